This design comes from an exercise in tuning for small area, a short achievable clock period and few clock cycles per item on the open sky130 flow, not from production work. Only simulation tests tie the RTL to the original design; equivalence was not proved. Runs are listed by start time; runs that overlapped did not see each other's results, and the first one shown may already differ from the original design. The series may have gaps, and a smaller design here may also do less where the tests do not look. Power figures rest on the tool's default switching activity, not on a simulated workload.

## flow/design.v

```verilog
`timescale 1ns/1ns
`default_nettype none
module scratchpad (
  input  logic clk,
  input  logic rst_n,
  input  logic if_req,
  input  logic if_op,
  input  logic [6-1:0] if_addr,
  input  logic [16-1:0] if_wdata,
  output logic if_ack,
  input  logic wt_req,
  input  logic wt_op,
  input  logic [6-1:0] wt_addr,
  input  logic [16-1:0] wt_wdata,
  output logic wt_ack,
  input  logic fd_req,
  input  logic fd_op,
  input  logic [6-1:0] fd_addr,
  input  logic [16-1:0] fd_wdata,
  output logic fd_ack,
  output logic [16-1:0] rdata
);
  localparam logic [1:0] SP_IDLE   = 2'd0;
  localparam logic [1:0] SP_ACCESS = 2'd1;
  localparam logic [1:0] SP_ACK    = 2'd2;
  logic [1:0] state_q;
  logic [1:0] gnt_q;   
  logic [1:0] pick;
  logic any_req;
  logic [2:0] req_vec;
  logic [1:0] ord0, ord1, ord2;
  logic sel_op;
  logic [6-1:0] sel_addr;
  logic [16-1:0] sel_wdata;
  logic [16-1:0] mem [0:48-1];
  logic [16-1:0] rdata_q;
  assign req_vec = {fd_req, wt_req, if_req};
  always_comb begin
    case (gnt_q)
      2'd0: begin ord0 = 2'd1; ord1 = 2'd2; ord2 = 2'd0; end
      2'd1: begin ord0 = 2'd2; ord1 = 2'd0; ord2 = 2'd1; end
      2'd2: begin ord0 = 2'd0; ord1 = 2'd1; ord2 = 2'd2; end
      default: begin ord0 = 2'd1; ord1 = 2'd2; ord2 = 2'd0; end
    endcase
    any_req = |req_vec;
    if (req_vec[ord0]) pick = ord0;
    else if (req_vec[ord1]) pick = ord1;
    else if (req_vec[ord2]) pick = ord2;
    else pick = gnt_q;
  end
  always_comb begin
    case (gnt_q)
      2'd0: begin sel_op = if_op; sel_addr = if_addr; sel_wdata = if_wdata; end
      2'd1: begin sel_op = wt_op; sel_addr = wt_addr; sel_wdata = wt_wdata; end
      default: begin sel_op = fd_op; sel_addr = fd_addr; sel_wdata = fd_wdata; end
    endcase
  end
  always_ff @(posedge clk or negedge rst_n) begin
    if (!rst_n) begin
      state_q <= SP_IDLE;
      gnt_q <= 2'd2;   
    end else begin
      case (state_q)
        SP_IDLE: if (any_req) begin
          gnt_q <= pick;
          state_q <= SP_ACCESS;
        end
        SP_ACCESS: state_q <= SP_ACK;
        SP_ACK: if (!req_vec[gnt_q]) state_q <= SP_IDLE;   
        default: state_q <= SP_IDLE;
      endcase
    end
  end
  always_ff @(posedge clk) begin
    if (state_q == SP_ACCESS) begin
      if (sel_op) mem[sel_addr] <= sel_wdata;
      rdata_q <= mem[sel_addr];
    end
  end
  assign if_ack = (state_q == SP_ACK) && (gnt_q == 2'd0);
  assign wt_ack = (state_q == SP_ACK) && (gnt_q == 2'd1);
  assign fd_ack = (state_q == SP_ACK) && (gnt_q == 2'd2);
  assign rdata = rdata_q;
endmodule
`default_nettype wire
`timescale 1ns/1ns
`default_nettype none
module tile_loader #(
  parameter int BASE = 0,
  parameter int WORDS = 16
) (
  input  logic clk,
  input  logic rst_n,
  input  logic [16-1:0] dat,
  input  logic vld,
  output logic rdy,
  output logic bus_req,
  output logic bus_op,
  output logic [6-1:0] bus_addr,
  output logic [16-1:0] bus_wdata,
  input  logic bus_ack,
  output logic tile_full,
  input  logic tile_release
);
  localparam int CW = $clog2(WORDS + 1);
  logic [CW-1:0] cnt_q;   
  logic busy_q;
  assign tile_full = (cnt_q == CW'(WORDS));
  assign bus_op = 1'b1;   
  always_ff @(posedge clk or negedge rst_n) begin
    if (!rst_n) begin
      rdy <= 1'b1;
      busy_q <= 1'b0;
      cnt_q <= '0;
      bus_req <= 1'b0;
      bus_addr <= '0;
    end else if (tile_release) begin
      cnt_q <= '0;
      rdy <= 1'b1;
    end else if (vld && rdy) begin
      bus_req <= 1'b1;
      bus_addr <= 6'(BASE) + 6'(cnt_q);
      rdy <= 1'b0;
      busy_q <= 1'b1;
    end else if (bus_req && bus_ack) begin
      bus_req <= 1'b0;
    end else if (busy_q && !bus_req && !bus_ack) begin
      busy_q <= 1'b0;
      cnt_q <= cnt_q + 1'b1;
      rdy <= (cnt_q != CW'(WORDS - 1));
    end
  end
  always_ff @(posedge clk) begin
    if (vld && rdy) bus_wdata <= dat;
  end
endmodule
`default_nettype wire
`timescale 1ns/1ns
`default_nettype none
module array_feeder (
  input  logic clk,
  input  logic rst_n,
  output logic bus_req,
  output logic bus_op,
  output logic [6-1:0] bus_addr,
  output logic [16-1:0] bus_wdata,
  input  logic bus_ack,
  input  logic [16-1:0] bus_rdata,
  input  logic weights_full,
  input  logic ifmap_full,
  output logic tile_release,
  output logic weight_load,
  output logic [4*16-1:0] weight_row,
  output logic row_vld,
  output logic [4*16-1:0] row_data,
  input  logic [$clog2(8+1)-1:0] free_slots
);
  localparam int DIM = 4;
  localparam int W = 16;
  localparam int LAT = 2 * DIM;   
  localparam int IW = $clog2(8 * DIM);
  localparam logic [1:0] FD_IDLE    = 2'd0;
  localparam logic [1:0] FD_WEIGHTS = 2'd1;   
  localparam logic [1:0] FD_STREAM  = 2'd2;   
  localparam logic [1:0] FD_FINISH  = 2'd3;
  logic [1:0] state_q;
  logic [IW-1:0] idx_q;
  logic [DIM*W-1:0] pix_q;
  logic pix_ready_q;
  logic [LAT-1:0] launch_q;
  logic [2:0] inflight_q;
  logic bus_done;
  logic bus_free;
  logic credit_ok;
  logic go;
  assign bus_done = bus_req && bus_ack;
  assign bus_free = !bus_req && !bus_ack;
  assign credit_ok = {2'b00, free_slots} >= ({3'b000, inflight_q} << 2) + 6'd4;
  assign go = (state_q == FD_STREAM) && pix_ready_q && credit_ok;
  assign tile_release = (state_q == FD_FINISH);
  assign row_vld = launch_q[0];
  assign bus_op = 1'b0;   
  assign bus_wdata = '0;
  always_ff @(posedge clk or negedge rst_n) begin
    if (!rst_n) begin
      state_q <= FD_IDLE;
      idx_q <= '0;
      pix_ready_q <= 1'b0;
      weight_load <= 1'b0;
      bus_req <= 1'b0;
      bus_addr <= '0;
    end else begin
      weight_load <= 1'b0;
      case (state_q)
        FD_IDLE: if (weights_full && ifmap_full && inflight_q == '0) begin
          idx_q <= '0;
          state_q <= FD_WEIGHTS;
        end
        FD_WEIGHTS: begin
          if (bus_free) begin
            bus_req <= 1'b1;
            bus_addr <= 6'(0) + 6'({~idx_q[3:2], idx_q[1:0]});
          end
          if (bus_done) begin
            bus_req <= 1'b0;
            weight_load <= (idx_q[1:0] == 2'd3);
            idx_q <= idx_q + 1'b1;
            if (idx_q == IW'(DIM * DIM - 1)) begin
              idx_q <= '0;
              state_q <= FD_STREAM;
            end
          end
        end
        FD_STREAM: begin
          if (bus_free && !pix_ready_q) begin
            bus_req <= 1'b1;
            bus_addr <= 6'(16) + 6'(idx_q);
          end
          if (bus_done) begin
            bus_req <= 1'b0;
            idx_q <= idx_q + 1'b1;
            if (idx_q[1:0] == 2'd3) pix_ready_q <= 1'b1;
          end
          if (go) begin
            pix_ready_q <= 1'b0;
            if (idx_q == '0) state_q <= FD_FINISH;   
          end
        end
        FD_FINISH: state_q <= FD_IDLE;
        default: state_q <= FD_IDLE;
      endcase
    end
  end
  always_ff @(posedge clk) begin
    if (bus_done && state_q == FD_WEIGHTS) weight_row[idx_q[1:0]*W +: W] <= bus_rdata;
    if (bus_done && state_q == FD_STREAM) pix_q[idx_q[1:0]*W +: W] <= bus_rdata;
  end
  always_ff @(posedge clk or negedge rst_n) begin
    if (!rst_n) begin
      launch_q <= '0;
      inflight_q <= '0;
    end else begin
      launch_q <= {launch_q[LAT-2:0], go};
      inflight_q <= inflight_q + {2'b00, go} - {2'b00, launch_q[LAT-1]};
    end
  end
  for (genvar r = 0; r < DIM; r++) begin : g_skew
    logic [(r+1)*W-1:0] chain_q;
    if (r == 0) begin : g_first
      always_ff @(posedge clk) begin
        if (go) chain_q[W-1:0] <= pix_q[r*W +: W];
      end
    end else begin : g_more
      always_ff @(posedge clk) begin
        if (go) chain_q[W-1:0] <= pix_q[r*W +: W];
        chain_q[(r+1)*W-1:W] <= chain_q[r*W-1:0];
      end
    end
    assign row_data[r*W +: W] = chain_q[r*W +: W];
  end
endmodule
`default_nettype wire
`timescale 1ns/1ns
`default_nettype none
module systolic_array (
  input  logic clk,
  input  logic rst_n,
  input  logic weight_load,
  input  logic [4*16-1:0] weight_row,
  input  logic row_vld,
  input  logic [4*16-1:0] row_data,
  output logic [4*32-1:0] col_sum,
  output logic [4-1:0] col_vld
);
  localparam int DIM = 4;
  localparam int AW = 16;
  localparam int WW = 16;
  localparam int OW = 32;
  logic [DIM*DIM*WW-1:0] w_all;
  logic [DIM*DIM*AW-1:0] a_all;   
  logic [DIM*DIM*OW-1:0] s_all;   
  logic [DIM*DIM-1:0] v_all;
  for (genvar r = 0; r < DIM; r++) begin : g_row
    for (genvar c = 0; c < DIM; c++) begin : g_col
      logic [AW-1:0] a_in;
      logic [OW-1:0] s_in;
      logic [WW-1:0] w_in;
      logic v_in;
      logic [WW-1:0] w_q;
      logic [AW-1:0] a_q;
      logic [OW-1:0] s_q;
      logic v_q;
      if (c == 0) begin : g_left
        assign a_in = row_data[r*AW +: AW];
      end else begin : g_inner
        assign a_in = a_all[(r*DIM+c-1)*AW +: AW];
      end
      if (r == 0) begin : g_top
        assign s_in = '0;   
        assign w_in = weight_row[c*WW +: WW];
        if (c == 0) begin : g_corner
          assign v_in = row_vld;
        end else begin : g_edge
          assign v_in = v_all[c-1];   
        end
      end else begin : g_below
        assign s_in = s_all[((r-1)*DIM+c)*OW +: OW];
        assign w_in = w_all[((r-1)*DIM+c)*WW +: WW];
        assign v_in = v_all[(r-1)*DIM+c];
      end
      always_ff @(posedge clk) begin
        if (weight_load) w_q <= w_in;
        s_q <= s_in + OW'(a_in) * OW'(w_q);
      end
      if (c < DIM - 1) begin : g_pass
        always_ff @(posedge clk) a_q <= a_in;
      end else begin : g_nopass
        assign a_q = '0;
      end
      always_ff @(posedge clk or negedge rst_n) begin
        if (!rst_n) v_q <= 1'b0;
        else v_q <= v_in;
      end
      assign w_all[(r*DIM+c)*WW +: WW] = w_q;
      assign a_all[(r*DIM+c)*AW +: AW] = a_q;
      assign s_all[(r*DIM+c)*OW +: OW] = s_q;
      assign v_all[r*DIM+c] = v_q;
    end
  end
  for (genvar c = 0; c < DIM; c++) begin : g_out
    assign col_sum[c*OW +: OW] = s_all[((DIM-1)*DIM+c)*OW +: OW];
    assign col_vld[c] = v_all[(DIM-1)*DIM+c];
  end
endmodule
`default_nettype wire
`timescale 1ns/1ns
`default_nettype none
module ofmap_drain (
  input  logic clk,
  input  logic rst_n,
  input  logic [4*32-1:0] col_sum,
  input  logic [4-1:0] col_vld,
  output logic [32-1:0] ofmap_dat,
  output logic ofmap_vld,
  input  logic ofmap_rdy,
  output logic [$clog2(8+1)-1:0] free_slots
);
  localparam int DIM = 4;
  localparam int OW = 32;
  localparam int DEPTH = 8;
  localparam int PW = $clog2(DEPTH);
  localparam int FW = $clog2(DEPTH + 1);
  logic [DIM*OW-1:0] al_sum;
  logic [DIM-1:0] al_vld;
  logic [OW-1:0] mem [0:DEPTH-1];
  logic [PW-1:0] wr_q;
  logic [PW-1:0] rd_q;
  logic [FW-1:0] count_q;
  logic push;
  logic pop;
  for (genvar c = 0; c < DIM; c++) begin : g_deskew
    localparam int L = DIM - 1 - c;
    if (L == 0) begin : g_direct
      assign al_sum[c*OW +: OW] = col_sum[c*OW +: OW];
      assign al_vld[c] = col_vld[c];
    end else begin : g_delay
      logic [L*OW-1:0] d_q;
      logic [L-1:0] v_q;
      if (L == 1) begin : g_one
        always_ff @(posedge clk) d_q <= col_sum[c*OW +: OW];
        always_ff @(posedge clk or negedge rst_n) begin
          if (!rst_n) v_q <= '0;
          else v_q <= col_vld[c];
        end
      end else begin : g_chain
        always_ff @(posedge clk) d_q <= {d_q[(L-1)*OW-1:0], col_sum[c*OW +: OW]};
        always_ff @(posedge clk or negedge rst_n) begin
          if (!rst_n) v_q <= '0;
          else v_q <= {v_q[L-2:0], col_vld[c]};
        end
      end
      assign al_sum[c*OW +: OW] = d_q[(L-1)*OW +: OW];
      assign al_vld[c] = v_q[L-1];
    end
  end
  assign push = &al_vld;   
  assign pop = ofmap_vld && ofmap_rdy;
  always_ff @(posedge clk) begin
    if (push) begin
      for (int k = 0; k < DIM; k++) mem[wr_q + PW'(k)] <= al_sum[k*OW +: OW];   
    end
  end
  always_ff @(posedge clk or negedge rst_n) begin
    if (!rst_n) begin
      wr_q <= '0;
      rd_q <= '0;
      count_q <= '0;
    end else begin
      if (push) wr_q <= wr_q + PW'(DIM);
      if (pop) rd_q <= rd_q + 1'b1;
      count_q <= count_q + (push ? FW'(DIM) : '0) - FW'(pop);
    end
  end
  assign ofmap_dat = mem[rd_q];
  assign ofmap_vld = (count_q != '0);
  assign free_slots = FW'(DEPTH) - count_q;
endmodule
`default_nettype wire
`timescale 1ns/1ns
`default_nettype none
module conv_top (
  input  logic clk,
  input  logic rst_n,
  input  logic [16-1:0] ifmap_dat,
  input  logic ifmap_vld,
  output logic ifmap_rdy,
  input  logic [16-1:0] weights_dat,
  input  logic weights_vld,
  output logic weights_rdy,
  output logic [32-1:0] ofmap_dat,
  output logic ofmap_vld,
  input  logic ofmap_rdy
);
  localparam int DIM = 4;
  localparam int AW = 6;
  localparam int DW = 16;
  logic weights_full;
  logic ifmap_full;
  logic tile_release;
  logic weight_load;
  logic [DIM*16-1:0] weight_row;
  logic row_vld;
  logic [DIM*16-1:0] row_data;
  logic [DIM*32-1:0] col_sum;
  logic [DIM-1:0] col_vld;
  logic [$clog2(8+1)-1:0] free_slots;
  logic if_req, if_op, if_ack;
  logic [AW-1:0] if_addr;
  logic [DW-1:0] if_wdata;
  logic wt_req, wt_op, wt_ack;
  logic [AW-1:0] wt_addr;
  logic [DW-1:0] wt_wdata;
  logic fd_req, fd_op, fd_ack;
  logic [AW-1:0] fd_addr;
  logic [DW-1:0] fd_wdata;
  logic [DW-1:0] spad_rdata;
  scratchpad u_scratchpad (
    .clk(clk), .rst_n(rst_n),
    .if_req(if_req), .if_op(if_op), .if_addr(if_addr), .if_wdata(if_wdata), .if_ack(if_ack),
    .wt_req(wt_req), .wt_op(wt_op), .wt_addr(wt_addr), .wt_wdata(wt_wdata), .wt_ack(wt_ack),
    .fd_req(fd_req), .fd_op(fd_op), .fd_addr(fd_addr), .fd_wdata(fd_wdata), .fd_ack(fd_ack),
    .rdata(spad_rdata)
  );
  tile_loader #(.BASE(16), .WORDS(8 * DIM)) ifmap_loader (
    .clk(clk), .rst_n(rst_n),
    .dat(ifmap_dat), .vld(ifmap_vld), .rdy(ifmap_rdy),
    .bus_req(if_req), .bus_op(if_op), .bus_addr(if_addr), .bus_wdata(if_wdata), .bus_ack(if_ack),
    .tile_full(ifmap_full), .tile_release(tile_release)
  );
  tile_loader #(.BASE(0), .WORDS(DIM * DIM)) weight_loader (
    .clk(clk), .rst_n(rst_n),
    .dat(weights_dat), .vld(weights_vld), .rdy(weights_rdy),
    .bus_req(wt_req), .bus_op(wt_op), .bus_addr(wt_addr), .bus_wdata(wt_wdata), .bus_ack(wt_ack),
    .tile_full(weights_full), .tile_release(tile_release)
  );
  array_feeder u_feeder (
    .clk(clk), .rst_n(rst_n),
    .bus_req(fd_req), .bus_op(fd_op), .bus_addr(fd_addr), .bus_wdata(fd_wdata),
    .bus_ack(fd_ack), .bus_rdata(spad_rdata),
    .weights_full(weights_full), .ifmap_full(ifmap_full), .tile_release(tile_release),
    .weight_load(weight_load), .weight_row(weight_row),
    .row_vld(row_vld), .row_data(row_data), .free_slots(free_slots)
  );
  systolic_array u_array (
    .clk(clk), .rst_n(rst_n),
    .weight_load(weight_load), .weight_row(weight_row),
    .row_vld(row_vld), .row_data(row_data),
    .col_sum(col_sum), .col_vld(col_vld)
  );
  ofmap_drain u_drain (
    .clk(clk), .rst_n(rst_n),
    .col_sum(col_sum), .col_vld(col_vld),
    .ofmap_dat(ofmap_dat), .ofmap_vld(ofmap_vld), .ofmap_rdy(ofmap_rdy),
    .free_slots(free_slots)
  );
endmodule
`default_nettype wire
```

## flow/run.sh

```bash
#!/bin/bash
# synth_recipe.tcl (not shown) runs the flow's synth.tcl, then flattens the netlist and writes it again
# the make line also repeats each setting of config.mk as NAME=value (left out here)
make -C /OpenROAD-flow-scripts/flow DESIGN_CONFIG=/design/flow/config.mk WORK_HOME=/design/flow/orfs CLKGATE_MAP_FILE= SYNTH_SCRIPT=/design/flow/synth_recipe.tcl finish
```

## flow/config.mk

```make
export PLATFORM = sky130hd
export DESIGN_NAME = conv_top
export DESIGN_NICKNAME = conv_top
export VERILOG_FILES = /design/flow/design.v
export SDC_FILE = /design/flow/constraint.sdc
export NUM_CORES = 4
export LEC_CHECK = 0
export CAP_MARGIN = 20
export CORE_MARGIN = 2
export CORE_UTILIZATION = 40
export SLEW_MARGIN = 20
```

## flow/constraint.sdc

```tcl
create_clock -name core_clock -period 8.0 [get_ports {clk}]
set_input_delay 1.6000 -clock core_clock [delete_from_list [all_inputs] [get_ports {clk}]]
set_output_delay 1.6000 -clock core_clock [all_outputs]
set_load 0.01 [all_outputs]
```

==> results of run 1 <==
-- synthesized netlist by cell type (all sizes together) (45+ instances only) --
| cell type | n |
|---|---|
| o21bai | 63 |
| a22o | 58 |
| xor2 | 111 |
| ha | 1636 |
| fa | 3478 |
| a221oi | 142 |
| nor3 | 68 |
| and3 | 45 |
| inv | 5107 |
| a31oi | 49 |
| dfrtp | 64 |
| nor2 | 297 |
| a21o | 201 |
| and2 | 1971 |
| o21a | 59 |
| nor2b | 60 |
| buf | 90 |
| dfxtp | 992 |
| a21oi | 413 |
| o21ai | 369 |
| mux4 | 64 |
| xnor2 | 359 |
| nand2 | 2730 |
| clkbuf | 620 |
| nand2b | 56 |
| a211oi | 79 |
| nand3 | 198 |
| edfxtp | 1520 |
-- layout make-up --
cell class / instances / area, um^2
inverters: 5107 / 19200
well taps: 7452 / 9320
multi-input cells: 13000 / 135000
diodes: 95 / 238
repair buffers: 309 / 2580
clock inverters: 168 / 1920
flip-flops and latches: 2579 / 67200
fillers: 52600 / 314000
clock buffers: 361 / 7730
-- sequential cells by signal, indices dropped and copies added (netlist names), 5 cells and up --
name                          flops
ifmap_loader.bus_addr             6
ifmap_loader.bus_wdata           16
ifmap_loader.cnt_q                6
u_array.g_row.g_col.a_q         192
u_array.g_row.g_col.s_q         512
u_array.g_row.g_col.w_q         256
u_drain.g_deskew.g_delay.d_q    192
u_drain.mem                     256
u_feeder.bus_addr                 6
u_feeder.g_skew.chain_q         160
u_feeder.idx_q                    5
u_feeder.launch_q                 5
u_feeder.pix_q                   64
u_feeder.weight_row              64
u_scratchpad.mem                768
u_scratchpad.rdata_q             16
weight_loader.bus_addr            5
weight_loader.bus_wdata          16
weight_loader.cnt_q               5
-- per-layer routing --
| layer | share of wire [%] | GRT usage (%) | vias to the layer above |
|---|---|---|---|
| li1 | - | - | 65200 |
| met5 | 0.0090 | 0 | - |
| met1 | 44 | 27.5 | 73100 |
| met2 | 47 | 33.5 | 3770 |
| met3 | 5.5 | 2.56 | 794 |
| met4 | 4.0 | 7.26 | 8 |
-- per-stage QoR --
stage                     instance area [um^2]  hold WS (ns)
final                                   243000         0.306
after global routing                    243000         0.306
after CTS                               243000         0.302
after detailed placement                233000         0.312
after global placement                  233000         0.310
after floorplan                         224000         0.310
-- power breakdown --
part,internal (mW),leakage [nW],switching [mW]
Combinational,8.12,86.2,13.8
Clock,7.71,4.67,5.91
Sequential,16.7,23.0,1.27
-- worst min path at each step --
stage                                                              to  slack (ns)
after global routing           u_feeder.g_skew[3].chain_q[38]$_DFF_P_        0.31
final                          u_feeder.g_skew[3].chain_q[41]$_DFF_P_        0.31
after global placement    u_drain.g_deskew[1].g_delay.d_q[19]$_DFF_P_        0.31
after CTS                  u_drain.g_deskew[1].g_delay.d_q[6]$_DFF_P_        0.30
after floorplan            u_drain.g_deskew[0].g_delay.d_q[0]$_DFF_P_        0.31
after detailed placement  u_drain.g_deskew[0].g_delay.d_q[37]$_DFF_P_        0.31
-- cell families (layout without fill, tap and decap cells) --
| logic type | Yosys count | in the layout | synth area share (%) |
|---|---|---|---|
| XOR/XNOR | 470 | 470 | 1.84 |
| flip-flops | 2579 | 2579 | 30.0 |
| other | 0 | 95 | 0 |
| buffers and inverters | 5817 | 5945 | 9.79 |
| AO/OA/AOI/OAI | 1721 | 1721 | 5.18 |
| AND/OR/NAND/NOR | 5539 | 5539 | 12.0 |
| adder cells (fa/ha/maj) | 5115 | 5115 | 40.2 |
| multiplexers | 128 | 128 | 0.953 |
==> impl_metrics.csv, run 1 <==
group,metric,value,unit
sta,fin_tns_setup,0,ns
cts,post_cts_buffers,0,
global_routing,gr-total-overflow,0,
cts,clockBufferDepth,4,
cts,htreeDepth,5,
cts,cts.repair.resized,0,
setup_path,path_common_cell,"fa_1",
placement,hpwl,438000,um
sta,slew_headroom,19.7,%
sta,setup_violations,0,
cells_and_area,final_cells,29000,
power_and_ir_drop,power.density,220,nW/um^2
worst_hold_path,holdPathStages,0,
drt,firstDrtPassIters,8,
synth,ys_top_cells_by_area,"fa_1 (31%), edfxtp_1 (20%), ha_1 (9.1%)",
setup_path,reg2reg_from,"u_array.g_row[1].g_col[2].a_q[11]$_DFF_P_",
setup_path,required,8.84,ns
setup_path,critPathMaxFanout,16,
cells_and_area,fin_util,43.7,%
global_routing,grt_pass1_wl,901000,um
synth,ys_types,101,
cts,clk_pin_slew,0.06,ns
floorplan,fp.dieW,752,um
cts,numCtsBuffers,288,
synth,synth_seq_cells,2579,
sta,postLayoutSetupSlackWorst,1.07,ns
synth,synth.largest_area_cell,"fa_1",
cells_and_area,fin_nets,26400,
cts,cts_root_buffer,"clkbuf_16",
drt,drt-total-wl,569000,um
sta,finClkSkew,0.100,ns
synth,synth_nets,26500,
synth,postSynthAreaPerCell,10.5,um^2
power_and_ir_drop,leakagePower,114,nW
setup_path,reg2reg_slack,1.07,ns
synth,ys_seq_area_share,30.0,%
cts,cts_hold_buf,0,
synth,ys.flop_type,"edfxtp_1",
placement,portBuffers,71,
synth,yosysTopAreaCellShare,31.1,%
floorplan,die_h,752,um
global_routing,grt_pass1_vias,154000,
cells_and_area,syn_to_final_growth,8.62,%
drt,wire_per_inst,19.6,um
global_routing,grt_max_degree,124,
setup_path,crit_path_start_kind,"flop",
power_and_ir_drop,finalPower,53.5,mW
setup_path,crit_path_end,"u_array.g_row[1].g_col[3].s_q[31]$_DFF_P_",
sta,worstMarginPinSlew,1.20,ns
worst_hold_path,hp-class,"flop to flop",
drt,ant_nets,0,
setup_path,path_depth,21,
setup_path,setup.worst_path.class,"flop to flop",
synth,netlist_area,224000,um^2
synth,synth_cells,21400,
drt,viasPerCell,4.92,
setup_path,critPathArrivalTime,7.77,ns
placement,place_ws,1.08,ns
power_and_ir_drop,vdd_drop_max,273,uV
cells_and_area,final_cell_mix,"inv_1 (5107), fa_1 (3478), nand2_1 (2728), and2_1 (1965), ha_1 (1634)",
floorplan,pin_count,72,
drt,vias,143000,
sta,hold_viol,0,
setup_path,cp-end-kind,"flop",
sta,rsz0062_at_grt,"no",
floorplan,coreArea,557000,um^2
setup_path,slowest_stage,"dfxtp_1",
synth,synth_edf_count,1520,
setup_path,crit_family,"adder cells",
run,cap_violations,0,
setup_path,r2r_cells,21,
outcome,outcome,"complete, no violations",
setup_path,cp_num_buf_inv,3,
cells_and_area,final_common_cell,"inv_1",
global_routing,grt_usage,20.3,%
sta,period_needed,6.93,ns
placement,gp_congestion,0.876,
drt,drt_iter0_markers,9561,
placement,place_inst,28400,
setup_path,crit-reg2reg-capture,"u_array.g_row[1].g_col[3].s_q[31]$_DFF_P_",
global_routing,antenna_found_initial,27,
sta,fmax,144,MHz
cts,cts.sinks,2579,
sta,period_share,86.7,%
setup_path,path_cells,"nand2_1, fa_1, fa_1, fa_1, inv_1, fa_1, fa_1, inv_1, fa_1, inv_1, ha_1, a21o_1, a21oi_1, nor2b_1, a31oi_1, o31ai_1, o41ai_2, o31a_1, o21a_1, nor4_1, a311o_1",
sta,slew_violations,0,
worst_hold_path,hold_path_startpoint,"u_feeder.g_skew[3].chain_q[25]$_DFF_P_",
setup_path,critPathMaxStageDelay,0.90,ns
floorplan,design.die.area,566000,um^2
cells_and_area,drive_gt1_share,4.38,%
setup_path,cp-startpoint,"u_array.g_row[1].g_col[2].a_q[11]$_DFF_P_",
floorplan,num_rows,274,
synth,async_flop_share,2.60,%
floorplan,start_util,40.2,%
drt,drc,0,
synth,yosysWarnings,6,
cts,cts_tree,"built",
cts,clk_latency,1.00,ns
Testbench counts, summed over its fixed seeds: cycles 59,736, jobs 128.
## Run 2: large edit since run 1, in outline
flow/design.v: 487 -> 4034 lines; modules unchanged: 0
  conv_top: edited, 76 -> 4031 lines, shown in part
  removed: scratchpad, tile_loader, array_feeder, systolic_array, ofmap_drain
  code outside the modules changed too, not shown
==> module conv_top as of run 2, first 61 of 4031 lines <==
module conv_top (
  input  logic clk,
  input  logic rst_n,
  input  logic [15:0] ifmap_dat,
  input  logic ifmap_vld,
  output logic ifmap_rdy,
  input  logic [15:0] weights_dat,
  input  logic weights_vld,
  output logic weights_rdy,
  output logic [31:0] ofmap_dat,
  output logic ofmap_vld,
  input  logic ofmap_rdy
);
  function automatic logic [24:0] booth_enc(input logic [15:0] y);
    logic [24:0] e;
    e[0] = y[0] ^ 1'b0;
    e[1] = (y[1] & ~y[0] & ~1'b0) | (~y[1] & y[0] & 1'b0);
    e[2] = y[1];
    e[3] = y[2] ^ y[1];
    e[4] = (y[3] & ~y[2] & ~y[1]) | (~y[3] & y[2] & y[1]);
    e[5] = y[3];
    e[6] = y[4] ^ y[3];
    e[7] = (y[5] & ~y[4] & ~y[3]) | (~y[5] & y[4] & y[3]);
    e[8] = y[5];
    e[9] = y[6] ^ y[5];
    e[10] = (y[7] & ~y[6] & ~y[5]) | (~y[7] & y[6] & y[5]);
    e[11] = y[7];
    e[12] = y[8] ^ y[7];
    e[13] = (y[9] & ~y[8] & ~y[7]) | (~y[9] & y[8] & y[7]);
    e[14] = y[9];
    e[15] = y[10] ^ y[9];
    e[16] = (y[11] & ~y[10] & ~y[9]) | (~y[11] & y[10] & y[9]);
    e[17] = y[11];
    e[18] = y[12] ^ y[11];
    e[19] = (y[13] & ~y[12] & ~y[11]) | (~y[13] & y[12] & y[11]);
    e[20] = y[13];
    e[21] = y[14] ^ y[13];
    e[22] = (y[15] & ~y[14] & ~y[13]) | (~y[15] & y[14] & y[13]);
    e[23] = y[15];
    e[24] = y[15];    booth_enc = e;
  endfunction
  logic [1:0] ph;   
  always_ff @(posedge clk or negedge rst_n) begin
    if (!rst_n) ph <= 2'd0;
    else ph <= ph + 2'd1;
  end
  logic [15:0] x_in;
  logic x_in_v;
  logic [15:0] a0, a1, a2, a3;   
  logic [2:0] a_n;
  logic [24:0] h0, h1, h2, h3;   
  logic hv;
  logic [1:0] lp_oc;   
  logic [2:0] lp_pix;   
  logic pix_avail, hfree, hload, go, x_moved;
  logic [2:0] q_nx;
  logic [15:0] w_in;
  logic w_in_v;
  logic [4:0] n_ins;   
  logic [3:0] sdone;   
  logic [3:0] wval;   
==> impl_metrics.csv, run 2 <==
group,metric,value,unit
outcome,outcome,"complete, no violations",
cts,cts.sinks,1115,
synth,yosys-top-cells-count,"dfxtp_1 (755), inv_1 (616), fa_1 (593)",
sta,worstMarginPinSlew,1.19,ns
sta,period_needed,4.11,ns
sta,fmax,243,MHz
power_and_ir_drop,power.density,375,nW/um^2
synth,synth_compound_area_share,8.62,%
cells_and_area,fin_nets,5501,
cts,numCtsBuffers,112,
setup_path,crit-reg2reg-capture,"st1[133]$_DFF_P_",
placement,hpwl,123000,um
synth,ys_types,72,
cts,cts_tree,"built",
drt,drc,0,
drt,viasPerCell,5.27,
drt,drt-total-wl,170000,um
synth,async_flop_share,3.59,%
power_and_ir_drop,vdd_drop_max,274,uV
worst_hold_path,holdPathStages,0,
synth,synthAdderAreaFrac,22.6,%
sta,fin_tns_setup,0,ns
synth,yosysTopAreaCellShare,26.5,%
cts,cts_hold_buf,0,
cts,cts.repair.resized,0,
synth,ys.flop_type,"dfxtp_1",
power_and_ir_drop,switching_share,36.9,%
synth,netlist_area,57000,um^2
setup_path,setup.worst_path.class,"flop to flop",
setup_path,critPathArrivalTime,4.69,ns
worst_hold_path,hold_path_startpoint,"st1[0]$_DFF_P_",
setup_path,reg2reg_slack,3.89,ns
floorplan,die_h,381,um
sta,finClkSkew,0.0784,ns
setup_path,critPathMaxFanout,13,
floorplan,design.die.area,145000,um^2
cells_and_area,fin_util,44.9,%
synth,synth_seq_cells,1115,
power_and_ir_drop,power_frac_seq,35.5,%
sta,slew_violations,0,
cells_and_area,syn_to_final_growth,11.4,%
global_routing,grt_max_degree,61,
floorplan,start_util,40.3,%
cells_and_area,final_cell_mix,"dfxtp_1 (755), inv_1 (616), fa_1 (593), a22oi_1 (480), nand2_1 (400)",
worst_hold_path,hp-class,"flop to flop",
cells_and_area,largestRegisters,"st1: 181 flops, st2: 62 flops",
global_routing,grt_pass1_wl,250000,um
floorplan,pin_count,72,
cells_and_area,drive_gt1_share,8.68,%
synth,yosys-mux-area-fraction,2.47,%
cells_and_area,largest_register_ffs,181,
drt,wire_per_inst,25.1,um
drt,drt_iter0_markers,3717,
cts,clockBufferDepth,3,
cts,post_cts_buffers,0,
power_and_ir_drop,leakagePower,25.0,nW
setup_path,crit_path_start_kind,"flop",
sta,slew_headroom,20.4,%
worst_hold_path,worstHoldEndpoint,"st2[0]$_DFF_P_",
synth,ys_seq_area_share,45.2,%
floorplan,num_rows,138,
sta,period_share,51.4,%
cts,clk_latency,0.78,ns
synth,synth_nets,5582,
synth,synth_simple_gate_area_share,4.81,%
synth,synth_edf_count,320,
drt,ant_nets,0,
global_routing,grt_pass1_vias,37100,
synth,synth_comb_area_leader,"adder cells",
floorplan,coreArea,141000,um^2
sta,setup_violations,0,
cts,clk_pin_slew,0.07,ns
setup_path,r2r_cells,11,
drt,firstDrtPassIters,7,
sta,hold_viol,0,
cts,htreeDepth,3,
placement,portBuffers,71,
sta,rsz0062_at_grt,"no",
cells_and_area,max_flop_register,"st1",
synth,synth.largest_area_cell,"dfxtp_1",
cells_and_area,final_common_cell,"dfxtp_1",
power_and_ir_drop,clkPwrFrac,23.6,%
setup_path,required,8.58,ns
floorplan,fp.dieW,381,um
cts,cts_root_buffer,"clkbuf_16",
synth,synth_cells,4870,
global_routing,gr-total-overflow,0,
synth,ys_top_cells_by_area,"dfxtp_1 (27%), fa_1 (21%), edfxtp_1 (17%)",
synth,yosysMostFrequentCell,"dfxtp_1",
drt,vias,35700,
run,cap_violations,0,
synth,yosysWarnings,1,
placement,gp_congestion,1.01,
setup_path,cp-end-kind,"flop",
synth,postSynthAreaPerCell,11.7,um^2
power_and_ir_drop,p_int,15.0,mW
power_and_ir_drop,switchingPower,8.79,mW
setup_path,reg2reg_from,"h0[2]$_DFFE_PP_",
power_and_ir_drop,comb_power_share,41.0,%
global_routing,grt_usage,23.4,%
synth,yosys.area_share.xor_xnor,9.62,%
global_routing,antenna_found_initial,8,
run 2: worst max-delay path by stage:
stage	start	slack, ns	cells after the start	endpoint
final	h0[2]$_DFFE_PP_	3.89	11	st1[133]$_DFF_P_
after CTS	h0[2]$_DFFE_PP_	3.92	11	st1[133]$_DFF_P_
after detailed placement	h0[2]$_DFFE_PP_	3.98	11	st1[133]$_DFF_P_
after floorplan	ph[0]$_DFF_PN0_	2.96	7	a1[0]$_DFFE_PP_
after global routing	h0[2]$_DFFE_PP_	3.75	11	st1[133]$_DFF_P_
after global placement	h0[2]$_DFFE_PP_	3.96	8	st1[115]$_DFF_P_
run 2: cell type report:
class	instances	area, um^2
Antenna cell	2	5.00
Clock buffer	149	3240
Clock inverter	60	786
Fill cell	13100	77900
Inverter	632	2370
Multi-Input combinational cell	2748	27500
Sequential cell	1115	25700
Tap cell	1890	2360
Timing Repair Buffer	180	1520
run 2: logic make-up (layout without fill, tap and decap cells):
family                     after synthesis  in the layout
and+or+nand+nor                        625            625
xor gates and xnor gates               626            626
DFF                                   1115           1115
adders and majority gates              675            675
other                                    0              2
muxes                                  128            128
buffers and inverters                 1007           1021
AOI/OAI and AO/OA                      694            694
run 2: critical path, cell delays in order, from the launching register on:
cell      delay [ns]
edfxtp_1        0.52
clkinv_1        0.70
fa_1            0.71
inv_1           0.15
fa_1            0.20
inv_1           0.06
fa_1            0.42
fa_1            0.43
inv_1           0.09
fa_1            0.15
inv_1           0.05
fa_1            0.43
run 2: stage by stage:
| step | area [um^2] | worst slack, ns | total power, mW | hold WS (ns) | instances |
|---|---|---|---|---|---|
| CTS | 63500 | 3.92 | 24.0 | 0.296 | 6774 |
| detailed placement | 59500 | 3.98 | 18.4 | 0.312 | 6565 |
| finish | 63500 | 3.89 | 23.8 | 0.306 | 6776 |
| global route | 63500 | 3.75 | 25.8 | 0.301 | 6774 |
| floorplan | 57000 | 2.96 | 14.8 | 0.310 | 4870 |
| global placement | 59500 | 3.96 | 18.1 | 0.310 | 6565 |
run 2: metal layers:
metal | vias to the layer above | GRT usage (%) | share of wire, %
met5 | - | 0 | 0.044
met4 | 10 | 9.24 | 4.2
met3 | 468 | 8.97 | 12
met2 | 2003 | 33.5 | 41
met1 | 17800 | 31.7 | 42
li1 | 15500 | - | -
run 2: power by group through the flow:
| stage | Clock, mW | Sequential [mW] | Combinational (mW) |
|---|---|---|---|
| 2_1_floorplan | 0 | 8.37 | 6.39 |
| 3_3_place_gp | 0 | 8.54 | 9.58 |
| 3_5_place_dp | 0 | 8.58 | 9.80 |
| 4_1_cts | 5.73 | 8.47 | 9.84 |
| 5_1_grt | 5.94 | 8.60 | 11.3 |
| 6_report | 5.61 | 8.44 | 9.75 |
Testbench counts for the RTL of run 2, summed over its fixed seeds: cycles 4,304, jobs 128.
==> run 3: changes to the inputs <==
--- a/flow/config.mk
+++ b/flow/config.mk
@@ -5,7 +5,9 @@
 export SDC_FILE = /design/flow/constraint.sdc
 export NUM_CORES = 4
 export LEC_CHECK = 0
+export ABC_CLOCK_PERIOD_IN_PS = 2500
 export CAP_MARGIN = 20
 export CORE_MARGIN = 2
 export CORE_UTILIZATION = 40
+export SETUP_SLACK_MARGIN = 5
 export SLEW_MARGIN = 20
==> impl_metrics.csv, run 3 <==
group,metric,value,unit
cells_and_area,largest_register_ffs,181,
drt,wire_per_inst,26.0,um
synth,ys_top_cells_by_area,"dfxtp_1 (27%), fa_1 (21%), edfxtp_1 (17%)",
floorplan,fp.dieW,381,um
synth,async_flop_share,3.59,%
drt,drc,0,
worst_hold_path,hold_path_startpoint,"ws2_3[15]$_DFF_P_",
worst_hold_path,hp-class,"flop to flop",
sta,rsz0062_at_grt,"yes",
setup_path,reg2reg_from,"h1[17]$_DFFE_PP_",
power_and_ir_drop,leakagePower,27.7,nW
sta,fmax,302,MHz
setup_path,required,8.68,ns
drt,wl_met1,73500,um
setup_path,path_cells,"bufinv_16, fa_2, inv_2, fa_2, inv_2, fa_2, fa_2, fa_2, xnor2_2, xnor2_1, xnor2_1",
synth,synth_cells,4870,
floorplan,coreArea,141000,um^2
synth,synth_seq_cells,1115,
cells_and_area,syn_to_final_growth,24.8,%
sta,hold_viol,0,
setup_path,r2r_cells,11,
placement,gp_congestion,0.977,
synth,yosysMostFrequentCell,"dfxtp_1",
power_and_ir_drop,vdd_drop_max,215,uV
cells_and_area,largestRegisters,"st1: 181 flops, st2: 62 flops",
sta,slew_violations,0,
setup_path,slowest_stage,"fa_2",
power_and_ir_drop,p_int,15.2,mW
cells_and_area,max_flop_register,"st1",
drt,firstDrtPassIters,8,
cts,cts.sinks,1115,
synth,ys_types,72,
setup_path,crit_path_start_kind,"flop",
worst_hold_path,holdPathStages,0,
cts,clk_latency,0.76,ns
drt,routed-wl-met3,23600,um
outcome,outcome,"complete, no violations",
synth,netlist_area,57000,um^2
cts,cts_root_buffer,"clkbuf_16",
placement,place_inst,6549,
cts,cts_hold_buf,0,
global_routing,gr-total-overflow,0,
synth,synth.largest_area_cell,"dfxtp_1",
sta,setup_violations,0,
power_and_ir_drop,clkPwrFrac,22.2,%
global_routing,grt_max_degree,73,
cts,numCtsBuffers,111,
synth,ys.flop_type,"dfxtp_1",
setup_path,reg2reg_slack,4.69,ns
cells_and_area,fin_util,50.3,%
global_routing,grt_usage,25.0,%
cells_and_area,fin_nets,5859,
power_and_ir_drop,power_frac_seq,34.9,%
sta,slew_headroom,30.4,%
global_routing,antenna_found_initial,7,
drt,top_layer,"met5",
cts,clockBufferDepth,3,
sta,finClkSkew,0.0743,ns
floorplan,design.die.area,145000,um^2
worst_hold_path,worstHoldEndpoint,"ws2_2[15]$_DFF_P_",
drt,ant_nets,0,
setup_path,cp-startpoint,"h1[17]$_DFFE_PP_",
power_and_ir_drop,power.density,340,nW/um^2
cts,clk_pin_slew,0.07,ns
synth,yosys-top-cells-count,"dfxtp_1 (755), inv_1 (616), fa_1 (593)",
power_and_ir_drop,switching_share,37.0,%
cells_and_area,drive_gt1_share,29.9,%
cts,htreeDepth,3,
floorplan,num_rows,138,
synth,ys_seq_area_share,45.2,%
drt,drt-total-wl,186000,um
drt,drt_iter0_markers,4379,
floorplan,start_util,40.3,%
drt,vias,38000,
power_and_ir_drop,finalPower,24.2,mW
drt,viasPerCell,5.33,
sta,fin_tns_setup,0,ns
setup_path,setup.worst_path.class,"flop to flop",
synth,synth_edf_count,320,
cells_and_area,final_cells,7134,
sta,period_share,41.3,%
floorplan,pin_count,72,
setup_path,cp-end-kind,"flop",
synth,synth_nets,5582,
setup_path,critPathMaxFanout,3,
power_and_ir_drop,comb_power_share,42.9,%
setup_path,path_common_cell,"fa_2",
global_routing,grt_pass1_wl,266000,um
setup_path,critPathArrivalTime,3.99,ns
synth,yosysWarnings,1,
cts,cts_tree,"built",
setup_path,crit-reg2reg-capture,"st1[180]$_DFF_P_",
drt,dr_wl_met2,77000,um
setup_path,critPathMaxStageDelay,0.55,ns
placement,portBuffers,71,
cells_and_area,final_cell_mix,"dfxtp_1 (730), inv_1 (511), nand2_1 (396), edfxtp_1 (320), fa_2 (317)",
synth,postSynthAreaPerCell,11.7,um^2
global_routing,grt_pass1_vias,38800,
run,cap_violations,0,
synth,yosysTopAreaCellShare,26.5,%
floorplan,die_h,381,um
sta,period_needed,3.31,ns
cells_and_area,final_common_cell,"dfxtp_1",
power_and_ir_drop,switchingPower,8.93,mW
placement,hpwl,121000,um
sta,worstMarginPinSlew,1.04,ns
==> run 3: changes by cell type in the layout (fill, tap and decap cells not counted), moves of 68 or more <==
cell	change
fa_1	-317
fa_2	+317
a22oi_1	-214
inv_1	-105
buf_4	+138
a22oi_2	+214
buf_12	+122
inv_2	+90
xnor2_2	+68
xnor2_1	-71
==> run 3: worst max-delay path, delay by kind of cell (launching register included) <==
kind,cells,cell delay [ns]
xor+xnor,3,0.48
flops,1,0.52
buf+inv,3,0.41
fa+ha+maj,5,1.82
==> run 3: how the worst max path moves through the flow <==
stage	to	slack (ns)	cells after the start
6_report	st1[180]$_DFF_P_	4.69	11
5_1_grt	st1[180]$_DFF_P_	4.62	13
4_1_cts	st1[80]$_DFF_P_	4.74	9
3_5_place_dp	q_n[1]$_DFF_PN0_	4.01	9
3_3_place_gp	q_n[1]$_DFF_PN0_	3.99	9
2_1_floorplan	a1[0]$_DFFE_PP_	4.10	7
==> run 3: routing by layer <==
layer  global-route usage [%]  vias up
li1                         -    16300
met5                        0        -
met2                     35.8     2406
met1                     32.9    18700
met3                     9.35      664
met4                     12.7       16
==> run 3: power by group through the flow <==
stage / Combinational, mW / Sequential (mW) / Clock (mW)
after detailed placement: 9.85 / 8.58 / 0
after CTS: 10.2 / 8.47 / 5.50
after global routing: 11.8 / 8.60 / 5.73
after floorplan: 6.49 / 8.37 / 0
after global placement: 9.57 / 8.54 / 0
final: 10.4 / 8.44 / 5.36
==> run 3: kinds of logic after synthesis <==
group                      synth area share, %
AOI/OAI and AO/OA                         8.62
adders and majority gates                 22.6
muxes                                     2.47
and+or+nand+nor                           4.81
DFF                                       45.2
buffers and inverters                     6.69
xor gates and xnor gates                  9.62
==> run 3: metrics by stage <==
| step | area (um^2) | setup slack, ns | hold WS (ns) |
|---|---|---|---|
| final | 71100 | 4.69 | 0.285 |
| after global routing | 71100 | 4.62 | 0.299 |
| after CTS | 68700 | 4.74 | 0.290 |
| after detailed placement | 60000 | 4.01 | 0.312 |
| after global placement | 60000 | 3.99 | 0.310 |
| after floorplan | 58900 | 4.10 | 0.310 |
==> run 3: timing repair <==
action	4_1_cts	5_1_grt
cloned	14	4
setup buffers	271	86
endpoints found under the setup margin	378	272
pin swaps	135	201
gates resized for setup	585	403
==> run 3: layout make-up <==
type	instances	area [um^2]
Fill cell	12200	70300
Multi-Input combinational cell	2748	30100
Sequential cell	1115	25800
Timing Repair Buffer	536	6290
Clock buffer	156	3270
Inverter	632	2620
Tap cell	1890	2360
Clock inverter	52	616
Timing Repair inverter	3	18.8
Antenna cell	2	5.00
--- run 4: outline of the changes from run 3 ---
flow/design.v: 4034 -> 4048 lines; modules unchanged: 0
  conv_top: edited, 4031 -> 4045 lines, shown in part
==> module conv_top, changes in run 4, first 57 of 2601 lines <==
@@ -75,7 +75,7 @@
   logic [31:0] oq0, oq1, oq2;   
   logic [1:0] q_rp, q_wp, q_n;
   logic pop, o_free, push;
-  logic [180:0] st1, st1_d;
+  logic [215:0] st1, st1_d;
   logic [63:0] st2, st2_d;
   logic pp1;
   logic pp2;
@@ -1979,8 +1979,6 @@
   logic c1900;
   logic s1901;
   logic c1902;
-  logic s1903;
-  logic c1904;
   assign sfull = n_ins[4];
   assign go = hv && (lp_oc == ph) && wval[ph] && (cred != 3'd0);
   assign pix_avail = (a_n == 3'd4) || (a_n == 3'd3 && x_in_v);
@@ -1996,6 +1994,32 @@
   assign pop = ofmap_vld && ofmap_rdy;
   assign o_free = !ofmap_vld || ofmap_rdy;
   assign push = v2;
+  logic [2:0] cred_h, cred_r;
+  logic [1:0] rp_h, rp_r, wp_h, wp_r, qn_h, qn_r;
+  logic ov_h, ov_r;
+  logic [1:0] rp_inc, wp_inc;
+  assign rp_inc = (q_rp == 2'd2) ? 2'd0 : q_rp + 2'd1;
+  assign wp_inc = (q_wp == 2'd2) ? 2'd0 : q_wp + 2'd1;
+  always_comb begin
+    cred_h = cred - {2'b00, go};
+    if (!ofmap_vld) begin
+      ov_h = (q_n != 2'd0) || push;
+      rp_h = (q_n != 2'd0) ? rp_inc : q_rp;
+      wp_h = (push && q_n != 2'd0) ? wp_inc : q_wp;
+      qn_h = (q_n != 2'd0) ? q_n - 2'd1 + {1'b0, push} : 2'd0;
+    end else begin
+      ov_h = 1'b1;
+      rp_h = q_rp;
+      wp_h = push ? wp_inc : q_wp;
+      qn_h = q_n + {1'b0, push};
+    end
+    cred_r = cred - {2'b00, go} + {2'b00, ofmap_vld};
+    ov_r = (q_n != 2'd0) || push;
+    rp_r = (q_n != 2'd0) ? rp_inc : q_rp;
+    wp_r = (push && q_n != 2'd0) ? wp_inc : q_wp;
+    qn_r = q_n;
+    if (q_n != 2'd0 && !push) qn_r = q_n - 2'd1;
+  end
   always_ff @(posedge clk or negedge rst_n) begin
     if (!rst_n) begin
       x_in_v <= 1'b0;
@@ -2041,19 +2065,11 @@
       end
       v1 <= go;
       v2 <= v1;
-      cred <= cred - {2'b00, go} + {2'b00, pop};
-      if (o_free) begin
==> impl_metrics.csv, run 4 <==
group,metric,value,unit
synth,yosysTopAreaCellShare,27.3,%
sta,period_share,37.9,%
cells_and_area,max_flop_register,"st1",
sta,whs,0.307,ns
global_routing,antenna_found_initial,11,
cells_and_area,final_common_cell,"dfxtp_1",
sta,worstMarginPinSlew,1.08,ns
cells_and_area,fin_area,67500,um^2
drt,viasPerCell,5.27,
cells_and_area,fin_util,46.9,%
drt,drc,0,
synth,ys.flop_type,"dfxtp_1",
cells_and_area,largestRegisters,"st1: 216 flops, st2: 63 flops",
cts,clk_latency,0.78,ns
synth,synth_seq_cells,1151,
power_and_ir_drop,leakagePower,27.4,nW
global_routing,grt_pass1_wl,259000,um
setup_path,reg2reg_from,"wr2_0[13]$_DFF_P_",
cells_and_area,fin_nets,5834,
synth,ys_seq_area_share,45.5,%
placement,dpl_cell_area,60500,um^2
sta,period_needed,3.03,ns
synth,synth_cells,5001,
setup_path,critPathMaxStageDelay,0.43,ns
worst_hold_path,hold_path_startpoint,"ws2_1[11]$_DFF_P_",
synth,synth.largest_area_cell,"dfxtp_1",
floorplan,pin_count,72,
cts,htreeDepth,3,
drt,vias,37600,
setup_path,crit_path_start_kind,"flop",
synth,postSynthAreaPerCell,11.6,um^2
cells_and_area,syn_to_final_growth,16.2,%
sta,slew_headroom,27.9,%
cells_and_area,final_cell_mix,"dfxtp_1 (772), inv_1 (724), fa_1 (581), a22oi_1 (477), xnor2_1 (423)",
floorplan,die_h,385,um
floorplan,design.die.area,148000,um^2
placement,portBuffers,71,
placement,hpwl,122000,um
synth,netlist_area,58100,um^2
global_routing,grt_max_degree,67,
sta,fmax,330,MHz
floorplan,fp.dieW,385,um
synth,ys_top_cells_by_area,"dfxtp_1 (27%), fa_1 (20%), edfxtp_1 (17%)",
worst_hold_path,hp-class,"flop to flop",
drt,wire_per_inst,24.9,um
setup_path,crit-reg2reg-capture,"st1[78]$_DFF_P_",
floorplan,coreArea,144000,um^2
setup_path,r2r_cells,7,
drt,firstDrtPassIters,6,
setup_path,critPathArrivalTime,1.43,ns
setup_path,slowest_stage,"dfrtp_2",
setup_path,required,6.40,ns
cells_and_area,largest_register_ffs,216,
cells_and_area,final_cells,7120,
sta,fin_tns_setup,0,ns
synth,yosys-top-cells-count,"dfxtp_1 (791), inv_1 (728), fa_1 (592)",
sta,rsz0062_at_grt,"yes",
synth,async_flop_share,3.48,%
cts,cts_root_buffer,"clkbuf_16",
cts,clockBufferDepth,3,
setup_path,cp-end-kind,"primary output",
cts,cts_hold_buf,0,
cts,numCtsBuffers,115,
setup_path,critPathMaxFanout,2,
cts,cts_tree,"built",
cts,clk_pin_slew,0.06,ns
synth,synth_edf_count,320,
global_routing,grt_pass1_vias,38200,
worst_hold_path,holdPathStages,0,
synth,synth_nets,5717,
sta,setup_violations,0,
power_and_ir_drop,power.density,383,nW/um^2
synth,yosysMostFrequentCell,"dfxtp_1",
drt,ant_nets,0,
drt,drt_iter0_markers,4091,
cells_and_area,antenna_cells,0,
placement,place_inst,6688,
global_routing,grt_usage,23.9,%
sta,slew_violations,0,
synth,yosysWarnings,1,
setup_path,setup.worst_path.class,"flop to primary output",
run,cap_violations,0,
synth,ys_types,69,
outcome,outcome,"complete, no violations",
sta,finClkSkew,0.0584,ns
drt,drt-total-wl,177000,um
setup_path,reg2reg_slack,5.01,ns
floorplan,num_rows,139,
sta,hold_viol,0,
worst_hold_path,worstHoldEndpoint,"ws2_0[11]$_DFF_P_",
setup_path,path_cells,"buf_12, buf_6",
global_routing,gr-total-overflow,0,
cells_and_area,drive_gt1_share,13.2,%
floorplan,start_util,40.4,%
cts,cts.sinks,1151,
placement,gp_congestion,1.00,
power_and_ir_drop,vdd_drop_max,306,uV
run 4: worst max path at each step:
stage	startpoint	end	slack (ns)
after floorplan	ph[0]$_DFF_PN0_	a0[0]$_DFFE_PP_	2.82
after global placement	h2[23]$_DFFE_PP_	st1[215]$_DFF_P_	4.12
after detailed placement	h0[5]$_DFFE_PP_	st1[61]$_DFF_P_	4.11
after CTS	weights_rdy$_DFF_PN0_	weights_rdy	4.89
after global routing	weights_rdy$_DFF_PN0_	weights_rdy	4.90
final	weights_rdy$_DFF_PN0_	weights_rdy	4.97
run 4: metal layers:
metal  vias up  global-route usage, %  wire, um
li1      16200                      -         -
met1     18500                   31.4     70700
met2      2295                   35.5     75100
met3       587                   8.22     22100
met4         6                   11.3      9510
met5         -                      0        44
run 4: cell families after synthesis:
logic type / Yosys count / share of synthesized area [%]
compound gates: 691 / 8.39
xor+xnor: 632 / 9.53
fa+ha+maj: 679 / 22.3
buf+inv: 1127 / 7.29
flops: 1151 / 45.5
mux: 134 / 2.55
simple gates: 587 / 4.40
run 4: critical path: cells and delay by family (launching register included):
family | cells | cell delay, ns
DFF | 1 | 0.43
buffers and inverters | 2 | 0.25
run 4: repair_timing:
action	4_1_cts	5_1_grt
setup endpoints to repair	360	181
pin swaps	2	10
cloned	1	1
resized for setup	153	75
hold endpoints to repair	0	0
setup buffers	197	17
run 4: area by class of cell:
class / instances / area (um^2)
fillers: 12900 / 76300
multi-input cells: 2723 / 27600
flip-flops and latches: 1151 / 26500
repair buffers: 382 / 4200
clock buffers: 152 / 3140
inverters: 745 / 2870
well taps: 1903 / 2380
clock inverters: 64 / 812
run 4: through the flow:
stage	setup WS (ns)	total power, mW
finish	4.97	25.9
global route	4.90	28.2
CTS	4.89	26.1
detailed placement	4.11	20.5
global placement	4.12	20.0
floorplan	2.82	16.3
run 4: power by group:
group	total [mW]	internal, mW	switching [mW]
Combinational	11.5	4.67	6.87
Sequential	8.84	8.10	0.742
Clock	5.49	3.15	2.34
Total	25.9	15.9	9.96
Testbench counts for the RTL of run 4, summed over its fixed seeds: cycles 4,304, jobs 128.
==> run 5: changes to the inputs <==
==> flow/flow/run.sh (new file) <==
#!/bin/bash
# Standard layout, with one netlist step between synthesis and floorplan:
# fa_polarity.py flips full-adder cells (FA(~a,~b,~c) = ~FA(a,b,c)) so that
# fewer inverters sit between them. Registers and other cells are untouched.
set -euo pipefail
WORK=$(pwd)
R=$WORK/orfs/results/$FLOW_PLATFORM/conv_top/base
bash standard.sh synth > $WORK/flow_synth.log 2>&1
cp $R/1_2_yosys.v $WORK/yosys_standard.v
python3 $WORK/flow/fa_polarity.py $WORK/yosys_standard.v $R/1_2_yosys.v > $WORK/fa_polarity.log 2>&1
rm -f $R/1_synth.odb $R/1_synth.sdc
bash standard.sh finish > $WORK/flow_layout.log 2>&1
==> flow/flow/fa_polarity.py (new file) <==
#!/usr/bin/env python3
"""Choose the polarity of each full-adder cell in a mapped netlist so that
fewer inverters are needed, and rewrite the netlist.

A full adder is self-dual: FA(~a, ~b, ~c) = (~sum, ~carry). Synthesis leaves
inverters between adder cells wherever it picked the wrong polarity; this
flips adders (greedy local search) to remove them. Registers and all other
cells are untouched; the function of the netlist is unchanged.

usage: fa_polarity.py IN.v OUT.v
"""
import re
import sys
from collections import defaultdict

src = open(sys.argv[1]).read()

FA_RE = re.compile(r'sky130_fd_sc_hd__fa_\d+$')
INV_RE = re.compile(r'sky130_fd_sc_hd__(inv|clkinv)_\d+$')

# split module body into cell instances and other statements
m = re.search(r'(module\s+\w+\s*\(.*?\);)(.*)(endmodule)', src, re.S)
head, body, tail = src[:m.start(2)], m.group(2), src[m.end(2):]

cell_re = re.compile(r'^\s*(sky130_fd_sc_hd__\w+)\s+(\S+)\s*\((.*?)\);\s*$', re.S | re.M)
pin_re = re.compile(r'\.(\w+)\s*\(\s*(.*?)\s*\)\s*(?:,|$)', re.S)

cells = []   # [type, name, {pin: net}, span]
for cm in cell_re.finditer(body):
    pins = dict((p, n.strip()) for p, n in pin_re.findall(cm.group(3)))
    cells.append([cm.group(1), cm.group(2), pins, cm.span()])

OUTPINS = {'X', 'Y', 'Q', 'Q_N', 'SUM', 'COUT', 'HI', 'LO'}

# nets referenced outside cell instances (assigns, ports) are fixed
rest = cell_re.sub('', body)
fixed_nets = set()
for st in re.findall(r'^\s*assign\s+(.*?);', rest, re.M | re.S):
    for tok in re.findall(r'\\\S+|[A-Za-z_][\w$]*(?:\s*\[\d+(?::\d+)?\])?', st):
        fixed_nets.add(tok.strip())
out_ports = set(re.findall(r'^\s*output\s+(?:\[[^\]]*\]\s*)?(\w+)\s*;', body, re.M))
def is_port_net(net):
    b = re.sub(r'\s*\[.*$', '', net.lstrip('\\').strip())
    return b in out_ports

driver = {}
loads = defaultdict(list)  # net -> [(cell index, pin)]
for i, (t, n, pins, sp) in enumerate(cells):
    for p, net in pins.items():
        if p in OUTPINS:
            driver[net] = (i, p)
        else:
            loads[net].append((i, p))

# collapse inverters: a net driven by an inverter whose input is a plain net
def is_inv(i):
    return INV_RE.match(cells[i][0]) is not None

def base(net):
    """(root net, polarity) for a net, following inverters"""
    pol = 0
    seen = 0
    while net in driver and is_inv(driver[net][0]) and seen < 8:
        net = cells[driver[net][0]][2]['A']
        pol ^= 1
        seen += 1
    return net, pol

fas = [i for i, c in enumerate(cells) if FA_RE.match(c[0])]
fa_set = set(fas)

# inverters we may remove: all inverter cells (they are recreated as needed)
# but keep inverters whose output net is fixed (assign/port) or drives
# something we cannot re-point (we re-point any cell input pin).
removable_inv = set()
for i, c in enumerate(cells):
    if is_inv(i):
        y = c[2]['Y']
        if y in fixed_nets or is_port_net(y):
            continue
        removable_inv.add(i)

# consumers: every non-removable-inverter input pin, expressed on the root
# consumer entries: (cell idx, pin, root, need_pol)
cons = []
for i, (t, n, pins, sp) in enumerate(cells):
    if i in removable_inv:
        continue
    for p, net in pins.items():
        if p in OUTPINS:
            continue
        if net.startswith("1'b") or net in fixed_nets and net not in driver:
            # constant or port-like
            pass
        r, pol = base(net) if net not in fixed_nets else (net, 0)
        # if the path goes through a non-removable inverter, base() stops? handle
        cons.append((i, p, net, r, pol))

# root -> list of consumer indices
by_root = defaultdict(list)
for k, (i, p, net, r, pol) in enumerate(cons):
    by_root[r].append(k)

flip = defaultdict(int)  # fa cell idx -> 0/1

def root_flip(r):
    d = driver.get(r)
    if d and d[0] in fa_set:
        return flip[d[0]]
    return 0

def need(k):
    i, p, net, r, pol = cons[k]
    f = flip[i] if (i in fa_set and p in ('A', 'B', 'CIN')) else 0
    return pol ^ root_flip(r) ^ f

def root_cost(r):
    return 1 if any(need(k) for k in by_root[r]) else 0

# roots touched by each FA: its input roots and its output roots
fa_roots = {}
for i in fas:
    rs = set()
    for p in ('A', 'B', 'CIN'):
        net = cells[i][2][p]
        rs.add(base(net)[0] if net not in fixed_nets else net)
    for p in ('SUM', 'COUT'):
        rs.add(cells[i][2][p])
    fa_roots[i] = rs

total = sum(root_cost(r) for r in by_root)
sys.stderr.write("inverters before: %d cells, modelled %d\n" % (len(removable_inv), total))
def flippable(i):
    return all(not (cells[i][2][p] in fixed_nets or is_port_net(cells[i][2][p])) for p in ('SUM', 'COUT'))

for it in range(20):
    changed = 0
    for i in fas:
        if not flippable(i):
            continue
        rs = fa_roots[i]
        before = sum(root_cost(r) for r in rs)
        flip[i] ^= 1
        after = sum(root_cost(r) for r in rs)
        if after < before:
            changed += 1
            total += after - before
        else:
            flip[i] ^= 1
    if not changed:
        break
sys.stderr.write("after flips: modelled %d inverters, %d adders flipped\n" % (total, sum(flip.values())))

# ---- rewrite
# physical net of a root: FA outputs keep their net names (carrying the
# flipped value if flipped); a root needing inversion gets one new inverter
def esc(net):
    return net + ' ' if net.startswith('\\') else net

new_cells = []
inv_of = {}
cnt = [0]
def inv_net(r):
    if r not in inv_of:
        cnt[0] += 1
        nn = 'fapol_n%d' % cnt[0]
        inv_of[r] = nn
        new_cells.append('  sky130_fd_sc_hd__inv_1 fapol_i%d (\n    .A(%s),\n    .Y(%s)\n  );\n' % (cnt[0], esc(phys_root(r)), nn))
    return inv_of[r]

# flipped adders drive renamed nets (they carry the complement)
ren = {}
for i in fas:
    if flip[i]:
        for p in ('SUM', 'COUT'):
            cnt[0] += 1
            ren[cells[i][2][p]] = 'fapol_p%d' % cnt[0]

def phys_root(r):
    return ren.get(r, r)

newpins = defaultdict(dict)
for i in fas:
    if flip[i]:
        for p in ('SUM', 'COUT'):
            newpins[i][p] = ren[cells[i][2][p]]
for k, (i, p, net, r, pol) in enumerate(cons):
    nd = need(k)
    phys = inv_net(r) if nd else phys_root(r)
    if phys != net:
        newpins[i][p] = phys

out = []
pos = 0
wires = []
for i, (t, n, pins, sp) in enumerate(cells):
    out.append(body[pos:sp[0]])
    pos = sp[1]
    if i in removable_inv:
        continue
    pp = dict(pins)
    pp.update(newpins.get(i, {}))
    text = '  %s %s (\n%s\n  );' % (t, n, ',\n'.join('    .%s(%s)' % (a, esc(b)) for a, b in pp.items()))
    out.append(text)
out.append(body[pos:])
decl = ''.join('  wire %s;\n' % v for v in list(inv_of.values()) + list(ren.values()))
res = head + '\n' + decl + ''.join(out) + ''.join(new_cells) + tail
open(sys.argv[2], 'w').write(res)
sys.stderr.write("inverters after: %d\n" % len(inv_of))
==> flow/standard.sh (new file) <==
#!/bin/bash
# synth_recipe.tcl (not shown) runs the flow's synth.tcl, then flattens the netlist and writes it again
# the make line also repeats each setting of config.mk as NAME=value (left out here)
make -C /OpenROAD-flow-scripts/flow DESIGN_CONFIG=/design/flow/config.mk WORK_HOME=/design/flow/orfs CLKGATE_MAP_FILE= SYNTH_SCRIPT=/design/flow/synth_recipe.tcl "${@:-finish}"
--- a/flow/config.mk
+++ b/flow/config.mk
@@ -8,6 +8,6 @@
 export ABC_CLOCK_PERIOD_IN_PS = 2500
 export CAP_MARGIN = 20
 export CORE_MARGIN = 2
-export CORE_UTILIZATION = 40
+export CORE_UTILIZATION = 55
 export SETUP_SLACK_MARGIN = 5
 export SLEW_MARGIN = 20
removed: flow/run.sh
==> impl_metrics.csv, run 5 <==
group,metric,value,unit
floorplan,num_rows,117,
sta,whs,0.305,ns
worst_hold_path,hold_path_startpoint,"wr0_1[8]$_DFF_P_",
drt,wire_per_inst,28.8,um
setup_path,cp-startpoint,"h0[20]$_DFFE_PP_",
setup_path,critPathMaxFanout,9,
sta,period_share,38.0,%
setup_path,crit-reg2reg-capture,"st1[69]$_DFF_P_",
placement,portBuffers,71,
sta,slew_violations,0,
cells_and_area,largestRegisters,"st1: 216 flops, st2: 63 flops",
synth,netlist_area,56400,um^2
run,cap_violations,0,
sta,rsz0062_at_grt,"yes",
synth,postSynthAreaPerCell,12.4,um^2
cells_and_area,final_common_cell,"dfxtp_1",
placement,place_ws,4.31,ns
cts,cts.sinks,1151,
cts,htreeDepth,3,
global_routing,gr-total-overflow,0,
setup_path,reg2reg_from,"h0[20]$_DFFE_PP_",
cells_and_area,fin_nets,5398,
cells_and_area,fill_cells,8004,
setup_path,cp_num_buf_inv,3,
setup_path,critPathArrivalTime,3.63,ns
global_routing,grt_pass1_vias,37100,
floorplan,die_h,324,um
placement,hpwl,118000,um
sta,fin_tns_setup,0,ns
cells_and_area,largest_register_ffs,216,
sta,slew_headroom,27.1,%
setup_path,path_cells,"inv_4, buf_8, fa_1, fa_1, fa_1, fa_1, inv_1",
drt,vias,36300,
synth,synth_cells,4563,
worst_hold_path,hp-class,"flop to flop",
placement,gp_congestion,1.03,
setup_path,r2r_cells,7,
cells_and_area,fin_util,63.8,%
cts,clk_latency,0.73,ns
setup_path,setup.worst_path.class,"flop to flop",
cells_and_area,final_cell_mix,"dfxtp_1 (766), fa_1 (586), a22oi_1 (479), xnor2_1 (421), nand2_1 (391)",
sta,fmax,329,MHz
sta,hold_viol,0,
setup_path,crit_family,"adder cells",
outcome,outcome,"complete, no violations",
synth,yosysWarnings,1,
setup_path,path_common_cell,"fa_1",
drt,drt_iter0_markers,4739,
sta,setup_violations,0,
floorplan,coreArea,102000,um^2
drt,firstDrtPassIters,6,
worst_hold_path,holdPathStages,0,
cts,cts_root_buffer,"clkbuf_16",
sta,postLayoutSetupSlackWorst,4.96,ns
cells_and_area,multi_input_area,27600,um^2
setup_path,path_depth,7,
sta,finClkSkew,0.0565,ns
global_routing,grt_max_degree,68,
sta,period_needed,3.04,ns
drt,drc,0,
floorplan,design.die.area,105000,um^2
drt,ant_nets,0,
cells_and_area,syn_to_final_growth,15.0,%
setup_path,cp-end-kind,"flop",
floorplan,fp.dieW,324,um
global_routing,antenna_found_initial,10,
cts,clk_pin_slew,0.06,ns
setup_path,crit_path_start_kind,"flop",
setup_path,critPathMaxStageDelay,0.61,ns
sta,worstMarginPinSlew,1.09,ns
power_and_ir_drop,power.density,385,nW/um^2
cells_and_area,max_flop_register,"st1",
synth,synth_nets,5279,
cts,numCtsBuffers,111,
power_and_ir_drop,leakagePower,25.0,nW
floorplan,pin_count,72,
floorplan,start_util,55.5,%
cts,cts_tree,"built",
cts,cts_hold_buf,0,
setup_path,slowest_stage,"fa_1",
setup_path,reg2reg_slack,4.96,ns
global_routing,grt_pass1_wl,255000,um
power_and_ir_drop,vdd_drop_max,256,uV
drt,drt-total-wl,177000,um
drt,viasPerCell,5.91,
cells_and_area,seq_area,26500,um^2
worst_hold_path,worstHoldEndpoint,"wr0_0[8]$_DFF_P_",
global_routing,grt_usage,34.2,%
setup_path,required,8.59,ns
cells_and_area,drive_gt1_share,14.2,%
cts,clockBufferDepth,3,
-- run 5: final cells by class --
cell class / count / share of cell area [%]
antenna: 4 / 0.0154
clock buffer: 158 / 4.88
clock inverter: 54 / 1.03
inverter: 307 / 1.87
multi-input combinational: 2724 / 42.5
sequential: 1151 / 40.9
tap: 1368 / 2.64
timing repair buffer: 387 / 6.16
-- run 5: timing repair --
item                                    4_1_cts  5_1_grt
endpoints found under the setup margin      390      231
hold endpoints to repair                      0        0
setup buffers                               211       12
gates cloned                                  1        1
pin swaps                                     4        4
resized for setup                           126       66
-- run 5: through the flow --
step / cell area, um^2 / cells / power, mW
global placement: 58100 / 5711 / 19.3
detailed placement: 58100 / 5711 / 19.7
CTS: 64600 / 6135 / 25.2
floorplan: 56500 / 4563 / 15.8
finish: 64900 / 6153 / 25.0
global route: 64900 / 6149 / 27.0
-- run 5: how the worst max path moves through the flow --
| stage | slack (ns) | to |
|---|---|---|
| floorplan | 2.82 | a0[0]$_DFFE_PP_ |
| global placement | 4.26 | st1[120]$_DFF_P_ |
| detailed placement | 4.31 | st1[69]$_DFF_P_ |
| CTS | 4.90 | st1[69]$_DFF_P_ |
| global route | 4.92 | st1[69]$_DFF_P_ |
| finish | 4.96 | st1[69]$_DFF_P_ |
-- run 5: report_power, final --
part | total (mW) | leakage, nW | switching (mW) | internal, mW
clock network | 5.38 | 1.88 | 2.26 | 3.11
logic | 10.7 | 13.2 | 6.12 | 4.63
registers | 8.88 | 9.97 | 0.781 | 8.10
-- run 5: routing by layer --
metal / vias up / GRT usage, % / wire, um
li1: 15300 / - / -
met1: 17900 / 44.0 / 68100
met2: 2417 / 50.7 / 75200
met3: 710 / 13.2 / 23200
met4: 8 / 17.0 / 10500
met5: - / 0 / 101
==> run 6: changes to the inputs <==
==> flow/flow/run.sh (replaced) <==
#!/bin/bash
# Standard layout with two changes:
#  - one netlist step between synthesis and floorplan: fa_polarity.py flips
#    full-adder cells (FA(~a,~b,~c) = ~FA(a,b,c)) so that fewer inverters sit
#    between them; registers and other cells are untouched;
#  - repair_timing aims for a setup slack margin of MARGIN ns (the clock and
#    all constraints stay the design's).
set -euo pipefail
MARGIN=5.25
WORK=$(pwd)
R=$WORK/orfs/results/$FLOW_PLATFORM/conv_top/base
sed "s/SETUP_SLACK_MARGIN=[0-9.]*/SETUP_SLACK_MARGIN=$MARGIN/" standard.sh > $WORK/flow_standard_margin.sh
grep -q "SETUP_SLACK_MARGIN=$MARGIN" $WORK/flow_standard_margin.sh
bash $WORK/flow_standard_margin.sh synth > $WORK/flow_synth.log 2>&1
cp $R/1_2_yosys.v $WORK/yosys_standard.v
python3 $WORK/flow/fa_polarity.py $WORK/yosys_standard.v $R/1_2_yosys.v > $WORK/fa_polarity.log 2>&1
rm -f $R/1_synth.odb $R/1_synth.sdc
bash $WORK/flow_standard_margin.sh finish > $WORK/flow_layout.log 2>&1
==> impl_metrics.csv, run 6 <==
group,metric,value,unit
sta,fmax,333,MHz
setup_path,path_cells,"buf_12, buf_6",
cells_and_area,fin_area,68000,um^2
drt,vias,36500,
drt,ant_nets,0,
outcome,outcome,"complete, no violations",
setup_path,r2r_cells,9,
cells_and_area,final_cell_mix,"dfxtp_1 (765), fa_1 (425), nand2_1 (389), xnor2_1 (372), a22oi_1 (330)",
cts,htreeDepth,3,
cells_and_area,max_flop_register,"st1",
synth,synth_cells,4563,
worst_hold_path,worstHoldEndpoint,"wr0_1[3]$_DFF_P_",
setup_path,critPathMaxFanout,2,
setup_path,slowest_stage,"dfrtp_2",
cells_and_area,fin_util,66.9,%
setup_path,reg2reg_slack,5.08,ns
floorplan,pin_count,72,
placement,hpwl,116000,um
sta,whs,0.313,ns
cells_and_area,largestRegisters,"st1: 216 flops, st2: 63 flops",
floorplan,die_h,324,um
cts,clk_latency,0.73,ns
cts,clk_pin_slew,0.06,ns
global_routing,grt_usage,33.8,%
sta,fin_tns_setup,0,ns
setup_path,crit_path_start_kind,"flop",
global_routing,gr-total-overflow,0,
setup_path,setup.worst_path.class,"flop to primary output",
worst_hold_path,hp-class,"flop to flop",
floorplan,start_util,55.5,%
floorplan,num_rows,117,
drt,viasPerCell,5.88,
cts,clockBufferDepth,3,
sta,hold_viol,0,
setup_path,cp-end-kind,"primary output",
worst_hold_path,hold_path_startpoint,"wr0_2[3]$_DFF_P_",
sta,slew_headroom,40.5,%
drt,drt-total-wl,177000,um
cells_and_area,syn_to_final_growth,20.6,%
cts,cts_hold_buf,0,
setup_path,crit-reg2reg-capture,"st1[88]$_DFF_P_",
setup_path,crit_family,"flip-flops",
global_routing,grt_pass1_wl,254000,um
power_and_ir_drop,power.density,374,nW/um^2
setup_path,critPathMaxStageDelay,0.42,ns
floorplan,design.die.area,105000,um^2
drt,drt_iter0_markers,4473,
cells_and_area,fin_nets,5461,
cells_and_area,final_common_cell,"dfxtp_1",
drt,firstDrtPassIters,6,
sta,worstMarginPinSlew,0.886,ns
worst_hold_path,holdPathStages,0,
global_routing,grt_max_degree,67,
cts,cts_root_buffer,"clkbuf_16",
cts,cts.sinks,1151,
sta,finClkSkew,0.0491,ns
drt,wire_per_inst,28.5,um
global_routing,grt_pass1_vias,37500,
sta,rsz0062_at_grt,"yes",
placement,gp_congestion,1.01,
synth,netlist_area,56400,um^2
power_and_ir_drop,vdd_drop_max,272,uV
floorplan,fp.dieW,324,um
run,cap_violations,0,
placement,dpl_cell_area,58200,um^2
cts,cts_tree,"built",
floorplan,coreArea,102000,um^2
synth,postSynthAreaPerCell,12.4,um^2
sta,slew_violations,0,
synth,yosysWarnings,1,
setup_path,reg2reg_from,"h1[7]$_DFFE_PP_",
global_routing,antenna_found_initial,4,
synth,synth_nets,5279,
sta,period_needed,3.00,ns
placement,portBuffers,71,
setup_path,critPathArrivalTime,1.40,ns
drt,drc,0,
setup_path,cp_num_buf_inv,2,
cts,numCtsBuffers,112,
cells_and_area,largest_register_ffs,216,
sta,period_share,37.5,%
power_and_ir_drop,leakagePower,25.9,nW
setup_path,required,6.40,ns
sta,setup_violations,0,
cells_and_area,antenna_cells,0,
cells_and_area,drive_gt1_share,24.8,%
-- run 6: stage by stage --
step / setup WS (ns) / power (mW) / std cells
2_1_floorplan: 2.82 / 15.8 / 4563
3_3_place_gp: 4.46 / 19.3 / 5714
4_1_cts: 4.95 / 25.1 / 6161
5_1_grt: 4.96 / 27.4 / 6211
6_report: 5.00 / 25.5 / 6211
3_5_place_dp: 4.36 / 19.6 / 5714
-- run 6: worst reg2reg max path: cells and delay by family, from the launching register on --
family / cells / cell delay [ns]
AOI/OAI and AO/OA: 1 / 0.22
xor gates and xnor gates: 1 / 0.09
adders and majority gates: 3 / 1.64
buffers and inverters: 4 / 0.41
DFF: 1 / 0.45
-- run 6: timing repair --
action / CTS / global route
setup buffers: 227 / 46
gates resized for setup: 428 / 408
pin swaps: 102 / 214
cloned: 8 / 4
setup endpoints to repair: 484 / 301
-- run 6: worst max-delay path by stage --
stage | from | endpoint | slack [ns] | cells past startpoint
3_5_place_dp | a_n[0]$_DFFE_PN0P_ | a0[12]$_DFFE_PP_ | 4.36 | 8
5_1_grt | weights_rdy$_DFF_PN0_ | weights_rdy | 4.96 | 2
2_1_floorplan | ph[0]$_DFF_PN0_ | a0[0]$_DFFE_PP_ | 2.82 | 8
3_3_place_gp | ofmap_rdy | q_rp[0]$_DFFE_PN0P_ | 4.46 | 5
4_1_cts | weights_rdy$_DFF_PN0_ | weights_rdy | 4.95 | 2
6_report | weights_rdy$_DFF_PN0_ | weights_rdy | 5.00 | 2
-- run 6: area by class of cell --
class | count | area [um^2]
clock inverter | 44 | 462
multi-input combinational | 2724 | 29400
clock buffer | 168 | 3290
timing repair buffer | 449 | 5320
inverter | 307 | 1270
fill | 7533 | 33700
tap | 1368 | 1710
sequential | 1151 | 26500
-- run 6: where the power goes --
| part | total (mW) | switching [mW] | internal (mW) |
|---|---|---|---|
| sequential | 8.88 | 0.784 | 8.10 |
| clock | 5.26 | 2.26 | 3.00 |
| combinational | 11.3 | 6.29 | 5.04 |
-- run 6: metal layers --
layer	share of wire, %	GRT usage (%)	vias to the layer above	wire length (um)
li1	-	-	15400	-
met1	39	43.7	18100	68100
met2	43	50.2	2357	75400
met3	13	12.0	703	22500
met4	6.1	17.9	6	10800
met5	0.024	0	-	42
==> run 7: changes to the inputs <==
--- a/flow/design.v
+++ b/flow/design.v
@@ -42,9 +42,10 @@
     e[24] = y[15];    booth_enc = e;
   endfunction
   logic [1:0] ph;   
+  logic [1:0] ph_nx;
   always_ff @(posedge clk or negedge rst_n) begin
     if (!rst_n) ph <= 2'd0;
-    else ph <= ph + 2'd1;
+    else ph <= ph_nx;
   end
   logic [15:0] x_in;
   logic x_in_v;
@@ -1992,7 +1993,8 @@
   assign xfer = sfull && !sdone[ph] && (!wval[ph] || (go && lp_pix == 3'd7));
   assign n_ins_nx = (xfer && ((sdone | (4'b0001 << ph)) == 4'hf)) ? 5'd0 : n_ins + {4'b0000, ins};
   assign w_busy_nx = weights_rdy || (w_in_v && !ins);
-  assign ins_nx = !n_ins_nx[4] && (n_ins_nx[1:0] == ph + 2'd1);
+  assign ins_nx = !n_ins_nx[4] && (n_ins_nx[1:0] == ph_nx);
+  assign ph_nx = (n_ins == 5'd0 && wval == 4'd0 && !w_in_v) ? 2'd0 : ph + 2'd1;
   assign pop = ofmap_vld && ofmap_rdy;
   assign o_free = !ofmap_vld || ofmap_rdy;
   assign push = v2;
==> flow/flow/run.sh (replaced) <==
#!/bin/bash
# Standard layout, with one netlist step between synthesis and floorplan:
# fa_polarity.py flips full-adder cells (FA(~a,~b,~c) = ~FA(a,b,c)) so that
# fewer inverters sit between them. Registers and other cells are untouched.
set -euo pipefail
WORK=$(pwd)
R=$WORK/orfs/results/$FLOW_PLATFORM/conv_top/base
bash standard.sh synth > $WORK/flow_synth.log 2>&1
cp $R/1_2_yosys.v $WORK/yosys_standard.v
python3 $WORK/flow/fa_polarity.py $WORK/yosys_standard.v $R/1_2_yosys.v > $WORK/fa_polarity.log 2>&1
rm -f $R/1_synth.odb $R/1_synth.sdc
bash standard.sh finish > $WORK/flow_layout.log 2>&1
==> impl_metrics.csv, run 7 <==
group,metric,value,unit
synth,netlist_area,56400,um^2
setup_path,setup.worst_path.class,"flop to primary output",
placement,gp_congestion,1.02,
setup_path,critPathArrivalTime,1.46,ns
sta,whs,0.307,ns
drt,wire_per_inst,28.7,um
global_routing,grt_pass1_wl,256000,um
run,cap_violations,0,
cts,htreeDepth,3,
outcome,outcome,"complete, no violations",
power_and_ir_drop,power_frac_seq,35.4,%
floorplan,start_util,55.4,%
cts,cts_root_buffer,"clkbuf_16",
cells_and_area,max_flop_register,"st1",
power_and_ir_drop,switching_share,36.7,%
setup_path,required,6.40,ns
drt,drt_iter0_markers,4462,
placement,place_ws,4.45,ns
setup_path,path_cells,"buf_12, clkbuf_2",
drt,ant_nets,0,
floorplan,fp.dieW,324,um
sta,period_needed,3.06,ns
cells_and_area,syn_to_final_growth,15.2,%
setup_path,r2r_cells,7,
power_and_ir_drop,finalPower,25.5,mW
placement,hpwl,120000,um
floorplan,pin_count,72,
sta,fin_tns_setup,0,ns
cts,clockBufferDepth,3,
cts,numCtsBuffers,111,
cells_and_area,fin_area,65000,um^2
sta,finClkSkew,0.0340,ns
setup_path,critPathMaxStageDelay,0.38,ns
sta,period_share,38.3,%
sta,hold_viol,0,
global_routing,grt_usage,34.2,%
floorplan,die_h,324,um
cts,cts_tree,"built",
worst_hold_path,hp-class,"flop to flop",
cells_and_area,antenna_cells,0,
setup_path,crit_family,"flip-flops",
synth,synth_cells,4567,
sta,slew_headroom,38.6,%
power_and_ir_drop,p_int,16.2,mW
setup_path,cp_num_buf_inv,2,
power_and_ir_drop,switchingPower,9.36,mW
floorplan,num_rows,117,
setup_path,reg2reg_from,"wr0_0[13]$_DFF_P_",
setup_path,crit_path_start_kind,"flop",
cells_and_area,final_cell_mix,"dfxtp_1 (774), fa_1 (588), a22oi_1 (481), xnor2_1 (419), nand2_1 (397)",
worst_hold_path,worstHoldEndpoint,"wr1_1[6]$_DFF_P_",
sta,rsz0062_at_grt,"yes",
floorplan,coreArea,102000,um^2
sta,worstMarginPinSlew,0.920,ns
placement,place_inst,5735,
setup_path,slowest_stage,"dfrtp_1",
cts,clk_pin_slew,0.07,ns
global_routing,antenna_found_initial,6,
setup_path,critPathMaxFanout,20,
setup_path,reg2reg_slack,5.03,ns
sta,fmax,326,MHz
cts,cts.sinks,1151,
sta,slew_violations,0,
cts,clk_latency,0.72,ns
power_and_ir_drop,leakagePower,25.1,nW
cells_and_area,fill_cells,7916,
drt,drc,0,
cells_and_area,largest_register_ffs,216,
synth,synth_nets,5283,
cells_and_area,drive_gt1_share,14.0,%
cells_and_area,final_common_cell,"dfxtp_1",
global_routing,gr-total-overflow,0,
worst_hold_path,holdPathStages,0,
global_routing,grt_max_degree,72,
cells_and_area,largestRegisters,"st1: 216 flops, st2: 63 flops",
cells_and_area,fin_nets,5403,
drt,drt-total-wl,177000,um
floorplan,design.die.area,105000,um^2
sta,setup_violations,0,
power_and_ir_drop,clkPwrFrac,21.6,%
global_routing,grt_pass1_vias,36900,
setup_path,crit-reg2reg-capture,"st1[99]$_DFF_P_",
power_and_ir_drop,comb_power_share,43.0,%
sta,postLayoutSetupSlackWorst,4.94,ns
setup_path,cp-end-kind,"primary output",
cells_and_area,final_cells,6152,
drt,firstDrtPassIters,7,
drt,viasPerCell,5.87,
drt,vias,36100,
power_and_ir_drop,vdd_drop_max,314,uV
synth,postSynthAreaPerCell,12.4,um^2
placement,portBuffers,71,
power_and_ir_drop,power.density,393,nW/um^2
cts,cts_hold_buf,0,
worst_hold_path,hold_path_startpoint,"wr1_2[6]$_DFF_P_",
cells_and_area,fin_util,63.9,%
synth,yosysWarnings,1,
placement,dpl_cell_area,58300,um^2
-- run 7: changes by cell type in the layout (fill, tap and decap cells not counted), moves of 29 or more --
cell,change
a22oi_1,+151
a22oi_2,-149
buf_12,-37
buf_2,-31
buf_4,+36
buf_6,-41
fa_1,+163
fa_2,-163
inv_1,+35
inv_2,-29
xnor2_1,+47
xnor2_2,-49
-- run 7: routing by layer --
layer  track usage [%]  vias up  routed length [um]
met3              13.1      682               23000
met1              44.5    17800               68600
met5                 0        -                  37
met2              50.4     2316               74300
li1                  -    15300                   -
met4              16.7        6               10800
-- run 7: worst max path at each step --
stage                     startpoint         endpoint  depth (start not counted)
6_report       weights_rdy$_DFF_PN0_      weights_rdy                          2
4_1_cts        weights_rdy$_DFF_PN0_      weights_rdy                          2
3_3_place_gp        h1[20]$_DFFE_PP_  st1[69]$_DFF_P_                          6
2_1_floorplan        ph[0]$_DFF_PN0_  a0[0]$_DFFE_PP_                          8
3_5_place_dp        h1[20]$_DFFE_PP_  st1[69]$_DFF_P_                          6
5_1_grt        weights_rdy$_DFF_PN0_      weights_rdy                          2
-- run 7: layout make-up --
| type | instances | area, um^2 | area share (%) |
|---|---|---|---|
| timing repair buffer | 385 | 4050 | 6.23 |
| tap | 1368 | 1710 | 2.63 |
| inverter | 309 | 1200 | 1.85 |
| sequential | 1151 | 26500 | 40.8 |
| clock buffer | 149 | 3200 | 4.92 |
| multi-input combinational | 2729 | 27600 | 42.4 |
| clock inverter | 61 | 744 | 1.15 |
-- run 7: worst reg2reg max path, delay by kind of cell (launching register included) --
kind | cells | cell delay (ns)
xor gates and xnor gates | 1 | 0.33
adders and majority gates | 3 | 1.60
DFF | 1 | 0.35
buffers and inverters | 2 | 0.41
AOI/OAI and AO/OA | 1 | 0.19
-- run 7: timing repair --
item	4_1_cts	5_1_grt
setup buffers	197	9
gates cloned	0	1
setup endpoints to repair	354	199
gates resized for setup	118	51
pin swaps	3	1
-- run 7: power groups by stage --
stage / clock [mW] / sequential [mW] / combinational, mW
after floorplan: 0 / 8.83 / 7.30
after global placement: 0 / 9.11 / 10.6
after detailed placement: 0 / 9.14 / 10.9
after CTS: 5.62 / 9.03 / 11.0
after global routing: 5.85 / 9.18 / 12.4
final: 5.52 / 9.03 / 11.0
Testbench counts for the RTL of run 7, summed over its fixed seeds: cycles 4,288, jobs 128.
==> run 8: changes to the inputs <==
--- a/flow/design.v
+++ b/flow/design.v
@@ -57,12 +57,10 @@
   logic [2:0] lp_pix;   
   logic pix_avail, hfree, hload, go, x_moved;
   logic [2:0] q_nx;
-  logic [15:0] w_in;
-  logic w_in_v;
   logic [4:0] n_ins;   
   logic [3:0] sdone;   
   logic [3:0] wval;   
-  logic ins, sfull, xfer, w_busy_nx, ins_nx;
+  logic ins, sfull, xfer;
   logic [4:0] n_ins_nx;
   logic [15:0] wr0_0, wr0_1, wr0_2, wr0_3;
   logic [15:0] wr1_0, wr1_1, wr1_2, wr1_3;
@@ -1989,12 +1987,10 @@
   assign hload = pix_avail && hfree;
   assign x_moved = x_in_v && (hload || a_n != 3'd4);
   assign q_nx = a_n + {2'b00, x_in_v} + {2'b00, ifmap_rdy} - (hload ? 3'd4 : 3'd0);
-  assign ins = w_in_v && !sfull && (ph == n_ins[1:0]);
+  assign ins = weights_vld && weights_rdy;
   assign xfer = sfull && !sdone[ph] && (!wval[ph] || (go && lp_pix == 3'd7));
   assign n_ins_nx = (xfer && ((sdone | (4'b0001 << ph)) == 4'hf)) ? 5'd0 : n_ins + {4'b0000, ins};
-  assign w_busy_nx = weights_rdy || (w_in_v && !ins);
-  assign ins_nx = !n_ins_nx[4] && (n_ins_nx[1:0] == ph_nx);
-  assign ph_nx = (n_ins == 5'd0 && wval == 4'd0 && !w_in_v) ? 2'd0 : ph + 2'd1;
+  assign ph_nx = (n_ins == 5'd0 && wval == 4'd0 && !ins) ? 2'd0 : ph + 2'd1;
   assign pop = ofmap_vld && ofmap_rdy;
   assign o_free = !ofmap_vld || ofmap_rdy;
   assign push = v2;
@@ -2032,7 +2028,6 @@
       hv <= 1'b0;
       lp_oc <= 2'd0;
       lp_pix <= 3'd0;
-      w_in_v <= 1'b0;
       weights_rdy <= 1'b0;
       n_ins <= 5'd0;
       sdone <= 4'd0;
@@ -2058,8 +2053,7 @@
         lp_oc <= lp_oc + 2'd1;
         if (lp_oc == 2'd3) lp_pix <= lp_pix + 3'd1;
       end
-      w_in_v <= weights_rdy ? weights_vld : (w_in_v && !ins);
-      weights_rdy <= !w_busy_nx || ins_nx;
+      weights_rdy <= !n_ins_nx[4] && (n_ins_nx[1:0] == ph_nx);
       n_ins <= n_ins_nx;
       if (xfer) begin
         sdone <= ((sdone | (4'b0001 << ph)) == 4'hf) ? 4'd0 : (sdone | (4'b0001 << ph));
@@ -2092,11 +2086,10 @@
     end
   end
   always_ff @(posedge clk) begin
-    if (weights_rdy) w_in <= weights_dat;
     ws0_0 <= ws0_1;
     ws0_1 <= ws0_2;
     ws0_2 <= ws0_3;
-    ws0_3 <= (ins && n_ins[3:2] == 2'd0) ? w_in : ws0_0;
+    ws0_3 <= (ins && n_ins[3:2] == 2'd0) ? weights_dat : ws0_0;
     wr0_0 <= wr0_1;
     wr0_1 <= wr0_2;
     wr0_2 <= wr0_3;
@@ -2104,7 +2097,7 @@
     ws1_0 <= ws1_1;
     ws1_1 <= ws1_2;
     ws1_2 <= ws1_3;
-    ws1_3 <= (ins && n_ins[3:2] == 2'd1) ? w_in : ws1_0;
+    ws1_3 <= (ins && n_ins[3:2] == 2'd1) ? weights_dat : ws1_0;
     wr1_0 <= wr1_1;
     wr1_1 <= wr1_2;
     wr1_2 <= wr1_3;
@@ -2112,7 +2105,7 @@
     ws2_0 <= ws2_1;
     ws2_1 <= ws2_2;
     ws2_2 <= ws2_3;
-    ws2_3 <= (ins && n_ins[3:2] == 2'd2) ? w_in : ws2_0;
+    ws2_3 <= (ins && n_ins[3:2] == 2'd2) ? weights_dat : ws2_0;
     wr2_0 <= wr2_1;
     wr2_1 <= wr2_2;
     wr2_2 <= wr2_3;
@@ -2120,7 +2113,7 @@
     ws3_0 <= ws3_1;
     ws3_1 <= ws3_2;
     ws3_2 <= ws3_3;
-    ws3_3 <= (ins && n_ins[3:2] == 2'd3) ? w_in : ws3_0;
+    ws3_3 <= (ins && n_ins[3:2] == 2'd3) ? weights_dat : ws3_0;
     wr3_0 <= wr3_1;
     wr3_1 <= wr3_2;
     wr3_2 <= wr3_3;
==> impl_metrics.csv, run 8 <==
group,metric,value,unit
cells_and_area,drive_gt1_share,15.0,%
setup_path,setup.worst_path.class,"flop to flop",
cts,cts_tree,"built",
placement,hpwl,120000,um
power_and_ir_drop,leakagePower,25.1,nW
power_and_ir_drop,comb_power_share,47.1,%
global_routing,gr-total-overflow,0,
global_routing,grt_usage,34.1,%
setup_path,critPathMaxStageDelay,0.65,ns
cts,clk_latency,0.71,ns
cells_and_area,final_common_cell,"dfxtp_1",
floorplan,coreArea,101000,um^2
power_and_ir_drop,vdd_drop_max,289,uV
setup_path,slowest_stage,"fa_2",
floorplan,design.die.area,104000,um^2
sta,period_share,37.5,%
power_and_ir_drop,p_int,16.7,mW
sta,fin_tns_setup,0,ns
placement,gp_congestion,1.00,
power_and_ir_drop,switching_share,39.0,%
sta,finClkSkew,0.0346,ns
synth,synth_cells,4553,
cells_and_area,final_cell_mix,"dfxtp_1 (768), fa_1 (576), a22oi_1 (478), xnor2_1 (419), nand2_1 (397)",
global_routing,grt_max_degree,73,
synth,netlist_area,56000,um^2
setup_path,path_common_cell,"fa_1",
setup_path,required,8.56,ns
cells_and_area,fin_nets,5406,
drt,drt_iter0_markers,4378,
sta,rsz0062_at_grt,"yes",
drt,firstDrtPassIters,10,
worst_hold_path,hp-class,"flop to flop",
cts,clockBufferDepth,3,
sta,worstMarginPinSlew,1.23,ns
cts,cts_root_buffer,"clkbuf_16",
sta,period_needed,3.00,ns
global_routing,grt_pass1_wl,254000,um
cells_and_area,antenna_cells,0,
cells_and_area,fill_cells,7884,
floorplan,start_util,55.3,%
cts,htreeDepth,3,
placement,place_inst,5700,
drt,vias,36100,
setup_path,crit-reg2reg-capture,"st1[61]$_DFF_P_",
floorplan,fp.dieW,323,um
power_and_ir_drop,clkPwrFrac,19.7,%
synth,postSynthAreaPerCell,12.3,um^2
setup_path,reg2reg_slack,5.00,ns
setup_path,cp-end-kind,"flop",
power_and_ir_drop,power_frac_seq,33.2,%
synth,synth_nets,5269,
drt,wire_per_inst,28.5,um
setup_path,critPathMaxFanout,10,
setup_path,critPathArrivalTime,3.56,ns
floorplan,num_rows,117,
power_and_ir_drop,finalPower,27.3,mW
global_routing,antenna_found_initial,3,
placement,place_ws,4.12,ns
cells_and_area,largestRegisters,"st1: 216 flops, st2: 63 flops",
setup_path,r2r_cells,7,
sta,hold_viol,0,
setup_path,crit_path_start_kind,"flop",
sta,fmax,333,MHz
setup_path,reg2reg_from,"h0[5]$_DFFE_PP_",
synth,yosysWarnings,1,
sta,slew_headroom,17.1,%
global_routing,grt_pass1_vias,37000,
worst_hold_path,worstHoldEndpoint,"wr1_0[3]$_DFF_P_",
drt,drc,0,
cells_and_area,largest_register_ffs,216,
sta,setup_violations,0,
floorplan,die_h,323,um
sta,slew_violations,0,
cells_and_area,syn_to_final_growth,15.9,%
run,cap_violations,0,
drt,viasPerCell,5.87,
cells_and_area,final_cells,6155,
worst_hold_path,hold_path_startpoint,"wr1_1[3]$_DFF_P_",
drt,drt-total-wl,176000,um
power_and_ir_drop,power.density,421,nW/um^2
cts,cts.sinks,1134,
drt,ant_nets,0,
sta,postLayoutSetupSlackWorst,5.00,ns
outcome,outcome,"complete, no violations",
cts,clk_pin_slew,0.08,ns
worst_hold_path,holdPathStages,0,
cells_and_area,max_flop_register,"st1",
floorplan,pin_count,72,
placement,portBuffers,71,
setup_path,path_cells,"clkinvlp_4, buf_4, xnor2_1, fa_1, inv_1, fa_2, fa_1",
power_and_ir_drop,switchingPower,10.7,mW
cts,numCtsBuffers,113,
==> run 8: how the worst max path moves through the flow <==
stage                              from                    end  slack (ns)  cells after the start
global route            ph[0]$_DFF_PN0_  weights_rdy$_DFF_PN0_        4.93                      8
floorplan               ph[0]$_DFF_PN0_        h0[0]$_DFFE_PP_        3.48                      6
detailed placement     h2[23]$_DFFE_PP_        st1[99]$_DFF_P_        4.12                      6
finish                  h0[5]$_DFFE_PP_        st1[61]$_DFF_P_        5.00                      7
global placement       h2[23]$_DFFE_PP_        st1[99]$_DFF_P_        4.17                      6
CTS                 ifmap_rdy$_DFF_PN0_              ifmap_rdy        4.87                      1
==> run 8: cell type report <==
cell class                 instances  area, um^2  share of cell area [%]
clock buffer                     156        3300                    5.08
tap                             1368        1710                    2.64
inverter                         307        1210                    1.87
timing repair buffer             399        4350                    6.71
multi-input combinational       2735       27700                    42.7
sequential                      1134       26000                    40.1
clock inverter                    56         581                   0.895
==> run 8: critical path, delay by kind of cell (launching register included) <==
family                     cells  cell delay (ns)
xor gates and xnor gates       1             0.18
DFF                            1             0.56
adders and majority gates      3             1.63
buffers and inverters          3             0.47
==> run 8: per-layer routing <==
metal / GRT usage, % / up-vias / part of all wire (%)
met5: 0.185 / - / 0.032
met4: 18.4 / 6 / 6.3
met3: 12.7 / 648 / 13
met2: 49.5 / 2428 / 42
met1: 44.4 / 17800 / 39
li1: - / 15300 / -
==> run 8: through the flow <==
step	instance area, um^2	utilization (%)	hold WS [ns]
floorplan	56000	-	0.310
global placement	57600	56.9	0.310
detailed placement	57700	56.9	0.312
CTS	64500	63.6	0.320
global route	64900	64.0	0.322
finish	64900	64.0	0.309
==> run 8: power groups by stage <==
stage                     registers (mW)  logic (mW)  clock network, mW
after floorplan                     8.82        8.34                  0
after global placement              9.18        12.4                  0
after detailed placement            9.21        12.8                  0
after CTS                           9.07        12.8               5.48
after global routing                9.23        14.5               5.72
final                               9.08        12.9               5.37
==> run 8: repair_timing <==
| action | 4_1_cts | 5_1_grt |
|---|---|---|
| setup buffers | 231 | 10 |
| gates cloned | 0 | 1 |
| hold buffers | 0 | 0 |
| pin swaps | 2 | 15 |
| setup endpoints to repair | 444 | 270 |
| resized for setup | 125 | 77 |
Testbench counts for the RTL of run 8, summed over its fixed seeds: cycles 4,280, jobs 128.
==> run 9: changes to the inputs <==
--- a/flow/design.v
+++ b/flow/design.v
@@ -73,8 +73,9 @@
   logic [2:0] cred;   
   logic v1, v2;
   logic [31:0] res;
-  logic [31:0] oq0, oq1, oq2;   
-  logic [1:0] q_rp, q_wp, q_n;
+  logic [31:0] oq0, oq1;   
+  logic q_rp, q_wp;
+  logic [1:0] q_n;
   logic pop, o_free, push;
   logic [215:0] st1, st1_d;
   logic [63:0] st2, st2_d;
@@ -1981,7 +1982,7 @@
   logic s1901;
   logic c1902;
   assign sfull = n_ins[4];
-  assign go = hv && (lp_oc == ph) && wval[ph] && (cred != 3'd0);
+  assign go = hv && (lp_oc == ph) && wval[ph] && (cred != 3'd0 || pop);
   assign pix_avail = (a_n == 3'd4) || (a_n == 3'd3 && x_in_v);
   assign hfree = !hv || (go && lp_oc == 2'd3);
   assign hload = pix_avail && hfree;
@@ -1994,14 +1995,13 @@
   assign pop = ofmap_vld && ofmap_rdy;
   assign o_free = !ofmap_vld || ofmap_rdy;
   assign push = v2;
-  logic [2:0] cred_h, cred_r;
-  logic [1:0] rp_h, rp_r, wp_h, wp_r, qn_h, qn_r;
+  logic rp_h, rp_r, wp_h, wp_r;
+  logic [1:0] qn_h, qn_r;
   logic ov_h, ov_r;
-  logic [1:0] rp_inc, wp_inc;
-  assign rp_inc = (q_rp == 2'd2) ? 2'd0 : q_rp + 2'd1;
-  assign wp_inc = (q_wp == 2'd2) ? 2'd0 : q_wp + 2'd1;
+  logic rp_inc, wp_inc;
+  assign rp_inc = !q_rp;
+  assign wp_inc = !q_wp;
   always_comb begin
-    cred_h = cred - {2'b00, go};
     if (!ofmap_vld) begin
       ov_h = (q_n != 2'd0) || push;
       rp_h = (q_n != 2'd0) ? rp_inc : q_rp;
@@ -2013,7 +2013,6 @@
       wp_h = push ? wp_inc : q_wp;
       qn_h = q_n + {1'b0, push};
     end
-    cred_r = cred - {2'b00, go} + {2'b00, ofmap_vld};
     ov_r = (q_n != 2'd0) || push;
     rp_r = (q_n != 2'd0) ? rp_inc : q_rp;
     wp_r = (push && q_n != 2'd0) ? wp_inc : q_wp;
@@ -2032,12 +2031,12 @@
       n_ins <= 5'd0;
       sdone <= 4'd0;
       wval <= 4'd0;
-      cred <= 3'd4;
+      cred <= 3'd3;
       v1 <= 1'b0;
       v2 <= 1'b0;
       ofmap_vld <= 1'b0;
-      q_rp <= 2'd0;
-      q_wp <= 2'd0;
+      q_rp <= 1'b0;
+      q_wp <= 1'b0;
       q_n <= 2'd0;
     end else begin
       x_in_v <= ifmap_rdy ? ifmap_vld : (x_in_v && !x_moved);
@@ -2063,7 +2062,7 @@
       end
       v1 <= go;
       v2 <= v1;
-      cred <= ofmap_rdy ? cred_r : cred_h;
+      cred <= cred - {2'b00, go} + {2'b00, pop};
       ofmap_vld <= ofmap_rdy ? ov_r : ov_h;
       q_rp <= ofmap_rdy ? rp_r : rp_h;
       q_wp <= ofmap_rdy ? wp_r : wp_h;
@@ -4030,13 +4029,12 @@
   assign res = st2[31:0] + st2[63:32];
   always_ff @(posedge clk) begin
     if (o_free) begin
-      if (q_n != 2'd0) ofmap_dat <= (q_rp == 2'd0) ? oq0 : ((q_rp == 2'd1) ? oq1 : oq2);
+      if (q_n != 2'd0) ofmap_dat <= q_rp ? oq1 : oq0;
       else ofmap_dat <= res;
     end
     if (push) begin
-      if (q_wp == 2'd0) oq0 <= res;
-      if (q_wp == 2'd1) oq1 <= res;
-      if (q_wp == 2'd2) oq2 <= res;
+      if (!q_wp) oq0 <= res;
+      else oq1 <= res;
     end
   end
 endmodule
==> impl_metrics.csv, run 9 <==
group,metric,value,unit
drt,ant_nets,0,
cts,clk_pin_slew,0.06,ns
setup_path,required,8.56,ns
power_and_ir_drop,finalPower,25.2,mW
cells_and_area,largestRegisters,"st1: 216 flops, st2: 63 flops",
floorplan,num_rows,116,
synth,netlist_area,55000,um^2
synth,synth_nets,5221,
placement,dpl_cell_area,56600,um^2
drt,drt-total-wl,166000,um
floorplan,pin_count,72,
placement,hpwl,116000,um
sta,slew_violations,0,
sta,rsz0062_at_grt,"yes",
floorplan,start_util,55.3,%
cells_and_area,final_common_cell,"dfxtp_1",
setup_path,slowest_stage,"fa_1",
setup_path,cp_num_buf_inv,3,
setup_path,path_common_cell,"fa_1",
floorplan,die_h,320,um
cells_and_area,final_cell_mix,"dfxtp_1 (765), fa_1 (570), a22oi_1 (482), xnor2_1 (412), nand2_1 (392)",
cts,htreeDepth,3,
drt,drt_iter0_markers,3845,
synth,postSynthAreaPerCell,12.2,um^2
drt,firstDrtPassIters,7,
setup_path,critPathMaxStageDelay,0.80,ns
placement,place_ws,3.32,ns
cells_and_area,fin_util,64.1,%
cts,clk_latency,0.74,ns
cts,numCtsBuffers,107,
setup_path,crit_path_start_kind,"flop",
setup_path,crit-reg2reg-capture,"st1[45]$_DFF_P_",
synth,synth_cells,4506,
cts,cts_tree,"built",
sta,hold_viol,0,
cells_and_area,fin_nets,5347,
drt,viasPerCell,5.86,
run,cap_violations,0,
floorplan,fp.dieW,320,um
setup_path,r2r_cells,6,
setup_path,reg2reg_slack,4.99,ns
global_routing,grt_pass1_wl,243000,um
cells_and_area,drive_gt1_share,15.0,%
setup_path,critPathMaxFanout,3,
placement,place_inst,5588,
global_routing,grt_usage,32.7,%
sta,setup_violations,0,
global_routing,grt_max_degree,73,
floorplan,coreArea,99600,um^2
cts,cts_hold_buf,0,
sta,fin_tns_setup,0,ns
setup_path,path_depth,6,
sta,period_needed,3.01,ns
sta,slew_headroom,29.9,%
setup_path,cp-startpoint,"h2[17]$_DFFE_PP_",
setup_path,crit_path_end,"st1[45]$_DFF_P_",
setup_path,critPathArrivalTime,3.57,ns
drt,vias,35300,
cts,cts_root_buffer,"clkbuf_16",
floorplan,design.die.area,103000,um^2
global_routing,grt_pass1_vias,36200,
outcome,outcome,"complete, no violations",
setup_path,path_cells,"clkinvlp_4, buf_4, fa_1, fa_1, fa_1, inv_1",
cells_and_area,final_cells,6025,
sta,worstMarginPinSlew,1.05,ns
placement,gp_congestion,0.989,
setup_path,cp-end-kind,"flop",
sta,whs,0.308,ns
sta,finClkSkew,0.0867,ns
synth,yosysWarnings,1,
sta,postLayoutSetupSlackWorst,4.99,ns
drt,drc,0,
power_and_ir_drop,leakagePower,24.7,nW
power_and_ir_drop,vdd_drop_max,330,uV
cells_and_area,max_flop_register,"st1",
sta,fmax,332,MHz
drt,wire_per_inst,27.6,um
power_and_ir_drop,power.density,396,nW/um^2
setup_path,reg2reg_from,"h2[17]$_DFFE_PP_",
cells_and_area,syn_to_final_growth,15.9,%
worst_hold_path,hp-class,"flop to flop",
setup_path,crit_family,"adder cells",
sta,period_share,37.6,%
cts,clockBufferDepth,3,
global_routing,antenna_found_initial,2,
cells_and_area,fin_area,63800,um^2
cells_and_area,largest_register_ffs,216,
cts,cts.sinks,1100,
setup_path,setup.worst_path.class,"flop to flop",
placement,portBuffers,71,
global_routing,gr-total-overflow,0,
run 9: timing repair:
item,4_1_cts,5_1_grt
setup endpoints to repair,489,152
gates resized for setup,142,85
pin swaps,4,20
cloned,2,0
setup buffers,222,8
endpoints found under the hold margin,0,0
run 9: worst register-to-register path: stages (launching register included):
cell        delay, ns
edfxtp_1         0.52
clkinvlp_4       0.16
buf_4            0.20
fa_1             0.81
fa_1             0.56
fa_1             0.57
inv_1            0.07
run 9: where the power goes:
| group | total (mW) | switching (mW) | leakage, nW | internal [mW] |
|---|---|---|---|---|
| registers | 8.54 | 0.753 | 9.49 | 7.79 |
| clock network | 5.21 | 2.16 | 1.87 | 3.05 |
| logic | 11.5 | 6.54 | 13.4 | 4.93 |
| total | 25.2 | 9.45 | 24.7 | 15.8 |
run 9: how the worst min path moves through the flow:
| stage | from | endpoint | slack, ns | cells after the start |
|---|---|---|---|---|
| after detailed placement | wr0_1[0]$_DFF_P_ | wr0_0[0]$_DFF_P_ | 0.31 | 0 |
| after global placement | wr1_2[7]$_DFF_P_ | wr1_1[7]$_DFF_P_ | 0.31 | 0 |
| final | ws1_3[6]$_DFF_P_ | ws1_2[6]$_DFF_P_ | 0.31 | 0 |
| after floorplan | st1[0]$_DFF_P_ | st2[0]$_DFF_P_ | 0.31 | 0 |
| after CTS | ws1_3[6]$_DFF_P_ | ws1_2[6]$_DFF_P_ | 0.31 | 0 |
| after global routing | wr2_1[6]$_DFF_P_ | wr2_0[6]$_DFF_P_ | 0.31 | 0 |
run 9: final cells by class:
cell class,count,area (um^2)
Sequential cell,1100,25000
Multi-Input combinational cell,2729,27800
Timing Repair Buffer,386,4320
Tap cell,1298,1620
Antenna cell,3,7.51
Clock inverter,47,609
Fill cell,7695,35800
Inverter,308,1210
Clock buffer,154,3210
run 9: layer usage:
layer,vias to the layer above,track usage [%],wire length [um]
met3,631,11.1,20400
met1,17300,43.7,65900
met5,-,0.0473,27
met2,2265,48.3,70800
met4,4,15.4,9170
li1,15100,-,-
Testbench counts for the RTL of run 9, summed over its fixed seeds: cycles 4,280, jobs 128.
==> run 10: changes to the inputs <==
--- a/flow/config.mk
+++ b/flow/config.mk
@@ -8,6 +8,8 @@
 export ABC_CLOCK_PERIOD_IN_PS = 2500
 export CAP_MARGIN = 20
 export CORE_MARGIN = 2
-export CORE_UTILIZATION = 55
+export CORE_UTILIZATION = 62
+export CTS_CLUSTER_DIAMETER = 100
+export CTS_CLUSTER_SIZE = 20
 export SETUP_SLACK_MARGIN = 5
 export SLEW_MARGIN = 20
==> impl_metrics.csv, run 10 <==
group,metric,value,unit
outcome,outcome,"complete, no violations",
sta,period_share,37.7,%
setup_path,crit_path_end,"st1[69]$_DFF_P_",
placement,place_inst,5437,
cells_and_area,final_cell_mix,"dfxtp_1 (754), fa_1 (577), a22oi_1 (480), xnor2_1 (419), nand2_1 (392)",
synth,synth_cells,4506,
synth,postSynthAreaPerCell,12.2,um^2
cts,clk_pin_slew,0.08,ns
cells_and_area,largestRegisters,"st1: 216 flops, st2: 63 flops",
global_routing,antenna_found_initial,8,
setup_path,reg2reg_slack,4.98,ns
sta,hold_viol,0,
sta,period_needed,3.02,ns
placement,portBuffers,71,
setup_path,critPathMaxFanout,18,
sta,slew_violations,0,
sta,worstMarginPinSlew,1.09,ns
sta,finClkSkew,0.0567,ns
setup_path,crit-reg2reg-capture,"st1[69]$_DFF_P_",
cts,htreeDepth,3,
cells_and_area,drive_gt1_share,13.7,%
cells_and_area,max_flop_register,"st1",
drt,wire_per_inst,28.1,um
setup_path,cp-startpoint,"wr2_0[4]$_DFF_P_",
cts,clk_latency,0.68,ns
placement,dpl_cell_area,56300,um^2
cells_and_area,fin_area,62000,um^2
floorplan,design.die.area,91200,um^2
cts,numCtsBuffers,67,
sta,fmax,331,MHz
global_routing,gr-total-overflow,0,
worst_hold_path,hp-class,"flop to flop",
setup_path,cp-end-kind,"flop",
global_routing,grt_usage,36.3,%
floorplan,pin_count,72,
cells_and_area,fin_util,70.3,%
drt,viasPerCell,6.15,
setup_path,required,8.57,ns
floorplan,coreArea,88200,um^2
drt,vias,35800,
drt,drt_iter0_markers,4196,
cells_and_area,fin_nets,5329,
cells_and_area,largest_register_ffs,216,
drt,firstDrtPassIters,7,
global_routing,grt_max_degree,66,
global_routing,grt_pass1_wl,239000,um
synth,synth_nets,5221,
sta,slew_headroom,27.3,%
power_and_ir_drop,power.density,381,nW/um^2
cts,cts.sinks,1100,
setup_path,reg2reg_from,"wr2_0[4]$_DFF_P_",
sta,rsz0062_at_grt,"yes",
placement,gp_congestion,1.02,
floorplan,start_util,62.4,%
sta,fin_tns_setup,0,ns
setup_path,setup.worst_path.class,"flop to flop",
setup_path,r2r_cells,6,
sta,whs,0.286,ns
cells_and_area,final_common_cell,"dfxtp_1",
cells_and_area,final_cells,5816,
floorplan,fp.dieW,302,um
power_and_ir_drop,vdd_drop_max,296,uV
global_routing,grt_pass1_vias,36600,
setup_path,crit_path_start_kind,"flop",
synth,yosysWarnings,1,
cells_and_area,syn_to_final_growth,12.7,%
cts,clockBufferDepth,3,
floorplan,die_h,302,um
sta,setup_violations,0,
cts,cts_root_buffer,"clkbuf_16",
drt,ant_nets,0,
placement,hpwl,112000,um
run,cap_violations,0,
synth,netlist_area,55000,um^2
drt,drt-total-wl,164000,um
cts,cts_tree,"built",
setup_path,critPathArrivalTime,3.59,ns
drt,drc,0,
floorplan,num_rows,109,
power_and_ir_drop,leakagePower,23.9,nW
run 10: worst max-delay path, cell delays in order (launching register included):
cell     delay [ns]
dfxtp_2        0.73
a22oi_1        0.16
xor2_1         0.19
fa_1           0.74
fa_1           0.50
fa_1           0.52
inv_1          0.04
run 10: what timing repair did:
action | in CTS | in global routing
setup buffers | 237 | 32
gates cloned | 4 | 0
pin swaps | 11 | 12
resized for setup | 132 | 74
hold buffers | 0 | 0
endpoints found under the setup margin | 499 | 90
run 10: metal layers:
layer / GRT usage [%] / part of all wire, % / vias to the layer above
met5: 0 / 0.095 / -
met1: 46.9 / 38 / 17500
met2: 53.4 / 43 / 2473
met3: 13.5 / 13 / 763
met4: 19.4 / 6.3 / 6
li1: - / - / 15000
run 10: power by group:
part	switching, mW	internal [mW]
Sequential	0.892	7.78
Combinational	6.54	4.97
Clock	1.84	1.62
Total	9.27	14.4
run 10: layout make-up:
type | count | area [um^2]
multi-input combinational | 2731 | 27800
fill | 6259 | 26200
sequential | 1100 | 25000
timing repair buffer | 406 | 4490
clock buffer | 92 | 1790
tap | 1165 | 1460
inverter | 308 | 1220
clock inverter | 11 | 225
antenna | 3 | 7.51
run 10: worst min-delay path by stage:
stage	from	to	slack, ns	depth (start not counted)
6_report	wr1_1[9]$_DFF_P_	wr1_0[9]$_DFF_P_	0.29	0
5_1_grt	wr1_1[9]$_DFF_P_	wr1_0[9]$_DFF_P_	0.28	0
3_5_place_dp	wr3_1[13]$_DFF_P_	wr3_0[13]$_DFF_P_	0.31	0
4_1_cts	wr1_1[9]$_DFF_P_	wr1_0[9]$_DFF_P_	0.28	0
2_1_floorplan	st1[0]$_DFF_P_	st2[0]$_DFF_P_	0.31	0
3_3_place_gp	ws3_1[0]$_DFF_P_	ws3_0[0]$_DFF_P_	0.31	0
run 10: through the flow:
step | worst slack [ns] | total power, mW
finish | 4.98 | 23.6
global route | 4.94 | 25.6
CTS | 5.00 | 23.6
detailed placement | 3.10 | 20.0
global placement | 3.13 | 19.6
floorplan | 3.62 | 16.1
==> run 11: changes to the inputs <==
==> flow/config.mk (replaced) <==
export PLATFORM = sky130hd
export DESIGN_NAME = conv_top
export DESIGN_NICKNAME = conv_top
export VERILOG_FILES = /design/flow/design.v
export SDC_FILE = /design/flow/constraint.sdc
export NUM_CORES = 4
export LEC_CHECK = 0
export ABC_AREA = 1
export ABC_CLOCK_PERIOD_IN_PS = 2500
export CAP_MARGIN = 20
export CORE_MARGIN = 2
export CORE_UTILIZATION = 55
export SETUP_SLACK_MARGIN = 5
export SLEW_MARGIN = 20
==> impl_metrics.csv, run 11 <==
group,metric,value,unit
drt,wire_per_inst,27.3,um
sta,postLayoutSetupSlackWorst,4.90,ns
setup_path,crit-reg2reg-capture,"st1[182]$_DFF_P_",
cells_and_area,seq_area,25000,um^2
global_routing,grt_pass1_wl,259000,um
cts,cts_tree,"built",
setup_path,path_common_cell,"fa_1",
synth,netlist_area,54400,um^2
outcome,outcome,"complete, no violations",
cells_and_area,final_common_cell,"dfxtp_1",
floorplan,start_util,55.4,%
power_and_ir_drop,switching_share,34.4,%
setup_path,critPathMaxStageDelay,0.55,ns
worst_hold_path,hold_path_startpoint,"wr2_1[4]$_DFF_P_",
global_routing,grt_pass1_vias,38100,
sta,period_share,38.7,%
setup_path,setup.worst_path.class,"flop to flop",
cts,cts_hold_buf,0,
drt,vias,38000,
floorplan,num_rows,115,
sta,fmax,323,MHz
synth,postSynthAreaPerCell,11.4,um^2
power_and_ir_drop,switchingPower,7.56,mW
drt,drt-total-wl,180000,um
placement,place_inst,5924,
synth,yosysWarnings,1,
worst_hold_path,holdPathStages,0,
floorplan,fp.dieW,318,um
drt,drt_iter0_markers,4648,
cells_and_area,max_flop_register,"st1",
sta,rsz0062_at_grt,"yes",
cts,clk_latency,0.75,ns
power_and_ir_drop,clkPwrFrac,24.8,%
cells_and_area,final_cells,6596,
power_and_ir_drop,vdd_drop_max,389,uV
cells_and_area,drive_gt1_share,21.4,%
drt,drc,0,
worst_hold_path,hp-class,"flop to flop",
floorplan,design.die.area,101000,um^2
setup_path,reg2reg_from,"h1[19]$_DFFE_PP_",
power_and_ir_drop,p_int,14.4,mW
setup_path,required,8.63,ns
synth,synth_cells,4757,
floorplan,coreArea,98100,um^2
sta,slew_headroom,35.5,%
cells_and_area,largestRegisters,"st1: 216 flops, st2: 63 flops",
global_routing,antenna_found_initial,7,
power_and_ir_drop,comb_power_share,37.3,%
cts,clockBufferDepth,3,
cts,cts_root_buffer,"clkbuf_16",
drt,viasPerCell,5.77,
drt,firstDrtPassIters,9,
placement,gp_congestion,1.06,
cells_and_area,fin_nets,5931,
setup_path,cp_num_buf_inv,3,
sta,slew_violations,0,
setup_path,reg2reg_slack,4.90,ns
drt,ant_nets,0,
setup_path,critPathMaxFanout,5,
global_routing,grt_usage,35.3,%
floorplan,pin_count,72,
cts,numCtsBuffers,107,
sta,hold_viol,0,
placement,hpwl,130000,um
run,cap_violations,0,
setup_path,r2r_cells,8,
cts,cts.sinks,1100,
cts,htreeDepth,3,
cells_and_area,syn_to_final_growth,23.4,%
setup_path,slowest_stage,"fa_2",
setup_path,cp-end-kind,"flop",
setup_path,critPathArrivalTime,3.73,ns
placement,place_ws,3.23,ns
worst_hold_path,worstHoldEndpoint,"wr2_0[4]$_DFF_P_",
sta,worstMarginPinSlew,0.966,ns
power_and_ir_drop,power.density,327,nW/um^2
sta,finClkSkew,0.0868,ns
sta,fin_tns_setup,0,ns
cts,clk_pin_slew,0.08,ns
cells_and_area,final_cell_mix,"dfxtp_1 (764), xor2_1 (549), fa_1 (529), nand2_1 (491), inv_1 (452)",
power_and_ir_drop,power_frac_seq,37.8,%
setup_path,crit_family,"adder cells",
cells_and_area,largest_register_ffs,216,
global_routing,grt_max_degree,59,
floorplan,die_h,318,um
synth,synth_nets,5472,
cells_and_area,fill_cells,7231,
global_routing,gr-total-overflow,0,
sta,period_needed,3.10,ns
setup_path,path_cells,"clkinvlp_4, buf_4, o22ai_1, xor2_1, fa_2, fa_1, fa_1, inv_1",
power_and_ir_drop,leakagePower,28.3,nW
placement,portBuffers,71,
cells_and_area,multi_input_area,27100,um^2
sta,setup_violations,0,
setup_path,crit_path_start_kind,"flop",
-- run 11: metrics by stage --
stage | util, % | instance area [um^2] | hold WS [ns] | total power, mW
global route | 68.4 | 67100 | 0.313 | 23.8
global placement | 57.1 | 56100 | 0.309 | 16.5
floorplan | - | 54500 | 0.310 | 13.8
CTS | 66.8 | 65600 | 0.304 | 22.3
finish | 68.4 | 67100 | 0.285 | 22.0
detailed placement | 57.1 | 56100 | 0.312 | 16.8
-- run 11: routing by layer --
metal | track usage, % | up-vias | wire length, um
li1 | - | 16300 | -
met1 | 45.8 | 18500 | 68100
met2 | 51.3 | 2472 | 74400
met3 | 13.4 | 767 | 23800
met4 | 18.9 | 10 | 13400
met5 | 0.946 | - | 167
-- run 11: timing repair --
action | CTS | global route
resized for setup | 291 | 218
endpoints found under the setup margin | 415 | 136
setup buffers | 415 | 44
pin swaps | 33 | 144
gates cloned | 6 | 4
-- run 11: layout make-up --
class / count / area share (%)
inverters: 620 / 4.36
diodes: 2 / 0.00746
repair inverters: 4 / 0.0410
flip-flops and latches: 1100 / 37.2
multi-input cells: 2810 / 40.4
clock inverters: 54 / 1.15
clock buffers: 146 / 4.78
repair buffers: 573 / 9.61
well taps: 1287 / 2.40
-- run 11: power by group through the flow --
stage	Combinational [mW]	Sequential, mW	Clock [mW]
after floorplan	5.51	8.29	0
after global placement	8.14	8.41	0
after detailed placement	8.40	8.45	0
after CTS	8.44	8.33	5.56
after global routing	9.51	8.46	5.79
final	8.19	8.31	5.45
-- run 11: worst max path at each step --
stage	startpoint	end	cells past startpoint
2_1_floorplan	ofmap_rdy	h0[0]$_DFFE_PP_	8
3_3_place_gp	ofmap_rdy	h1[19]$_DFFE_PP_	10
3_5_place_dp	ofmap_rdy	h0[19]$_DFFE_PP_	10
4_1_cts	h3[9]$_DFFE_PP_	st1[109]$_DFF_P_	8
5_1_grt	h3[15]$_DFFE_PP_	st1[159]$_DFF_P_	9
6_report	h1[19]$_DFFE_PP_	st1[182]$_DFF_P_	8
==> run 12: changes to the inputs <==
==> flow/config.mk (replaced) <==
export PLATFORM = sky130hd
export DESIGN_NAME = conv_top
export DESIGN_NICKNAME = conv_top
export VERILOG_FILES = /design/flow/design.v
export SDC_FILE = /design/flow/constraint.sdc
export NUM_CORES = 4
export LEC_CHECK = 0
export ABC_CLOCK_PERIOD_IN_PS = 2500
export CAP_MARGIN = 20
export CORE_MARGIN = 2
export CORE_UTILIZATION = 62
export CTS_CLUSTER_DIAMETER = 100
export CTS_CLUSTER_SIZE = 20
export SETUP_SLACK_MARGIN = 4.85
export SLEW_MARGIN = 20
==> impl_metrics.csv, run 12 <==
group,metric,value,unit
setup_path,reg2reg_slack,4.85,ns
floorplan,coreArea,88200,um^2
cells_and_area,largestRegisters,"st1: 216 flops, st2: 63 flops",
sta,setup_violations,0,
setup_path,cp-startpoint,"wr2_0[5]$_DFF_P_",
placement,hpwl,112000,um
drt,drc,0,
global_routing,grt_pass1_wl,232000,um
sta,fin_tns_setup,0,ns
cts,cts_root_buffer,"clkbuf_16",
cells_and_area,drive_gt1_share,11.7,%
cells_and_area,syn_to_final_growth,11.2,%
setup_path,slowest_stage,"dfxtp_2",
synth,synth_nets,5221,
cts,numCtsBuffers,68,
cells_and_area,fill_cells,6370,
drt,firstDrtPassIters,6,
sta,hold_viol,0,
sta,slew_headroom,26.7,%
sta,slew_violations,0,
floorplan,pin_count,72,
setup_path,critPathArrivalTime,3.69,ns
cts,htreeDepth,3,
placement,gp_congestion,1.03,
setup_path,setup.worst_path.class,"flop to flop",
drt,vias,35000,
setup_path,reg2reg_from,"wr2_0[5]$_DFF_P_",
worst_hold_path,hold_path_startpoint,"wr1_2[3]$_DFF_P_",
cells_and_area,final_cells,5748,
cts,clk_latency,0.69,ns
cells_and_area,final_cell_mix,"dfxtp_1 (756), fa_1 (591), a22oi_1 (482), xnor2_1 (426), nand2_1 (392)",
sta,rsz0062_at_grt,"yes",
sta,period_needed,3.15,ns
sta,fmax,318,MHz
outcome,outcome,"complete, no violations",
cts,clk_pin_slew,0.08,ns
drt,drt_iter0_markers,4358,
worst_hold_path,hp-class,"flop to flop",
floorplan,num_rows,109,
cts,cts_hold_buf,0,
setup_path,path_common_cell,"fa_1",
global_routing,antenna_found_initial,3,
worst_hold_path,worstHoldEndpoint,"wr1_1[3]$_DFF_P_",
sta,whs,0.319,ns
setup_path,crit-reg2reg-capture,"st1[109]$_DFF_P_",
power_and_ir_drop,leakagePower,23.5,nW
setup_path,critPathMaxFanout,18,
sta,finClkSkew,0.0643,ns
setup_path,cp-end-kind,"flop",
setup_path,required,8.54,ns
power_and_ir_drop,power.density,384,nW/um^2
cts,cts_tree,"built",
cells_and_area,fin_area,61200,um^2
cts,clockBufferDepth,3,
setup_path,critPathMaxStageDelay,0.80,ns
synth,netlist_area,55000,um^2
global_routing,gr-total-overflow,0,
cells_and_area,final_common_cell,"dfxtp_1",
cts,cts.sinks,1100,
synth,synth_cells,4506,
global_routing,grt_pass1_vias,35800,
sta,period_share,39.4,%
setup_path,crit_family,"adder cells",
synth,yosysWarnings,1,
setup_path,path_cells,"a22oi_1, xnor2_1, fa_1, fa_1, fa_1, inv_1",
drt,drt-total-wl,158000,um
placement,portBuffers,71,
setup_path,cp_num_buf_inv,1,
sta,worstMarginPinSlew,1.10,ns
floorplan,fp.dieW,302,um
cells_and_area,largest_register_ffs,216,
drt,ant_nets,0,
power_and_ir_drop,vdd_drop_max,273,uV
floorplan,die_h,302,um
floorplan,start_util,62.4,%
placement,place_inst,5439,
setup_path,r2r_cells,6,
drt,viasPerCell,6.09,
run,cap_violations,0,
global_routing,grt_usage,35.0,%
drt,wire_per_inst,27.5,um
worst_hold_path,holdPathStages,0,
global_routing,grt_max_degree,69,
setup_path,crit_path_start_kind,"flop",
synth,postSynthAreaPerCell,12.2,um^2
placement,dpl_cell_area,56300,um^2
cells_and_area,max_flop_register,"st1",
cells_and_area,fin_nets,5262,
floorplan,design.die.area,91200,um^2
[run 12: how the worst max path moves through the flow]
stage / cells after the start / endpoint / slack [ns]
3_3_place_gp: 6 / h1[2]$_DFFE_PP_ / 3.21
3_5_place_dp: 6 / h1[2]$_DFFE_PP_ / 3.14
4_1_cts: 8 / ofmap_dat[24]$_DFFE_PN_ / 4.81
2_1_floorplan: 4 / h0[0]$_DFFE_PP_ / 3.62
6_report: 6 / st1[109]$_DFF_P_ / 4.85
5_1_grt: 7 / h1[2]$_DFFE_PP_ / 4.83
[run 12: metal layers]
layer	track usage, %	routed length, um	vias up
met5	0	0	-
met2	51.8	67700	2376
met4	18.0	9570	0
met1	47.0	61100	17100
li1	-	-	14900
met3	10.8	19400	628
[run 12: what timing repair did]
item                       CTS  global route
gates resized for setup     86            25
pin swaps                    1             1
setup endpoints to repair  412           183
setup buffers              152            51
hold endpoints to repair     0             0
[run 12: report_power, final]
| group | total, mW | internal, mW | switching, mW |
|---|---|---|---|
| registers | 8.58 | 7.78 | 0.800 |
| logic | 11.4 | 4.89 | 6.47 |
| clock network | 3.53 | 1.65 | 1.88 |
[run 12: cell type report]
| class | instances | area (um^2) | share of cell area (%) |
|---|---|---|---|
| inverter | 308 | 1220 | 1.99 |
| clock inverter | 14 | 310 | 0.507 |
| tap | 1165 | 1460 | 2.38 |
| multi-input combinational | 2729 | 27600 | 45.1 |
| timing repair buffer | 340 | 3860 | 6.31 |
| antenna | 1 | 2.50 | 0.00409 |
| sequential | 1100 | 25000 | 40.8 |
| clock buffer | 91 | 1790 | 2.92 |
[run 12: stage by stage]
stage	util [%]	total power, mW	worst slack [ns]
finish	69.4	23.5	4.85
global route	69.4	25.4	4.83
CTS	68.4	23.6	4.81
detailed placement	63.8	20.0	3.14
global placement	63.8	19.6	3.21
floorplan	-	16.1	3.62
[run 12: worst register-to-register path, cell delays in order, from the launching register on]
cell and delay [ns]:
dfxtp_2 0.80, a22oi_1 0.24, xnor2_1 0.20, fa_1 0.69
fa_1 0.49, fa_1 0.54, inv_1 0.05
==> run 13: changes to the inputs <==
--- a/flow/config.mk
+++ b/flow/config.mk
@@ -8,8 +8,8 @@
 export ABC_CLOCK_PERIOD_IN_PS = 2500
 export CAP_MARGIN = 20
 export CORE_MARGIN = 2
-export CORE_UTILIZATION = 62
+export CORE_UTILIZATION = 68
 export CTS_CLUSTER_DIAMETER = 100
 export CTS_CLUSTER_SIZE = 20
-export SETUP_SLACK_MARGIN = 4.85
+export SETUP_SLACK_MARGIN = 5
 export SLEW_MARGIN = 20
==> impl_metrics.csv, run 13 <==
group,metric,value,unit
outcome,outcome,"complete, no violations",
worst_hold_path,hold_path_startpoint,"wr1_1[14]$_DFF_P_",
drt,drt-total-wl,163000,um
sta,slew_violations,0,
placement,place_inst,5323,
floorplan,num_rows,104,
power_and_ir_drop,vdd_drop_max,271,uV
cells_and_area,max_flop_register,"st1",
floorplan,die_h,288,um
setup_path,required,8.54,ns
cts,clk_pin_slew,0.08,ns
drt,vias,36300,
setup_path,critPathMaxFanout,18,
cells_and_area,largestRegisters,"st1: 216 flops, st2: 63 flops",
sta,hold_viol,0,
drt,wire_per_inst,28.8,um
sta,fmax,320,MHz
floorplan,start_util,68.5,%
cells_and_area,seq_area,25100,um^2
cells_and_area,final_common_cell,"dfxtp_1",
global_routing,grt_max_degree,69,
sta,rsz0062_at_grt,"yes",
placement,gp_congestion,1.04,
run,cap_violations,0,
cts,numCtsBuffers,61,
cells_and_area,syn_to_final_growth,11.6,%
synth,synth_nets,5221,
setup_path,crit_path_start_kind,"flop",
cells_and_area,fill_cells,5102,
setup_path,cp-startpoint,"wr2_0[4]$_DFF_P_",
cells_and_area,drive_gt1_share,13.2,%
global_routing,grt_pass1_vias,37200,
global_routing,grt_usage,39.5,%
worst_hold_path,hp-class,"flop to flop",
cts,clk_latency,0.70,ns
cts,clockBufferDepth,3,
cells_and_area,fin_nets,5290,
power_and_ir_drop,leakagePower,23.6,nW
synth,synth_cells,4506,
drt,firstDrtPassIters,8,
sta,worstMarginPinSlew,1.08,ns
cells_and_area,final_cell_mix,"dfxtp_1 (749), fa_1 (573), a22oi_1 (481), xnor2_1 (411), nand2_1 (392)",
floorplan,pin_count,72,
global_routing,antenna_found_initial,12,
cts,htreeDepth,2,
synth,yosysWarnings,1,
cts,cts.sinks,1100,
drt,drt_iter0_markers,5252,
cts,cts_hold_buf,0,
sta,slew_headroom,27.8,%
setup_path,reg2reg_from,"wr2_0[4]$_DFF_P_",
setup_path,cp-end-kind,"flop",
sta,fin_tns_setup,0,ns
sta,finClkSkew,0.0755,ns
sta,setup_violations,0,
sta,whs,0.323,ns
placement,dpl_cell_area,56100,um^2
global_routing,gr-total-overflow,0,
cts,cts_root_buffer,"clkbuf_16",
placement,place_ws,3.08,ns
sta,period_needed,3.13,ns
sta,postLayoutSetupSlackWorst,4.87,ns
sta,period_share,39.1,%
drt,viasPerCell,6.41,
placement,portBuffers,71,
synth,postSynthAreaPerCell,12.2,um^2
synth,netlist_area,55000,um^2
cells_and_area,final_cells,5667,
setup_path,setup.worst_path.class,"flop to flop",
power_and_ir_drop,power.density,381,nW/um^2
cells_and_area,multi_input_area,27800,um^2
placement,hpwl,111000,um
global_routing,grt_pass1_wl,238000,um
setup_path,critPathArrivalTime,3.67,ns
floorplan,design.die.area,83200,um^2
drt,ant_nets,0,
floorplan,fp.dieW,288,um
floorplan,coreArea,80300,um^2
cells_and_area,fin_area,61400,um^2
drt,drc,0,
cells_and_area,largest_register_ffs,216,
cts,cts_tree,"built",
run 13: metal layers:
layer	share of wire [%]	global-route usage, %	up-vias
met5	0.072	0	-
met4	6.4	18.8	10
met3	14	15.8	857
met2	42	57.4	2777
met1	37	52.2	17700
li1	-	-	14900
run 13: cell type report:
class                   count  share of cell area, %
repair buffers            375                   6.92
flip-flops and latches   1100                   40.8
clock buffers              86                   2.64
diodes                      3                 0.0122
multi-input cells        2729                   45.3
inverters                 308                   1.99
well taps                1060                   2.16
clock inverters             6                  0.187
run 13: worst paths after layout:
check	depth (start not counted)	endpoint	slack, ns
worst max-delay path	6	st1[109]$_DFF_P_	4.87
worst min-delay path	0	wr1_0[14]$_DFF_P_	0.32
worst max register to register	6	st1[109]$_DFF_P_	4.87
worst min register to register	0	wr1_0[14]$_DFF_P_	0.32
max in group asynchronous	1	q_rp$_DFFE_PN0P_	6.60
min in group asynchronous	1	x_in_v$_DFF_PN0_	0.90
run 13: what timing repair did:
| item | CTS | global route |
|---|---|---|
| setup buffers | 243 | 3 |
| setup endpoints to repair | 505 | 110 |
| resized for setup | 147 | 94 |
| pin swaps | 4 | 16 |
| gates cloned | 2 | 1 |
run 13: where the power goes:
part / internal [mW] / switching, mW
clock: 1.42 / 1.74
combinational: 5.01 / 6.57
sequential: 7.78 / 0.907
run 13: worst max-delay path: stages, from the launching register on:
cell and delay, ns:
dfxtp_2 0.78, a22oi_1 0.24, xnor2_2 0.21, fa_2 0.66, fa_1 0.46, fa_1 0.54
inv_1 0.05
run 13: through the flow:
step / utilization (%) / power [mW]
3_5_place_dp: 69.9 / 20.1
6_report: 76.5 / 23.4
3_3_place_gp: 69.9 / 19.6
5_1_grt: 76.5 / 25.2
4_1_cts: 76.0 / 23.3
2_1_floorplan: - / 16.1
==> run 14: changes to the inputs <==
==> flow/flow/run.sh (replaced) <==
#!/bin/bash
# Standard layout with two changes:
#  - one netlist step between synthesis and floorplan: fa_polarity.py flips
#    full-adder cells (FA(~a,~b,~c) = ~FA(a,b,c)) so that fewer inverters sit
#    between them; registers and other cells are untouched;
#  - repair_timing aims for a setup slack margin of MARGIN ns (the clock and
#    all constraints stay the design's).
set -euo pipefail
MARGIN=5.1
WORK=$(pwd)
R=$WORK/orfs/results/$FLOW_PLATFORM/conv_top/base
sed "s/SETUP_SLACK_MARGIN=[0-9.]*/SETUP_SLACK_MARGIN=$MARGIN/" standard.sh > $WORK/flow_standard_margin.sh
grep -q "SETUP_SLACK_MARGIN=$MARGIN" $WORK/flow_standard_margin.sh
bash $WORK/flow_standard_margin.sh synth > $WORK/flow_synth.log 2>&1
cp $R/1_2_yosys.v $WORK/yosys_standard.v
python3 $WORK/flow/fa_polarity.py $WORK/yosys_standard.v $R/1_2_yosys.v > $WORK/fa_polarity.log 2>&1
rm -f $R/1_synth.odb $R/1_synth.sdc
bash $WORK/flow_standard_margin.sh finish > $WORK/flow_layout.log 2>&1
--- a/flow/config.mk
+++ b/flow/config.mk
@@ -8,7 +8,7 @@
 export ABC_CLOCK_PERIOD_IN_PS = 2500
 export CAP_MARGIN = 20
 export CORE_MARGIN = 2
-export CORE_UTILIZATION = 68
+export CORE_UTILIZATION = 62
 export CTS_CLUSTER_DIAMETER = 100
 export CTS_CLUSTER_SIZE = 20
 export SETUP_SLACK_MARGIN = 5
==> impl_metrics.csv, run 14 <==
group,metric,value,unit
synth,synth_cells,4506,
floorplan,coreArea,88200,um^2
cts,cts_hold_buf,0,
drt,wire_per_inst,28.4,um
global_routing,grt_max_degree,69,
setup_path,path_cells,"buf_12, buf_6",
floorplan,num_rows,109,
setup_path,slowest_stage,"dfrtp_2",
power_and_ir_drop,power.density,379,nW/um^2
worst_hold_path,hp-class,"flop to flop",
sta,fmax,339,MHz
cts,numCtsBuffers,67,
synth,yosysWarnings,1,
cells_and_area,fin_util,70.7,%
global_routing,grt_pass1_vias,36400,
setup_path,critPathMaxFanout,2,
cts,clk_latency,0.69,ns
cells_and_area,largest_register_ffs,216,
setup_path,cp-startpoint,"ifmap_rdy$_DFF_PN0_",
placement,portBuffers,71,
drt,drc,0,
drt,firstDrtPassIters,7,
cells_and_area,drive_gt1_share,15.6,%
run,cap_violations,0,
synth,netlist_area,55000,um^2
sta,rsz0062_at_grt,"yes",
outcome,outcome,"complete, no violations",
sta,fin_tns_setup,0,ns
setup_path,reg2reg_slack,5.05,ns
cts,clk_pin_slew,0.09,ns
setup_path,reg2reg_from,"h2[5]$_DFFE_PP_",
sta,period_needed,2.95,ns
cells_and_area,final_cell_mix,"dfxtp_1 (751), fa_1 (571), a22oi_1 (451), xnor2_1 (411), nand2_1 (391)",
global_routing,gr-total-overflow,0,
cts,htreeDepth,3,
cells_and_area,syn_to_final_growth,13.4,%
setup_path,critPathArrivalTime,1.35,ns
sta,slew_headroom,29.7,%
power_and_ir_drop,vdd_drop_max,275,uV
setup_path,cp_num_buf_inv,2,
cts,cts_root_buffer,"clkbuf_16",
placement,hpwl,113000,um
setup_path,setup.worst_path.class,"flop to primary output",
cts,cts.sinks,1100,
cells_and_area,fin_nets,5328,
setup_path,crit-reg2reg-capture,"st1[99]$_DFF_P_",
cells_and_area,fill_cells,6251,
drt,ant_nets,0,
floorplan,start_util,62.4,%
sta,worstMarginPinSlew,1.05,ns
synth,synth_nets,5221,
cts,cts_tree,"built",
cts,clockBufferDepth,3,
placement,gp_congestion,1.03,
setup_path,crit_path_start_kind,"flop",
power_and_ir_drop,leakagePower,24.0,nW
cells_and_area,max_flop_register,"st1",
setup_path,r2r_cells,8,
floorplan,pin_count,72,
worst_hold_path,worstHoldEndpoint,"wr1_0[13]$_DFF_P_",
setup_path,crit_family,"flip-flops",
sta,setup_violations,0,
drt,vias,35700,
global_routing,grt_pass1_wl,240000,um
cells_and_area,final_common_cell,"dfxtp_1",
setup_path,required,6.40,ns
global_routing,antenna_found_initial,6,
global_routing,grt_usage,36.6,%
setup_path,critPathMaxStageDelay,0.43,ns
sta,hold_viol,0,
floorplan,fp.dieW,302,um
sta,period_share,36.9,%
floorplan,design.die.area,91200,um^2
worst_hold_path,hold_path_startpoint,"wr1_1[13]$_DFF_P_",
drt,viasPerCell,6.14,
drt,drt_iter0_markers,4089,
setup_path,cp-end-kind,"primary output",
drt,drt-total-wl,165000,um
sta,slew_violations,0,
floorplan,die_h,302,um
cells_and_area,largestRegisters,"st1: 216 flops, st2: 63 flops",
worst_hold_path,holdPathStages,0,
sta,finClkSkew,0.0293,ns
synth,postSynthAreaPerCell,12.2,um^2
[run 14: timing repair]
action	in CTS	in global routing
cloned	2	2
endpoints found under the setup margin	558	200
setup buffers	253	19
gates resized for setup	243	140
endpoints found under the hold margin	0	0
pin swaps	12	69
[run 14: final cells by class]
class	instances	area [um^2]	area share, %
inverter	308	1240	1.99
timing repair buffer	407	4530	7.26
multi-input combinational	2729	28000	45.0
clock inverter	12	277	0.443
antenna	1	2.50	0.00401
clock buffer	89	1760	2.82
sequential	1100	25100	40.2
tap	1165	1460	2.34
[run 14: per-stage QoR]
stage / power [mW] / instance area (um^2) / setup WS, ns / hold WS [ns] / instances
after floorplan: 16.1 / 55200 / 3.62 / 0.310 / 4506
after global placement: 19.7 / 56300 / 3.35 / 0.310 / 5432
after detailed placement: 20.0 / 56300 / 3.27 / 0.312 / 5432
after CTS: 23.6 / 61700 / 5.04 / 0.315 / 5788
after global routing: 25.5 / 62400 / 5.01 / 0.318 / 5810
final: 23.6 / 62400 / 5.05 / 0.316 / 5811
[run 14: how the worst max path moves through the flow]
stage | end | slack [ns] | depth (start not counted)
global placement | h2[5]$_DFFE_PP_ | 3.35 | 6
global route | st1[109]$_DFF_P_ | 5.01 | 8
detailed placement | h2[5]$_DFFE_PP_ | 3.27 | 6
finish | ifmap_rdy | 5.05 | 2
CTS | ifmap_rdy | 5.04 | 2
floorplan | h0[0]$_DFFE_PP_ | 3.62 | 4
[run 14: power by group]
group	switching (mW)	internal, mW
clock	1.88	1.62
combinational	6.51	4.96
sequential	0.873	7.78
total	9.26	14.4
[run 14: worst reg2reg max path: stages, from the launching register on]
cell and delay (ns):
edfxtp_1 0.42, buf_12 0.17, clkinvlp_4 0.08, buf_4 0.23
xnor2_1 0.19, fa_1 0.48, fa_2 0.57, fa_1 0.62
inv_1 0.07
[run 14: routing by layer]
layer / global-route usage, % / vias to the layer above / routed length [um]
li1: - / 15000 / -
met1: 47.7 / 17400 / 61700
met2: 53.3 / 2493 / 69500
met3: 14.5 / 766 / 22800
met4: 18.3 / 2 / 10900
met5: 0 / - / 69
==> run 15: changes to the inputs <==
==> flow/flow/run.sh (replaced) <==
#!/bin/bash
# Standard layout, with one netlist step between synthesis and floorplan:
# fa_polarity.py flips full-adder cells (FA(~a,~b,~c) = ~FA(a,b,c)) so that
# fewer inverters sit between them. Registers and other cells are untouched.
set -euo pipefail
WORK=$(pwd)
R=$WORK/orfs/results/$FLOW_PLATFORM/conv_top/base
bash standard.sh synth > $WORK/flow_synth.log 2>&1
cp $R/1_2_yosys.v $WORK/yosys_standard.v
python3 $WORK/flow/fa_polarity.py $WORK/yosys_standard.v $R/1_2_yosys.v > $WORK/fa_polarity.log 2>&1
rm -f $R/1_synth.odb $R/1_synth.sdc
bash standard.sh finish > $WORK/flow_layout.log 2>&1
--- a/flow/config.mk
+++ b/flow/config.mk
@@ -5,7 +5,7 @@
 export SDC_FILE = /design/flow/constraint.sdc
 export NUM_CORES = 4
 export LEC_CHECK = 0
-export ABC_CLOCK_PERIOD_IN_PS = 2500
+export ABC_CLOCK_PERIOD_IN_PS = 2000
 export CAP_MARGIN = 20
 export CORE_MARGIN = 2
 export CORE_UTILIZATION = 62
==> impl_metrics.csv, run 15 <==
group,metric,value,unit
floorplan,start_util,62.4,%
setup_path,reg2reg_slack,4.98,ns
sta,setup_violations,0,
floorplan,design.die.area,91200,um^2
setup_path,critPathArrivalTime,3.59,ns
cells_and_area,fin_util,70.3,%
placement,gp_congestion,1.02,
global_routing,grt_max_degree,66,
cells_and_area,max_flop_register,"st1",
setup_path,reg2reg_from,"wr2_0[4]$_DFF_P_",
global_routing,grt_usage,36.3,%
drt,drt_iter0_markers,4196,
run,cap_violations,0,
synth,synth_cells,4506,
cells_and_area,seq_area,25000,um^2
floorplan,pin_count,72,
sta,fin_tns_setup,0,ns
cells_and_area,fin_nets,5329,
cells_and_area,largest_register_ffs,216,
synth,synth_nets,5221,
sta,fmax,331,MHz
setup_path,r2r_cells,6,
setup_path,setup.worst_path.class,"flop to flop",
drt,vias,35800,
sta,rsz0062_at_grt,"yes",
worst_hold_path,holdPathStages,0,
sta,period_share,37.7,%
cells_and_area,fill_cells,6259,
outcome,outcome,"complete, no violations",
global_routing,grt_pass1_wl,239000,um
power_and_ir_drop,power.density,381,nW/um^2
synth,postSynthAreaPerCell,12.2,um^2
drt,wire_per_inst,28.1,um
sta,period_needed,3.02,ns
worst_hold_path,hold_path_startpoint,"wr1_1[9]$_DFF_P_",
synth,yosysWarnings,1,
cts,htreeDepth,3,
cts,cts_root_buffer,"clkbuf_16",
cells_and_area,drive_gt1_share,13.7,%
sta,slew_violations,0,
drt,drt-total-wl,164000,um
floorplan,coreArea,88200,um^2
cells_and_area,syn_to_final_growth,12.7,%
setup_path,slowest_stage,"fa_1",
floorplan,die_h,302,um
setup_path,path_common_cell,"fa_1",
setup_path,path_depth,6,
worst_hold_path,worstHoldEndpoint,"wr1_0[9]$_DFF_P_",
cts,numCtsBuffers,67,
global_routing,grt_pass1_vias,36600,
setup_path,required,8.57,ns
drt,firstDrtPassIters,7,
cells_and_area,multi_input_area,27800,um^2
setup_path,critPathMaxStageDelay,0.74,ns
cts,cts.sinks,1100,
cts,clockBufferDepth,3,
cts,cts_tree,"built",
placement,portBuffers,71,
setup_path,cp_num_buf_inv,1,
placement,hpwl,112000,um
power_and_ir_drop,leakagePower,23.9,nW
sta,slew_headroom,27.3,%
setup_path,crit_path_start_kind,"flop",
sta,worstMarginPinSlew,1.09,ns
floorplan,fp.dieW,302,um
power_and_ir_drop,vdd_drop_max,296,uV
setup_path,crit-reg2reg-capture,"st1[69]$_DFF_P_",
setup_path,crit_family,"adder cells",
synth,netlist_area,55000,um^2
drt,viasPerCell,6.15,
cts,clk_pin_slew,0.08,ns
global_routing,antenna_found_initial,8,
drt,ant_nets,0,
sta,hold_viol,0,
cts,cts_hold_buf,0,
setup_path,path_cells,"a22oi_1, xor2_1, fa_1, fa_1, fa_1, inv_1",
worst_hold_path,hp-class,"flop to flop",
drt,drc,0,
setup_path,critPathMaxFanout,18,
cts,clk_latency,0.68,ns
cells_and_area,final_cell_mix,"dfxtp_1 (754), fa_1 (577), a22oi_1 (480), xnor2_1 (419), nand2_1 (392)",
cells_and_area,largestRegisters,"st1: 216 flops, st2: 63 flops",
setup_path,cp-end-kind,"flop",
cells_and_area,final_common_cell,"dfxtp_1",
sta,finClkSkew,0.0567,ns
floorplan,num_rows,109,
global_routing,gr-total-overflow,0,
==> run 15: routing by layer <==
layer  part of all wire, %  GRT usage, %  wire length [um]
met1                    38          46.9             62200
met2                    43          53.4             69600
met3                    13          13.5             21300
met4                   6.3          19.4             10300
met5                 0.095             0               155
==> run 15: final cells by class <==
class | instances | area share [%]
timing repair buffer | 406 | 7.24
clock inverter | 11 | 0.363
tap | 1165 | 2.35
sequential | 1100 | 40.4
clock buffer | 92 | 2.89
inverter | 308 | 1.96
antenna | 3 | 0.0121
multi-input combinational | 2731 | 44.8
==> run 15: worst max-delay path by stage <==
stage                                       start                end  slack, ns
after global routing                    ofmap_rdy  cred[2]$_DFF_PN0_       4.94
after global placement                  ofmap_rdy    h3[2]$_DFFE_PP_       3.13
after detailed placement                ofmap_rdy   h0[21]$_DFFE_PP_       3.10
final                            wr2_0[4]$_DFF_P_    st1[69]$_DFF_P_       4.98
after floorplan                         ofmap_rdy    h0[0]$_DFFE_PP_       3.62
after CTS                 ofmap_dat[10]$_DFFE_PN_      ofmap_dat[10]       5.00
==> run 15: power by group <==
group | internal (mW) | leakage, nW | switching (mW)
Combinational | 4.97 | 13.4 | 6.54
Sequential | 7.78 | 9.50 | 0.892
Clock | 1.62 | 0.960 | 1.84
==> run 15: worst reg2reg max path, delay by kind of cell, from the launching register on <==
family	cells	cell delay, ns
AOI/OAI and AO/OA	1	0.18
xor gates and xnor gates	1	0.19
adders and majority gates	3	1.76
buffers and inverters	1	0.04
DFF	1	0.73
==> run 15: metrics by stage <==
step / setup slack [ns] / cell area (um^2) / instances / power [mW] / hold WS (ns)
floorplan: 3.62 / 55100 / 4506 / 16.1 / 0.310
global route: 4.94 / 62000 / 5813 / 25.6 / 0.278
finish: 4.98 / 62000 / 5816 / 23.6 / 0.286
global placement: 3.13 / 56300 / 5437 / 19.6 / 0.310
CTS: 5.00 / 61400 / 5781 / 23.6 / 0.282
detailed placement: 3.10 / 56300 / 5437 / 20.0 / 0.312
==> run 15: what timing repair did <==
item | 4_1_cts | 5_1_grt
endpoints found under the hold margin | 0 | 0
setup buffers | 237 | 32
pin swaps | 11 | 12
setup endpoints to repair | 499 | 90
gates cloned | 4 | 0
gates resized for setup | 132 | 74
==> run 16: changes to the inputs <==
==> flow/flow/run.sh (replaced) <==
#!/bin/bash
# Standard layout with two changes:
#  - one netlist step between synthesis and floorplan: fa_polarity.py flips
#    full-adder cells (FA(~a,~b,~c) = ~FA(a,b,c)) so that fewer inverters sit
#    between them; registers and other cells are untouched;
#  - repair_timing aims for a setup slack margin of MARGIN ns (the clock and
#    all constraints stay the design's).
set -euo pipefail
MARGIN=5.2
WORK=$(pwd)
R=$WORK/orfs/results/$FLOW_PLATFORM/conv_top/base
sed "s/SETUP_SLACK_MARGIN=[0-9.]*/SETUP_SLACK_MARGIN=$MARGIN/" standard.sh > $WORK/flow_standard_margin.sh
grep -q "SETUP_SLACK_MARGIN=$MARGIN" $WORK/flow_standard_margin.sh
bash $WORK/flow_standard_margin.sh synth > $WORK/flow_synth.log 2>&1
cp $R/1_2_yosys.v $WORK/yosys_standard.v
python3 $WORK/flow/fa_polarity.py $WORK/yosys_standard.v $R/1_2_yosys.v > $WORK/fa_polarity.log 2>&1
rm -f $R/1_synth.odb $R/1_synth.sdc
bash $WORK/flow_standard_margin.sh finish > $WORK/flow_layout.log 2>&1
--- a/flow/config.mk
+++ b/flow/config.mk
@@ -5,7 +5,7 @@
 export SDC_FILE = /design/flow/constraint.sdc
 export NUM_CORES = 4
 export LEC_CHECK = 0
-export ABC_CLOCK_PERIOD_IN_PS = 2000
+export ABC_CLOCK_PERIOD_IN_PS = 2500
 export CAP_MARGIN = 20
 export CORE_MARGIN = 2
 export CORE_UTILIZATION = 62
==> impl_metrics.csv, run 16 <==
group,metric,value,unit
outcome,outcome,"complete, no violations",
floorplan,start_util,62.4,%
sta,rsz0062_at_grt,"yes",
drt,drc,0,
setup_path,cp-end-kind,"primary output",
synth,synth_nets,5221,
cts,clk_pin_slew,0.09,ns
setup_path,path_cells,"buf_12, buf_6",
power_and_ir_drop,vdd_drop_max,288,uV
global_routing,grt_pass1_vias,37000,
cts,cts.sinks,1100,
setup_path,crit-reg2reg-capture,"st1[52]$_DFF_P_",
power_and_ir_drop,power.density,371,nW/um^2
setup_path,cp_num_buf_inv,2,
cells_and_area,syn_to_final_growth,17.5,%
sta,finClkSkew,0.0656,ns
drt,wire_per_inst,29.3,um
synth,synth_cells,4506,
cts,htreeDepth,3,
setup_path,required,6.40,ns
placement,gp_congestion,1.05,
sta,slew_headroom,12.3,%
drt,viasPerCell,6.25,
setup_path,critPathArrivalTime,1.39,ns
setup_path,critPathMaxStageDelay,0.44,ns
drt,vias,36700,
global_routing,grt_max_degree,66,
setup_path,critPathMaxFanout,2,
setup_path,slowest_stage,"dfrtp_2",
sta,slew_violations,0,
run,cap_violations,0,
cells_and_area,max_flop_register,"st1",
cts,cts_hold_buf,0,
drt,firstDrtPassIters,8,
floorplan,pin_count,72,
floorplan,design.die.area,91200,um^2
floorplan,num_rows,109,
sta,setup_violations,0,
sta,worstMarginPinSlew,1.28,ns
cells_and_area,largest_register_ffs,216,
setup_path,crit_path_end,"ifmap_rdy",
sta,hold_viol,0,
sta,period_share,37.3,%
cells_and_area,fill_cells,5803,
cts,cts_root_buffer,"clkbuf_16",
cells_and_area,fin_nets,5392,
cts,clk_latency,0.70,ns
cells_and_area,final_cell_mix,"dfxtp_1 (753), fa_1 (488), nand2_1 (390), xnor2_1 (367), a22oi_1 (349)",
worst_hold_path,hp-class,"flop to flop",
setup_path,cp-startpoint,"ifmap_rdy$_DFF_PN0_",
worst_hold_path,hold_path_startpoint,"ws2_2[4]$_DFF_P_",
cells_and_area,final_common_cell,"dfxtp_1",
placement,dpl_cell_area,56300,um^2
global_routing,antenna_found_initial,5,
placement,hpwl,113000,um
setup_path,path_depth,2,
global_routing,grt_pass1_wl,243000,um
sta,fmax,335,MHz
drt,ant_nets,0,
floorplan,die_h,302,um
cts,numCtsBuffers,66,
sta,period_needed,2.99,ns
synth,yosysWarnings,1,
drt,drt_iter0_markers,4659,
synth,postSynthAreaPerCell,12.2,um^2
cells_and_area,largestRegisters,"st1: 216 flops, st2: 63 flops",
cts,clockBufferDepth,3,
global_routing,gr-total-overflow,0,
cells_and_area,drive_gt1_share,22.4,%
cells_and_area,fin_area,64700,um^2
power_and_ir_drop,leakagePower,24.8,nW
global_routing,grt_usage,36.9,%
cts,cts_tree,"built",
floorplan,coreArea,88200,um^2
setup_path,crit_path_start_kind,"flop",
sta,fin_tns_setup,0,ns
setup_path,crit_family,"flip-flops",
setup_path,reg2reg_slack,5.04,ns
drt,drt-total-wl,172000,um
setup_path,reg2reg_from,"h1[13]$_DFFE_PP_",
setup_path,setup.worst_path.class,"flop to primary output",
setup_path,r2r_cells,8,
floorplan,fp.dieW,302,um
placement,portBuffers,71,
synth,netlist_area,55000,um^2
==> run 16: worst min-delay path by stage <==
stage / endpoint / slack, ns / cells past startpoint
after CTS: wr1_2[9]$_DFF_P_ / 0.29 / 0
after global placement: ws0_2[6]$_DFF_P_ / 0.31 / 0
after global routing: ws2_1[4]$_DFF_P_ / 0.30 / 0
after floorplan: st2[0]$_DFF_P_ / 0.31 / 0
after detailed placement: wr0_0[15]$_DFF_P_ / 0.31 / 0
final: ws2_1[4]$_DFF_P_ / 0.29 / 0
==> run 16: per-stage QoR <==
step | hold WS (ns) | utilization [%] | worst slack, ns | std cells | total power [mW]
after global placement | 0.310 | 63.8 | 3.05 | 5433 | 19.7
after CTS | 0.289 | 70.5 | 5.01 | 5806 | 23.6
after detailed placement | 0.312 | 63.8 | 2.99 | 5433 | 20.0
after global routing | 0.298 | 73.3 | 4.98 | 5874 | 25.9
final | 0.292 | 73.3 | 5.01 | 5875 | 24.0
after floorplan | 0.310 | - | 3.62 | 4506 | 16.1
==> run 16: area by class of cell <==
| type | count | area [um^2] | share of cell area, % |
|---|---|---|---|
| Antenna cell | 1 | 2.50 | 0.00387 |
| Clock buffer | 89 | 1740 | 2.69 |
| Clock inverter | 11 | 205 | 0.317 |
| Inverter | 308 | 1240 | 1.91 |
| Multi-Input combinational cell | 2733 | 29400 | 45.4 |
| Sequential cell | 1100 | 25100 | 38.8 |
| Tap cell | 1165 | 1460 | 2.25 |
| Timing Repair Buffer | 468 | 5600 | 8.66 |
==> run 16: worst register-to-register path, delay by kind of cell (launching register included) <==
| family | cells | cell delay (ns) |
|---|---|---|
| fa+ha+maj | 3 | 1.69 |
| buf+inv | 3 | 0.37 |
| compound gates | 1 | 0.18 |
| flops | 1 | 0.43 |
| xor+xnor | 1 | 0.20 |
==> run 16: power by group <==
| group | internal (mW) | switching (mW) | leakage (nW) |
|---|---|---|---|
| logic | 5.23 | 6.70 | 14.3 |
| registers | 7.78 | 0.893 | 9.50 |
| clock network | 1.57 | 1.84 | 0.929 |
| total | 14.6 | 9.43 | 24.8 |
==> run 16: metal layers <==
metal | track usage (%) | up-vias | routed length [um]
met5 | 0.518 | - | 85
met4 | 18.0 | 8 | 11200
met3 | 12.8 | 824 | 23000
met2 | 54.9 | 2671 | 73700
met1 | 48.6 | 18100 | 64000
li1 | - | 15200 | -
==> run 16: timing repair <==
action | in CTS | in global routing
endpoints found under the hold margin | 0 | 0
pin swaps | 45 | 215
cloned | 8 | 17
setup buffers | 265 | 50
endpoints found under the setup margin | 583 | 335
resized for setup | 370 | 394
==> run 17: changes to the inputs <==
--- a/flow/flow/run.sh
+++ b/flow/flow/run.sh
@@ -6,7 +6,7 @@
 #  - repair_timing aims for a setup slack margin of MARGIN ns (the clock and
 #    all constraints stay the design's).
 set -euo pipefail
-MARGIN=5.2
+MARGIN=5.1
 WORK=$(pwd)
 R=$WORK/orfs/results/$FLOW_PLATFORM/conv_top/base
 sed "s/SETUP_SLACK_MARGIN=[0-9.]*/SETUP_SLACK_MARGIN=$MARGIN/" standard.sh > $WORK/flow_standard_margin.sh
--- a/flow/config.mk
+++ b/flow/config.mk
@@ -9,7 +9,7 @@
 export CAP_MARGIN = 20
 export CORE_MARGIN = 2
 export CORE_UTILIZATION = 62
-export CTS_CLUSTER_DIAMETER = 100
-export CTS_CLUSTER_SIZE = 20
+export CTS_CLUSTER_DIAMETER = 90
+export CTS_CLUSTER_SIZE = 24
 export SETUP_SLACK_MARGIN = 5
 export SLEW_MARGIN = 20
==> impl_metrics.csv, run 17 <==
group,metric,value,unit
cells_and_area,multi_input_area,28300,um^2
cells_and_area,max_flop_register,"st1",
floorplan,start_util,62.4,%
placement,dpl_cell_area,56300,um^2
sta,rsz0062_at_grt,"yes",
cts,cts_tree,"built",
global_routing,grt_pass1_vias,36100,
synth,postSynthAreaPerCell,12.2,um^2
cells_and_area,final_common_cell,"dfxtp_1",
cells_and_area,largestRegisters,"st1: 216 flops, st2: 63 flops",
setup_path,critPathMaxFanout,2,
cells_and_area,drive_gt1_share,16.7,%
cells_and_area,fin_nets,5332,
cells_and_area,seq_area,25100,um^2
cells_and_area,final_cell_mix,"dfxtp_1 (751), fa_1 (564), a22oi_1 (429), xnor2_1 (401), nand2_1 (391)",
cells_and_area,fill_cells,6240,
drt,firstDrtPassIters,8,
placement,hpwl,113000,um
power_and_ir_drop,power.density,373,nW/um^2
cells_and_area,fin_area,62400,um^2
sta,slew_violations,0,
global_routing,grt_max_degree,69,
drt,vias,35800,
cells_and_area,fin_util,70.7,%
sta,finClkSkew,0.0613,ns
sta,worstMarginPinSlew,1.06,ns
synth,netlist_area,55000,um^2
sta,period_share,37.6,%
synth,synth_nets,5221,
setup_path,cp-end-kind,"primary output",
sta,period_needed,3.01,ns
worst_hold_path,hp-class,"flop to flop",
placement,gp_congestion,1.03,
outcome,outcome,"complete, no violations",
setup_path,setup.worst_path.class,"flop to primary output",
cts,cts_hold_buf,0,
floorplan,pin_count,72,
floorplan,num_rows,109,
cts,htreeDepth,2,
cts,clk_pin_slew,0.10,ns
setup_path,required,6.40,ns
power_and_ir_drop,vdd_drop_max,270,uV
cts,clockBufferDepth,3,
sta,postLayoutSetupSlackWorst,4.99,ns
drt,drt_iter0_markers,4335,
sta,fmax,333,MHz
drt,drt-total-wl,165000,um
cells_and_area,syn_to_final_growth,13.4,%
global_routing,grt_usage,36.0,%
synth,yosysWarnings,1,
cells_and_area,antenna_cells,0,
setup_path,crit_path_start_kind,"flop",
floorplan,coreArea,88200,um^2
sta,setup_violations,0,
cells_and_area,largest_register_ffs,216,
power_and_ir_drop,finalPower,23.3,mW
placement,place_ws,3.27,ns
global_routing,antenna_found_initial,6,
global_routing,gr-total-overflow,0,
cts,clk_latency,0.71,ns
placement,portBuffers,71,
cts,cts_root_buffer,"clkbuf_16",
sta,slew_headroom,29.3,%
run,cap_violations,0,
floorplan,die_h,302,um
sta,fin_tns_setup,0,ns
floorplan,design.die.area,91200,um^2
drt,drc,0,
drt,viasPerCell,6.15,
sta,hold_viol,0,
synth,synth_cells,4506,
cts,numCtsBuffers,53,
cts,cts.sinks,1100,
drt,wire_per_inst,28.4,um
drt,ant_nets,0,
power_and_ir_drop,leakagePower,24.0,nW
setup_path,critPathArrivalTime,1.41,ns
global_routing,grt_pass1_wl,237000,um
floorplan,fp.dieW,302,um
run 17: path summary, 6_finish.rpt:
kind / start / to / slack (ns) / cells past startpoint
max in group asynchronous: rst_n / q_rp$_DFFE_PN0P_ / 6.61 / 1
min: ws3_3[3]$_DFF_P_ / ws3_2[3]$_DFF_P_ / 0.31 / 0
max: ifmap_rdy$_DFF_PN0_ / ifmap_rdy / 4.99 / 2
max reg2reg: st2[2]$_DFF_P_ / ofmap_dat[25]$_DFFE_PN_ / 5.06 / 7
min in group asynchronous: rst_n / lp_pix[1]$_DFFE_PN0P_ / 0.90 / 1
min reg2reg: ws3_3[3]$_DFF_P_ / ws3_2[3]$_DFF_P_ / 0.31 / 0
run 17: metal layers:
metal / global-route usage, % / wire [um] / vias up
met5: 0 / 13 / -
met3: 13.4 / 22600 / 752
met2: 52.8 / 69600 / 2464
met1: 47.5 / 61900 / 17500
li1: - / - / 15000
met4: 17.6 / 11000 / 2
run 17: what timing repair did:
item / in CTS / in global routing
setup buffers: 251 / 37
pin swaps: 11 / 86
cloned: 1 / 5
gates resized for setup: 257 / 183
setup endpoints to repair: 559 / 130
run 17: final cells by class:
cell class	instances	share of cell area [%]
clock buffer	72	2.27
clock inverter	10	0.277
inverter	308	1.99
multi-input combinational	2729	45.4
sequential	1100	40.2
tap	1165	2.34
timing repair buffer	425	7.56
run 17: stage by stage:
stage | std cells | hold WS [ns]
after detailed placement | 5432 | 0.312
after global placement | 5432 | 0.310
after global routing | 5809 | 0.324
after CTS | 5766 | 0.316
final | 5809 | 0.308
after floorplan | 4506 | 0.310
run 17: power breakdown:
part	total, mW	leakage, nW	switching [mW]	internal, mW
Combinational	11.6	13.7	6.56	5.03
Sequential	8.65	9.50	0.876	7.78
Clock	3.04	0.772	1.72	1.32
run 17: worst max-delay path, cell delays in order, from the launching register on:
cell	delay [ns]
dfrtp_1	0.44
buf_12	0.15
buf_6	0.11

==> what the ideal ports hide <==
The results above use ideal ports. As a check the final layouts listed here were re-extracted and re-timed, cells and wires unchanged. Step 1 assumes that a clkbuf_16 drives the clock port and a buf_2 every other input. Step 2 also shifts input and output timing later by t, the mid clock arrival at the registers, as if the neighbouring blocks saw the same clock. Three values: ideal, step 1, step 2; two values: the first two.
| run | t, ns | setup slack, ns | clock arrival spread, ns | slew at the worst register clock pin (ns) | cell pins on the clock port's net |
|---|---|---|---|---|---|
| run 1 | 1.067 | 1.066 / 1.066 / 1.066 | 0.109 / 0.109 | 0.07 / 0.07 | 1 |
| run 2 | 0.819 | 3.890 / 3.890 / 3.890 | 0.079 / 0.079 | 0.08 / 0.08 | 1 |
| run 3 | 0.805 | 4.693 / 4.693 / 4.406 | 0.078 / 0.078 | 0.08 / 0.08 | 1 |
| run 4 | 0.829 | 4.966 / 4.885 / 4.422 | 0.059 / 0.059 | 0.07 / 0.07 | 1 |
| run 5 | 0.777 | 4.962 / 4.929 / 4.460 | 0.060 / 0.060 | 0.08 / 0.08 | 1 |
| run 6 | 0.786 | 5.000 / 4.922 / 4.630 | 0.050 / 0.050 | 0.08 / 0.08 | 1 |
| run 7 | 0.769 | 4.937 / 4.869 / 4.491 | 0.035 / 0.034 | 0.07 / 0.07 | 1 |
| run 8 | 0.769 | 4.997 / 4.979 / 4.520 | 0.035 / 0.036 | 0.08 / 0.08 | 1 |
| run 9 | 0.764 | 4.992 / 4.949 / 4.289 | 0.089 / 0.089 | 0.07 / 0.07 | 1 |
| run 10 | 0.732 | 4.983 / 4.959 / 4.303 | 0.057 / 0.056 | 0.09 / 0.09 | 1 |
| run 11 | 0.775 | 4.904 / 4.904 / 4.363 | 0.087 / 0.087 | 0.08 / 0.08 | 1 |
| run 12 | 0.730 | 4.851 / 4.823 / 4.221 | 0.073 / 0.073 | 0.09 / 0.09 | 1 |
| run 13 | 0.736 | 4.872 / 4.872 / 4.327 | 0.076 / 0.075 | 0.09 / 0.09 | 1 |
| run 14 | 0.742 | 5.050 / 4.982 / 4.394 | 0.034 / 0.034 | 0.09 / 0.09 | 1 |
| run 15 | 0.732 | 4.983 / 4.959 / 4.303 | 0.057 / 0.056 | 0.09 / 0.09 | 1 |
| run 16 | 0.739 | 5.014 / 4.941 / 4.375 | 0.066 / 0.066 | 0.09 / 0.09 | 1 |
| run 17 | 0.750 | 4.993 / 4.925 / 4.358 | 0.064 / 0.064 | 0.10 / 0.10 | 1 |
After both steps setup and hold are still met in every run listed. The setup slack of run 9, which loses most, moves by -0.043 ns with the drivers and by -0.703 ns with both steps.
